Context: an optimization exercise on an open-source flow, tuned for small area, a short achievable clock period and few clock cycles per item. The choices shown serve that exercise and are no tape-out recipe.
Where RTL was checked, it was by simulation tests only, not by an equivalence proof against the original.
The runs stand in the order in which they began. Some may have run side by side, so a run need not build on the results above it, and the first need not be the original design.
Some runs may be left out. An edit can pass the tests and still lose a function that they never use.
Function not checked in runs 2 to 5, 7 and 8: the RTL went through the layout flow alone.

### flow/config.mk
export PLATFORM = sky130hd
export DESIGN_NAME = pipelined_array_mult
export DESIGN_NICKNAME = pipelined_array_mult
export VERILOG_FILES = /design/flow/design.v
export SDC_FILE = /design/flow/constraint.sdc
export NUM_CORES = 8
export LEC_CHECK = 0
export CAP_MARGIN = 20
export CORE_MARGIN = 2
export CORE_UTILIZATION = 40
export SLEW_MARGIN = 20
### flow/constraint.sdc
create_clock -name core_clock -period 13.0 [get_ports {clk}]
set_input_delay 2.6000 -clock core_clock [delete_from_list [all_inputs] [get_ports {clk}]]
set_output_delay 2.6000 -clock core_clock [all_outputs]
set_load 0.01 [all_outputs]
### flow/design.v
module pipelined_array_mult #(
  parameter int WIDTH  = 64,
  parameter int STAGES = 4,
  parameter int TAG_W  = 4
) (
  input  logic               clk,
  input  logic               rst,
  input  logic               in_valid,
  output logic               in_ready,
  input  logic               in_signed,
  input  logic [WIDTH-1:0]   A,
  input  logic [WIDTH-1:0]   B,
  input  logic [TAG_W-1:0]   in_tag,
  output logic               out_valid,
  input  logic               out_ready,
  output logic [2*WIDTH-1:0] out,
  output logic               out_signed,
  output logic [TAG_W-1:0]   out_tag
);
  localparam int PW  = 2 * WIDTH;
  localparam int RPS = (WIDTH + STAGES - 1) / STAGES;
  localparam logic [PW-1:0] BW_CONST = (PW'(1) << WIDTH) | (PW'(1) << (PW - 1));
  logic [STAGES-1:0] r_valid;
  logic [STAGES-1:0] r_signed;
  logic [PW-1:0]     r_sum   [STAGES];
  logic [PW-1:0]     r_carry [STAGES];
  logic [WIDTH-1:0]  r_a     [STAGES];
  logic [WIDTH-1:0]  r_b     [STAGES];
  logic [TAG_W-1:0]  r_tag   [STAGES];
  logic [STAGES-1:0] w_load;
  logic [STAGES-1:0] w_upValid;
  logic [STAGES-1:0] w_upSigned;
  logic [PW-1:0]     w_upSum     [STAGES];
  logic [PW-1:0]     w_upCarry   [STAGES];
  logic [PW-1:0]     w_nextSum   [STAGES];
  logic [PW-1:0]     w_nextCarry [STAGES];
  logic [WIDTH-1:0]  w_upA       [STAGES];
  logic [WIDTH-1:0]  w_upB       [STAGES];
  logic [TAG_W-1:0]  w_upTag     [STAGES];
  always_comb begin
    w_load = '0;
    w_load[STAGES-1] = !r_valid[STAGES-1] || out_ready;
    for (int k = STAGES - 2; k >= 0; k--) begin
      w_load[k] = !r_valid[k] || w_load[k+1];
    end
  end
  assign in_ready = w_load[0];
  always_comb begin
    w_upValid[0]  = in_valid;
    w_upSigned[0] = in_signed;
    w_upSum[0]    = in_signed ? BW_CONST : '0;
    w_upCarry[0]  = '0;
    w_upA[0]      = A;
    w_upB[0]      = B;
    w_upTag[0]    = in_tag;
    for (int k = 1; k < STAGES; k++) begin
      w_upValid[k]  = r_valid[k-1];
      w_upSigned[k] = r_signed[k-1];
      w_upSum[k]    = r_sum[k-1];
      w_upCarry[k]  = r_carry[k-1];
      w_upA[k]      = r_a[k-1];
      w_upB[k]      = r_b[k-1];
      w_upTag[k]    = r_tag[k-1];
    end
  end
  always_comb begin
    logic [PW-1:0] s;
    logic [PW-1:0] c;
    logic [PW-1:0] ns;
    logic [PW-1:0] pp;
    logic          bitVal;
    int            row;
    s      = '0;
    c      = '0;
    ns     = '0;
    pp     = '0;
    bitVal = 1'b0;
    row    = 0;
    for (int k = 0; k < STAGES; k++) begin
      s = w_upSum[k];
      c = w_upCarry[k];
      for (int r = 0; r < RPS; r++) begin
        row = k * RPS + r;
        pp  = '0;
        if (row < WIDTH) begin
          for (int j = 0; j < WIDTH; j++) begin
            bitVal = w_upA[k][j] & w_upB[k][row];
            if (w_upSigned[k] && ((row == WIDTH - 1) != (j == WIDTH - 1))) begin
              bitVal = ~bitVal;
            end
            pp[row+j] = bitVal;
          end
          ns = s ^ c ^ pp;
          c  = ((s & c) | (s & pp) | (c & pp)) << 1;
          s  = ns;
        end
      end
      if (k == STAGES - 1) begin
        s = s + c;
        c = '0;
      end
      w_nextSum[k]   = s;
      w_nextCarry[k] = c;
    end
  end
  always_ff @(posedge clk or posedge rst) begin
    if (rst) begin
      r_valid  <= '0;
      r_signed <= '0;
      for (int k = 0; k < STAGES; k++) begin
        r_sum[k]   <= '0;
        r_carry[k] <= '0;
        r_a[k]     <= '0;
        r_b[k]     <= '0;
        r_tag[k]   <= '0;
      end
    end else begin
      for (int k = 0; k < STAGES; k++) begin
        if (w_load[k]) begin
          r_valid[k] <= w_upValid[k];
          if (w_upValid[k]) begin
            r_signed[k] <= w_upSigned[k];
            r_sum[k]    <= w_nextSum[k];
            r_carry[k]  <= w_nextCarry[k];
            r_a[k]      <= w_upA[k];
            r_b[k]      <= w_upB[k];
            r_tag[k]    <= w_upTag[k];
          end
        end
      end
    end
  end
  assign out_valid  = r_valid[STAGES-1];
  assign out        = r_sum[STAGES-1];
  assign out_signed = r_signed[STAGES-1];
  assign out_tag    = r_tag[STAGES-1];
endmodule
### flow/run.sh
#!/bin/bash
# synth_recipe.tcl (not shown) runs the flow's synth.tcl, then flattens the netlist and writes it again
# the make line also repeats each setting of config.mk as NAME=value (left out here)
make -C /OpenROAD-flow-scripts/flow DESIGN_CONFIG=/design/flow/config.mk WORK_HOME=/design/flow/orfs CLKGATE_MAP_FILE= SYNTH_SCRIPT=/design/flow/synth_recipe.tcl finish
==> run notes, run 1 <==
top cell type by total area after synthesis fa_1; Fin Clk Skew 72.4 ps; Post-Syn Instances 13,100; depth of the CTS H-tree 3; dominant cells by area after synthesis fa_1, dfrtp_1, nand2_1, mux2_2, and2_1; met2 usage 0.289; Post-Syn Area per Cell 11.0 sq um; R2R Path End r_sum[3][102]; Worst EP required 13,550 ps; starting density of the core 0.401; Routability Congestion 0.818; Max Fanout on Critical Path 16; Netlist cell types 69; Yosys reg bits 917; synthesized area 0.144 sq mm; TritonRoute pass-1 iters 5; Iteration-0 DRC Markers 3,350; hold_buf cts 0; vias per cell 4.82; die span in x 604 microns; grt ovf 0; ys flop type dfrtp_1; GRT met3 Usage 0.0148; Fillers 34,500; # port buffers 271; Bufs on Longest Clock Path 3; share of layout cells above drive strength 1 0.0895; Worst-Margin Slew 1110 ps; vias in the first global route 97,900; CTS tree done; reg2reg start r_b[2][48]; Max Cap Viol 0; post-synthesis async set-or-reset flop share 1.00; Num CTS Buffers 106; final WL 293 mm; io pins 272; HP Start r_sum[2][30]; DRC 0; unrepaired setup endpoints after global routing no; FF/Latch Area 0.0230 sq mm; TNS Setup 0 ps; Layout area overhead 6.80%; initial antenna violation count 6; post-synthesis sequential area ratio 0.159; EDFF count, synth 0; endpoints failing hold 0; worst-skew pair later-pin latency 770 ps; # rows 220; gr usage total 0.168; GRT Max-Usage Layer met2; pin count of the biggest net entering global routing 152; CTS resizes 0; floorplan core area 0.359 sq mm; mean routed wirelength per cell 16.8 microns; outcome timing/DRC/antenna clean; worst reg2reg setup slack 710 ps; worst reg2reg path depth 33; critical path arrival 12,840 ps; Final HPWL DP 250 mm; area of the multi-input gates 0.113 sq mm; Synth Warn # 13; Setup crit end kind flip-flop; final net count 16,800; Hold Path Stages 2; Root Buffer clkbuf_16; class of the most critical setup path reg2reg; vias after detailed routing 84,300; critical path's largest stage delay 570 ps; Final setup viols 0; fin crit share 0.945; met1 Use GR 0.237; Tmin final 12,290 ps; post-route ant nets 0; cell mode on critical path fa_1; clk sinks 917; Max Slew Vio Count 0; Worst Hold Endpoint r_sum[3][30]; Clock transition at path regs 60 ps; area share of the largest cell type after synthesis 0.543; Peak Freq 0.0814 GHz; max_slew headroom 0.259; Startpoint Class flip-flop; first-pass GRT wire length 507 mm; Die H 604 microns; min-delay worst type reg2reg; CP max stage cell a2111oi_2; die area 0.365 sq mm; Post-CTS Setup Bufs 0
[worst max-delay path by stage]
stage                     cells past startpoint            end       start
after floorplan                               1      r_a[0][0]         rst
after global placement                       33  r_sum[3][102]  r_b[2][48]
after detailed placement                     33  r_sum[3][123]  r_b[2][48]
after CTS                                    33  r_sum[3][102]  r_b[2][48]
after global routing                         33  r_sum[3][102]  r_b[2][48]
final                                        33  r_sum[3][102]  r_b[2][48]
[placed cells by master (no fill, tap or decap), drive strengths merged, types with 13 or more instances in the layout]
master and instances:
xnor2 140, nor2 33, clkbuf 148, fa 3907
nand2 3398, a21o 28, clkdlybuf4s50 258, a21oi 75
buf 143, mux2 741, and2 1050, xor2 46
clkinv 25, nand3 16, dfrtp 917, ha 189
nand4 21, inv 1278, o21ai 155, clkinvlp 13
[logic make-up after synthesis]
kind of cell / after synthesis / share of synthesized area
flip-flops: 917 / 0.159
adder cells (fa/ha/maj): 4096 / 0.560
AND/OR/NAND/NOR: 4563 / 0.139
AO/OA/AOI/OAI: 329 / 0.0142
XOR/XNOR: 186 / 0.0113
multiplexers: 742 / 0.0580
buffers and inverters: 2251 / 0.0588
[metal layers]
layer  vias up  share of wire
li1      37800              -
met1     45600           0.48
met2       727           0.48
met3       216          0.022
met4         6          0.013
met5         -        0.00013
[registers in the layout (all words and copies together) (netlist names)]
signal,count
r_valid,4
r_signed,2
r_tag,16
r_carry,192
r_b,96
r_a,192
r_sum,415
[synthesized netlist by cell type, drive strengths merged, types with 2 or more instances]
| cell | n |
|---|---|
| a211oi | 4 |
| a21boi | 3 |
| a21o | 28 |
| a21oi | 75 |
| a221oi | 4 |
| a311oi | 2 |
| a31oi | 7 |
| and2 | 1050 |
| and3 | 4 |
| and4 | 4 |
| buf | 42 |
| clkbuf | 938 |
| dfrtp | 917 |
| fa | 3907 |
| ha | 189 |
| inv | 1271 |
| mux2 | 741 |
| nand2 | 3398 |
| nand2b | 10 |
| nand3 | 16 |
| nand3b | 2 |
| nand4 | 21 |
| nor2 | 33 |
| nor2b | 10 |
| nor3 | 7 |
| nor3b | 2 |
| nor4 | 2 |
| o2111ai | 2 |
| o211ai | 4 |
| o21a | 8 |
| o21ai | 155 |
| o21ba | 2 |
| o21bai | 10 |
| o221ai | 2 |
| o22ai | 2 |
| o31a | 2 |
| o31ai | 7 |
| xnor2 | 140 |
| xor2 | 46 |
[area by class of cell]
class                           instances  area share
Clock inverter                         52     0.00385
Tap cell                             4773      0.0388
Multi-Input combinational cell       9916       0.732
Sequential cell                       917       0.150
Antenna cell                            3   0.0000488
Timing Repair Buffer                  401      0.0247
Inverter                             1271      0.0311
Clock buffer                          148      0.0197
[per-stage QoR]
step                std cells  worst slack (ps)  hold WS [ps]  instance area (sq um)   util
finish                  17500               713           456                 154000  0.429
global route            17500               201           487                 154000  0.429
CTS                     17500               643           467                 154000  0.429
detailed placement      17300               711           452                 150000  0.419
global placement        17300               753           450                 150000  0.419
floorplan               13100             -2220           433                 144000      -
[critical path, delay by kind of cell, from the launching register on]
kind                       cells  cell delay (ps)
adders and majority gates     18             8720
and+or+nand+nor                3              480
xor gates and xnor gates       1              130
DFF                            1              450
AOI/OAI and AO/OA              7             1870
buffers and inverters          4              370
Testbench counts, summed over its fixed seeds: cycles 1,040, items 1,024.
Power of run 1 is not shown: default switching activity piles up to over one toggle a cycle in this logic, so the estimate is an artifact.
==> run 2: too many edits to list; what changed since run 1 <==
flow/design.v: 137 -> 10891 lines; modules unchanged: 0
  pipelined_array_mult: edited, 137 -> 10872 lines, shown in part
  pam_fa: new, 10 lines
  pam_ha: new, 9 lines
==> module pipelined_array_mult, changes in run 2, first 61 of 10974 lines <==
@@ -1,6 +1,5 @@
 module pipelined_array_mult #(
   parameter int WIDTH  = 64,
-  parameter int STAGES = 4,
   parameter int TAG_W  = 4
 ) (
   input  logic               clk,
@@ -17,121 +16,10857 @@
   output logic               out_signed,
   output logic [TAG_W-1:0]   out_tag
 );
-  localparam int PW  = 2 * WIDTH;
-  localparam int RPS = (WIDTH + STAGES - 1) / STAGES;
-  localparam logic [PW-1:0] BW_CONST = (PW'(1) << WIDTH) | (PW'(1) << (PW - 1));
-  logic [STAGES-1:0] r_valid;
-  logic [STAGES-1:0] r_signed;
-  logic [PW-1:0]     r_sum   [STAGES];
-  logic [PW-1:0]     r_carry [STAGES];
-  logic [WIDTH-1:0]  r_a     [STAGES];
-  logic [WIDTH-1:0]  r_b     [STAGES];
-  logic [TAG_W-1:0]  r_tag   [STAGES];
-  logic [STAGES-1:0] w_load;
-  logic [STAGES-1:0] w_upValid;
-  logic [STAGES-1:0] w_upSigned;
-  logic [PW-1:0]     w_upSum     [STAGES];
-  logic [PW-1:0]     w_upCarry   [STAGES];
-  logic [PW-1:0]     w_nextSum   [STAGES];
-  logic [PW-1:0]     w_nextCarry [STAGES];
-  logic [WIDTH-1:0]  w_upA       [STAGES];
-  logic [WIDTH-1:0]  w_upB       [STAGES];
-  logic [TAG_W-1:0]  w_upTag     [STAGES];
-  always_comb begin
-    w_load = '0;
-    w_load[STAGES-1] = !r_valid[STAGES-1] || out_ready;
-    for (int k = STAGES - 2; k >= 0; k--) begin
-      w_load[k] = !r_valid[k] || w_load[k+1];
+  logic [63:0] r1_a, r1_b;
+  logic        r1_s;
+  logic [3:0]  r1_tag;
+  logic        r1_ae;
+  logic [498:0] r2_p;
+  logic        r2_s;
+  logic [3:0]  r2_tag;
+  logic [127:0] sk_p;
+  logic         sk_s;
+  logic [3:0]   sk_tag;
+  logic bo0;
+  logic bt0;
+  logic bn0;
+  logic pp0_0;
+  logic pp0_1;
+  logic pp0_2;
+  logic pp0_3;
+  logic pp0_4;
+  logic pp0_5;
+  logic pp0_6;
+  logic pp0_7;
+  logic pp0_8;
+  logic pp0_9;
+  logic pp0_10;
+  logic pp0_11;
==> module pam_fa as of run 2 <==
module pam_fa (
  input  logic a,
  input  logic b,
  input  logic c,
  output logic s,
  output logic co
);
  assign s  = a ^ b ^ c;
  assign co = (a & b) | (a & c) | (b & c);
endmodule
==> module pam_ha as of run 2 <==
module pam_ha (
  input  logic a,
  input  logic b,
  output logic s,
  output logic co
);
  assign s  = a ^ b;
  assign co = a & b;
endmodule
--- a/flow/config.mk
+++ b/flow/config.mk
@@ -5,7 +5,9 @@
 export SDC_FILE = /design/flow/constraint.sdc
 export NUM_CORES = 8
 export LEC_CHECK = 0
+export ABC_AREA = 1
 export CAP_MARGIN = 20
 export CORE_MARGIN = 2
 export CORE_UTILIZATION = 40
 export SLEW_MARGIN = 20
+export SYNTH_HIERARCHICAL = 1
==> run 2 against run 1 <==
- non-clock buffer count up 155
- via count grew 24%
- cell area shrank 16%
- synthesized area down 17%
==> run notes, run 2 <==
Routability Congestion 1.02 (was 0.818); clk sinks 907 (was 917); share of layout cells above drive strength 1 0.0687 (was 0.0895); CTS resizes 0 (unchanged); critical path arrival 7200 ps (was 12,840 ps); pin count of the biggest net entering global routing 168 (was 152); Post-Layout Cell Count 15,800 (was 17,500); Fin Clk Skew 67.8 ps (was 72.4 ps); Max Cap Viol 0 (unchanged); fin crit share 0.506 (was 0.945); floorplan core area 0.299 sq mm (was 0.359 sq mm); Largest regs r2_p (499), out (128), sk_p (128) (was r_sum (415), r_a (192), r_carry (192)); class of the most critical setup path reg2reg (unchanged); final WL 568 mm (was 293 mm); top cell type by total area after synthesis fa_1 (unchanged); gr usage total 0.365 (was 0.168); Synth Warn # 7 (was 13); critical path's largest stage delay 930 ps (was 570 ps); Tmin final 6570 ps (was 12,290 ps); ys flop type edfxtp_1 (was dfrtp_1); Netlist cell types 38 (was 69); Root Buffer clkbuf_16 (unchanged); Post-CTS Setup Bufs 0 (unchanged); area share of the largest cell type after synthesis 0.331 (was 0.543); pre-CTS setup slack 6630 ps (was 711 ps); synthesized area 0.120 sq mm (was 0.144 sq mm); hold_buf cts 0 (unchanged); GRT Max-Usage Layer met2 (unchanged); Startpoint Class flip-flop (unchanged); Die H 552 microns (was 604 microns); Max Fanout on Critical Path 70 (was 16); Final HPWL DP 366 mm (was 250 mm); cell mode on critical path fa_1 (unchanged); outcome timing/DRC/antenna clean (unchanged); GRT met3 Usage 0.197 (was 0.0148); die span in x 552 microns (was 604 microns); Layout area overhead 8.13% (was 6.80%); vias after detailed routing 105,000 (was 84,300); Clock transition at path regs 60 ps (about the same); # rows 201 (was 220); met1 Use GR 0.432 (was 0.237); most common cell in the netlist xor2_1 (was fa_1); crit-path cells buf_12 > nor2_1 > o21ai_4 > buf_4 > buf_4 > o22ai_1 > xor2_1 > fa_1 > fa_1 > fa_1 > fa_1 > fa_1 > fa_1; post-route ant nets 0 (unchanged); placed cells 15,600 (was 17,300); Max Slew Vio Count 0 (unchanged); Num CTS Buffers 117 (was 106); min-delay worst type reg2reg (unchanged); post-synthesis async set-or-reset flop share 0.00441 (was 1.00); CTS tree done (unchanged); Bufs on Longest Clock Path 4 (was 3); TritonRoute pass-1 iters 13 (was 5); leading cell type in the layout, fill and taps excluded xor2_1 (was fa_1); post-synthesis sequential area ratio 0.216 (was 0.159); vias in the first global route 105,000 (was 97,900); io pins 272 (unchanged); Post-Syn Area per Cell 9.84 sq um (was 11.0 sq um); EDFF count, synth 770 (was 0); mean routed wirelength per cell 35.9 microns (was 16.8 microns); unrepaired setup endpoints after global routing no (unchanged); DRC 0 (unchanged); grt ovf 0 (unchanged); depth of the CTS H-tree 3 (unchanged); # port buffers 271 (unchanged); Worst-Margin Slew 1290 ps (was 1110 ps); die area 0.304 sq mm (was 0.365 sq mm); max reg flops 499 (was 415); Yosys reg bits 907 (was 917); CP max stage cell o21ai_4 (was a2111oi_2); starting density of the core 0.401 (about the same); Top reg by flops r2_p (was r_sum); first-pass GRT wire length 786 mm (was 507 mm); worst-skew pair later-pin latency 920 ps (was 770 ps); Post-synth top cells xor2_1, o22ai_1, fa_1 (was fa_1, nand2_1, inv_1); final net count 14,100 (was 16,800); endpoints failing hold 0 (unchanged); Final setup viols 0 (unchanged); Setup crit end kind flip-flop (unchanged); max_slew headroom 0.140 (was 0.259); worst setup margin 6430 ps (was 713 ps); Peak Freq 0.152 GHz (was 0.0814 GHz); Worst EP required 13,630 ps (was 13,550 ps); commonest non-fill, non-tap cells in the layout xor2_1, o22ai_1, fa_1, nand2_1, inv_1 (was fa_1, nand2_1, inv_1, and2_1, dfrtp_1); dominant cells by area after synthesis fa_1, edfxtp_1, xor2_1, o22ai_1, nand2_1 (was fa_1, dfrtp_1, nand2_1, mux2_2, and2_1); vias per cell 6.63 (was 4.82); Iteration-0 DRC Markers 17,300 (was 3,350); Post-Syn Instances 12,200 (was 13,100); TNS Setup 0 ps (unchanged); Fillers 28,800 (was 34,500); Worst Hold Slack 423 ps (was 456 ps); met2 usage 0.511 (was 0.289); initial antenna violation count 46 (was 6)
-- run 2: logic make-up after synthesis --
family          after synthesis  synth area share
simple gates               2546            0.0872
compound gates             2276             0.117
fa+ha+maj                  2205             0.354
xor+xnor                   2128             0.155
buf+inv                    2128            0.0703
flops                       907             0.216
other cells                   1         0.0000313
-- run 2: worst paths after layout --
path	start	endpoint	slack (ps)	cells after the start
max	r1_b[21]	r2_p[264]	6430	13
min	r1_tag[1]	r2_tag[1]	420	0
max reg2reg	r1_b[21]	r2_p[264]	6430	13
min reg2reg	r1_tag[1]	r2_tag[1]	420	0
max in group asynchronous	rst	vs	10920	2
min in group asynchronous	rst	v1	1900	2
-- run 2: metrics by stage --
stage	utilization	instance area, sq um
after global routing	0.433	130000
after floorplan	-	120000
final	0.434	130000
after CTS	0.433	130000
after global placement	0.420	126000
after detailed placement	0.420	126000
-- run 2: routing by layer --
layer	wire length, microns	part of all wire	vias to the layer above
met5	1340	0.0024	-
met4	47000	0.083	86
met3	100000	0.18	3383
met2	226000	0.40	11000
met1	193000	0.34	50900
li1	-	-	39500
-- run 2: layout make-up --
cell class | count | area (sq um) | area share
Antenna cell | 24 | 60.1 | 0.000463
Clock buffer | 148 | 3240 | 0.0250
Clock inverter | 66 | 699 | 0.00539
Inverter | 964 | 3620 | 0.0279
Multi-Input combinational cell | 9187 | 86200 | 0.665
Sequential cell | 907 | 25900 | 0.200
Tap cell | 3958 | 4950 | 0.0382
Timing Repair Buffer | 556 | 5010 | 0.0387
-- run 2: worst max-delay path: cells and delay by family (launching register included) --
kind                     cells  cell delay (ps)
XOR/XNOR                     1              210
AO/OA/AOI/OAI                2             1080
flip-flops                   1              370
AND/OR/NAND/NOR              1              200
adder cells (fa/ha/maj)      6             2840
buffers and inverters        3             1500
-- run 2: per-module statistics from Yosys, one instance, submodules excluded --
module,flops+latches,cell area (sq um)
pam_fa,0,20.0
pipelined_array_mult,907,79000
pam_ha,0,12.5
Power of run 2 is left out for the same reason.
==> inputs of run 3 (changes only) <==
--- a/flow/design.v
+++ b/flow/design.v
@@ -16,7 +16,9 @@
   output logic               out_signed,
   output logic [TAG_W-1:0]   out_tag
 );
-  logic [63:0] r1_a, r1_b;
+  logic [63:0] r1_a;
+  logic [31:0] r1_bo, r1_bt, r1_bn;
+  logic        r1_u63;
   logic        r1_s;
   logic [3:0]  r1_tag;
   logic        r1_ae;
@@ -6459,9 +6461,9 @@
   logic [127:0] fin_b;
   logic [127:0] prod;
   logic [498:0] r2_d;
-  assign bn0 = r1_b[1];
-  assign bo0 = r1_b[0] ^ 1'b0;
-  assign bt0 = (r1_b[1] ^ r1_b[0]) & ~(r1_b[0] ^ 1'b0);
+  assign bn0 = r1_bn[0];
+  assign bo0 = r1_bo[0];
+  assign bt0 = r1_bt[0];
   assign pp0_0 = ((bo0 & r1_a[0]) | (bt0 & 1'b0)) ^ bn0;
   assign pp0_1 = ((bo0 & r1_a[1]) | (bt0 & r1_a[0])) ^ bn0;
   assign pp0_2 = ((bo0 & r1_a[2]) | (bt0 & r1_a[1])) ^ bn0;
@@ -6528,9 +6530,9 @@
   assign pp0_63 = ((bo0 & r1_a[63]) | (bt0 & r1_a[62])) ^ bn0;
   assign pp0_64 = ((bo0 & r1_ae) | (bt0 & r1_a[63])) ^ bn0;
   assign pp0_65 = ~(((bo0 | bt0) & r1_ae) ^ bn0);
-  assign bn1 = r1_b[3];
-  assign bo1 = r1_b[2] ^ r1_b[1];
-  assign bt1 = (r1_b[3] ^ r1_b[2]) & ~(r1_b[2] ^ r1_b[1]);
+  assign bn1 = r1_bn[1];
+  assign bo1 = r1_bo[1];
+  assign bt1 = r1_bt[1];
   assign pp1_0 = ((bo1 & r1_a[0]) | (bt1 & 1'b0)) ^ bn1;
   assign pp1_1 = ((bo1 & r1_a[1]) | (bt1 & r1_a[0])) ^ bn1;
   assign pp1_2 = ((bo1 & r1_a[2]) | (bt1 & r1_a[1])) ^ bn1;
@@ -6597,9 +6599,9 @@
   assign pp1_63 = ((bo1 & r1_a[63]) | (bt1 & r1_a[62])) ^ bn1;
   assign pp1_64 = ((bo1 & r1_ae) | (bt1 & r1_a[63])) ^ bn1;
   assign pp1_65 = ~(((bo1 | bt1) & r1_ae) ^ bn1);
-  assign bn2 = r1_b[5];
-  assign bo2 = r1_b[4] ^ r1_b[3];
-  assign bt2 = (r1_b[5] ^ r1_b[4]) & ~(r1_b[4] ^ r1_b[3]);
+  assign bn2 = r1_bn[2];
+  assign bo2 = r1_bo[2];
+  assign bt2 = r1_bt[2];
   assign pp2_0 = ((bo2 & r1_a[0]) | (bt2 & 1'b0)) ^ bn2;
   assign pp2_1 = ((bo2 & r1_a[1]) | (bt2 & r1_a[0])) ^ bn2;
   assign pp2_2 = ((bo2 & r1_a[2]) | (bt2 & r1_a[1])) ^ bn2;
@@ -6666,9 +6668,9 @@
   assign pp2_63 = ((bo2 & r1_a[63]) | (bt2 & r1_a[62])) ^ bn2;
   assign pp2_64 = ((bo2 & r1_ae) | (bt2 & r1_a[63])) ^ bn2;
   assign pp2_65 = ~(((bo2 | bt2) & r1_ae) ^ bn2);
-  assign bn3 = r1_b[7];
-  assign bo3 = r1_b[6] ^ r1_b[5];
-  assign bt3 = (r1_b[7] ^ r1_b[6]) & ~(r1_b[6] ^ r1_b[5]);
+  assign bn3 = r1_bn[3];
+  assign bo3 = r1_bo[3];
+  assign bt3 = r1_bt[3];
   assign pp3_0 = ((bo3 & r1_a[0]) | (bt3 & 1'b0)) ^ bn3;
   assign pp3_1 = ((bo3 & r1_a[1]) | (bt3 & r1_a[0])) ^ bn3;
   assign pp3_2 = ((bo3 & r1_a[2]) | (bt3 & r1_a[1])) ^ bn3;
@@ -6735,9 +6737,9 @@
   assign pp3_63 = ((bo3 & r1_a[63]) | (bt3 & r1_a[62])) ^ bn3;
   assign pp3_64 = ((bo3 & r1_ae) | (bt3 & r1_a[63])) ^ bn3;
   assign pp3_65 = ~(((bo3 | bt3) & r1_ae) ^ bn3);
-  assign bn4 = r1_b[9];
-  assign bo4 = r1_b[8] ^ r1_b[7];
-  assign bt4 = (r1_b[9] ^ r1_b[8]) & ~(r1_b[8] ^ r1_b[7]);
+  assign bn4 = r1_bn[4];
+  assign bo4 = r1_bo[4];
+  assign bt4 = r1_bt[4];
   assign pp4_0 = ((bo4 & r1_a[0]) | (bt4 & 1'b0)) ^ bn4;
   assign pp4_1 = ((bo4 & r1_a[1]) | (bt4 & r1_a[0])) ^ bn4;
   assign pp4_2 = ((bo4 & r1_a[2]) | (bt4 & r1_a[1])) ^ bn4;
@@ -6804,9 +6806,9 @@
   assign pp4_63 = ((bo4 & r1_a[63]) | (bt4 & r1_a[62])) ^ bn4;
   assign pp4_64 = ((bo4 & r1_ae) | (bt4 & r1_a[63])) ^ bn4;
   assign pp4_65 = ~(((bo4 | bt4) & r1_ae) ^ bn4);
-  assign bn5 = r1_b[11];
-  assign bo5 = r1_b[10] ^ r1_b[9];
-  assign bt5 = (r1_b[11] ^ r1_b[10]) & ~(r1_b[10] ^ r1_b[9]);
+  assign bn5 = r1_bn[5];
+  assign bo5 = r1_bo[5];
+  assign bt5 = r1_bt[5];
   assign pp5_0 = ((bo5 & r1_a[0]) | (bt5 & 1'b0)) ^ bn5;
   assign pp5_1 = ((bo5 & r1_a[1]) | (bt5 & r1_a[0])) ^ bn5;
   assign pp5_2 = ((bo5 & r1_a[2]) | (bt5 & r1_a[1])) ^ bn5;
@@ -6873,9 +6875,9 @@
   assign pp5_63 = ((bo5 & r1_a[63]) | (bt5 & r1_a[62])) ^ bn5;
   assign pp5_64 = ((bo5 & r1_ae) | (bt5 & r1_a[63])) ^ bn5;
   assign pp5_65 = ~(((bo5 | bt5) & r1_ae) ^ bn5);
-  assign bn6 = r1_b[13];
-  assign bo6 = r1_b[12] ^ r1_b[11];
-  assign bt6 = (r1_b[13] ^ r1_b[12]) & ~(r1_b[12] ^ r1_b[11]);
+  assign bn6 = r1_bn[6];
+  assign bo6 = r1_bo[6];
+  assign bt6 = r1_bt[6];
   assign pp6_0 = ((bo6 & r1_a[0]) | (bt6 & 1'b0)) ^ bn6;
   assign pp6_1 = ((bo6 & r1_a[1]) | (bt6 & r1_a[0])) ^ bn6;
   assign pp6_2 = ((bo6 & r1_a[2]) | (bt6 & r1_a[1])) ^ bn6;
@@ -6942,9 +6944,9 @@
   assign pp6_63 = ((bo6 & r1_a[63]) | (bt6 & r1_a[62])) ^ bn6;
   assign pp6_64 = ((bo6 & r1_ae) | (bt6 & r1_a[63])) ^ bn6;
   assign pp6_65 = ~(((bo6 | bt6) & r1_ae) ^ bn6);
-  assign bn7 = r1_b[15];
-  assign bo7 = r1_b[14] ^ r1_b[13];
-  assign bt7 = (r1_b[15] ^ r1_b[14]) & ~(r1_b[14] ^ r1_b[13]);
+  assign bn7 = r1_bn[7];
+  assign bo7 = r1_bo[7];
+  assign bt7 = r1_bt[7];
   assign pp7_0 = ((bo7 & r1_a[0]) | (bt7 & 1'b0)) ^ bn7;
   assign pp7_1 = ((bo7 & r1_a[1]) | (bt7 & r1_a[0])) ^ bn7;
   assign pp7_2 = ((bo7 & r1_a[2]) | (bt7 & r1_a[1])) ^ bn7;
@@ -7011,9 +7013,9 @@
   assign pp7_63 = ((bo7 & r1_a[63]) | (bt7 & r1_a[62])) ^ bn7;
   assign pp7_64 = ((bo7 & r1_ae) | (bt7 & r1_a[63])) ^ bn7;
   assign pp7_65 = ~(((bo7 | bt7) & r1_ae) ^ bn7);
-  assign bn8 = r1_b[17];
-  assign bo8 = r1_b[16] ^ r1_b[15];
-  assign bt8 = (r1_b[17] ^ r1_b[16]) & ~(r1_b[16] ^ r1_b[15]);
+  assign bn8 = r1_bn[8];
+  assign bo8 = r1_bo[8];
+  assign bt8 = r1_bt[8];
   assign pp8_0 = ((bo8 & r1_a[0]) | (bt8 & 1'b0)) ^ bn8;
   assign pp8_1 = ((bo8 & r1_a[1]) | (bt8 & r1_a[0])) ^ bn8;
   assign pp8_2 = ((bo8 & r1_a[2]) | (bt8 & r1_a[1])) ^ bn8;
@@ -7080,9 +7082,9 @@
   assign pp8_63 = ((bo8 & r1_a[63]) | (bt8 & r1_a[62])) ^ bn8;
   assign pp8_64 = ((bo8 & r1_ae) | (bt8 & r1_a[63])) ^ bn8;
   assign pp8_65 = ~(((bo8 | bt8) & r1_ae) ^ bn8);
-  assign bn9 = r1_b[19];
-  assign bo9 = r1_b[18] ^ r1_b[17];
-  assign bt9 = (r1_b[19] ^ r1_b[18]) & ~(r1_b[18] ^ r1_b[17]);
+  assign bn9 = r1_bn[9];
+  assign bo9 = r1_bo[9];
+  assign bt9 = r1_bt[9];
   assign pp9_0 = ((bo9 & r1_a[0]) | (bt9 & 1'b0)) ^ bn9;
   assign pp9_1 = ((bo9 & r1_a[1]) | (bt9 & r1_a[0])) ^ bn9;
   assign pp9_2 = ((bo9 & r1_a[2]) | (bt9 & r1_a[1])) ^ bn9;
@@ -7149,9 +7151,9 @@
   assign pp9_63 = ((bo9 & r1_a[63]) | (bt9 & r1_a[62])) ^ bn9;
   assign pp9_64 = ((bo9 & r1_ae) | (bt9 & r1_a[63])) ^ bn9;
   assign pp9_65 = ~(((bo9 | bt9) & r1_ae) ^ bn9);
-  assign bn10 = r1_b[21];
-  assign bo10 = r1_b[20] ^ r1_b[19];
-  assign bt10 = (r1_b[21] ^ r1_b[20]) & ~(r1_b[20] ^ r1_b[19]);
+  assign bn10 = r1_bn[10];
+  assign bo10 = r1_bo[10];
+  assign bt10 = r1_bt[10];
   assign pp10_0 = ((bo10 & r1_a[0]) | (bt10 & 1'b0)) ^ bn10;
   assign pp10_1 = ((bo10 & r1_a[1]) | (bt10 & r1_a[0])) ^ bn10;
   assign pp10_2 = ((bo10 & r1_a[2]) | (bt10 & r1_a[1])) ^ bn10;
@@ -7218,9 +7220,9 @@
   assign pp10_63 = ((bo10 & r1_a[63]) | (bt10 & r1_a[62])) ^ bn10;
   assign pp10_64 = ((bo10 & r1_ae) | (bt10 & r1_a[63])) ^ bn10;
   assign pp10_65 = ~(((bo10 | bt10) & r1_ae) ^ bn10);
-  assign bn11 = r1_b[23];
-  assign bo11 = r1_b[22] ^ r1_b[21];
-  assign bt11 = (r1_b[23] ^ r1_b[22]) & ~(r1_b[22] ^ r1_b[21]);
+  assign bn11 = r1_bn[11];
+  assign bo11 = r1_bo[11];
+  assign bt11 = r1_bt[11];
   assign pp11_0 = ((bo11 & r1_a[0]) | (bt11 & 1'b0)) ^ bn11;
   assign pp11_1 = ((bo11 & r1_a[1]) | (bt11 & r1_a[0])) ^ bn11;
   assign pp11_2 = ((bo11 & r1_a[2]) | (bt11 & r1_a[1])) ^ bn11;
@@ -7287,9 +7289,9 @@
   assign pp11_63 = ((bo11 & r1_a[63]) | (bt11 & r1_a[62])) ^ bn11;
   assign pp11_64 = ((bo11 & r1_ae) | (bt11 & r1_a[63])) ^ bn11;
   assign pp11_65 = ~(((bo11 | bt11) & r1_ae) ^ bn11);
-  assign bn12 = r1_b[25];
-  assign bo12 = r1_b[24] ^ r1_b[23];
-  assign bt12 = (r1_b[25] ^ r1_b[24]) & ~(r1_b[24] ^ r1_b[23]);
+  assign bn12 = r1_bn[12];
+  assign bo12 = r1_bo[12];
+  assign bt12 = r1_bt[12];
   assign pp12_0 = ((bo12 & r1_a[0]) | (bt12 & 1'b0)) ^ bn12;
   assign pp12_1 = ((bo12 & r1_a[1]) | (bt12 & r1_a[0])) ^ bn12;
   assign pp12_2 = ((bo12 & r1_a[2]) | (bt12 & r1_a[1])) ^ bn12;
@@ -7356,9 +7358,9 @@
   assign pp12_63 = ((bo12 & r1_a[63]) | (bt12 & r1_a[62])) ^ bn12;
   assign pp12_64 = ((bo12 & r1_ae) | (bt12 & r1_a[63])) ^ bn12;
   assign pp12_65 = ~(((bo12 | bt12) & r1_ae) ^ bn12);
-  assign bn13 = r1_b[27];
-  assign bo13 = r1_b[26] ^ r1_b[25];
-  assign bt13 = (r1_b[27] ^ r1_b[26]) & ~(r1_b[26] ^ r1_b[25]);
+  assign bn13 = r1_bn[13];
+  assign bo13 = r1_bo[13];
+  assign bt13 = r1_bt[13];
   assign pp13_0 = ((bo13 & r1_a[0]) | (bt13 & 1'b0)) ^ bn13;
   assign pp13_1 = ((bo13 & r1_a[1]) | (bt13 & r1_a[0])) ^ bn13;
   assign pp13_2 = ((bo13 & r1_a[2]) | (bt13 & r1_a[1])) ^ bn13;
@@ -7425,9 +7427,9 @@
   assign pp13_63 = ((bo13 & r1_a[63]) | (bt13 & r1_a[62])) ^ bn13;
   assign pp13_64 = ((bo13 & r1_ae) | (bt13 & r1_a[63])) ^ bn13;
   assign pp13_65 = ~(((bo13 | bt13) & r1_ae) ^ bn13);
-  assign bn14 = r1_b[29];
-  assign bo14 = r1_b[28] ^ r1_b[27];
-  assign bt14 = (r1_b[29] ^ r1_b[28]) & ~(r1_b[28] ^ r1_b[27]);
+  assign bn14 = r1_bn[14];
+  assign bo14 = r1_bo[14];
+  assign bt14 = r1_bt[14];
   assign pp14_0 = ((bo14 & r1_a[0]) | (bt14 & 1'b0)) ^ bn14;
   assign pp14_1 = ((bo14 & r1_a[1]) | (bt14 & r1_a[0])) ^ bn14;
   assign pp14_2 = ((bo14 & r1_a[2]) | (bt14 & r1_a[1])) ^ bn14;
@@ -7494,9 +7496,9 @@
   assign pp14_63 = ((bo14 & r1_a[63]) | (bt14 & r1_a[62])) ^ bn14;
   assign pp14_64 = ((bo14 & r1_ae) | (bt14 & r1_a[63])) ^ bn14;
   assign pp14_65 = ~(((bo14 | bt14) & r1_ae) ^ bn14);
-  assign bn15 = r1_b[31];
-  assign bo15 = r1_b[30] ^ r1_b[29];
-  assign bt15 = (r1_b[31] ^ r1_b[30]) & ~(r1_b[30] ^ r1_b[29]);
+  assign bn15 = r1_bn[15];
+  assign bo15 = r1_bo[15];
+  assign bt15 = r1_bt[15];
   assign pp15_0 = ((bo15 & r1_a[0]) | (bt15 & 1'b0)) ^ bn15;
   assign pp15_1 = ((bo15 & r1_a[1]) | (bt15 & r1_a[0])) ^ bn15;
   assign pp15_2 = ((bo15 & r1_a[2]) | (bt15 & r1_a[1])) ^ bn15;
@@ -7563,9 +7565,9 @@
   assign pp15_63 = ((bo15 & r1_a[63]) | (bt15 & r1_a[62])) ^ bn15;
   assign pp15_64 = ((bo15 & r1_ae) | (bt15 & r1_a[63])) ^ bn15;
   assign pp15_65 = ~(((bo15 | bt15) & r1_ae) ^ bn15);
-  assign bn16 = r1_b[33];
-  assign bo16 = r1_b[32] ^ r1_b[31];
-  assign bt16 = (r1_b[33] ^ r1_b[32]) & ~(r1_b[32] ^ r1_b[31]);
+  assign bn16 = r1_bn[16];
+  assign bo16 = r1_bo[16];
+  assign bt16 = r1_bt[16];
   assign pp16_0 = ((bo16 & r1_a[0]) | (bt16 & 1'b0)) ^ bn16;
   assign pp16_1 = ((bo16 & r1_a[1]) | (bt16 & r1_a[0])) ^ bn16;
   assign pp16_2 = ((bo16 & r1_a[2]) | (bt16 & r1_a[1])) ^ bn16;
@@ -7632,9 +7634,9 @@
   assign pp16_63 = ((bo16 & r1_a[63]) | (bt16 & r1_a[62])) ^ bn16;
   assign pp16_64 = ((bo16 & r1_ae) | (bt16 & r1_a[63])) ^ bn16;
   assign pp16_65 = ~(((bo16 | bt16) & r1_ae) ^ bn16);
-  assign bn17 = r1_b[35];
-  assign bo17 = r1_b[34] ^ r1_b[33];
-  assign bt17 = (r1_b[35] ^ r1_b[34]) & ~(r1_b[34] ^ r1_b[33]);
+  assign bn17 = r1_bn[17];
+  assign bo17 = r1_bo[17];
+  assign bt17 = r1_bt[17];
   assign pp17_0 = ((bo17 & r1_a[0]) | (bt17 & 1'b0)) ^ bn17;
   assign pp17_1 = ((bo17 & r1_a[1]) | (bt17 & r1_a[0])) ^ bn17;
   assign pp17_2 = ((bo17 & r1_a[2]) | (bt17 & r1_a[1])) ^ bn17;
@@ -7701,9 +7703,9 @@
   assign pp17_63 = ((bo17 & r1_a[63]) | (bt17 & r1_a[62])) ^ bn17;
   assign pp17_64 = ((bo17 & r1_ae) | (bt17 & r1_a[63])) ^ bn17;
   assign pp17_65 = ~(((bo17 | bt17) & r1_ae) ^ bn17);
-  assign bn18 = r1_b[37];
-  assign bo18 = r1_b[36] ^ r1_b[35];
-  assign bt18 = (r1_b[37] ^ r1_b[36]) & ~(r1_b[36] ^ r1_b[35]);
+  assign bn18 = r1_bn[18];
+  assign bo18 = r1_bo[18];
+  assign bt18 = r1_bt[18];
   assign pp18_0 = ((bo18 & r1_a[0]) | (bt18 & 1'b0)) ^ bn18;
   assign pp18_1 = ((bo18 & r1_a[1]) | (bt18 & r1_a[0])) ^ bn18;
   assign pp18_2 = ((bo18 & r1_a[2]) | (bt18 & r1_a[1])) ^ bn18;
@@ -7770,9 +7772,9 @@
   assign pp18_63 = ((bo18 & r1_a[63]) | (bt18 & r1_a[62])) ^ bn18;
   assign pp18_64 = ((bo18 & r1_ae) | (bt18 & r1_a[63])) ^ bn18;
   assign pp18_65 = ~(((bo18 | bt18) & r1_ae) ^ bn18);
-  assign bn19 = r1_b[39];
-  assign bo19 = r1_b[38] ^ r1_b[37];
-  assign bt19 = (r1_b[39] ^ r1_b[38]) & ~(r1_b[38] ^ r1_b[37]);
+  assign bn19 = r1_bn[19];
+  assign bo19 = r1_bo[19];
+  assign bt19 = r1_bt[19];
   assign pp19_0 = ((bo19 & r1_a[0]) | (bt19 & 1'b0)) ^ bn19;
   assign pp19_1 = ((bo19 & r1_a[1]) | (bt19 & r1_a[0])) ^ bn19;
   assign pp19_2 = ((bo19 & r1_a[2]) | (bt19 & r1_a[1])) ^ bn19;
@@ -7839,9 +7841,9 @@
   assign pp19_63 = ((bo19 & r1_a[63]) | (bt19 & r1_a[62])) ^ bn19;
   assign pp19_64 = ((bo19 & r1_ae) | (bt19 & r1_a[63])) ^ bn19;
   assign pp19_65 = ~(((bo19 | bt19) & r1_ae) ^ bn19);
-  assign bn20 = r1_b[41];
-  assign bo20 = r1_b[40] ^ r1_b[39];
-  assign bt20 = (r1_b[41] ^ r1_b[40]) & ~(r1_b[40] ^ r1_b[39]);
+  assign bn20 = r1_bn[20];
+  assign bo20 = r1_bo[20];
+  assign bt20 = r1_bt[20];
   assign pp20_0 = ((bo20 & r1_a[0]) | (bt20 & 1'b0)) ^ bn20;
   assign pp20_1 = ((bo20 & r1_a[1]) | (bt20 & r1_a[0])) ^ bn20;
   assign pp20_2 = ((bo20 & r1_a[2]) | (bt20 & r1_a[1])) ^ bn20;
@@ -7908,9 +7910,9 @@
   assign pp20_63 = ((bo20 & r1_a[63]) | (bt20 & r1_a[62])) ^ bn20;
   assign pp20_64 = ((bo20 & r1_ae) | (bt20 & r1_a[63])) ^ bn20;
   assign pp20_65 = ~(((bo20 | bt20) & r1_ae) ^ bn20);
-  assign bn21 = r1_b[43];
-  assign bo21 = r1_b[42] ^ r1_b[41];
-  assign bt21 = (r1_b[43] ^ r1_b[42]) & ~(r1_b[42] ^ r1_b[41]);
+  assign bn21 = r1_bn[21];
+  assign bo21 = r1_bo[21];
+  assign bt21 = r1_bt[21];
   assign pp21_0 = ((bo21 & r1_a[0]) | (bt21 & 1'b0)) ^ bn21;
   assign pp21_1 = ((bo21 & r1_a[1]) | (bt21 & r1_a[0])) ^ bn21;
   assign pp21_2 = ((bo21 & r1_a[2]) | (bt21 & r1_a[1])) ^ bn21;
@@ -7977,9 +7979,9 @@
   assign pp21_63 = ((bo21 & r1_a[63]) | (bt21 & r1_a[62])) ^ bn21;
   assign pp21_64 = ((bo21 & r1_ae) | (bt21 & r1_a[63])) ^ bn21;
   assign pp21_65 = ~(((bo21 | bt21) & r1_ae) ^ bn21);
-  assign bn22 = r1_b[45];
-  assign bo22 = r1_b[44] ^ r1_b[43];
-  assign bt22 = (r1_b[45] ^ r1_b[44]) & ~(r1_b[44] ^ r1_b[43]);
+  assign bn22 = r1_bn[22];
+  assign bo22 = r1_bo[22];
+  assign bt22 = r1_bt[22];
   assign pp22_0 = ((bo22 & r1_a[0]) | (bt22 & 1'b0)) ^ bn22;
   assign pp22_1 = ((bo22 & r1_a[1]) | (bt22 & r1_a[0])) ^ bn22;
   assign pp22_2 = ((bo22 & r1_a[2]) | (bt22 & r1_a[1])) ^ bn22;
@@ -8046,9 +8048,9 @@
   assign pp22_63 = ((bo22 & r1_a[63]) | (bt22 & r1_a[62])) ^ bn22;
   assign pp22_64 = ((bo22 & r1_ae) | (bt22 & r1_a[63])) ^ bn22;
   assign pp22_65 = ~(((bo22 | bt22) & r1_ae) ^ bn22);
-  assign bn23 = r1_b[47];
-  assign bo23 = r1_b[46] ^ r1_b[45];
-  assign bt23 = (r1_b[47] ^ r1_b[46]) & ~(r1_b[46] ^ r1_b[45]);
+  assign bn23 = r1_bn[23];
+  assign bo23 = r1_bo[23];
+  assign bt23 = r1_bt[23];
   assign pp23_0 = ((bo23 & r1_a[0]) | (bt23 & 1'b0)) ^ bn23;
   assign pp23_1 = ((bo23 & r1_a[1]) | (bt23 & r1_a[0])) ^ bn23;
   assign pp23_2 = ((bo23 & r1_a[2]) | (bt23 & r1_a[1])) ^ bn23;
@@ -8115,9 +8117,9 @@
   assign pp23_63 = ((bo23 & r1_a[63]) | (bt23 & r1_a[62])) ^ bn23;
   assign pp23_64 = ((bo23 & r1_ae) | (bt23 & r1_a[63])) ^ bn23;
   assign pp23_65 = ~(((bo23 | bt23) & r1_ae) ^ bn23);
-  assign bn24 = r1_b[49];
-  assign bo24 = r1_b[48] ^ r1_b[47];
-  assign bt24 = (r1_b[49] ^ r1_b[48]) & ~(r1_b[48] ^ r1_b[47]);
+  assign bn24 = r1_bn[24];
+  assign bo24 = r1_bo[24];
+  assign bt24 = r1_bt[24];
   assign pp24_0 = ((bo24 & r1_a[0]) | (bt24 & 1'b0)) ^ bn24;
   assign pp24_1 = ((bo24 & r1_a[1]) | (bt24 & r1_a[0])) ^ bn24;
   assign pp24_2 = ((bo24 & r1_a[2]) | (bt24 & r1_a[1])) ^ bn24;
@@ -8184,9 +8186,9 @@
   assign pp24_63 = ((bo24 & r1_a[63]) | (bt24 & r1_a[62])) ^ bn24;
   assign pp24_64 = ((bo24 & r1_ae) | (bt24 & r1_a[63])) ^ bn24;
   assign pp24_65 = ~(((bo24 | bt24) & r1_ae) ^ bn24);
-  assign bn25 = r1_b[51];
-  assign bo25 = r1_b[50] ^ r1_b[49];
-  assign bt25 = (r1_b[51] ^ r1_b[50]) & ~(r1_b[50] ^ r1_b[49]);
+  assign bn25 = r1_bn[25];
+  assign bo25 = r1_bo[25];
+  assign bt25 = r1_bt[25];
   assign pp25_0 = ((bo25 & r1_a[0]) | (bt25 & 1'b0)) ^ bn25;
   assign pp25_1 = ((bo25 & r1_a[1]) | (bt25 & r1_a[0])) ^ bn25;
   assign pp25_2 = ((bo25 & r1_a[2]) | (bt25 & r1_a[1])) ^ bn25;
@@ -8253,9 +8255,9 @@
   assign pp25_63 = ((bo25 & r1_a[63]) | (bt25 & r1_a[62])) ^ bn25;
   assign pp25_64 = ((bo25 & r1_ae) | (bt25 & r1_a[63])) ^ bn25;
   assign pp25_65 = ~(((bo25 | bt25) & r1_ae) ^ bn25);
-  assign bn26 = r1_b[53];
-  assign bo26 = r1_b[52] ^ r1_b[51];
-  assign bt26 = (r1_b[53] ^ r1_b[52]) & ~(r1_b[52] ^ r1_b[51]);
+  assign bn26 = r1_bn[26];
+  assign bo26 = r1_bo[26];
+  assign bt26 = r1_bt[26];
   assign pp26_0 = ((bo26 & r1_a[0]) | (bt26 & 1'b0)) ^ bn26;
   assign pp26_1 = ((bo26 & r1_a[1]) | (bt26 & r1_a[0])) ^ bn26;
   assign pp26_2 = ((bo26 & r1_a[2]) | (bt26 & r1_a[1])) ^ bn26;
@@ -8322,9 +8324,9 @@
   assign pp26_63 = ((bo26 & r1_a[63]) | (bt26 & r1_a[62])) ^ bn26;
   assign pp26_64 = ((bo26 & r1_ae) | (bt26 & r1_a[63])) ^ bn26;
   assign pp26_65 = ~(((bo26 | bt26) & r1_ae) ^ bn26);
-  assign bn27 = r1_b[55];
-  assign bo27 = r1_b[54] ^ r1_b[53];
-  assign bt27 = (r1_b[55] ^ r1_b[54]) & ~(r1_b[54] ^ r1_b[53]);
+  assign bn27 = r1_bn[27];
+  assign bo27 = r1_bo[27];
+  assign bt27 = r1_bt[27];
   assign pp27_0 = ((bo27 & r1_a[0]) | (bt27 & 1'b0)) ^ bn27;
   assign pp27_1 = ((bo27 & r1_a[1]) | (bt27 & r1_a[0])) ^ bn27;
   assign pp27_2 = ((bo27 & r1_a[2]) | (bt27 & r1_a[1])) ^ bn27;
@@ -8391,9 +8393,9 @@
   assign pp27_63 = ((bo27 & r1_a[63]) | (bt27 & r1_a[62])) ^ bn27;
   assign pp27_64 = ((bo27 & r1_ae) | (bt27 & r1_a[63])) ^ bn27;
   assign pp27_65 = ~(((bo27 | bt27) & r1_ae) ^ bn27);
-  assign bn28 = r1_b[57];
-  assign bo28 = r1_b[56] ^ r1_b[55];
-  assign bt28 = (r1_b[57] ^ r1_b[56]) & ~(r1_b[56] ^ r1_b[55]);
+  assign bn28 = r1_bn[28];
+  assign bo28 = r1_bo[28];
+  assign bt28 = r1_bt[28];
   assign pp28_0 = ((bo28 & r1_a[0]) | (bt28 & 1'b0)) ^ bn28;
   assign pp28_1 = ((bo28 & r1_a[1]) | (bt28 & r1_a[0])) ^ bn28;
   assign pp28_2 = ((bo28 & r1_a[2]) | (bt28 & r1_a[1])) ^ bn28;
@@ -8460,9 +8462,9 @@
   assign pp28_63 = ((bo28 & r1_a[63]) | (bt28 & r1_a[62])) ^ bn28;
   assign pp28_64 = ((bo28 & r1_ae) | (bt28 & r1_a[63])) ^ bn28;
   assign pp28_65 = ~(((bo28 | bt28) & r1_ae) ^ bn28);
-  assign bn29 = r1_b[59];
-  assign bo29 = r1_b[58] ^ r1_b[57];
-  assign bt29 = (r1_b[59] ^ r1_b[58]) & ~(r1_b[58] ^ r1_b[57]);
+  assign bn29 = r1_bn[29];
+  assign bo29 = r1_bo[29];
+  assign bt29 = r1_bt[29];
   assign pp29_0 = ((bo29 & r1_a[0]) | (bt29 & 1'b0)) ^ bn29;
   assign pp29_1 = ((bo29 & r1_a[1]) | (bt29 & r1_a[0])) ^ bn29;
   assign pp29_2 = ((bo29 & r1_a[2]) | (bt29 & r1_a[1])) ^ bn29;
@@ -8529,9 +8531,9 @@
   assign pp29_63 = ((bo29 & r1_a[63]) | (bt29 & r1_a[62])) ^ bn29;
   assign pp29_64 = ((bo29 & r1_ae) | (bt29 & r1_a[63])) ^ bn29;
   assign pp29_65 = ~(((bo29 | bt29) & r1_ae) ^ bn29);
-  assign bn30 = r1_b[61];
-  assign bo30 = r1_b[60] ^ r1_b[59];
-  assign bt30 = (r1_b[61] ^ r1_b[60]) & ~(r1_b[60] ^ r1_b[59]);
+  assign bn30 = r1_bn[30];
+  assign bo30 = r1_bo[30];
+  assign bt30 = r1_bt[30];
   assign pp30_0 = ((bo30 & r1_a[0]) | (bt30 & 1'b0)) ^ bn30;
   assign pp30_1 = ((bo30 & r1_a[1]) | (bt30 & r1_a[0])) ^ bn30;
   assign pp30_2 = ((bo30 & r1_a[2]) | (bt30 & r1_a[1])) ^ bn30;
@@ -8598,9 +8600,9 @@
   assign pp30_63 = ((bo30 & r1_a[63]) | (bt30 & r1_a[62])) ^ bn30;
   assign pp30_64 = ((bo30 & r1_ae) | (bt30 & r1_a[63])) ^ bn30;
   assign pp30_65 = ~(((bo30 | bt30) & r1_ae) ^ bn30);
-  assign bn31 = r1_b[63];
-  assign bo31 = r1_b[62] ^ r1_b[61];
-  assign bt31 = (r1_b[63] ^ r1_b[62]) & ~(r1_b[62] ^ r1_b[61]);
+  assign bn31 = r1_bn[31];
+  assign bo31 = r1_bo[31];
+  assign bt31 = r1_bt[31];
   assign pp31_0 = ((bo31 & r1_a[0]) | (bt31 & 1'b0)) ^ bn31;
   assign pp31_1 = ((bo31 & r1_a[1]) | (bt31 & r1_a[0])) ^ bn31;
   assign pp31_2 = ((bo31 & r1_a[2]) | (bt31 & r1_a[1])) ^ bn31;
@@ -8667,7 +8669,7 @@
   assign pp31_63 = ((bo31 & r1_a[63]) | (bt31 & r1_a[62])) ^ bn31;
   assign pp31_64 = ((bo31 & r1_ae) | (bt31 & r1_a[63])) ^ bn31;
   assign pp31_65 = ~(((bo31 | bt31) & r1_ae) ^ bn31);
-  assign u63 = ~r1_s & r1_b[63];
+  assign u63 = r1_u63;
   assign pq0 = u63 & r1_a[0];
   assign pq1 = u63 & r1_a[1];
   assign pq2 = u63 & r1_a[2];
@@ -10814,35 +10816,50 @@
   assign fin_b = {fc4154, fc4152, fc4150, fc4148, fc4146, fc4144, fc4142, fc4140, fc4138, fc4136, fc4134, fc4132, fc4130, fc4128, fc4126, fc4124, fc4122, fc4120, fc4118, fc4116, fc4114, fc4112, fc4110, fc4108, fc4106, fc4104, fc4102, fc4100, fc4098, fc4096, fc4094, fc4092, fc4090, fc4088, fc4086, fc4084, fc4082, fc4080, fc4078, fc4076, fc4074, fc4072, fc4070, fc4068, fc4066, fc4064, fc4062, fc4060, fc4058, fc4056, fc4054, fc4052, fc4050, fc4048, fc4046, fc4044, fc4042, fc4040, fc4038, fc4036, fc4034, fc4032, fc4030, fc4028, fc4026, fc4024, fc4022, fc4020, fc4018, fc4016, fc4014, fc4012, fc4010, fc4008, fc4006, fc4004, fc4002, fc4000, fc3998, fc3996, fc3994, fc3992, fc3990, fc3988, fc3986, fc3984, fc3982, fc3980, fc3978, fc3976, fc3974, fc3972, fc3970, fc3968, fc3966, fc3964, fc3962, fc3960, fc3958, fc3956, fc3954, fc3952, fc3950, fc3948, fc3946, fc3944, fc3942, fc3940, fc3938, fc3936, fc3934, fc3932, fc3930, fc3928, fc3926, fc3924, fc3922, fc3920, fc3918, fc3916, fc3914, fc3912, fc3910, hc3908, hc3906, hs3905, 1'b0, r2_p[1]};
   assign prod = fin_a + fin_b;
   assign r2_d = {pp31_65, pq63, pp31_64, pq62, hc3658, pp31_63, pp30_65, pq61, fc3656, hs3657, pp31_62, pp30_64, hc3654, fc3652, fs3655, pp31_61, fc3650, fc3648, hs3653, fs3651, fc3646, fc3644, fs3649, fs3647, fc3642, fc3640, fs3645, fs3643, fc3638, fc3636, fs3641, fs3639, fc3634, fc3632, fs3637, fs3635, fc3630, fc3628, fs3633, fs3631, fc3626, fc3624, fs3629, fs3627, fc3622, fc3620, fs3625, fs3623, fc3618, fc3616, fs3621, fs3619, fc3614, fc3612, fs3617, fs3615, fc3610, fc3608, fs3613, fs3611, fc3606, fc3604, fs3609, fs3607, fc3602, fc3600, fs3605, fs3603, fc3598, fc3596, fs3601, fs3599, fc3594, fc3592, fs3597, fs3595, fc3590, fc3588, fs3593, fs3591, fc3586, fc3584, fs3589, fs3587, fc3582, fc3580, fs3585, fs3583, fc3578, fc3576, fs3581, fs3579, fc3574, fc3572, fs3577, fs3575, fc3570, fc3568, fs3573, fs3571, fc3566, fc3564, fs3569, fs3567, fc3562, fc3560, fs3565, fs3563, fc3558, fc3556, fs3561, fs3559, fc3554, fc3552, fs3557, fs3555, fc3550, fc3548, fs3553, fs3551, fc3546, fc3544, fs3549, fs3547, fc3542, fc3540, fs3545, fs3543, fc3538, fc3536, fs3541, fs3539, fc3534, fc3532, fs3537, fs3535, fc3530, fc3528, fs3533, fs3531, fc3526, fc3524, fs3529, fs3527, fc3522, fc3520, fs3525, fs3523, fc3518, fc3516, fs3521, fs3519, fc3514, fc3512, fs3517, fs3515, fc3510, fc3508, fs3513, fs3511, fc3506, fc3504, fs3509, fs3507, fc3502, fc3500, fs3505, fs3503, fc3498, fc3496, fs3501, fs3499, fc3494, fc3492, fs3497, fs3495, fc3490, fc3488, fs3493, fs3491, fc3486, fc3484, fs3489, fs3487, fc3482, fc3480, fs3485, fs3483, fc3478, fc3476, fs3481, fs3479, fc3474, fc3472, fs3477, fs3475, fc3470, fc3468, fs3473, fs3471, fc3466, fc3464, fs3469, fs3467, fc3462, fc3460, fs3465, fs3463, fc3458, fc3456, fs3461, fs3459, fc3454, fc3452, fs3457, fs3455, fc3450, fc3448, fs3453, fs3451, fc3446, fc3444, fs3449, fs3447, fc3442, fc3440, fs3445, fs3443, fc3438, fc3436, fs3441, fs3439, fc3434, fc3432, fs3437, fs3435, fc3430, fc3428, fs3433, fs3431, fc3426, fc3424, fs3429, fs3427, fc3422, fc3420, fs3425, fs3423, fc3418, fc3416, fs3421, fs3419, fc3414, fc3412, fs3417, fs3415, fc3410, fc3408, fs3413, fs3411, fc3406, fc3404, fs3409, fs3407, fc3402, fc3400, fs3405, fs3403, fc3398, fc3396, fs3401, fs3399, fc3394, fc3392, fs3397, fs3395, fc3390, fc3388, fs3393, fs3391, fc3386, fc3384, fs3389, fs3387, fc3382, fc3380, fs3385, fs3383, fc3378, fc3376, fs3381, fs3379, fc3374, fc3372, fs3377, fs3375, fc3370, fc3368, fs3373, fs3371, fc3366, fc3364, fs3369, fs3367, fc3362, fc3360, fs3365, fs3363, fc3358, fc3356, fs3361, fs3359, fc3354, fc3352, fs3357, fs3355, fc3350, fc3348, fs3353, fs3351, fc3346, fc3344, fs3349, fs3347, fc3342, fc3340, fs3345, fs3343, fc3338, fc3336, fs3341, fs3339, fc3334, fc3332, fs3337, fs3335, fc3330, fc3328, fs3333, fs3331, fc3326, fc3324, fs3329, fs3327, fc3322, fc3320, fs3325, fs3323, fc3318, fc3316, fs3321, fs3319, fc3314, fc3312, fs3317, fs3315, fc3310, fc3308, fs3313, fs3311, fc3306, fc3304, fs3309, fs3307, fc3302, fc3300, fs3305, fs3303, fc3298, fc3296, fs3301, fs3299, fc3294, fc3292, fs3297, fs3295, fc3290, fc3288, fs3293, fs3291, fc3286, fc3284, fs3289, fs3287, fc3282, fc3280, fs3285, fs3283, fc3278, fc3276, fs3281, fs3279, fc3274, fc3272, fs3277, fs3275, fc3270, fc3268, fs3273, fs3271, fc3266, fc3264, fs3269, fs3267, fc3262, fc3260, fs3265, fs3263, fc3258, fc3256, fs3261, fs3259, fc3254, fc3252, fs3257, fs3255, fc3250, fc3248, fs3253, fs3251, fc3246, fc3244, fs3249, fs3247, fc3242, fc3240, fs3245, fs3243, fc3238, fc3236, fs3241, fs3239, fc3234, fc3232, fs3237, fs3235, fc3230, fc3228, fs3233, fs3231, fc3226, fc3224, fs3229, fs3227, fc3222, fc3220, fs3225, fs3223, fc3218, fc3216, fs3221, fs3219, fc3214, fc3212, fs3217, fs3215, fc3210, fc3208, fs3213, fs3211, fc3206, fc3204, fs3209, fs3207, hc3202, fc3200, fs3205, fs3203, hc3198, fc3196, hs3201, fs3199, hc3194, hs3197, fs3195, pp4_0, hc3192, hs3193, pp3_1, pp2_3, hs3191, pp3_0, pp2_2, pp1_4, pp2_1, pp1_3, pp0_5, pp2_0, pp1_2, pp0_4, bn2, pp1_1, pp0_3, pp1_0, pp0_2, bn1, pp0_1, pp0_0, bn0};
-  logic v1, v2, v3, vs;
+  logic v1, v2, v3, vs, rdy;
   logic load1, load2, load3, push;
+  logic v1_n, v2_n, vs_n;
   assign load2    = !v2 || !vs;
   assign load1    = !v1 || load2;
-  assign in_ready = load1;
+  assign in_ready = rdy;
   assign push     = v2 && !vs;
   assign load3    = !v3 || out_ready;
+  assign v1_n     = load1 ? in_valid : v1;
+  assign v2_n     = load2 ? v1 : v2;
+  assign vs_n     = !load3 && (vs || push);
   always_ff @(posedge clk or posedge rst) begin
     if (rst) begin
-      v1 <= 1'b0;
-      v2 <= 1'b0;
-      v3 <= 1'b0;
-      vs <= 1'b0;
+      v1  <= 1'b0;
+      v2  <= 1'b0;
+      v3  <= 1'b0;
+      vs  <= 1'b0;
+      rdy <= 1'b1;
     end else begin
-      if (load1) v1 <= in_valid;
-      if (load2) v2 <= v1;
-      if (load3) begin
-        v3 <= vs || push;
-        vs <= 1'b0;
-      end else begin
-        vs <= vs || push;
-      end
+      v1  <= v1_n;
+      v2  <= v2_n;
+      vs  <= vs_n;
+      rdy <= !v1_n || !v2_n || !vs_n;
+      if (load3) v3 <= vs || push;
+    end
+  end
+  logic [31:0] e_bo, e_bt, e_bn;
+  logic [64:0] bx;
+  assign bx = {B, 1'b0};
+  always_comb begin
+    for (int i = 0; i < 32; i++) begin
+      e_bn[i] = bx[2*i+2];
+      e_bo[i] = bx[2*i+1] ^ bx[2*i];
+      e_bt[i] = (bx[2*i+2] ^ bx[2*i+1]) & ~(bx[2*i+1] ^ bx[2*i]);
     end
   end
-  assign r1_ae = r1_s & r1_a[63];
   always_ff @(posedge clk) begin
     if (load1) begin
       r1_a   <= A;
-      r1_b   <= B;
+      r1_ae  <= in_signed & A[63];
+      r1_bo  <= e_bo;
+      r1_bt  <= e_bt;
+      r1_bn  <= e_bn;
+      r1_u63 <= !in_signed & B[63];
       r1_s   <= in_signed;
       r1_tag <= in_tag;
     end
--- a/flow/config.mk
+++ b/flow/config.mk
@@ -8,6 +8,6 @@
 export ABC_AREA = 1
 export CAP_MARGIN = 20
 export CORE_MARGIN = 2
-export CORE_UTILIZATION = 40
+export CORE_UTILIZATION = 55
 export SLEW_MARGIN = 20
 export SYNTH_HIERARCHICAL = 1
==> run 3 against run 2 <==
- still clean
- synthesized cell count decreased by 0.70%
- hold slack got worse by 3.7 ps
- register-to-register slack improved by 1000 ps
==> run notes, run 3 <==
reg2reg start r1_a[44] (was r1_b[21]); # rows 171 (was 201); depth of the CTS H-tree 3 (unchanged); class of the most critical setup path reg2reg (unchanged); first-pass GRT wire length 805 mm (was 786 mm); Largest regs r2_p (499), out (128), sk_p (128) (unchanged); Worst Hold Endpoint r2_tag[1] (unchanged); Setup crit end kind flip-flop (unchanged); CTS resizes 0 (unchanged); Hold Path Stages 0 (unchanged); area share of the largest cell type after synthesis 0.329 (was 0.331); TNS Setup 0 ps (unchanged); Final setup viols 0 (unchanged); TritonRoute pass-1 iters 13 (unchanged); Tmin final 5540 ps (was 6570 ps); Yosys reg bits 942 (was 907); HP Start r1_tag[1] (unchanged); # port buffers 271 (unchanged); ys flop type edfxtp_1 (unchanged); EDFF count, synth 804 (was 770); critical path arrival 6130 ps (was 7200 ps); Post-Syn Instances 12,100 (was 12,200); die area 0.223 sq mm (was 0.304 sq mm); vias per cell 7.24 (was 6.63); Die H 472 microns (was 552 microns); unrepaired setup endpoints after global routing no (unchanged); max reg flops 499 (unchanged); Num CTS Buffers 108 (was 117); R2R Path End r2_p[328] (was r2_p[264]); post-synthesis sequential area ratio 0.223 (was 0.216); worst reg2reg setup slack 7460 ps (was 6430 ps); Max Slew Vio Count 0 (unchanged); CTS tree done (unchanged); min-delay worst type reg2reg (unchanged); dominant cells by area after synthesis fa_1, edfxtp_1, xor2_1, o22ai_1, nand2_1 (unchanged); Bufs on Longest Clock Path 3 (was 4); vias after detailed routing 107,000 (was 105,000); share of layout cells above drive strength 1 0.0655 (was 0.0687); DRC 0 (unchanged); post-route ant nets 0 (unchanged); clk sinks 942 (was 907); endpoints failing hold 0 (unchanged); starting density of the core 0.554 (was 0.401); Clock transition at path regs 70 ps (was 60 ps); synthesized area 0.121 sq mm (was 0.120 sq mm); Worst EP required 13,590 ps (was 13,630 ps); top cell type by total area after synthesis fa_1 (unchanged); pin count of the biggest net entering global routing 155 (was 168); mean routed wirelength per cell 39.6 microns (was 35.9 microns); Post-synth top cells xor2_1, o22ai_1, fa_1 (unchanged); worst reg2reg path depth 10 (was 13); gr usage total 0.516 (was 0.365); Post-Syn Area per Cell 9.96 sq um (was 9.84 sq um); final net count 14,100 (about the same); Iteration-0 DRC Markers 18,700 (was 17,300); Routability Congestion 1.07 (was 1.02); leading cell type in the layout, fill and taps excluded xor2_1 (unchanged); max_slew headroom 0.0875 (was 0.140); grt ovf 0 (unchanged); hold_buf cts 0 (unchanged); Fillers 18,500 (was 28,800); Max Cap Viol 0 (unchanged); Root Buffer clkbuf_16 (unchanged); most common cell in the netlist xor2_1 (unchanged); final WL 583 mm (was 568 mm); fin crit share 0.426 (was 0.506); Fin Clk Skew 103 ps (was 67.8 ps); io pins 272 (unchanged); vias in the first global route 108,000 (was 105,000); floorplan core area 0.218 sq mm (was 0.299 sq mm); die span in x 472 microns (was 552 microns); Peak Freq 0.181 GHz (was 0.152 GHz); Final HPWL DP 393 mm (was 366 mm); Netlist cell types 39 (was 38); outcome timing/DRC/antenna clean (unchanged); initial antenna violation count 40 (was 46); post-synthesis async set-or-reset flop share 0.00531 (was 0.00441); Post-CTS Setup Bufs 0 (unchanged); Layout area overhead 6.97% (was 8.13%); Max Fanout on Critical Path 27 (was 70); Startpoint Class flip-flop (unchanged); Top reg by flops r2_p (unchanged); Synth Warn # 7 (unchanged); Worst-Margin Slew 1360 ps (was 1290 ps); commonest non-fill, non-tap cells in the layout xor2_1, o22ai_1, fa_1, nand2_1, inv_1 (unchanged); worst-skew pair later-pin latency 860 ps (was 920 ps)
[run 3: changes by cell type in the layout (fill, tap and decap cells not counted), sizes merged, moves of 4 or more]
| cell | delta |
|---|---|
| edfxtp | +34 |
| nand2 | -32 |
| a31oi | -30 |
| nor2 | -120 |
| inv | +63 |
| clkbuf | -9 |
| clkinv | +10 |
| diode | +11 |
| xor2 | +31 |
| bufinv | -4 |
| xnor2 | +62 |
[run 3: cell families after synthesis]
logic type,share of synthesized area
and+or+nand+nor,0.0814
DFF,0.223
AOI/OAI and AO/OA,0.115
buffers and inverters,0.0670
xor gates and xnor gates,0.161
other,0.0000311
adders and majority gates,0.352
[run 3: worst max path at each step]
stage	start	to	slack, ps
3_3_place_gp	r1_a[63]	r2_p[268]	7790
4_1_cts	r1_a[63]	r2_p[268]	7690
2_1_floorplan	vs	r2_p[0]	380
5_1_grt	r1_a[29]	r2_p[188]	7510
3_5_place_dp	r1_a[44]	r2_p[328]	7760
6_report	r1_a[44]	r2_p[328]	7460
[run 3: routing by layer]
metal	global-route usage	share of wire
met4	0.374	0.10
met1	0.601	0.33
met5	0.0299	0.0019
met3	0.308	0.18
met2	0.693	0.39
[run 3: Yosys stat by module, one instance, submodules excluded]
module / cell area, sq um / flops+latches / cells / times used
pam_fa: 20.0 / 0 / 1 / 1984
pam_ha: 12.5 / 0 / 1 / 94
pipelined_array_mult: 79700 / 942 / 10000 / 1
[run 3: cell type report]
| type | instances | area, sq um | area share |
|---|---|---|---|
| Multi-Input combinational cell | 9096 | 85800 | 0.665 |
| Sequential cell | 942 | 26900 | 0.209 |
| Timing Repair Buffer | 557 | 5050 | 0.0391 |
| Inverter | 1032 | 3900 | 0.0303 |
| Tap cell | 2854 | 3570 | 0.0277 |
| Clock buffer | 139 | 2990 | 0.0231 |
| Clock inverter | 64 | 693 | 0.00537 |
| Antenna cell | 35 | 87.6 | 0.000679 |
[run 3: critical path, stage by stage (launching register included)]
cell      delay (ps)
edfxtp_1         510
inv_2            690
buf_4            550
buf_4            520
o22ai_1          190
xor2_1           220
fa_1             490
fa_1             430
fa_1             540
fa_1             620
fa_1             450
[run 3: stage by stage]
stage | area [sq um] | hold slack [ps] | setup WS (ps) | cells | util
4_1_cts | 129000 | 421 | 7690 | 14700 | 0.592
6_report | 129000 | 419 | 7460 | 14700 | 0.593
2_1_floorplan | 121000 | 400 | 384 | 12100 | -
3_5_place_dp | 125000 | 408 | 7760 | 14500 | 0.575
3_3_place_gp | 125000 | 406 | 7790 | 14500 | 0.575
5_1_grt | 129000 | 429 | 7510 | 14700 | 0.593
Power of run 3 is left out for the same reason.
--- run 4: outline of the changes from run 3 ---
flow/design.v: 10908 -> 13462 lines; modules unchanged: 2
  pipelined_array_mult: edited, 10889 -> 13443 lines, shown in part
==> module pipelined_array_mult, changes in run 4, first 99 of 2570 lines <==
@@ -6460,6 +6460,1283 @@
   logic [127:0] fin_a;
   logic [127:0] fin_b;
   logic [127:0] prod;
+  logic adg0_0;
+  logic adp0_0;
+  logic adg0_2;
+  logic adp0_2;
+  logic adg0_3;
+  logic adp0_3;
+  logic adg0_4;
+  logic adp0_4;
+  logic adg0_5;
+  logic adp0_5;
+  logic adg0_6;
+  logic adp0_6;
+  logic adg0_7;
+  logic adp0_7;
+  logic adg0_8;
+  logic adp0_8;
+  logic adg0_9;
+  logic adp0_9;
+  logic adg0_10;
+  logic adp0_10;
+  logic adg0_11;
+  logic adp0_11;
+  logic adg0_12;
+  logic adp0_12;
+  logic adg0_13;
+  logic adp0_13;
+  logic adg0_14;
+  logic adp0_14;
+  logic adg0_15;
+  logic adp0_15;
+  logic adg0_16;
+  logic adp0_16;
+  logic adg0_17;
+  logic adp0_17;
+  logic adg0_18;
+  logic adp0_18;
+  logic adg0_19;
+  logic adp0_19;
+  logic adg0_20;
+  logic adp0_20;
+  logic adg0_21;
+  logic adp0_21;
+  logic adg0_22;
+  logic adp0_22;
+  logic adg0_23;
+  logic adp0_23;
+  logic adg0_24;
+  logic adp0_24;
+  logic adg0_25;
+  logic adp0_25;
+  logic adg0_26;
+  logic adp0_26;
+  logic adg0_27;
+  logic adp0_27;
+  logic adg0_28;
+  logic adp0_28;
+  logic adg0_29;
+  logic adp0_29;
+  logic adg0_30;
+  logic adp0_30;
+  logic adg0_31;
+  logic adp0_31;
+  logic adg0_32;
+  logic adp0_32;
+  logic adg0_33;
+  logic adp0_33;
+  logic adg0_34;
+  logic adp0_34;
+  logic adg0_35;
+  logic adp0_35;
+  logic adg0_36;
+  logic adp0_36;
+  logic adg0_37;
+  logic adp0_37;
+  logic adg0_38;
+  logic adp0_38;
+  logic adg0_39;
+  logic adp0_39;
+  logic adg0_40;
+  logic adp0_40;
+  logic adg0_41;
+  logic adp0_41;
+  logic adg0_42;
+  logic adp0_42;
+  logic adg0_43;
+  logic adp0_43;
+  logic adg0_44;
+  logic adp0_44;
+  logic adg0_45;
+  logic adp0_45;
+  logic adg0_46;
+  logic adp0_46;
+  logic adg0_47;
+  logic adp0_47;
+  logic adg0_48;
removed: flow/run.sh
==> flow/flow/run.sh (new file) <==
#!/bin/bash
# Own flow: the standard ORFS layout (standard.sh) with these changes:
# - repair_timing aims for a path delay well below the 13 ns clock (setup slack
#   margin), so that the achieved period improves; the SDC is the standard one;
# - ports are buffered with buf_2 instead of the default (a delay cell);
# - CTS inserts no dummy loads.
set -euo pipefail
export SETUP_SLACK_MARGIN=8.7
export BUFFER_PORTS_ARGS="-buffer_cell sky130_fd_sc_hd__buf_2"
export CTS_ARGS="-sink_clustering_enable -repair_clock_nets -dont_use_dummy_load"
bash standard.sh > standard.log 2>&1
==> flow/standard.sh (new file) <==
#!/bin/bash
# synth_recipe.tcl (not shown) runs the flow's synth.tcl, then flattens the netlist and writes it again
# the make line also repeats each setting of config.mk as NAME=value (left out here)
make -C /OpenROAD-flow-scripts/flow DESIGN_CONFIG=/design/flow/config.mk WORK_HOME=/design/flow/orfs CLKGATE_MAP_FILE= SYNTH_SCRIPT=/design/flow/synth_recipe.tcl "${@:-finish}"
==> run 4 against run 3 <==
- the run now fails in 5_1_grt
- synthesized area is 4.9% lower
- synthesized cell count is 13% lower
==> run notes, run 4 <==
hold_buf cts 0 (unchanged); Run Error [ERROR GRT-0232] Routing congestion too high. Check the congestion heatmap in the GUI.; Failed at 5_1_grt; EDFF count, synth 804 (unchanged); post-synthesis async set-or-reset flop share 0.00531 (unchanged); most common cell in the netlist xor2_1 (unchanged); placed cells 12,800 (was 14,500); Final HPWL DP 311 mm (was 393 mm); die span in x 461 microns (was 472 microns); Post-synth top cells xor2_1, o22ai_1, fa_1 (unchanged); Die H 461 microns (was 472 microns); Num CTS Buffers 112 (was 108); Routability Congestion 1.03 (was 1.07); Root Buffer clkbuf_16 (unchanged); Yosys reg bits 942 (unchanged); Post-Syn Instances 10,500 (was 12,100); synthesized area 0.115 sq mm (was 0.121 sq mm); starting density of the core 0.553 (was 0.554); post-synthesis sequential area ratio 0.235 (was 0.223); outcome stopped before the end (was timing/DRC/antenna clean); clk sinks 942 (unchanged); area share of the largest cell type after synthesis 0.347 (was 0.329); Netlist cell types 51 (was 39); dominant cells by area after synthesis fa_1, edfxtp_1, xor2_1, o22ai_1, nand2_1 (unchanged); pin count of the biggest net entering global routing 138; Post-Syn Area per Cell 10.9 sq um (was 9.96 sq um); Bufs on Longest Clock Path 3 (unchanged); depth of the CTS H-tree 3 (unchanged); io pins 272 (unchanged); # port buffers 271 (unchanged); ys flop type edfxtp_1 (unchanged); Synth Warn # 7 (unchanged); top cell type by total area after synthesis fa_1 (unchanged); # rows 167 (was 171)
==> run 4: cell types whose count changed after synthesis, moves of 15 or more <==
cell	previous run	this run
nor2_1	272	191
nand3_2	17	2
nand3_1	165	187
nand2_1	1758	868
inv_2	156	140
clkbuf_1	868	848
buf_2	163	139
xnor2_1	110	67
inv_1	873	299
buf_1	36	84
a21oi_1	97	141
nor2_2	58	10
==> run 4: per-module statistics from Yosys (local to each module, per instance) <==
module | cells inside | flops+latches | area (sq um) | times used
pipelined_array_mult | 8467 | 942 | 73800 | 1
pam_fa | 1 | 0 | 20.0 | 1984
pam_ha | 1 | 0 | 12.5 | 94
==> run 4: cell families after synthesis <==
kind of cell | after synthesis | share of synthesized area
other cells | 1 | 0.0000327
simple gates | 1361 | 0.0498
xor+xnor | 2190 | 0.167
fa+ha+maj | 2211 | 0.371
buf+inv | 1523 | 0.0522
compound gates | 2317 | 0.125
flops | 942 | 0.235
==> run 4: metrics by stage <==
step | area, sq um | setup slack, ps | hold slack [ps] | util
4_1_cts | 131000 | 8590 | 413 | 0.630
3_5_place_dp | 118000 | 7730 | 406 | 0.568
3_3_place_gp | 118000 | 7730 | 404 | 0.567
2_1_floorplan | 115000 | 8730 | 400 | -
==> run 4: what timing repair did <==
action,CTS
setup endpoints to repair,424
setup buffers,170
pin swaps,44
gates cloned,140
resized for setup,1082
==> run 4: worst max-delay path by stage <==
| stage | slack, ps | depth (start not counted) | from | endpoint |
|---|---|---|---|---|
| after global placement | 7730 | 13 | r2_p[375] | out[109] |
| after detailed placement | 7730 | 8 | r1_bn[17] | r2_p[272] |
| after CTS | 8590 | 11 | r1_a[56] | r2_p[264] |
| after floorplan | 8730 | 10 | r1_bn[13] | r2_p[264] |
==> run 5: too many edits to list; what changed since run 4 <==
flow/design.v: 13462 -> 13462 lines; modules unchanged: 2
  pipelined_array_mult: edited, 13443 -> 13443 lines, shown in part
==> module pipelined_array_mult, changes in run 5, first 100 of 2766 lines <==
@@ -6842,774 +6842,774 @@
   logic adq1_125;
   logic adg1_127;
   logic adq1_127;
-  logic adg2_2;
-  logic adq2_2;
   logic adg2_3;
   logic adq2_3;
-  logic adg2_6;
-  logic adq2_6;
+  logic adg2_5;
+  logic adq2_5;
   logic adg2_7;
   logic adq2_7;
-  logic adg2_10;
-  logic adq2_10;
+  logic adg2_9;
+  logic adq2_9;
   logic adg2_11;
   logic adq2_11;
-  logic adg2_14;
-  logic adq2_14;
+  logic adg2_13;
+  logic adq2_13;
   logic adg2_15;
   logic adq2_15;
-  logic adg2_18;
-  logic adq2_18;
+  logic adg2_17;
+  logic adq2_17;
   logic adg2_19;
   logic adq2_19;
-  logic adg2_22;
-  logic adq2_22;
+  logic adg2_21;
+  logic adq2_21;
   logic adg2_23;
   logic adq2_23;
-  logic adg2_26;
-  logic adq2_26;
+  logic adg2_25;
+  logic adq2_25;
   logic adg2_27;
   logic adq2_27;
-  logic adg2_30;
-  logic adq2_30;
+  logic adg2_29;
+  logic adq2_29;
   logic adg2_31;
   logic adq2_31;
-  logic adg2_34;
-  logic adq2_34;
+  logic adg2_33;
+  logic adq2_33;
   logic adg2_35;
   logic adq2_35;
-  logic adg2_38;
-  logic adq2_38;
+  logic adg2_37;
+  logic adq2_37;
   logic adg2_39;
   logic adq2_39;
-  logic adg2_42;
-  logic adq2_42;
+  logic adg2_41;
+  logic adq2_41;
   logic adg2_43;
   logic adq2_43;
-  logic adg2_46;
-  logic adq2_46;
+  logic adg2_45;
+  logic adq2_45;
   logic adg2_47;
   logic adq2_47;
-  logic adg2_50;
-  logic adq2_50;
+  logic adg2_49;
+  logic adq2_49;
   logic adg2_51;
   logic adq2_51;
-  logic adg2_54;
-  logic adq2_54;
+  logic adg2_53;
+  logic adq2_53;
   logic adg2_55;
   logic adq2_55;
-  logic adg2_58;
-  logic adq2_58;
+  logic adg2_57;
+  logic adq2_57;
   logic adg2_59;
   logic adq2_59;
-  logic adg2_62;
-  logic adq2_62;
+  logic adg2_61;
+  logic adq2_61;
   logic adg2_63;
   logic adq2_63;
-  logic adg2_66;
-  logic adq2_66;
==> run 5 against run 4 <==
- the run again fails in 5_1_grt
- synthesized area rose by 0.91%
- synthesized cell count is 0.22% higher
==> run notes, run 5 <==
Root Buffer clkbuf_16 (unchanged); synthesized area 0.116 sq mm (was 0.115 sq mm); area share of the largest cell type after synthesis 0.354 (was 0.347); # port buffers 271 (unchanged); pin count of the biggest net entering global routing 159; top cell type by total area after synthesis fa_1 (unchanged); post-synthesis sequential area ratio 0.233 (was 0.235); Post-synth top cells xor2_1, o22ai_1, fa_1 (unchanged); hold_buf cts 0 (unchanged); depth of the CTS H-tree 3 (unchanged); clk sinks 942 (unchanged); Final HPWL DP 356 mm (was 311 mm); Synth Warn # 7 (unchanged); Run Error [ERROR GRT-0232] Routing congestion too high. Check the congestion heatmap in the GUI. (unchanged); EDFF count, synth 804 (unchanged); ys flop type edfxtp_1 (unchanged); outcome stopped before the end (unchanged); dominant cells by area after synthesis fa_1, edfxtp_1, xor2_1, o22ai_1, nand2_1 (unchanged); Routability Congestion 1.03 (about the same); Num CTS Buffers 111 (was 112); Die H 463 microns (was 461 microns); # rows 168 (was 167); post-synthesis async set-or-reset flop share 0.00531 (unchanged); most common cell in the netlist xor2_1 (unchanged); Netlist cell types 33 (was 51); Yosys reg bits 942 (unchanged); Post-Syn Area per Cell 11.0 sq um (was 10.9 sq um); starting density of the core 0.553 (about the same); Post-Syn Instances 10,600 (was 10,500); Bufs on Longest Clock Path 3 (unchanged); io pins 272 (unchanged); die span in x 463 microns (was 461 microns); Failed at 5_1_grt (unchanged)
==> run 5: what timing repair did <==
action | in CTS
pin swaps | 93
gates cloned | 156
setup buffers | 226
resized for setup | 1352
setup endpoints to repair | 446
==> run 5: how the worst max path moves through the flow <==
stage                 to  slack, ps  cells past startpoint
2_1_floorplan  r2_p[264]       8810                     10
3_3_place_gp     out[89]       7740                     17
3_5_place_dp     out[89]       7700                     17
4_1_cts        r2_p[260]       8520                     12
==> run 5: cell families after synthesis <==
kind of cell / synth area share
simple gates: 0.0425
other cells: 0.0000324
buf+inv: 0.0574
flops: 0.233
fa+ha+maj: 0.378
compound gates: 0.120
xor+xnor: 0.169
==> run 5: through the flow <==
| stage | util | instance area (sq um) | worst slack, ps | std cells | hold slack (ps) |
|---|---|---|---|---|---|
| CTS | 0.642 | 134000 | 8520 | 13400 | 415 |
| detailed placement | 0.568 | 119000 | 7700 | 12900 | 405 |
| global placement | 0.568 | 119000 | 7740 | 12900 | 408 |
| floorplan | - | 116000 | 8810 | 10600 | 400 |
==> run 5: Yosys stat by module, one instance, submodules excluded <==
module,copies in the design,flip-flops and latches,cells
pam_fa,1984,0,1
pam_ha,94,0,1
pipelined_array_mult,1,942,8490
--- run 6: outline of the changes from run 5 ---
flow/design.v: 13462 -> 12658 lines; modules unchanged: 2
  pipelined_array_mult: edited, 13443 -> 12639 lines, shown in part
==> module pipelined_array_mult, changes in run 6, first 99 of 2273 lines <==
@@ -6844,772 +6844,370 @@
   logic adq1_127;
   logic adg2_3;
   logic adq2_3;
-  logic adg2_5;
-  logic adq2_5;
   logic adg2_7;
   logic adq2_7;
-  logic adg2_9;
-  logic adq2_9;
   logic adg2_11;
   logic adq2_11;
-  logic adg2_13;
-  logic adq2_13;
   logic adg2_15;
   logic adq2_15;
-  logic adg2_17;
-  logic adq2_17;
   logic adg2_19;
   logic adq2_19;
-  logic adg2_21;
-  logic adq2_21;
   logic adg2_23;
   logic adq2_23;
-  logic adg2_25;
-  logic adq2_25;
   logic adg2_27;
   logic adq2_27;
-  logic adg2_29;
-  logic adq2_29;
   logic adg2_31;
   logic adq2_31;
-  logic adg2_33;
-  logic adq2_33;
   logic adg2_35;
   logic adq2_35;
-  logic adg2_37;
-  logic adq2_37;
   logic adg2_39;
   logic adq2_39;
-  logic adg2_41;
-  logic adq2_41;
   logic adg2_43;
   logic adq2_43;
-  logic adg2_45;
-  logic adq2_45;
   logic adg2_47;
   logic adq2_47;
-  logic adg2_49;
-  logic adq2_49;
   logic adg2_51;
   logic adq2_51;
-  logic adg2_53;
-  logic adq2_53;
   logic adg2_55;
   logic adq2_55;
-  logic adg2_57;
-  logic adq2_57;
   logic adg2_59;
   logic adq2_59;
-  logic adg2_61;
-  logic adq2_61;
   logic adg2_63;
   logic adq2_63;
-  logic adg2_65;
-  logic adq2_65;
   logic adg2_67;
   logic adq2_67;
-  logic adg2_69;
-  logic adq2_69;
   logic adg2_71;
   logic adq2_71;
-  logic adg2_73;
-  logic adq2_73;
   logic adg2_75;
   logic adq2_75;
-  logic adg2_77;
-  logic adq2_77;
   logic adg2_79;
   logic adq2_79;
-  logic adg2_81;
-  logic adq2_81;
   logic adg2_83;
   logic adq2_83;
-  logic adg2_85;
-  logic adq2_85;
   logic adg2_87;
   logic adq2_87;
-  logic adg2_89;
-  logic adq2_89;
   logic adg2_91;
   logic adq2_91;
-  logic adg2_93;
-  logic adq2_93;
   logic adg2_95;
   logic adq2_95;
-  logic adg2_97;
-  logic adq2_97;
   logic adg2_99;
removed: flow/flow/run.sh
removed: flow/standard.sh
==> flow/run.sh (new file) <==
#!/bin/bash
# synth_recipe.tcl (not shown) runs the flow's synth.tcl, then flattens the netlist and writes it again
# the make line also repeats each setting of config.mk as NAME=value (left out here)
make -C /OpenROAD-flow-scripts/flow DESIGN_CONFIG=/design/flow/config.mk WORK_HOME=/design/flow/orfs CLKGATE_MAP_FILE= SYNTH_SCRIPT=/design/flow/synth_recipe.tcl finish
==> run 6 against run 5 <==
- the run now finishes clean
- synthesized area is 3.2% lower
- synthesized cell count is 8.2% lower
==> run notes, run 6 <==
Worst EP required 13,570 ps; CTS tree done; Post-Layout Cell Count 12,100; die span in x 455 microns (was 463 microns); class of the most critical setup path reg2reg; EDFF count, synth 804 (unchanged); gr usage total 0.461; Bufs on Longest Clock Path 3 (unchanged); placed cells 11,900 (was 12,900); share of layout cells above drive strength 1 0.0645; Max Cap Viol 0; Max Slew Vio Count 0; io pins 272 (unchanged); initial antenna violation count 16; critical path's largest stage delay 1110 ps; max reg flops 499; TNS Setup 0 ps; worst-skew pair later-pin latency 860 ps; max_slew headroom 0.178; Post-Syn Instances 9,700 (was 10,600); TritonRoute pass-1 iters 12; # port buffers 271 (unchanged); post-route ant nets 0; pin count of the biggest net entering global routing 134; FF/Latch Area 0.0269 sq mm; Core Util, Final 0.594; crit path launch r1_bn[7]; post-synthesis async set-or-reset flop share 0.00531 (unchanged); Worst Hold Slack 419 ps; min-delay worst type reg2reg; commonest non-fill, non-tap cells in the layout xor2_1, o22ai_1, fa_1, edfxtp_1, nand2_1; Post-CTS Setup Bufs 0 (was 226); floorplan core area 0.202 sq mm; worst reg2reg setup slack 7160 ps; endpoints failing hold 0; # rows 165 (was 168); Peak Freq 0.171 GHz; clk sinks 942 (unchanged); top cell type by total area after synthesis fa_1 (unchanged); Layout area overhead 7.37%; hold_buf cts 0 (unchanged); Final setup viols 0; fin crit share 0.449; area of the multi-input gates 0.0799 sq mm; Synth Warn # 7 (unchanged); dominant cells by area after synthesis fa_1, edfxtp_1, xor2_1, o22ai_1, clkbuf_1 (was fa_1, edfxtp_1, xor2_1, o22ai_1, nand2_1); Post-synth top cells xor2_1, o22ai_1, fa_1 (unchanged); Critical Path Sink r2_p[252]; Clock transition at path regs 60 ps; Tmin final 5840 ps; starting density of the core 0.554 (was 0.553); area share of the largest cell type after synthesis 0.366 (was 0.354); Fin Clk Skew 77.8 ps; Startpoint Class flip-flop; DRC 0; die area 0.207 sq mm; CTS resizes 0 (was 1,352); synthesized area 0.112 sq mm (was 0.116 sq mm); leading cell type in the layout, fill and taps excluded xor2_1; crit-path cells buf_4 > buf_4 > xor2_1 > fa_1 > fa_1 > fa_1 > fa_1 > fa_1 > fa_1; post-synthesis sequential area ratio 0.240 (was 0.233); vias in the first global route 94,200; vias after detailed routing 90,600; first-pass GRT wire length 678 mm; Top reg by flops r2_p; Yosys reg bits 942 (unchanged); Die H 455 microns (was 463 microns); Fillers 16,600; unrepaired setup endpoints after global routing no; worst reg2reg path depth 9; ys flop type edfxtp_1 (unchanged); Largest regs r2_p (499), out (128), sk_p (128); mean routed wirelength per cell 39.6 microns; grt ovf 0; final net count 11,700; critical path arrival 6410 ps; final WL 479 mm; Routability Congestion 0.998 (was 1.03); outcome timing/DRC/antenna clean (was stopped before the end); vias per cell 7.49; Levels on crit path 9; CP max stage cell edfxtp_1; most common cell in the netlist xor2_1 (unchanged); Root Buffer clkbuf_16 (unchanged); Setup crit end kind flip-flop; Post-Syn Area per Cell 11.5 sq um (was 11.0 sq um); Netlist cell types 42 (was 33); cell mode on critical path fa_1; Top Family by Delay on Critical Path adder cells; Iteration-0 DRC Markers 16,300; WP buf/inv 2; depth of the CTS H-tree 3 (unchanged); Final HPWL DP 296 mm (was 356 mm); reg2reg start r1_bn[7]; Num CTS Buffers 109 (was 111); R2R Path End r2_p[252]; Worst-Margin Slew 1230 ps; Max Fanout on Critical Path 35
## run 6: cell types whose count changed after synthesis, sizes merged, moves of 17 or more
cell    previous run  this run
a21oi             67        47
a31oi              0        17
buf              282       197
clkbuf           785       870
inv              623       325
nand2            899       456
nand3             49        28
nor2             187        79
nor3              19         2
## run 6: Yosys stat by module (local to each module, per instance)
module	cell area, sq um	times used
pipelined_array_mult	71100	1
pam_fa	20.0	1984
pam_ha	12.5	94
## run 6: kinds of logic after synthesis
family | synth area share
AO/OA/AOI/OAI | 0.126
adder cells (fa/ha/maj) | 0.390
XOR/XNOR | 0.175
buffers and inverters | 0.0470
flip-flops | 0.240
AND/OR/NAND/NOR | 0.0210
other | 0.0000335
## run 6: final cells by class
type | instances | area share
clock buffers | 142 | 0.0250
clock inverters | 63 | 0.00626
repair buffers | 535 | 0.0407
flip-flops and latches | 942 | 0.224
well taps | 2672 | 0.0278
multi-input cells | 7396 | 0.665
inverters | 326 | 0.0113
diodes | 13 | 0.000271
## run 6: stage by stage
| step | instance area, sq um | setup slack, ps |
|---|---|---|
| floorplan | 112000 | 381 |
| global placement | 116000 | 7410 |
| detailed placement | 116000 | 7360 |
| CTS | 120000 | 7350 |
| global route | 120000 | 7100 |
| finish | 120000 | 7160 |
## run 6: how the worst min path moves through the flow
stage / startpoint / depth (start not counted) / end / slack, ps
final: r1_tag[1] / 0 / r2_tag[1] / 420
after floorplan: r1_s / 0 / r2_s / 400
after global routing: r1_tag[2] / 0 / r2_tag[2] / 440
after detailed placement: r1_tag[1] / 0 / r2_tag[1] / 410
after CTS: r1_tag[1] / 0 / r2_tag[1] / 420
after global placement: r1_tag[2] / 0 / r2_tag[2] / 400
## run 6: per-layer routing
metal / up-vias / wire length, microns / GRT usage
li1: 32700 / - / -
met1: 45300 / 162000 / 0.574
met2: 9598 / 194000 / 0.642
met3: 3017 / 79100 / 0.210
met4: 30 / 43100 / 0.304
met5: - / 731 / 0.0227
Testbench counts for the RTL of run 6, summed over its fixed seeds: cycles 1,036, items 1,024.
Power of run 6 is left out for the same reason.
--- run 7: outline of the changes from run 6 ---
flow/design.v: 12658 -> 13479 lines; modules unchanged: 2
  pipelined_array_mult: edited, 12639 -> 13460 lines, shown in part
==> module pipelined_array_mult, changes in run 7, first 97 of 2377 lines <==
@@ -22,6 +22,9 @@
   logic        r1_s;
   logic [3:0]  r1_tag;
   logic        r1_ae;
+  logic [127:0] sk2_p;
+  logic         sk2_s;
+  logic [3:0]   sk2_tag;
   logic [498:0] r2_p;
   logic        r2_s;
   logic [3:0]  r2_tag;
@@ -6842,372 +6845,774 @@
   logic adq1_125;
   logic adg1_127;
   logic adq1_127;
+  logic adg2_2;
+  logic adq2_2;
   logic adg2_3;
   logic adq2_3;
+  logic adg2_6;
+  logic adq2_6;
   logic adg2_7;
   logic adq2_7;
+  logic adg2_10;
+  logic adq2_10;
   logic adg2_11;
   logic adq2_11;
+  logic adg2_14;
+  logic adq2_14;
   logic adg2_15;
   logic adq2_15;
+  logic adg2_18;
+  logic adq2_18;
   logic adg2_19;
   logic adq2_19;
+  logic adg2_22;
+  logic adq2_22;
   logic adg2_23;
   logic adq2_23;
+  logic adg2_26;
+  logic adq2_26;
   logic adg2_27;
   logic adq2_27;
+  logic adg2_30;
+  logic adq2_30;
   logic adg2_31;
   logic adq2_31;
+  logic adg2_34;
+  logic adq2_34;
   logic adg2_35;
   logic adq2_35;
+  logic adg2_38;
+  logic adq2_38;
   logic adg2_39;
   logic adq2_39;
+  logic adg2_42;
+  logic adq2_42;
   logic adg2_43;
   logic adq2_43;
+  logic adg2_46;
+  logic adq2_46;
   logic adg2_47;
   logic adq2_47;
+  logic adg2_50;
+  logic adq2_50;
   logic adg2_51;
   logic adq2_51;
+  logic adg2_54;
+  logic adq2_54;
   logic adg2_55;
   logic adq2_55;
+  logic adg2_58;
+  logic adq2_58;
   logic adg2_59;
   logic adq2_59;
+  logic adg2_62;
+  logic adq2_62;
   logic adg2_63;
   logic adq2_63;
+  logic adg2_66;
+  logic adq2_66;
   logic adg2_67;
   logic adq2_67;
+  logic adg2_70;
+  logic adq2_70;
   logic adg2_71;
   logic adq2_71;
+  logic adg2_74;
+  logic adq2_74;
   logic adg2_75;
   logic adq2_75;
+  logic adg2_78;
+  logic adq2_78;
   logic adg2_79;
   logic adq2_79;
+  logic adg2_82;
+  logic adq2_82;
   logic adg2_83;
removed: flow/run.sh
==> flow/flow/run.sh (new file) <==
#!/bin/bash
# Own flow: the standard ORFS layout (standard.sh) with these changes:
# - repair_timing aims for a path delay well below the 13 ns clock (setup slack
#   margin), so that the achieved period improves; the SDC is the standard one;
# - ports are buffered with buf_2 instead of the default (a delay cell);
# - CTS inserts no dummy loads.
set -euo pipefail
export SETUP_SLACK_MARGIN=8.5
export BUFFER_PORTS_ARGS="-buffer_cell sky130_fd_sc_hd__buf_2"
export CTS_ARGS="-sink_clustering_enable -repair_clock_nets -dont_use_dummy_load"
bash standard.sh > standard.log 2>&1
==> flow/standard.sh (new file) <==
#!/bin/bash
# synth_recipe.tcl (not shown) runs the flow's synth.tcl, then flattens the netlist and writes it again
# the make line also repeats each setting of config.mk as NAME=value (left out here)
make -C /OpenROAD-flow-scripts/flow DESIGN_CONFIG=/design/flow/config.mk WORK_HOME=/design/flow/orfs CLKGATE_MAP_FILE= SYNTH_SCRIPT=/design/flow/synth_recipe.tcl "${@:-finish}"
--- a/flow/config.mk
+++ b/flow/config.mk
@@ -8,6 +8,6 @@
 export ABC_AREA = 1
 export CAP_MARGIN = 20
 export CORE_MARGIN = 2
-export CORE_UTILIZATION = 55
+export CORE_UTILIZATION = 45
 export SLEW_MARGIN = 20
 export SYNTH_HIERARCHICAL = 1
==> run 7 against run 6 <==
- first-iteration DRC count is 7.3% higher
- worst setup slack better by 1300 ps
- sequential share of layout area is 1.9 points lower
- clock-buffer cell count is 9 lower
- cell count is 17% higher
- register-to-register slack better by 1300 ps
- critical endpoint is now r2_p[212]
- largest cell class unchanged
==> run notes, run 7 <==
Netlist cell types 49 (was 42); pin count of the biggest net entering global routing 102 (was 134); Max Fanout on Critical Path 45 (was 35); # port buffers 271 (unchanged); post-route ant nets 0 (unchanged); TNS Setup 0 ps (unchanged); Routability Congestion 1.02 (was 0.998); pre-CTS setup slack 7810 ps (was 7360 ps); Iteration-0 DRC Markers 17,500 (was 16,300); clk sinks 1,076 (was 942); DRC 0 (unchanged); Tmin final 4570 ps (was 5840 ps); TritonRoute pass-1 iters 14 (was 12); max_slew headroom 0.0625 (was 0.178); endpoints failing hold 0 (unchanged); worst setup margin 8430 ps (was 7160 ps); Post-Layout Cell Count 14,200 (was 12,100); Worst-Margin Slew 1410 ps (was 1230 ps); critical path's largest stage delay 620 ps (was 1110 ps); Startpoint Class flip-flop (unchanged); vias after detailed routing 98,700 (was 90,600); crit-path cells inv_4 > buf_12 > o22ai_1 > xor2_1 > fa_1 > fa_1 > fa_1 > fa_1 > fa_1 (was buf_4 > buf_4 > xor2_1 > fa_1 > fa_1 > fa_1 > fa_1 > fa_1 > fa_1); post-synthesis sequential area ratio 0.225 (was 0.240); Yosys reg bits 1,076 (was 942); grt ovf 0 (unchanged); unrepaired setup endpoints after global routing yes (was no); Clock transition at path regs 60 ps (about the same); Worst Hold Slack 346 ps (was 419 ps); final net count 13,100 (was 11,700); Setup crit end kind flip-flop (unchanged); Final HPWL DP 318 mm (was 296 mm); die area 0.260 sq mm (was 0.207 sq mm); Top reg by flops r2_p (unchanged); class of the most critical setup path reg2reg (unchanged); synthesized area 0.115 sq mm (was 0.112 sq mm); Fin Clk Skew 83.5 ps (was 77.8 ps); Worst EP required 13,690 ps (was 13,570 ps); top cell type by total area after synthesis fa_1 (unchanged); critical path arrival 5260 ps (was 6410 ps); fin crit share 0.352 (was 0.449); Final setup viols 0 (unchanged); initial antenna violation count 34 (was 16); final WL 507 mm (was 479 mm); gr usage total 0.377 (was 0.461); first-pass GRT wire length 707 mm (was 678 mm); floorplan core area 0.254 sq mm (was 0.202 sq mm); Post-Syn Area per Cell 10.4 sq um (was 11.5 sq um); depth of the CTS H-tree 4 (was 3); Root Buffer clkbuf_16 (unchanged); CTS tree done (unchanged); vias in the first global route 100,000 (was 94,200); post-synthesis async set-or-reset flop share 0.00558 (was 0.00531); Max Cap Viol 0 (unchanged); most common cell in the netlist xor2_1 (unchanged); Post-Syn Instances 11,100 (was 9,700); min-delay worst type reg2reg (unchanged); Layout area overhead 9.42% (was 7.37%); leading cell type in the layout, fill and taps excluded xor2_1 (unchanged); commonest non-fill, non-tap cells in the layout xor2_1, o22ai_1, fa_1, nand2_1, dfxtp_1 (was xor2_1, o22ai_1, fa_1, edfxtp_1, nand2_1); Peak Freq 0.219 GHz (was 0.171 GHz); placed cells 13,900 (was 11,900); worst-skew pair later-pin latency 840 ps (was 860 ps); max reg flops 499 (unchanged); EDFF count, synth 433 (was 804); area share of the largest cell type after synthesis 0.346 (was 0.366); io pins 272 (unchanged); Synth Warn # 7 (unchanged); dominant cells by area after synthesis fa_1, xor2_1, edfxtp_1, o22ai_1, dfxtp_1 (was fa_1, edfxtp_1, xor2_1, o22ai_1, clkbuf_1); # rows 185 (was 165); vias per cell 6.97 (was 7.49); cell mode on critical path fa_1 (unchanged); outcome timing/DRC/antenna clean (unchanged); starting density of the core 0.453 (was 0.554); Post-synth top cells xor2_1, o22ai_1, fa_1 (unchanged); mean routed wirelength per cell 35.8 microns (was 39.6 microns); die span in x 510 microns (was 455 microns); Die H 510 microns (was 455 microns); hold_buf cts 0 (unchanged); share of layout cells above drive strength 1 0.0918 (was 0.0645); Max Slew Vio Count 0 (unchanged); worst reg2reg setup slack 8430 ps (was 7160 ps); Bufs on Longest Clock Path 3 (unchanged); ys flop type dfxtp_1 (was edfxtp_1); CP max stage cell fa_1 (was edfxtp_1); Num CTS Buffers 133 (was 109)
run 7: metrics by stage:
stage | util | cell area (sq um)
4_1_cts | 0.487 | 124000
3_3_place_gp | 0.467 | 119000
6_report | 0.496 | 126000
5_1_grt | 0.496 | 126000
3_5_place_dp | 0.468 | 119000
2_1_floorplan | - | 115000
run 7: final cells by class:
| class | count | area (sq um) |
|---|---|---|
| timing repair inverter | 8 | 55.1 |
| fill | 22700 | 128000 |
| clock buffer | 133 | 3330 |
| inverter | 467 | 2470 |
| multi-input combinational | 8480 | 83700 |
| tap | 3366 | 4210 |
| sequential | 1076 | 25900 |
| timing repair buffer | 625 | 6460 |
| antenna | 19 | 47.5 |
run 7: worst max-delay path, delay by kind of cell (launching register included):
kind	cells	cell delay, ps
buffers and inverters	2	740
AOI/OAI and AO/OA	1	170
xor gates and xnor gates	1	480
DFF	1	460
adders and majority gates	5	2580
run 7: timing repair:
item,CTS,global route
setup buffers,10,53
cloned,6,31
resized for setup,358,320
pin swaps,2,1
endpoints found under the setup margin,314,195
run 7: per-module statistics from Yosys, one instance, submodules excluded:
module	copies in the design	cells	flops+latches	cell area, sq um
pam_fa	1984	1	0	20.0
pam_ha	94	1	0	12.5
pipelined_array_mult	1	9027	1076	74400
run 7: final timing paths:
check                      startpoint   endpoint  cells after the start
max reg2reg                  r1_a[32]  r2_p[212]                      9
min                         r1_tag[3]  r2_tag[3]                      0
max                          r1_a[32]  r2_p[212]                      9
min reg2reg                 r1_tag[3]  r2_tag[3]                      0
max in group asynchronous         rst        rdy                      2
min in group asynchronous         rst         v3                      2
run 7: cell families after synthesis:
group,count (synthesis),synth area share
other,1,0.0000325
adders and majority gates,2211,0.369
and+or+nand+nor,1703,0.0614
AOI/OAI and AO/OA,2339,0.125
DFF,1076,0.225
buffers and inverters,1581,0.0525
xor gates and xnor gates,2194,0.167
run 7: per-layer routing:
metal	wire (microns)	up-vias	global-route usage
li1	-	36800	-
met1	178000	48600	0.468
met2	198000	10200	0.514
met3	87000	3117	0.197
met4	43000	50	0.226
met5	720	-	0.00694
Power of run 7 is left out for the same reason.
--- run 8: outline of the changes from run 7 ---
flow/design.v: 13479 -> 13434 lines; modules unchanged: 2
  pipelined_array_mult: edited, 13460 -> 13415 lines, shown in part
==> module pipelined_array_mult, changes in run 8, first 113 of 6097 lines <==
@@ -25,7 +25,7 @@
   logic [127:0] sk2_p;
   logic         sk2_s;
   logic [3:0]   sk2_tag;
-  logic [498:0] r2_p;
+  logic [408:0] r2_p;
   logic        r2_s;
   logic [3:0]  r2_tag;
   logic [127:0] sk_p;
@@ -2304,46 +2304,46 @@
   logic pq61;
   logic pq62;
   logic pq63;
-  logic hs1;
-  logic hc2;
-  logic hs3;
-  logic hc4;
+  logic fs1;
+  logic fc2;
+  logic fs3;
+  logic fc4;
   logic fs5;
   logic fc6;
-  logic hs7;
-  logic hc8;
+  logic fs7;
+  logic fc8;
   logic fs9;
   logic fc10;
-  logic hs11;
-  logic hc12;
+  logic fs11;
+  logic fc12;
   logic fs13;
   logic fc14;
   logic fs15;
   logic fc16;
-  logic hs17;
-  logic hc18;
+  logic fs17;
+  logic fc18;
   logic fs19;
   logic fc20;
   logic fs21;
   logic fc22;
-  logic hs23;
-  logic hc24;
+  logic fs23;
+  logic fc24;
   logic fs25;
   logic fc26;
   logic fs27;
   logic fc28;
   logic fs29;
   logic fc30;
-  logic hs31;
-  logic hc32;
+  logic fs31;
+  logic fc32;
   logic fs33;
   logic fc34;
   logic fs35;
   logic fc36;
   logic fs37;
   logic fc38;
-  logic hs39;
-  logic hc40;
+  logic fs39;
+  logic fc40;
   logic fs41;
   logic fc42;
   logic fs43;
@@ -2352,8 +2352,8 @@
   logic fc46;
   logic fs47;
   logic fc48;
-  logic hs49;
-  logic hc50;
+  logic fs49;
+  logic fc50;
   logic fs51;
   logic fc52;
   logic fs53;
@@ -2362,8 +2362,8 @@
   logic fc56;
   logic fs57;
   logic fc58;
-  logic hs59;
-  logic hc60;
+  logic fs59;
+  logic fc60;
   logic fs61;
   logic fc62;
   logic fs63;
@@ -2384,8 +2384,8 @@
   logic fc78;
   logic fs79;
   logic fc80;
-  logic hs81;
-  logic hc82;
+  logic fs81;
+  logic fc82;
   logic fs83;
   logic fc84;
   logic fs85;
@@ -2396,8 +2396,8 @@
   logic fc90;
   logic fs91;
   logic fc92;
-  logic hs93;
-  logic hc94;
+  logic fs93;
+  logic fc94;
==> run 8 against run 7 <==
- still clean
- critical path depth did not move
- first-iteration DRC count fell by 1.4%
- global-route usage rose by 1.1 points
- clock-buffer cell count fell by 13
- worst setup slack got worse by 52 ps
- utilization fell by 1.0 points
- register-to-register slack got worse by 50 ps
- sequential share of layout area fell by 0.73 points
- flip-flop and latch count fell by 89
- cell count fell by 2.2%
- critical endpoint is now r2_p[193]
- highest routed layer unchanged
==> run notes, run 8 <==
Routability Congestion 1.02 (about the same); area share of the largest cell type after synthesis 0.352 (was 0.346); Netlist cell types 52 (was 49); min-delay worst type reg2reg (unchanged); synthesized area 0.113 sq mm (was 0.115 sq mm); Synth Warn # 7 (unchanged); CTS tree done (unchanged); worst reg2reg setup slack 8370 ps (was 8430 ps); TNS Setup 0 ps (unchanged); # rows 184 (was 185); leading cell type in the layout, fill and taps excluded xor2_1 (unchanged); Final HPWL DP 309 mm (was 318 mm); critical path's largest stage delay 670 ps (was 620 ps); Worst-Margin Slew 1260 ps (was 1410 ps); Root Buffer clkbuf_16 (unchanged); starting density of the core 0.452 (was 0.453); Fin Clk Skew 120 ps (was 83.5 ps); most common cell in the netlist xor2_1 (unchanged); Post-Syn Area per Cell 10.3 sq um (was 10.4 sq um); die area 0.256 sq mm (was 0.260 sq mm); critical path arrival 5290 ps (was 5260 ps); Setup crit end kind flip-flop (unchanged); placed cells 13,700 (was 13,900); CP max stage cell fa_1 (unchanged); TritonRoute pass-1 iters 14 (unchanged); top cell type by total area after synthesis fa_1 (unchanged); Iteration-0 DRC Markers 17,200 (was 17,500); pre-CTS setup slack 7940 ps (was 7810 ps); worst setup margin 8370 ps (was 8430 ps); worst reg2reg path depth 9 (unchanged); pin count of the biggest net entering global routing 110 (was 102); DRC 0 (unchanged); Yosys reg bits 987 (was 1,076); Worst EP required 13,670 ps (was 13,690 ps); unrepaired setup endpoints after global routing yes (unchanged); worst-skew pair later-pin latency 860 ps (was 840 ps); dominant cells by area after synthesis fa_1, xor2_1, edfxtp_1, o22ai_1, dfxtp_1 (unchanged); first-pass GRT wire length 718 mm (was 707 mm); Bufs on Longest Clock Path 3 (unchanged); fin crit share 0.356 (was 0.352); R2R Path End r2_p[193] (was r2_p[212]); class of the most critical setup path reg2reg (unchanged); depth of the CTS H-tree 3 (was 4); commonest non-fill, non-tap cells in the layout xor2_1, o22ai_1, fa_1, nand2_1, dfxtp_1 (unchanged); share of layout cells above drive strength 1 0.0837 (was 0.0918); initial antenna violation count 24 (was 34); final instance area 0.122 sq mm (was 0.126 sq mm); vias after detailed routing 98,500 (was 98,700); post-synthesis async set-or-reset flop share 0.00709 (was 0.00558); mean routed wirelength per cell 36.8 microns (was 35.8 microns); vias per cell 7.11 (was 6.97); DP Area 0.117 sq mm (was 0.119 sq mm); vias in the first global route 102,000 (was 100,000); final net count 12,800 (was 13,100); Post-Syn Instances 11,000 (was 11,100); grt ovf 0 (unchanged); cell mode on critical path fa_1 (unchanged); hold_buf cts 0 (unchanged); ys flop type dfxtp_1 (unchanged); Post-Layout Cell Count 13,900 (was 14,200); gr usage total 0.387 (was 0.377); Tmin final 4630 ps (was 4570 ps); floorplan core area 0.251 sq mm (was 0.254 sq mm); Layout area overhead 7.50% (was 9.42%); max_slew headroom 0.161 (was 0.0625); # port buffers 271 (unchanged); Die H 506 microns (was 510 microns); Max Slew Vio Count 0 (unchanged); Num CTS Buffers 120 (was 133); outcome timing/DRC/antenna clean (unchanged); post-synthesis sequential area ratio 0.213 (was 0.225); Final setup viols 0 (unchanged); Startpoint Class flip-flop (unchanged); Top reg by flops r2_p (unchanged); Hold Path Stages 0 (unchanged); die span in x 506 microns (was 510 microns); Fillers 22,800 (was 22,700); area of the multi-input gates 0.0836 sq mm (was 0.0837 sq mm); Max Fanout on Critical Path 47 (was 45); post-route ant nets 0 (unchanged); FF/Latch Area 0.0241 sq mm (was 0.0259 sq mm); EDFF count, synth 433 (unchanged); reg2reg start r1_bo[27] (was r1_a[32]); WP buf/inv 2 (unchanged); crit-path cells inv_4 > buf_8 > o22ai_1 > xor2_1 > fa_1 > fa_1 > fa_1 > fa_1 > fa_1 (was inv_4 > buf_12 > o22ai_1 > xor2_1 > fa_1 > fa_1 > fa_1 > fa_1 > fa_1); HP Start r1_tag[2] (was r1_tag[3]); max reg flops 409 (was 499); io pins 272 (unchanged); final WL 510 mm (was 507 mm); Clock transition at path regs 60 ps (about the same); Peak Freq 0.216 GHz (was 0.219 GHz); Top Family by Delay on Critical Path adder cells (unchanged); Max Cap Viol 0 (unchanged); Worst Hold Endpoint r2_tag[2] (was r2_tag[3]); clk sinks 987 (was 1,076); endpoints failing hold 0 (unchanged); Post-synth top cells xor2_1, o22ai_1, fa_1 (unchanged)
==> run 8: changes by cell type after synthesis, sizes merged, moves of 11 or more <==
cell,delta
buf,-16
nand3,+22
nand3b,-18
ha,-14
clkbuf,+13
dfxtp,-90
nand2,-24
o21ai,-11
==> run 8: worst register-to-register path: cells and delay by family (launching register included) <==
kind / cells / cell delay [ps]
buffers and inverters: 2 / 790
XOR/XNOR: 1 / 200
AO/OA/AOI/OAI: 1 / 280
flip-flops: 1 / 530
adder cells (fa/ha/maj): 5 / 2680
==> run 8: layout make-up <==
class / count / area share
antenna: 10 / 0.000205
clock buffer: 120 / 0.0246
inverter: 464 / 0.0185
multi-input combinational: 8433 / 0.686
sequential: 987 / 0.198
tap: 3348 / 0.0344
timing repair buffer: 501 / 0.0385
==> run 8: stage by stage <==
stage | util | hold slack [ps]
3_3_place_gp | 0.465 | 325
4_1_cts | 0.481 | 340
6_report | 0.486 | 341
3_5_place_dp | 0.465 | 327
2_1_floorplan | - | 323
5_1_grt | 0.486 | 350
==> run 8: worst max path at each step <==
stage                          from   endpoint  depth (start not counted)
after floorplan           out_ready     out[0]                          2
after global placement    r2_p[185]  sk_p[127]                         19
after detailed placement   r1_a[53]  r2_p[280]                          9
after CTS                  r1_a[53]  r2_p[280]                          9
after global routing       r1_bo[1]   r2_p[90]                          9
final                     r1_bo[27]  r2_p[193]                          9
==> run 8: cells by family (layout without fill, tap and decap cells) <==
logic type | Yosys count | after routing | synth area share
AOI/OAI and AO/OA | 2331 | 2331 | 0.127
adders and majority gates | 2203 | 2203 | 0.375
xor gates and xnor gates | 2195 | 2195 | 0.170
and+or+nand+nor | 1669 | 1672 | 0.0611
buffers and inverters | 1575 | 1085 | 0.0542
DFF | 987 | 987 | 0.213
other | 1 | 42 | 0.0000331
==> run 8: repair_timing <==
action,in CTS,in global routing
setup endpoints to repair,434,284
gates cloned,0,8
resized for setup,264,288
pin swaps,1,6
setup buffers,3,9
==> run 8: layer usage <==
metal / track usage / share of wire / wire length, microns / vias to the layer above
met4: 0.264 / 0.095 / 48700 / 58
met5: 0.0480 / 0.0037 / 1870 / -
li1: - / - / - / 36000
met3: 0.205 / 0.17 / 87000 / 3635
met1: 0.463 / 0.34 / 173000 / 48400
met2: 0.530 / 0.39 / 200000 / 10400
==> run 8: per-module statistics from Yosys (local to each module, per instance) <==
module	copies in the design	area, sq um	cells inside	flops+latches
pam_ha	86	12.5	1	0
pipelined_array_mult	1	72400	8883	987
pam_fa	1992	20.0	1	0
Power of run 8 is left out for the same reason.
## Run 9: large edit since run 8, in outline
flow/design.v: 13434 -> 13429 lines; modules unchanged: 2
  pipelined_array_mult: edited, 13415 -> 13410 lines, shown in part
==> module pipelined_array_mult, changes in run 9, first 99 of 2792 lines <==
@@ -6823,772 +6823,771 @@
   logic adq1_123;
   logic adq1_125;
   logic adq1_127;
-  logic adg2_2;
-  logic adq2_2;
   logic adg2_3;
   logic adq2_3;
-  logic adq2_6;
+  logic adq2_5;
   logic adq2_7;
-  logic adg2_10;
-  logic adq2_10;
+  logic adg2_9;
+  logic adq2_9;
   logic adg2_11;
   logic adq2_11;
-  logic adg2_14;
-  logic adq2_14;
+  logic adg2_13;
+  logic adq2_13;
   logic adg2_15;
   logic adq2_15;
-  logic adg2_18;
-  logic adq2_18;
+  logic adg2_17;
+  logic adq2_17;
   logic adg2_19;
   logic adq2_19;
-  logic adg2_22;
-  logic adq2_22;
+  logic adg2_21;
+  logic adq2_21;
   logic adg2_23;
   logic adq2_23;
-  logic adg2_26;
-  logic adq2_26;
+  logic adg2_25;
+  logic adq2_25;
   logic adg2_27;
   logic adq2_27;
-  logic adg2_30;
-  logic adq2_30;
+  logic adg2_29;
+  logic adq2_29;
   logic adg2_31;
   logic adq2_31;
-  logic adg2_34;
-  logic adq2_34;
+  logic adg2_33;
+  logic adq2_33;
   logic adg2_35;
   logic adq2_35;
-  logic adg2_38;
-  logic adq2_38;
+  logic adg2_37;
+  logic adq2_37;
   logic adg2_39;
   logic adq2_39;
-  logic adg2_42;
-  logic adq2_42;
+  logic adg2_41;
+  logic adq2_41;
   logic adg2_43;
   logic adq2_43;
-  logic adg2_46;
-  logic adq2_46;
+  logic adg2_45;
+  logic adq2_45;
   logic adg2_47;
   logic adq2_47;
-  logic adg2_50;
-  logic adq2_50;
+  logic adg2_49;
+  logic adq2_49;
   logic adg2_51;
   logic adq2_51;
-  logic adg2_54;
-  logic adq2_54;
+  logic adg2_53;
+  logic adq2_53;
   logic adg2_55;
   logic adq2_55;
-  logic adg2_58;
-  logic adq2_58;
+  logic adg2_57;
+  logic adq2_57;
   logic adg2_59;
   logic adq2_59;
-  logic adg2_62;
-  logic adq2_62;
+  logic adg2_61;
+  logic adq2_61;
   logic adg2_63;
   logic adq2_63;
-  logic adg2_66;
-  logic adq2_66;
+  logic adg2_65;
+  logic adq2_65;
==> run 9 against run 8 <==
- hold slack worse by 52 ps
- critical endpoint is now r2_p[403]
- cell count is essentially flat
- non-clock buffer count rose by 43
==> run notes, run 9 <==
final WL 562 mm (was 510 mm); depth of the CTS H-tree 3 (unchanged); die span in x 508 microns (was 506 microns); critical path arrival 5290 ps (about the same); Post-Syn Instances 10,900 (was 11,000); Top reg by flops r2_p (unchanged); leading cell type in the layout, fill and taps excluded xor2_1 (unchanged); pre-CTS setup slack 7740 ps (was 7940 ps); starting density of the core 0.453 (was 0.452); Fin Clk Skew 77.9 ps (was 120 ps); Worst-Margin Slew 1390 ps (was 1260 ps); CTS tree done (unchanged); vias per cell 7.10 (was 7.11); Clock transition at path regs 60 ps (about the same); class of the most critical setup path reg2reg (unchanged); Root Buffer clkbuf_16 (unchanged); commonest non-fill, non-tap cells in the layout xor2_1, o22ai_1, fa_1, nand2_1, dfxtp_1 (unchanged); Max Fanout on Critical Path 39 (was 47); share of layout cells above drive strength 1 0.108 (was 0.0837); worst setup margin 8350 ps (was 8370 ps); clk sinks 986 (was 987); Layout area overhead 8.47% (was 7.50%); synthesized area 0.114 sq mm (was 0.113 sq mm); initial antenna violation count 33 (was 24); dominant cells by area after synthesis fa_1, xor2_1, edfxtp_1, o22ai_1, dfxtp_1 (unchanged); Num CTS Buffers 114 (was 120); Max Cap Viol 0 (unchanged); post-route ant nets 0 (unchanged); Final setup viols 0 (unchanged); Worst EP required 13,640 ps (was 13,670 ps); area of the multi-input gates 0.0845 sq mm (was 0.0836 sq mm); EDFF count, synth 433 (unchanged); mean routed wirelength per cell 40.6 microns (was 36.8 microns); Yosys reg bits 986 (was 987); post-synthesis async set-or-reset flop share 0.00609 (was 0.00709); post-synthesis sequential area ratio 0.211 (was 0.213); min-delay worst type reg2reg (unchanged); gr usage total 0.428 (was 0.387); max_slew headroom 0.0635 (was 0.161); final net count 12,900 (was 12,800); Worst Hold Slack 289 ps (was 341 ps); unrepaired setup endpoints after global routing yes (unchanged); Setup crit end kind flip-flop (unchanged); most common cell in the netlist xor2_1 (unchanged); vias in the first global route 101,000 (was 102,000); Netlist cell types 44 (was 52); Max Slew Vio Count 0 (unchanged); vias after detailed routing 98,400 (was 98,500); Post-Syn Area per Cell 10.5 sq um (was 10.3 sq um); Routability Congestion 1.04 (was 1.02); # rows 184 (unchanged); DP Area 0.117 sq mm (about the same); Die H 508 microns (was 506 microns); worst-skew pair later-pin latency 810 ps (was 860 ps); final instance area 0.124 sq mm (was 0.122 sq mm); ys flop type dfxtp_1 (unchanged); top cell type by total area after synthesis fa_1 (unchanged); Fillers 22,700 (was 22,800); FF/Latch Area 0.0241 sq mm (about the same); Iteration-0 DRC Markers 17,300 (was 17,200); Final HPWL DP 361 mm (was 309 mm); Synth Warn # 7 (unchanged); pin count of the biggest net entering global routing 101 (was 110); Tmin final 4650 ps (was 4630 ps); Bufs on Longest Clock Path 3 (unchanged); DRC 0 (unchanged); area share of the largest cell type after synthesis 0.359 (was 0.352); first-pass GRT wire length 773 mm (was 718 mm); floorplan core area 0.252 sq mm (was 0.251 sq mm); endpoints failing hold 0 (unchanged); io pins 272 (unchanged); # port buffers 271 (unchanged); die area 0.258 sq mm (was 0.256 sq mm); grt ovf 0 (unchanged); fin crit share 0.358 (was 0.356); TritonRoute pass-1 iters 13 (was 14); max reg flops 409 (unchanged); hold_buf cts 0 (unchanged); TNS Setup 0 ps (unchanged); Startpoint Class flip-flop (unchanged); outcome timing/DRC/antenna clean (unchanged); Peak Freq 0.215 GHz (was 0.216 GHz); Post-synth top cells xor2_1, fa_1, o22ai_1 (was xor2_1, o22ai_1, fa_1)
## run 9: changes by cell type after synthesis, sizes merged, moves of 89 or more
cell,change
nand3,-266
buf,+89
nand2,-186
inv,+172
o21ai,+216
clkbuf,-102
## run 9: critical path: stages (launching register included)
cell and delay (ps):
edfxtp_1 340, buf_6 520, buf_6 660, xor2_1 320
fa_1 500, fa_1 460, fa_1 400, fa_1 670
fa_1 620
## run 9: routing by layer
metal | GRT usage | up-vias | share of wire
li1 | - | 35500 | -
met1 | 0.496 | 48400 | 0.34
met2 | 0.574 | 10800 | 0.39
met3 | 0.271 | 3629 | 0.18
met4 | 0.281 | 54 | 0.090
met5 | 0.0541 | - | 0.0044
## run 9: cells by family (layout without fill, tap and decap cells)
family,count (synthesis),after routing,synth area share
DFF,986,986,0.211
xor gates and xnor gates,2238,2238,0.172
and+or+nand+nor,1194,1194,0.0446
buffers and inverters,1733,1293,0.0598
AOI/OAI and AO/OA,2450,2450,0.130
other,1,93,0.0000328
adders and majority gates,2260,2260,0.382
## run 9: path summary, 6_finish.rpt
check	slack, ps	startpoint	cells past startpoint	endpoint
min	290	r1_tag[2]	0	r2_tag[2]
max	8350	r1_bn[28]	8	r2_p[403]
min reg2reg	290	r1_tag[2]	0	r2_tag[2]
max in group asynchronous	10990	rst	2	rdy
min in group asynchronous	1750	rst	2	q2
max reg2reg	8350	r1_bn[28]	8	r2_p[403]
## run 9: repair_timing
action,in CTS,in global routing
gates resized for setup,467,391
setup buffers,6,18
gates cloned,0,1
setup endpoints to repair,533,300
pin swaps,13,34
## run 9: cell type report
type | count | share of cell area
well taps | 3348 | 0.0338
diodes | 61 | 0.00123
repair buffers | 544 | 0.0420
inverters | 635 | 0.0225
multi-input cells | 8174 | 0.683
flip-flops and latches | 986 | 0.195
clock buffers | 114 | 0.0230
## run 9: Yosys stat by module, one instance, submodules excluded
module                cell area [sq um]  cells
pam_ha                             12.5      1
pam_fa                             20.0      1
pipelined_array_mult              73200   8784
## run 9: per-stage QoR
step / cells / utilization
global placement: 13700 / 0.466
global route: 13800 / 0.491
detailed placement: 13700 / 0.466
floorplan: 10900 / -
CTS: 13800 / 0.485
finish: 13900 / 0.492
Testbench counts for the RTL of run 9, summed over its fixed seeds: cycles 1,036, items 1,024.
Power of run 9 is left out for the same reason.
--- run 10: outline of the changes from run 9 ---
flow/design.v: 13429 -> 13315 lines; modules unchanged: 2
  pipelined_array_mult: edited, 13410 -> 13296 lines, shown in part
==> module pipelined_array_mult, changes in run 10, first 99 of 3156 lines <==
@@ -6823,771 +6823,772 @@
   logic adq1_123;
   logic adq1_125;
   logic adq1_127;
+  logic adg2_2;
+  logic adq2_2;
   logic adg2_3;
   logic adq2_3;
-  logic adq2_5;
+  logic adq2_6;
   logic adq2_7;
-  logic adg2_9;
-  logic adq2_9;
+  logic adg2_10;
+  logic adq2_10;
   logic adg2_11;
   logic adq2_11;
-  logic adg2_13;
-  logic adq2_13;
+  logic adg2_14;
+  logic adq2_14;
   logic adg2_15;
   logic adq2_15;
-  logic adg2_17;
-  logic adq2_17;
+  logic adg2_18;
+  logic adq2_18;
   logic adg2_19;
   logic adq2_19;
-  logic adg2_21;
-  logic adq2_21;
+  logic adg2_22;
+  logic adq2_22;
   logic adg2_23;
   logic adq2_23;
-  logic adg2_25;
-  logic adq2_25;
+  logic adg2_26;
+  logic adq2_26;
   logic adg2_27;
   logic adq2_27;
-  logic adg2_29;
-  logic adq2_29;
+  logic adg2_30;
+  logic adq2_30;
   logic adg2_31;
   logic adq2_31;
-  logic adg2_33;
-  logic adq2_33;
+  logic adg2_34;
+  logic adq2_34;
   logic adg2_35;
   logic adq2_35;
-  logic adg2_37;
-  logic adq2_37;
+  logic adg2_38;
+  logic adq2_38;
   logic adg2_39;
   logic adq2_39;
-  logic adg2_41;
-  logic adq2_41;
+  logic adg2_42;
+  logic adq2_42;
   logic adg2_43;
   logic adq2_43;
-  logic adg2_45;
-  logic adq2_45;
+  logic adg2_46;
+  logic adq2_46;
   logic adg2_47;
   logic adq2_47;
-  logic adg2_49;
-  logic adq2_49;
+  logic adg2_50;
+  logic adq2_50;
   logic adg2_51;
   logic adq2_51;
-  logic adg2_53;
-  logic adq2_53;
+  logic adg2_54;
+  logic adq2_54;
   logic adg2_55;
   logic adq2_55;
-  logic adg2_57;
-  logic adq2_57;
+  logic adg2_58;
+  logic adq2_58;
   logic adg2_59;
   logic adq2_59;
-  logic adg2_61;
-  logic adq2_61;
+  logic adg2_62;
+  logic adq2_62;
   logic adg2_63;
   logic adq2_63;
-  logic adg2_65;
-  logic adq2_65;
+  logic adg2_66;
+  logic adq2_66;
--- a/flow/config.mk
+++ b/flow/config.mk
@@ -9,5 +9,7 @@
 export CAP_MARGIN = 20
 export CORE_MARGIN = 2
 export CORE_UTILIZATION = 45
+export CTS_BUF_LIST = sky130_fd_sc_hd__clkbuf_4 sky130_fd_sc_hd__clkbuf_8 sky130_fd_sc_hd__clkbuf_16
+export CTS_CLUSTER_SIZE = 30
 export SLEW_MARGIN = 20
 export SYNTH_HIERARCHICAL = 1
==> run 10 against run 9 <==
- register-to-register slack better by 20 ps
- critical path depth is 1 higher
- wire length is 8.4% lower
- first-iteration DRC count is 2.7% higher
- highest routed layer unchanged
==> run notes, run 10 <==
outcome timing/DRC/antenna clean (unchanged); min-delay worst type reg2reg (unchanged); CTS tree done (unchanged); post-synthesis sequential area ratio 0.213 (was 0.211); top cell type by total area after synthesis fa_1 (unchanged); Die H 505 microns (was 508 microns); commonest non-fill, non-tap cells in the layout xor2_1, o22ai_1, fa_1, nand2_1, dfxtp_1 (unchanged); highest routed layer met5 (unchanged); Bufs on Longest Clock Path 3 (unchanged); clk sinks 987 (was 986); EDFF count, synth 433 (unchanged); die span in x 505 microns (was 508 microns); final WL 515 mm (was 562 mm); Layout area overhead 7.63% (was 8.47%); Max Cap Viol 0 (unchanged); max_slew headroom 0.103 (was 0.0635); Post-Syn Area per Cell 10.3 sq um (was 10.5 sq um); vias in the first global route 103,000 (was 101,000); final instance area 0.122 sq mm (was 0.124 sq mm); starting density of the core 0.451 (was 0.453); critical path's largest stage delay 660 ps (was 670 ps); Startpoint Class flip-flop (unchanged); # rows 184 (unchanged); Peak Freq 0.216 GHz (was 0.215 GHz); Worst EP required 13,720 ps (was 13,640 ps); critical path arrival 5350 ps (was 5290 ps); floorplan core area 0.251 sq mm (was 0.252 sq mm); Worst-Margin Slew 1340 ps (was 1390 ps); io pins 272 (unchanged); Iteration-0 DRC Markers 17,800 (was 17,300); Root Buffer clkbuf_16 (unchanged); Max Slew Vio Count 0 (unchanged); Post-synth top cells xor2_1, o22ai_1, fa_1 (was xor2_1, fa_1, o22ai_1); Routability Congestion 1.02 (was 1.04); Max Fanout on Critical Path 53 (was 39); mean routed wirelength per cell 37.1 microns (was 40.6 microns); vias per cell 7.19 (was 7.10); Final setup viols 0 (unchanged); share of layout cells above drive strength 1 0.0820 (was 0.108); die area 0.255 sq mm (was 0.258 sq mm); first-pass GRT wire length 729 mm (was 773 mm); unrepaired setup endpoints after global routing yes (unchanged); Yosys reg bits 987 (was 986); initial antenna violation count 19 (was 33); most common cell in the netlist xor2_1 (unchanged); pin count of the biggest net entering global routing 75 (was 101); TNS Setup 0 ps (unchanged); max reg flops 409 (unchanged); vias after detailed routing 99,800 (was 98,400); Num CTS Buffers 119 (was 114); final net count 12,900 (about the same); Top reg by flops r2_p (unchanged); endpoints failing hold 0 (unchanged); DP Area 0.116 sq mm (was 0.117 sq mm); crit-path cells inv_4 > buf_8 > o22ai_1 > xor2_1 > fa_1 > fa_1 > fa_1 > fa_1 > fa_1 (was buf_6 > buf_6 > xor2_1 > fa_1 > fa_1 > fa_1 > fa_1 > fa_1); leading cell type in the layout, fill and taps excluded xor2_1 (unchanged); Clock transition at path regs 60 ps (about the same); post-synthesis async set-or-reset flop share 0.00709 (was 0.00609); # port buffers 271 (unchanged); Post-Syn Instances 11,000 (was 10,900); wire length on met2 200 mm (was 217 mm); Tmin final 4640 ps (was 4650 ps); grt ovf 0 (unchanged); dominant cells by area after synthesis fa_1, xor2_1, edfxtp_1, o22ai_1, dfxtp_1 (unchanged); WP buf/inv 2 (unchanged); DRT met1 WL 175 mm (was 190 mm); area share of the largest cell type after synthesis 0.353 (was 0.359); gr usage total 0.394 (was 0.428); Top Family by Delay on Critical Path adder cells (unchanged); CP max stage cell fa_1 (unchanged); Synth Warn # 7 (unchanged); Netlist cell types 43 (was 44); fin crit share 0.357 (was 0.358); ys flop type dfxtp_1 (unchanged); class of the most critical setup path reg2reg (unchanged); Final HPWL DP 314 mm (was 361 mm); worst-skew pair later-pin latency 870 ps (was 810 ps); Setup crit end kind flip-flop (unchanged); DRC 0 (unchanged); TritonRoute pass-1 iters 14 (was 13); depth of the CTS H-tree 3 (unchanged); WL met3 89.0 mm (was 102 mm); cell mode on critical path fa_1 (unchanged); post-route ant nets 0 (unchanged); synthesized area 0.113 sq mm (was 0.114 sq mm); Fin Clk Skew 130 ps (was 77.9 ps)
## run 10: cell count changes after synthesis, sizes merged, moves of 26 or more
cell	previous run	this run
nand2	936	1118
o21ai	317	111
fa	2049	1992
xor2	2146	2120
nand3	42	285
clkbuf	792	899
inv	634	452
a21oi	69	139
buf	306	217
## run 10: metal layers
| metal | vias up | GRT usage |
|---|---|---|
| met4 | 57 | 0.267 |
| met1 | 48800 | 0.471 |
| met5 | - | 0.0372 |
| li1 | 36100 | - |
| met3 | 3928 | 0.214 |
| met2 | 10900 | 0.535 |
## run 10: final cells by class
type | count | area (sq um)
Antenna cell | 25 | 62.6
Clock buffer | 119 | 2980
Fill cell | 22600 | 129000
Inverter | 452 | 2180
Multi-Input combinational cell | 8440 | 83500
Sequential cell | 987 | 24100
Tap cell | 3348 | 4190
Timing Repair Buffer | 517 | 4650
## run 10: path summary, 6_finish.rpt
check / from / end / slack, ps / cells after the start
setup / recovery: r1_a[18] / r2_p[143] / 8360 / 9
min in group asynchronous: rst / ov / 1660 / 2
max in group asynchronous: rst / v3n / 11060 / 2
setup reg to reg: r1_a[18] / r2_p[143] / 8360 / 9
hold / removal: r1_tag[3] / r2_tag[3] / 340 / 0
hold reg to reg: r1_tag[3] / r2_tag[3] / 340 / 0
## run 10: worst reg2reg max path: cells and delay by family (launching register included)
family / cells / cell delay (ps)
flops: 1 / 590
compound gates: 1 / 350
fa+ha+maj: 5 / 2520
xor+xnor: 1 / 320
buf+inv: 2 / 820
## run 10: Yosys stat by module (local to each module, per instance)
module                cells  area [sq um]
pipelined_array_mult   8767         70600
pam_fa                    1          20.0
pam_ha                    1          12.5
## run 10: cells by family after synthesis
group / after synthesis / synth area share
buf+inv: 1568 / 0.0525
other cells: 1 / 0.0000332
xor+xnor: 2199 / 0.170
simple gates: 1667 / 0.0606
fa+ha+maj: 2204 / 0.376
flops: 987 / 0.213
compound gates: 2338 / 0.127
## run 10: repair_timing
item / 4_1_cts / 5_1_grt
cloned: 1 / 4
endpoints found under the setup margin: 434 / 319
gates resized for setup: 275 / 295
pin swaps: 4 / 3
hold buffers: 0 / 0
setup buffers: 9 / 6
## run 10: metrics by stage
stage | hold WS (ps) | std cells | worst slack [ps] | util
floorplan | 323 | 11000 | 8300 | -
global placement | 330 | 13700 | 7210 | 0.465
detailed placement | 335 | 13700 | 7610 | 0.465
CTS | 348 | 13900 | 8500 | 0.481
global route | 368 | 13900 | 8460 | 0.485
finish | 345 | 13900 | 8360 | 0.485
Testbench counts for the RTL of run 10, summed over its fixed seeds: cycles 1,036, items 1,024.
Power of run 10 is left out for the same reason.
==> inputs of run 11 (changes only) <==
==> flow/flow/run.sh (replaced) <==
#!/bin/bash
# Own flow: the standard ORFS layout (standard.sh) with these changes:
# - repair_timing aims for a path delay well below the 13 ns clock (setup slack
#   margin), so that the achieved period improves; the SDC is the standard one;
# - ports are buffered with buf_2 instead of the default (a delay cell);
# - CTS inserts no dummy loads;
# - global placement weights the timing-critical nets more.
set -euo pipefail
export SETUP_SLACK_MARGIN=8.5
export BUFFER_PORTS_ARGS="-buffer_cell sky130_fd_sc_hd__buf_2"
export CTS_ARGS="-sink_clustering_enable -repair_clock_nets -dont_use_dummy_load"
export GLOBAL_PLACEMENT_ARGS="-timing_driven_net_weight_max 5 -timing_driven_nets_percentage 20"
bash standard.sh > standard.log 2>&1
--- a/flow/config.mk
+++ b/flow/config.mk
@@ -9,7 +9,5 @@
 export CAP_MARGIN = 20
 export CORE_MARGIN = 2
 export CORE_UTILIZATION = 45
-export CTS_BUF_LIST = sky130_fd_sc_hd__clkbuf_4 sky130_fd_sc_hd__clkbuf_8 sky130_fd_sc_hd__clkbuf_16
-export CTS_CLUSTER_SIZE = 30
 export SLEW_MARGIN = 20
 export SYNTH_HIERARCHICAL = 1
==> run 11 against run 10 <==
- critical path depth decreased by 1
- wire length rose by 1.1%
- worst setup slack gained 19 ps
- still clean on timing, DRC and antenna
- critical path type unchanged
- global-route usage grew 0.46 points
- synthesized area unchanged
- via count is 0.17% lower
- utilization fell by 0.12 points
==> run notes, run 11 <==
Max Slew Vio Count 0 (unchanged); Routability Congestion 1.05 (was 1.02); Final setup viols 0 (unchanged); DRC 0 (unchanged); unrepaired setup endpoints after global routing no (was yes); commonest non-fill, non-tap cells in the layout xor2_1, o22ai_1, fa_1, nand2_1, dfxtp_1 (unchanged); Num CTS Buffers 118 (was 119); Root Buffer clkbuf_16 (unchanged); io pins 272 (unchanged); depth of the CTS H-tree 3 (unchanged); pin count of the biggest net entering global routing 82 (was 75); Die H 505 microns (unchanged); vias after detailed routing 99,700 (was 99,800); area share of the largest cell type after synthesis 0.353 (unchanged); max reg flops 409 (unchanged); Post-Syn Area per Cell 10.3 sq um (unchanged); worst reg2reg path depth 8 (was 9); Netlist cell types 43 (unchanged); post-synthesis xor/xnor area fraction 0.170 (unchanged); Setup crit end kind flip-flop (unchanged); TNS Setup 0 ps (unchanged); final net count 12,800 (was 12,900); synthesized area 0.113 sq mm (unchanged); ys flop type dfxtp_1 (unchanged); die span in x 505 microns (unchanged); die area 0.255 sq mm (unchanged); CTS tree done (unchanged); vias per cell 7.19 (about the same); post-synthesis async set-or-reset flop share 0.00709 (unchanged); Layout area overhead 7.37% (was 7.63%); Iteration-0 DRC Markers 17,900 (was 17,800); gr usage total 0.398 (was 0.394); top cell type by total area after synthesis fa_1 (unchanged); post-synthesis mux area share 0 (unchanged); Top reg by flops r2_p (unchanged); outcome timing/DRC/antenna clean (unchanged); largest family of logic cells by synthesized area adder cells (unchanged); Critical Path Sink r2_p[327] (was r2_p[143]); most common cell in the netlist xor2_1 (unchanged); class of the most critical setup path reg2reg (unchanged); Compound-Gate Fraction of Synth Area 0.127 (unchanged); min-delay worst type reg2reg (unchanged); Worst-Margin Slew 1270 ps (was 1340 ps); leading cell type in the layout, fill and taps excluded xor2_1 (unchanged); # port buffers 271 (unchanged); Fin Clk Skew 104 ps (was 130 ps); post-synthesis adder-cell area fraction 0.376 (unchanged); clk sinks 987 (unchanged); share of layout cells above drive strength 1 0.0789 (was 0.0820); worst-skew pair later-pin latency 880 ps (was 870 ps); Bufs on Longest Clock Path 3 (unchanged); Fillers 22,700 (was 22,600); Startpoint Class flip-flop (unchanged); Synth Warn # 7 (unchanged); post-route ant nets 0 (unchanged); Post-Syn Instances 11,000 (unchanged); crit-path cells buf_6 > buf_8 > xor2_1 > fa_1 > fa_1 > fa_1 > fa_1 > fa_1 (was inv_4 > buf_8 > o22ai_1 > xor2_1 > fa_1 > fa_1 > fa_1 > fa_1 > fa_1); dominant cells by area after synthesis fa_1, xor2_1, edfxtp_1, o22ai_1, dfxtp_1 (unchanged); area of the multi-input gates 0.0834 sq mm (was 0.0835 sq mm); Worst EP required 13,690 ps (was 13,720 ps); hold_buf cts 0 (unchanged); critical path arrival 5310 ps (was 5350 ps); reg2reg start r1_bn[14] (was r1_a[18]); worst reg2reg setup slack 8380 ps (was 8360 ps); initial antenna violation count 16 (was 19); crit path launch r1_bn[14] (was r1_a[18]); max_slew headroom 0.148 (was 0.103); TritonRoute pass-1 iters 14 (unchanged); Tmin final 4620 ps (was 4640 ps); starting density of the core 0.451 (unchanged); CP max stage cell fa_1 (unchanged); cell mode on critical path fa_1 (unchanged); endpoints failing hold 0 (unchanged); critical path's largest stage delay 580 ps (was 660 ps); mean routed wirelength per cell 37.6 microns (was 37.1 microns); first-pass GRT wire length 736 mm (was 729 mm); Post-synth top cells xor2_1, o22ai_1, fa_1 (unchanged); EDFF count, synth 433 (unchanged); final WL 521 mm (was 515 mm); simple-gate share of the synthesized area 0.0606 (unchanged); FF/Latch Area 0.0241 sq mm (about the same); Max Fanout on Critical Path 40 (was 53); fin crit share 0.355 (was 0.357); Final HPWL DP 317 mm (was 314 mm); vias in the first global route 103,000 (about the same); # rows 184 (unchanged); Yosys reg bits 987 (unchanged); Clock transition at path regs 60 ps (about the same); floorplan core area 0.251 sq mm (unchanged); grt ovf 0 (unchanged); post-synthesis sequential area ratio 0.213 (unchanged); R2R Path End r2_p[327] (was r2_p[143]); Max Cap Viol 0 (unchanged); Peak Freq 0.217 GHz (was 0.216 GHz)
run 11: cell counts after synthesis:
Identical to the previous run, type by type.
run 11: final cells by class:
type / count / area share
diodes: 16 / 0.000330
clock buffers: 118 / 0.0243
inverters: 452 / 0.0178
multi-input cells: 8441 / 0.687
flip-flops and latches: 987 / 0.199
well taps: 3348 / 0.0345
repair buffers: 506 / 0.0374
run 11: how the worst min path moves through the flow:
stage              start        end  slack (ps)  depth (start not counted)
3_3_place_gp        r1_s       r2_s         330                          0
4_1_cts             r1_s       r2_s         350                          0
2_1_floorplan       r1_s       r2_s         320                          0
6_report       r1_tag[0]  r2_tag[0]         350                          0
3_5_place_dp        r1_s       r2_s         330                          0
5_1_grt             r1_s       r2_s         340                          0
run 11: kinds of logic (layout without fill, tap and decap cells):
family          count (synthesis)  in the layout
compound gates               2338           2338
fa+ha+maj                    2204           2204
xor+xnor                     2199           2199
simple gates                 1667           1668
buf+inv                      1568           1076
flops                         987            987
other cells                     1             48
run 11: metal layers:
layer,global-route usage,part of all wire
met5,0.0334,0.0026
met4,0.262,0.092
met3,0.224,0.18
met2,0.538,0.39
met1,0.479,0.34
run 11: modules after synthesis, one instance, submodules excluded:
module                cells  flops+latches
pam_ha                    1              0
pam_fa                    1              0
pipelined_array_mult   8767            987
run 11: timing repair:
action	in CTS	in global routing
endpoints found under the hold margin	0	0
endpoints found under the setup margin	428	305
gates resized for setup	252	290
cloned	0	2
pin swaps	3	6
setup buffers	10	6
run 11: worst max-delay path: cells and delay by family (launching register included):
kind | cells | cell delay [ps]
xor gates and xnor gates | 1 | 510
buffers and inverters | 2 | 1010
adders and majority gates | 5 | 2460
DFF | 1 | 340
run 11: through the flow:
stage               setup slack, ps  hold WS (ps)   util  area (sq um)  cells
floorplan                      8300           323      -        113000  11000
global placement               7830           325  0.465        116000  13700
detailed placement             7800           334  0.465        116000  13700
CTS                            8500           345  0.480        120000  13800
global route                   8490           345  0.484        121000  13900
finish                         8380           346  0.484        121000  13900
Power of run 11 is left out for the same reason.
==> inputs of run 12 (changes only) <==
==> flow/flow/run.sh (replaced) <==
#!/bin/bash
# Own flow: the standard ORFS layout (standard.sh) with these changes:
# - repair_timing aims for a path delay well below the 13 ns clock (setup slack
#   margin), so that the achieved period improves; the SDC is the standard one;
# - ports are buffered with buf_2 instead of the default (a delay cell);
# - CTS inserts no dummy loads, and may use smaller clock buffers.
set -euo pipefail
export SETUP_SLACK_MARGIN=8.5
export BUFFER_PORTS_ARGS="-buffer_cell sky130_fd_sc_hd__buf_2"
export CTS_ARGS="-sink_clustering_enable -repair_clock_nets -dont_use_dummy_load -buf_list {sky130_fd_sc_hd__clkbuf_4 sky130_fd_sc_hd__clkbuf_8 sky130_fd_sc_hd__clkbuf_16} -sink_clustering_size 24 -sink_clustering_max_diameter 120"
bash standard.sh > standard.log 2>&1
==> run 12 against run 11 <==
- still clean
- clock-buffer cell count decreased by 64
- register-to-register slack about the same
- die area unchanged
- critical path depth unchanged
- cell count decreased by 0.35%
- worst setup slack got worse by 14 ps
- largest cell class unchanged
==> run notes, run 12 <==
outcome timing/DRC/antenna clean (unchanged); Final HPWL DP 314 mm (was 317 mm); final WL 512 mm (was 521 mm); worst reg2reg path depth 8 (unchanged); Fin Clk Skew 141 ps (was 104 ps); reg2reg start r1_bn[14] (unchanged); leading cell type in the layout, fill and taps excluded xor2_1 (unchanged); Hold Path Stages 0 (unchanged); Startpoint Class flip-flop (unchanged); TritonRoute pass-1 iters 13 (was 14); EDFF count, synth 433 (unchanged); Top reg by flops r2_p (unchanged); ys flop type dfxtp_1 (unchanged); Layout area overhead 6.33% (was 7.37%); post-synthesis async set-or-reset flop share 0.00709 (unchanged); Post-synth top cells xor2_1, o22ai_1, fa_1 (unchanged); gr usage total 0.392 (was 0.398); Max Cap Viol 0 (unchanged); dominant cells by area after synthesis fa_1, xor2_1, edfxtp_1, o22ai_1, dfxtp_1 (unchanged); Setup crit end kind flip-flop (unchanged); fin crit share 0.356 (was 0.355); top cell type by total area after synthesis fa_1 (unchanged); Final setup viols 0 (unchanged); TNS Setup 0 ps (unchanged); commonest non-fill, non-tap cells in the layout xor2_1, o22ai_1, fa_1, nand2_1, dfxtp_1 (unchanged); most common cell in the netlist xor2_1 (unchanged); Worst EP required 13,670 ps (was 13,690 ps); vias in the first global route 102,000 (was 103,000); CTS tree done (unchanged); Max Slew Vio Count 0 (unchanged); R2R Path End r2_p[327] (unchanged); post-route ant nets 0 (unchanged); min-delay worst type reg2reg (unchanged); post-synthesis sequential area ratio 0.213 (unchanged); Post-Syn Area per Cell 10.3 sq um (unchanged); worst-skew pair later-pin latency 820 ps (was 880 ps); initial antenna violation count 20 (was 16); # port buffers 271 (unchanged); critical path arrival 5300 ps (was 5310 ps); clk sinks 987 (unchanged); Iteration-0 DRC Markers 17,700 (was 17,900); Root Buffer clkbuf_16 (unchanged); HP Start r1_s (was r1_tag[0]); Bufs on Longest Clock Path 3 (unchanged); starting density of the core 0.451 (unchanged); Tmin final 4630 ps (was 4620 ps); Synth Warn # 7 (unchanged); Clock transition at path regs 110 ps (was 60 ps); io pins 272 (unchanged); class of the most critical setup path reg2reg (unchanged); Post-Syn Instances 11,000 (unchanged); share of layout cells above drive strength 1 0.0759 (was 0.0789); max reg flops 409 (unchanged); die area 0.255 sq mm (unchanged); Netlist cell types 43 (unchanged); depth of the CTS H-tree 2 (was 3); Num CTS Buffers 54 (was 118); Routability Congestion 1.02 (was 1.05); Worst Hold Endpoint r2_s (was r2_tag[0]); floorplan core area 0.251 sq mm (unchanged); pin count of the biggest net entering global routing 75 (was 82); unrepaired setup endpoints after global routing yes (was no); Max Fanout on Critical Path 38 (was 40); Peak Freq 0.216 GHz (was 0.217 GHz); synthesized area 0.113 sq mm (unchanged); die span in x 505 microns (unchanged); mean routed wirelength per cell 37.1 microns (was 37.6 microns); vias per cell 7.18 (was 7.19); final net count 12,800 (about the same); DRC 0 (unchanged); endpoints failing hold 0 (unchanged); worst reg2reg setup slack 8370 ps (was 8380 ps); grt ovf 0 (unchanged); Die H 505 microns (unchanged); area share of the largest cell type after synthesis 0.353 (unchanged); # rows 184 (unchanged); vias after detailed routing 99,200 (was 99,700); first-pass GRT wire length 726 mm (was 736 mm); Yosys reg bits 987 (unchanged); max_slew headroom 0.132 (was 0.148); Worst-Margin Slew 1300 ps (was 1270 ps)
## run 12: critical path, cell delays in order (launching register included)
cell	delay [ps]
edfxtp_1	360
buf_6	460
buf_6	590
xor2_1	500
fa_1	530
fa_1	500
fa_1	570
fa_1	410
fa_1	430
## run 12: metrics by stage
stage	hold WS [ps]	std cells	worst slack (ps)	area, sq um	utilization
after floorplan	323	11000	8300	113000	-
after CTS	298	13800	8500	119000	0.475
after global routing	316	13800	8430	120000	0.479
final	304	13800	8370	120000	0.480
after global placement	330	13700	7210	116000	0.465
after detailed placement	335	13700	7610	116000	0.465
## run 12: what timing repair did
item,CTS,global route
setup endpoints to repair,440,292
cloned,1,4
resized for setup,296,322
pin swaps,4,3
setup buffers,9,8
hold buffers,0,0
## run 12: logic make-up after synthesis
| family | share of synthesized area |
|---|---|
| adder cells (fa/ha/maj) | 0.376 |
| AND/OR/NAND/NOR | 0.0606 |
| XOR/XNOR | 0.170 |
| AO/OA/AOI/OAI | 0.127 |
| other | 0.0000332 |
| flip-flops | 0.213 |
| buffers and inverters | 0.0525 |
## run 12: Yosys stat by module (local to each module, per instance)
module	cells	cell area, sq um	copies in the design
pipelined_array_mult	8767	70600	1
pam_fa	1	20.0	1992
pam_ha	1	12.5	205
## run 12: how the worst max path moves through the flow
stage	end	from
after global placement	sk_p[97]	r2_p[185]
after global routing	r2_p[163]	r1_a[0]
after CTS	r2_p[302]	r1_bn[10]
final	r2_p[327]	r1_bn[14]
after floorplan	out[0]	out_ready
after detailed placement	sk_p[97]	r2_p[185]
## run 12: final cells by class
type,count,area (sq um)
Antenna cell,18,45.0
Clock buffer,54,1350
Fill cell,22800,130000
Inverter,452,2230
Multi-Input combinational cell,8440,83500
Sequential cell,987,24100
Tap cell,3348,4190
Timing Repair Buffer,520,4820
## run 12: layer usage
metal	vias up	global-route usage	part of all wire
li1	36000	-	-
met1	48500	0.470	0.34
met2	10900	0.533	0.39
met3	3733	0.214	0.17
met4	48	0.261	0.095
met5	-	0.0246	0.0016
Power of run 12 is left out for the same reason.
==> inputs of run 13 (changes only) <==
==> flow/flow/run.sh (replaced) <==
#!/bin/bash
# Own flow: the standard ORFS layout (standard.sh) with these changes:
# - repair_timing aims for a path delay well below the 13 ns clock (setup slack
#   margin), so that the achieved period improves; the SDC is the standard one;
# - ports are buffered with buf_2 instead of the default (a delay cell);
# - CTS inserts no dummy loads, and may use smaller clock buffers;
# - global placement weights the timing-critical nets more.
set -euo pipefail
export SETUP_SLACK_MARGIN=8.5
export BUFFER_PORTS_ARGS="-buffer_cell sky130_fd_sc_hd__buf_2"
export CTS_ARGS="-sink_clustering_enable -repair_clock_nets -dont_use_dummy_load -buf_list {sky130_fd_sc_hd__clkbuf_4 sky130_fd_sc_hd__clkbuf_8 sky130_fd_sc_hd__clkbuf_16} -sink_clustering_size 24 -sink_clustering_max_diameter 120"
export GLOBAL_PLACEMENT_ARGS="-timing_driven_net_weight_max 5 -timing_driven_nets_percentage 20"
bash standard.sh > standard.log 2>&1
==> run 13 against run 12 <==
- hold slack improved by 48 ps
- synthesized area unchanged
- critical path depth unchanged
- non-clock buffer count down 5
- worst setup slack better by 5.6 ps
- clock skew is 14 ps lower
- critical endpoint is now r2_p[163]
==> run notes, run 13 <==
critical path arrival 5300 ps (about the same); Root Buffer clkbuf_16 (unchanged); # rows 184 (unchanged); io pins 272 (unchanged); first-pass GRT wire length 732 mm (was 726 mm); post-synthesis sequential area ratio 0.213 (unchanged); DRC 0 (unchanged); final WL 519 mm (was 512 mm); worst-skew pair later-pin latency 800 ps (was 820 ps); Routability Congestion 1.05 (was 1.02); unrepaired setup endpoints after global routing yes (unchanged); pin count of the biggest net entering global routing 82 (was 75); Post-synth top cells xor2_1, o22ai_1, fa_1 (unchanged); max reg flops 409 (unchanged); Num CTS Buffers 54 (unchanged); Hold Path Stages 0 (unchanged); Layout area overhead 6.07% (was 6.33%); fin crit share 0.356 (about the same); area of the multi-input gates 0.0834 sq mm (was 0.0835 sq mm); grt ovf 0 (unchanged); starting density of the core 0.451 (unchanged); worst setup margin 8380 ps (was 8370 ps); post-synthesis async set-or-reset flop share 0.00709 (unchanged); TNS Setup 0 ps (unchanged); area share of the largest cell type after synthesis 0.353 (unchanged); Die H 505 microns (unchanged); vias per cell 7.16 (was 7.18); die area 0.255 sq mm (unchanged); leading cell type in the layout, fill and taps excluded xor2_1 (unchanged); gr usage total 0.395 (was 0.392); initial antenna violation count 19 (was 20); commonest non-fill, non-tap cells in the layout xor2_1, o22ai_1, fa_1, nand2_1, dfxtp_1 (unchanged); dominant cells by area after synthesis fa_1, xor2_1, edfxtp_1, o22ai_1, dfxtp_1 (unchanged); Post-Syn Area per Cell 10.3 sq um (unchanged); min-delay worst type reg2reg (unchanged); FF/Latch Area 0.0241 sq mm (about the same); share of layout cells above drive strength 1 0.0740 (was 0.0759); Worst-Margin Slew 1250 ps (was 1300 ps); Clock transition at path regs 90 ps (was 110 ps); Max Slew Vio Count 0 (unchanged); vias after detailed routing 99,000 (was 99,200); final net count 12,800 (about the same); Final HPWL DP 317 mm (was 314 mm); Core Util, Final 0.478 (was 0.480); floorplan core area 0.251 sq mm (unchanged); die span in x 505 microns (unchanged); mean routed wirelength per cell 37.6 microns (was 37.1 microns); Startpoint Class flip-flop (unchanged); Fillers 22,800 (about the same); max_slew headroom 0.159 (was 0.132); Peak Freq 0.216 GHz (about the same); Bufs on Longest Clock Path 3 (unchanged); Setup crit end kind flip-flop (unchanged); class of the most critical setup path reg2reg (unchanged); EDFF count, synth 433 (unchanged); Max Cap Viol 0 (unchanged); Fin Clk Skew 126 ps (was 141 ps); # port buffers 271 (unchanged); worst reg2reg path depth 8 (unchanged); depth of the CTS H-tree 2 (unchanged); pre-CTS setup slack 7800 ps (was 7610 ps); top cell type by total area after synthesis fa_1 (unchanged); clk sinks 987 (unchanged); Post-Syn Instances 11,000 (unchanged); post-route ant nets 0 (unchanged); Netlist cell types 43 (unchanged); CTS tree done (unchanged); vias in the first global route 103,000 (was 102,000); Final setup viols 0 (unchanged); ys flop type dfxtp_1 (unchanged); Iteration-0 DRC Markers 17,600 (was 17,700); most common cell in the netlist xor2_1 (unchanged); Synth Warn # 7 (unchanged); Tmin final 4620 ps (was 4630 ps); Top reg by flops r2_p (unchanged); endpoints failing hold 0 (unchanged); synthesized area 0.113 sq mm (unchanged); outcome timing/DRC/antenna clean (unchanged); Worst EP required 13,670 ps (about the same); Max Fanout on Critical Path 23 (was 38); Yosys reg bits 987 (unchanged); TritonRoute pass-1 iters 13 (unchanged)
## run 13: final timing paths
kind | end | slack [ps] | from
worst max-delay path | r2_p[163] | 8380 | r1_a[0]
worst min-delay path | r2_tag[1] | 350 | r1_tag[1]
worst max register to register | r2_p[163] | 8380 | r1_a[0]
worst min register to register | r2_tag[1] | 350 | r1_tag[1]
max in group asynchronous | rdy | 11010 | rst
min in group asynchronous | v1 | 1720 | rst
## run 13: per-module statistics from Yosys, one instance, submodules excluded
module                cell area, sq um  cells inside
pam_fa                            20.0             1
pam_ha                            12.5             1
pipelined_array_mult             70600          8767
## run 13: final cells by class
| type | count | area share |
|---|---|---|
| Multi-Input combinational cell | 8441 | 0.695 |
| Clock buffer | 54 | 0.0113 |
| Tap cell | 3348 | 0.0349 |
| Inverter | 452 | 0.0183 |
| Antenna cell | 15 | 0.000313 |
| Sequential cell | 987 | 0.201 |
| Timing Repair Buffer | 515 | 0.0388 |
## run 13: timing repair
item / in CTS / in global routing
pin swaps: 3 / 8
gates resized for setup: 252 / 304
endpoints found under the hold margin: 0 / 0
gates cloned: 0 / 5
hold buffers: 0 / 0
setup endpoints to repair: 437 / 325
setup buffers: 12 / 10
## run 13: logic make-up after synthesis
family	share of synthesized area
fa+ha+maj	0.376
buf+inv	0.0525
simple gates	0.0606
compound gates	0.127
xor+xnor	0.170
flops	0.213
other cells	0.0000332
## run 13: per-layer routing
metal  GRT usage  wire [microns]
met3       0.214           91100
met5      0.0336            1110
met2       0.535          201000
met1       0.480          178000
met4       0.256           47300
## run 13: critical path: stages (launching register included)
cell	delay [ps]
edfxtp_1	360
buf_4	310
buf_4	630
nand2_1	190
xnor2_1	900
fa_1	590
fa_1	520
fa_1	540
fa_1	420
## run 13: stage by stage
step	area [sq um]	hold slack (ps)	std cells
final	120000	351	13800
after global routing	120000	359	13800
after global placement	116000	325	13700
after floorplan	113000	323	11000
after CTS	119000	355	13800
after detailed placement	116000	334	13700
Power of run 13 is left out for the same reason.
==> inputs of run 14 (changes only) <==
--- a/flow/flow/run.sh
+++ b/flow/flow/run.sh
@@ -6,7 +6,7 @@
 # - CTS inserts no dummy loads, and may use smaller clock buffers;
 # - global placement weights the timing-critical nets more.
 set -euo pipefail
-export SETUP_SLACK_MARGIN=8.5
+export SETUP_SLACK_MARGIN=8.65
 export BUFFER_PORTS_ARGS="-buffer_cell sky130_fd_sc_hd__buf_2"
 export CTS_ARGS="-sink_clustering_enable -repair_clock_nets -dont_use_dummy_load -buf_list {sky130_fd_sc_hd__clkbuf_4 sky130_fd_sc_hd__clkbuf_8 sky130_fd_sc_hd__clkbuf_16} -sink_clustering_size 24 -sink_clustering_max_diameter 120"
 export GLOBAL_PLACEMENT_ARGS="-timing_driven_net_weight_max 5 -timing_driven_nets_percentage 20"
==> run 14 against run 13 <==
- still clean
- synthesized cell count did not move
- first-iteration DRC count rose by 7.1%
- flip-flop and latch count did not move
- clock-buffer cell count did not move
- fmax rose by 3.0%
- largest cell class unchanged
==> run notes, run 14 <==
CTS tree done (unchanged); class of the most critical setup path reg2reg (unchanged); Clock transition at path regs 100 ps (was 90 ps); leading cell type in the layout, fill and taps excluded xor2_1 (unchanged); ys flop type dfxtp_1 (unchanged); Netlist cell types 43 (unchanged); mean routed wirelength per cell 38.0 microns (was 37.6 microns); cell mode on critical path fa_1 (unchanged); Bufs on Longest Clock Path 3 (unchanged); Worst EP required 13,560 ps (was 13,670 ps); die area 0.255 sq mm (unchanged); worst reg2reg path depth 7 (was 8); critical path's largest stage delay 930 ps (was 900 ps); pin count of the biggest net entering global routing 82 (unchanged); floorplan core area 0.251 sq mm (unchanged); most common cell in the netlist xor2_1 (unchanged); Layout area overhead 7.90% (was 6.07%); Num CTS Buffers 54 (unchanged); Max Slew Vio Count 0 (unchanged); first-pass GRT wire length 734 mm (was 732 mm); Post-synth top cells xor2_1, o22ai_1, fa_1 (unchanged); hold_buf cts 0 (unchanged); post-synthesis sequential area ratio 0.213 (unchanged); unrepaired setup endpoints after global routing yes (unchanged); io pins 272 (unchanged); EDFF count, synth 433 (unchanged); grt ovf 0 (unchanged); # rows 184 (unchanged); starting density of the core 0.451 (unchanged); vias after detailed routing 99,700 (was 99,000); worst-skew pair later-pin latency 810 ps (was 800 ps); Peak Freq 0.223 GHz (was 0.216 GHz); Iteration-0 DRC Markers 18,900 (was 17,600); Setup crit end kind flip-flop (unchanged); crit-path cells o21ai_1 > xor2_1 > fa_1 > fa_1 > fa_1 > fa_1 > fa_1 (was buf_4 > buf_4 > nand2_1 > xnor2_1 > fa_1 > fa_1 > fa_1 > fa_1); die span in x 505 microns (unchanged); DRC 0 (unchanged); post-synthesis async set-or-reset flop share 0.00709 (unchanged); Post-Syn Instances 11,000 (unchanged); Synth Warn # 7 (unchanged); Worst-Margin Slew 1250 ps (about the same); Top reg by flops r2_p (unchanged); Post-Syn Area per Cell 10.3 sq um (unchanged); outcome timing/DRC/antenna clean (unchanged); Startpoint Class flip-flop (unchanged); max_slew headroom 0.165 (was 0.159); depth of the CTS H-tree 2 (unchanged); Final HPWL DP 317 mm (unchanged); endpoints failing hold 0 (unchanged); TNS Setup 0 ps (unchanged); clk sinks 987 (unchanged); vias in the first global route 103,000 (about the same); Routability Congestion 1.05 (unchanged); area share of the largest cell type after synthesis 0.353 (unchanged); Max Cap Viol 0 (unchanged); TritonRoute pass-1 iters 17 (was 13); share of layout cells above drive strength 1 0.0821 (was 0.0740); post-route ant nets 0 (unchanged); Root Buffer clkbuf_16 (unchanged); Final setup viols 0 (unchanged); fin crit share 0.345 (was 0.356); top cell type by total area after synthesis fa_1 (unchanged); commonest non-fill, non-tap cells in the layout xor2_1, o22ai_1, fa_1, nand2_1, dfxtp_1 (unchanged); dominant cells by area after synthesis fa_1, xor2_1, edfxtp_1, o22ai_1, dfxtp_1 (unchanged); min-delay worst type reg2reg (unchanged); Tmin final 4490 ps (was 4620 ps); synthesized area 0.113 sq mm (unchanged); initial antenna violation count 20 (was 19); final WL 527 mm (was 519 mm); Die H 505 microns (unchanged); gr usage total 0.397 (was 0.395); # port buffers 271 (unchanged); Worst Hold Slack 351 ps (about the same); CP max stage cell o21ai_1 (was xnor2_1); Max Fanout on Critical Path 3 (was 23); Hold Path Stages 0 (unchanged); vias per cell 7.20 (was 7.16); critical path arrival 5060 ps (was 5300 ps); max reg flops 409 (unchanged); final net count 12,800 (about the same); Yosys reg bits 987 (unchanged); Fin Clk Skew 134 ps (was 126 ps)
[run 14: logic make-up (layout without fill, tap and decap cells)]
family / Yosys count / count (layout) / share of synthesized area
AO/OA/AOI/OAI: 2338 / 2338 / 0.127
adder cells (fa/ha/maj): 2204 / 2204 / 0.376
XOR/XNOR: 2199 / 2199 / 0.170
AND/OR/NAND/NOR: 1667 / 1667 / 0.0606
buffers and inverters: 1568 / 1061 / 0.0525
flip-flops: 987 / 987 / 0.213
other: 1 / 51 / 0.0000332
[run 14: metal layers]
layer	up-vias	track usage	routed length, microns
li1	36000	-	-
met1	49100	0.480	180000
met2	10900	0.536	203000
met3	3640	0.218	92000
met4	48	0.258	49700
met5	-	0.0417	1520
[run 14: layout make-up]
cell class	count	area, sq um
antenna	19	47.5
clock buffer	54	1350
inverter	452	2590
timing repair buffer	553	5990
multi-input combinational	8440	83700
sequential	987	24100
timing repair inverter	2	17.5
tap	3348	4190
fill	22600	129000
[run 14: per-stage QoR]
stage           util  instances  setup WS, ps  area [sq um]
4_1_cts        0.478      13800          8620        120000
6_report       0.487      13900          8510        122000
3_3_place_gp   0.465      13700          7830        116000
2_1_floorplan      -      11000          8300        113000
5_1_grt        0.486      13800          8600        122000
3_5_place_dp   0.465      13700          7800        116000
[run 14: modules after synthesis, one instance, submodules excluded]
module,copies in the design,flops+latches,cell area [sq um],cells
pam_fa,1992,0,20.0,1
pam_ha,205,0,12.5,1
pipelined_array_mult,1,987,70600,8767
[run 14: path summary, 6_finish.rpt]
kind	to	start	slack, ps
hold / removal	r2_tag[1]	r1_tag[1]	350
min in group asynchronous	q1	rst	1720
max in group asynchronous	rdy	rst	11010
setup / recovery	r2_p[310]	r1_bo[11]	8510
hold reg to reg	r2_tag[1]	r1_tag[1]	350
setup reg to reg	r2_p[310]	r1_bo[11]	8510
[run 14: worst max-delay path, delay by kind of cell (launching register included)]
family	cells	cell delay, ps
AO/OA/AOI/OAI	1	930
adder cells (fa/ha/maj)	5	2470
flip-flops	1	530
XOR/XNOR	1	320
[run 14: repair_timing]
action                     4_1_cts  5_1_grt
cloned                           2       19
gates resized for setup        446      423
setup endpoints to repair      486      355
hold endpoints to repair         0        0
setup buffers                   14       31
pin swaps                        3       21
Power of run 14 is left out for the same reason.
==> inputs of run 15 (changes only) <==
--- a/flow/flow/run.sh
+++ b/flow/flow/run.sh
@@ -6,7 +6,7 @@
 # - CTS inserts no dummy loads, and may use smaller clock buffers;
 # - global placement weights the timing-critical nets more.
 set -euo pipefail
-export SETUP_SLACK_MARGIN=8.65
+export SETUP_SLACK_MARGIN=8.7
 export BUFFER_PORTS_ARGS="-buffer_cell sky130_fd_sc_hd__buf_2"
 export CTS_ARGS="-sink_clustering_enable -repair_clock_nets -dont_use_dummy_load -buf_list {sky130_fd_sc_hd__clkbuf_4 sky130_fd_sc_hd__clkbuf_8 sky130_fd_sc_hd__clkbuf_16} -sink_clustering_size 24 -sink_clustering_max_diameter 120"
 export GLOBAL_PLACEMENT_ARGS="-timing_driven_net_weight_max 5 -timing_driven_nets_percentage 20"
==> run 15 against run 14 <==
- still clean on timing, DRC and antenna
- non-clock buffer count up 28
- wire length grew 2.1%
- synthesized cell count is the same
- critical path depth increased by 2
- critical path type unchanged
- clock skew fell by 8.6 ps
- fmax rose by 0.84%
- clock-buffer cell count unchanged
- utilization up 0.49 points
==> run notes, run 15 <==
initial antenna violation count 24 (was 20); DRT met1 WL 182 mm (was 180 mm); Post-synth top cells xor2_1, o22ai_1, fa_1 (unchanged); Max Fanout on Critical Path 37 (was 3); pre-CTS setup slack 7800 ps (unchanged); ys flop type dfxtp_1 (unchanged); area share of the largest cell type after synthesis 0.353 (unchanged); die area 0.255 sq mm (unchanged); Core Util, Final 0.491 (was 0.487); fin crit share 0.343 (was 0.345); WL met3 94.5 mm (was 92.0 mm); Post-Syn Area per Cell 10.3 sq um (unchanged); most common cell in the netlist xor2_1 (unchanged); dominant cells by area after synthesis fa_1, xor2_1, edfxtp_1, o22ai_1, dfxtp_1 (unchanged); share of layout cells above drive strength 1 0.0882 (was 0.0821); wire length on met2 204 mm (was 203 mm); post-route ant nets 0 (unchanged); EDFF count, synth 433 (unchanged); gr usage total 0.398 (was 0.397); post-synthesis sequential area ratio 0.213 (unchanged); Setup crit end kind flip-flop (unchanged); io pins 272 (unchanged); starting density of the core 0.451 (unchanged); critical path arrival 5060 ps (about the same); DRC 0 (unchanged); # port buffers 271 (unchanged); HP Start r1_tag[1] (unchanged); cell mode on critical path fa_1 (unchanged); Die H 505 microns (unchanged); final WL 538 mm (was 527 mm); Fillers 22,500 (was 22,600); worst reg2reg setup slack 8550 ps (was 8510 ps); TNS Setup 0 ps (unchanged); clk sinks 987 (unchanged); Routability Congestion 1.05 (unchanged); vias in the first global route 103,000 (about the same); vias after detailed routing 102,000 (was 99,700); worst setup margin 8550 ps (was 8510 ps); mean routed wirelength per cell 38.7 microns (was 38.0 microns); leading cell type in the layout, fill and taps excluded xor2_1 (unchanged); Synth Warn # 7 (unchanged); first-pass GRT wire length 736 mm (was 734 mm); Peak Freq 0.225 GHz (was 0.223 GHz); unrepaired setup endpoints after global routing yes (unchanged); Worst-Margin Slew 1160 ps (was 1250 ps); critical path's largest stage delay 550 ps (was 930 ps); Final setup viols 0 (unchanged); endpoints failing hold 0 (unchanged); worst-skew pair later-pin latency 810 ps (about the same); Bufs on Longest Clock Path 3 (unchanged); Tmin final 4450 ps (was 4490 ps); max_slew headroom 0.223 (was 0.165); DP Area 0.116 sq mm (unchanged); die span in x 505 microns (unchanged); CP max stage cell fa_1 (was o21ai_1); Root Buffer clkbuf_16 (unchanged); Fin Clk Skew 125 ps (was 134 ps); top cell type by total area after synthesis fa_1 (unchanged); Yosys reg bits 987 (unchanged); floorplan core area 0.251 sq mm (unchanged); outcome timing/DRC/antenna clean (unchanged); max reg flops 409 (unchanged); highest routed layer met5 (unchanged); commonest non-fill, non-tap cells in the layout xor2_1, o22ai_1, fa_1, nand2_1, dfxtp_1 (unchanged); final instance area 0.123 sq mm (was 0.122 sq mm); Startpoint Class flip-flop (unchanged); Iteration-0 DRC Markers 19,700 (was 18,900); CTS tree done (unchanged); synthesized area 0.113 sq mm (unchanged); min-delay worst type reg2reg (unchanged); reg2reg start r1_a[38] (was r1_bo[11]); crit path launch r1_a[38] (was r1_bo[11]); grt ovf 0 (unchanged); Max Slew Vio Count 0 (unchanged); Final HPWL DP 317 mm (unchanged); post-synthesis async set-or-reset flop share 0.00709 (unchanged); Max Cap Viol 0 (unchanged); # rows 184 (unchanged); Num CTS Buffers 54 (unchanged); crit-path cells clkinv_8 > buf_16 > o22ai_1 > xor2_1 > fa_1 > fa_1 > fa_1 > fa_1 > fa_1 (was o21ai_1 > xor2_1 > fa_1 > fa_1 > fa_1 > fa_1 > fa_1); Netlist cell types 43 (unchanged); Top reg by flops r2_p (unchanged); vias per cell 7.34 (was 7.20); class of the most critical setup path reg2reg (unchanged); pin count of the biggest net entering global routing 82 (unchanged); Worst EP required 13,610 ps (was 13,560 ps); Post-Syn Instances 11,000 (unchanged); Clock transition at path regs 110 ps (was 100 ps); depth of the CTS H-tree 2 (unchanged); final net count 12,900 (was 12,800); TritonRoute pass-1 iters 17 (unchanged); Layout area overhead 8.97% (was 7.90%)
-- run 15: cell types whose count changed in the layout (fill, tap and decap cells not counted), sizes merged --
| cell | before | now |
|---|---|---|
| diode | 19 | 38 |
| buf | 532 | 549 |
| bufinv | 18 | 30 |
| clkbuf | 75 | 83 |
| inv | 415 | 410 |
| bufbuf | 0 | 3 |
| clkinv | 17 | 15 |
-- run 15: per-module statistics from Yosys (local to each module, per instance) --
module	cell area [sq um]	flops+latches	copies in the design	cells
pam_fa	20.0	0	1992	1
pipelined_array_mult	70600	987	1	8767
pam_ha	12.5	0	205	1
-- run 15: per-stage QoR --
stage | hold WS [ps] | instances
global route | 359 | 13900
finish | 351 | 13900
floorplan | 323 | 11000
global placement | 325 | 13700
CTS | 355 | 13800
detailed placement | 334 | 13700
-- run 15: kinds of logic (layout without fill, tap and decap cells) --
| logic type | Yosys count | in the layout | synth area share |
|---|---|---|---|
| buffers and inverters | 1568 | 1094 | 0.0525 |
| adders and majority gates | 2204 | 2204 | 0.376 |
| xor gates and xnor gates | 2199 | 2199 | 0.170 |
| and+or+nand+nor | 1667 | 1667 | 0.0606 |
| DFF | 987 | 987 | 0.213 |
| AOI/OAI and AO/OA | 2338 | 2338 | 0.127 |
| other | 1 | 70 | 0.0000332 |
-- run 15: worst max-delay path: cells and delay by family, from the launching register on --
kind                       cells  cell delay, ps
xor gates and xnor gates       1             270
adders and majority gates      5            2510
DFF                            1             490
AOI/OAI and AO/OA              1             290
buffers and inverters          2             500
-- run 15: path summary, 6_finish.rpt --
kind                                   to  depth (start not counted)
worst max-delay path            r2_p[131]                          9
worst min-delay path            r2_tag[1]                          0
worst max register to register  r2_p[131]                          9
worst min register to register  r2_tag[1]                          0
max in group asynchronous             rdy                          2
min in group asynchronous              q1                          2
-- run 15: timing repair --
action                     4_1_cts  5_1_grt
setup endpoints to repair      501      356
hold buffers                     0        0
gates resized for setup        551      444
gates cloned                     6       34
setup buffers                   16       43
pin swaps                        6       35
-- run 15: area by class of cell --
| cell class | count | area [sq um] | share of cell area |
|---|---|---|---|
| timing repair inverter | 7 | 61.3 | 0.000498 |
| antenna | 38 | 95.1 | 0.000772 |
| clock buffer | 54 | 1350 | 0.0110 |
| multi-input combinational | 8440 | 83800 | 0.680 |
| inverter | 452 | 2820 | 0.0229 |
| tap | 3348 | 4190 | 0.0340 |
| timing repair buffer | 581 | 6740 | 0.0547 |
| sequential | 987 | 24100 | 0.196 |
-- run 15: metal layers --
layer | global-route usage | up-vias
li1 | - | 36200
met1 | 0.481 | 50100
met2 | 0.538 | 11600
met3 | 0.216 | 4163
met4 | 0.267 | 71
met5 | 0.0435 | -
Power of run 15 is left out for the same reason.

-- separate check: timing with driven ports --
The flow's constraints put no driver on any port. The routed layouts listed below were extracted and timed again, unchanged, in two steps. Step 1 (the two cells are an assumption about what drives the block):
set clk [get_ports {clk}]
set_driving_cell -lib_cell sky130_fd_sc_hd__clkbuf_16 $clk
set_driving_cell -lib_cell sky130_fd_sc_hd__buf_2 [delete_from_list [all_inputs] $clk]
Step 2 times the ports against the registers' clock, not the clock port: input delays grow and output delays shrink by t, the midpoint of the rising clock arrivals with the driver on. Three values: ideal ports, drivers, drivers and shift; two values: the first two.
run | shift t [ns] | setup WS [ns] | worst setup path at the end
run 1 | 0.837 | 0.713 / 0.713 / 0.713 | register to register
run 2 | 0.991 | 6.427 / 6.427 / 6.427 | register to register
run 3 | 0.916 | 7.462 / 7.462 / 7.462 | register to register
run 6 | 0.911 | 7.161 / 7.161 / 7.161 | register to register
run 7 | 0.902 | 8.426 / 8.426 / 8.426 | register to register
run 8 | 0.918 | 8.374 / 8.374 / 8.368 | input to register
run 9 | 0.880 | 8.348 / 8.348 / 8.348 | register to register
run 10 | 0.909 | 8.365 / 8.365 / 8.365 | register to register
run 11 | 0.941 | 8.384 / 8.384 / 8.355 | input to register
run 12 | 0.865 | 8.371 / 8.371 / 8.371 | register to register
run 13 | 0.851 | 8.376 / 8.376 / 8.376 | register to register
run 14 | 0.854 | 8.509 / 8.509 / 8.394 | input to register
run 15 | 0.862 | 8.546 / 8.546 / 8.395 | input to register
After both steps every run listed still meets setup and hold. The setup slack of run 15, which loses most, moves by 0.000 ns with the drivers and by -0.151 ns with both steps.
